What follows belongs to an exercise in optimizing a design on an open flow for small area, a short achievable clock period and few clock cycles per item; a production flow would make more cautious choices. The RTL was checked by simulation tests, not by an equivalence proof against the original design. Order is by start time. A run may have started before the one above it ended, and the first run may already hold edits. Not every run is shown, and edits may drop behaviour that the tests do not exercise.

--- design/flow/constraint.sdc ---
create_clock -name core_clock -period 12.5 [get_ports {clk}]
set_input_delay 2.5000 -clock core_clock [delete_from_list [all_inputs] [get_ports {clk}]]
set_output_delay 2.5000 -clock core_clock [all_outputs]
set_load 0.01 [all_outputs]
--- design/flow/run.sh ---
#!/bin/bash
# synth_recipe.tcl (not shown) runs the flow's synth.tcl, then flattens the netlist and writes it again
# the make line also repeats each setting of config.mk as NAME=value (left out here)
make -C /OpenROAD-flow-scripts/flow DESIGN_CONFIG=/design/flow/config.mk WORK_HOME=/design/flow/orfs CLKGATE_MAP_FILE= SYNTH_SCRIPT=/design/flow/synth_recipe.tcl finish
--- design/flow/design.v ---
package dfr_pkg;
    localparam int N_NODES     = 8;
    localparam int N_OUT       = 4;
    localparam int MAX_SAMPLES = 16;
    localparam int NODE_W      = 16;
    localparam int ACC_W       = 32;
    localparam int ADDR_W      = 8;
    localparam int WB_DATA_W   = 32;
    localparam int NODE_IDX_W   = $clog2(N_NODES);
    localparam int SAMPLE_IDX_W = $clog2(MAX_SAMPLES);
    localparam int OUT_IDX_W    = $clog2(N_OUT);
    localparam int WEIGHT_IDX_W = $clog2(N_OUT * N_NODES);
    localparam int CNT_W        = SAMPLE_IDX_W + 1;   
    localparam logic [ADDR_W-1:0] REG_CTRL     = 8'h00;
    localparam logic [ADDR_W-1:0] REG_STATUS   = 8'h01;
    localparam logic [ADDR_W-1:0] REG_INIT_CNT = 8'h02;
    localparam logic [ADDR_W-1:0] REG_MAIN_CNT = 8'h03;
    localparam logic [ADDR_W-1:0] OUT_BASE     = 8'h08;
    localparam logic [ADDR_W-1:0] MASK_BASE    = 8'h10;
    localparam logic [ADDR_W-1:0] SAMPLE_BASE  = 8'h20;
    localparam logic [ADDR_W-1:0] WEIGHT_BASE  = 8'h40;   
    localparam logic [2:0] DONE          = 3'd0;
    localparam logic [2:0] RES_INIT      = 3'd1;
    localparam logic [2:0] RES_INIT_WAIT = 3'd2;
    localparam logic [2:0] RES_RUN       = 3'd3;
    localparam logic [2:0] RES_RUN_WAIT  = 3'd4;
    localparam logic [2:0] READOUT       = 3'd5;
endpackage
import dfr_pkg::*;
module dfr_mac_lane (
    input  logic              clk,
    input  logic              rst,
    input  logic              clr,
    input  logic              en,
    input  logic [NODE_W-1:0] node,
    input  logic [NODE_W-1:0] weight,
    output logic [ACC_W-1:0]  sum
);
    logic signed [2*NODE_W-1:0] prod_q;
    logic                       prod_vld;
    always_ff @(posedge clk) begin
        prod_q <= $signed(node) * $signed(weight);
    end
    always_ff @(posedge clk) begin
        if (rst || clr) begin
            prod_vld <= 1'b0;
            sum      <= '0;
        end else begin
            prod_vld <= en;
            if (prod_vld) sum <= sum + ACC_W'(prod_q);   
        end
    end
endmodule
import dfr_pkg::*;
module dfr_readout (
    input  logic                           clk,
    input  logic                           rst,
    input  logic                           readout_start,
    input  logic [N_NODES-1:0][NODE_W-1:0] history,
    input  logic [N_OUT-1:0][NODE_W-1:0]   weight_row,
    output logic [NODE_IDX_W-1:0]          weight_idx,
    output logic                           readout_busy,
    output logic [N_OUT-1:0][ACC_W-1:0]    out_sums,
    output logic                           out_valid
);
    logic [NODE_IDX_W:0]   step;   
    logic                  last;
    logic                  lane_en;
    logic [NODE_W-1:0]     node;
    assign last       = step == (NODE_IDX_W + 1)'(N_NODES);
    assign lane_en    = readout_busy && !last;
    assign weight_idx = step[NODE_IDX_W-1:0];
    assign node       = history[weight_idx];
    always_ff @(posedge clk) begin
        if (rst) begin
            readout_busy <= 1'b0;
            step         <= '0;
            out_valid    <= 1'b0;
        end else begin
            out_valid <= readout_busy && last;   
            if (readout_start) begin
                readout_busy <= 1'b1;
                step         <= '0;
            end else if (readout_busy) begin
                if (last) readout_busy <= 1'b0;
                step <= step + 1'b1;
            end
        end
    end
    for (genvar j = 0; j < N_OUT; j++) begin : g_lane
        dfr_mac_lane u_lane (
            .clk    (clk),
            .rst    (rst),
            .clr    (readout_start),
            .en     (lane_en),
            .node   (node),
            .weight (weight_row[j]),
            .sum    (out_sums[j])
        );
    end
endmodule
import dfr_pkg::*;
module dfr_reservoir (
    input  logic                          clk,
    input  logic                          rst,
    input  logic                          res_clr,
    input  logic                          res_en,
    input  logic                          sample_cnt_en,
    input  logic                          init_cnt_en,
    input  logic                          history_en,
    input  logic [CNT_W-1:0]              init_cnt,
    input  logic [CNT_W-1:0]              main_cnt,
    input  logic [NODE_W-1:0]             sample,
    input  logic [NODE_W-1:0]             mask,
    output logic [SAMPLE_IDX_W-1:0]       sample_idx,
    output logic [NODE_IDX_W-1:0]         node_idx,
    output logic                          res_init_busy,
    output logic                          res_busy,
    output logic                          res_valid,
    output logic                          res_filled,
    output logic [N_NODES-1:0][NODE_W-1:0] history
);
    logic signed [NODE_W-1:0]   node_mem [N_NODES];
    logic                       running;
    logic [NODE_IDX_W-1:0]      step;
    logic [CNT_W-1:0]           sample_cnt, init_done, main_done;
    logic signed [2*NODE_W-1:0] prod;
    logic signed [2*NODE_W:0]   prod_ext, old_ext, pre_sat;
    logic signed [NODE_W-1:0]   node_new;
    always_ff @(posedge clk) begin
        if (rst || res_clr) begin
            running <= 1'b0;
            step    <= '0;
        end else if (res_en) begin
            running <= 1'b1;
            step    <= '0;
        end else if (running) begin
            running <= step != NODE_IDX_W'(N_NODES - 1);
            step    <= step + 1'b1;
        end
    end
    assign res_valid = running && step == NODE_IDX_W'(N_NODES - 1);
    assign node_idx  = step;
    always_ff @(posedge clk) begin
        if (rst || res_clr) begin
            sample_cnt <= '0;
            init_done  <= '0;
        end else begin
            if (sample_cnt_en) sample_cnt <= sample_cnt + 1'b1;
            if (init_cnt_en) init_done <= init_done + 1'b1;
        end
    end
    assign main_done     = sample_cnt - init_done;
    assign sample_idx    = sample_cnt[SAMPLE_IDX_W-1:0];
    assign res_init_busy = init_done < init_cnt;
    assign res_busy      = main_done < main_cnt;
    assign res_filled    = main_done != '0;
    assign prod     = $signed(mask) * $signed(sample);
    assign prod_ext = prod;
    assign old_ext  = node_mem[step];
    assign pre_sat  = (prod_ext >>> 4) + (old_ext >>> 1);
    always_comb begin
        if (pre_sat[2*NODE_W:NODE_W-1] == '0 || pre_sat[2*NODE_W:NODE_W-1] == '1) begin
            node_new = pre_sat[NODE_W-1:0];
        end else if (pre_sat[2*NODE_W]) begin
            node_new = {1'b1, {(NODE_W-1){1'b0}}};
        end else begin
            node_new = {1'b0, {(NODE_W-1){1'b1}}};
        end
    end
    always_ff @(posedge clk) begin
        if (res_clr) begin
            for (int k = 0; k < N_NODES; k++) node_mem[k] <= '0;
            history <= '0;
        end else begin
            if (running) node_mem[step] <= node_new;
            if (history_en) begin
                for (int k = 0; k < N_NODES; k++) history[k] <= node_mem[k];
            end
        end
    end
endmodule
import dfr_pkg::*;
module dfr_core_controller (
    input  logic        clk,
    input  logic        rst,
    input  logic        start,
    input  logic        res_init_busy,
    input  logic        res_busy,
    input  logic        res_valid,
    input  logic        res_filled,
    input  logic        readout_busy,
    output logic        core_busy,
    output logic        core_done,
    output logic        res_en,
    output logic        res_clr,
    output logic        sample_cnt_en,
    output logic        init_cnt_en,
    output logic        history_en,
    output logic        readout_start,
    output logic [2:0]  state
);
    logic [2:0] next_state;
    always_ff @(posedge clk) begin
        if (rst) state <= DONE;
        else state <= next_state;
    end
    always_comb begin
        next_state    = state;
        core_busy     = 1'b1;
        core_done     = 1'b0;
        res_en        = 1'b0;
        res_clr       = 1'b0;
        sample_cnt_en = 1'b0;
        init_cnt_en   = 1'b0;
        history_en    = 1'b0;
        readout_start = 1'b0;
        case (state)
            DONE: begin
                core_busy = 1'b0;
                if (start) begin
                    res_clr    = 1'b1;   
                    next_state = RES_INIT;
                end else begin
                    core_done = 1'b1;
                end
            end
            RES_INIT: begin
                if (res_init_busy) begin
                    res_en     = 1'b1;
                    next_state = RES_INIT_WAIT;
                end else begin
                    next_state = RES_RUN;
                end
            end
            RES_INIT_WAIT: begin
                if (res_valid) begin
                    sample_cnt_en = 1'b1;
                    init_cnt_en   = 1'b1;
                    next_state    = RES_INIT;
                end
            end
            RES_RUN: begin
                history_en = res_filled;   
                if (res_busy) begin
                    res_en     = 1'b1;
                    next_state = RES_RUN_WAIT;
                end else begin
                    readout_start = 1'b1;
                    next_state    = READOUT;
                end
            end
            RES_RUN_WAIT: begin
                if (res_valid) begin
                    sample_cnt_en = 1'b1;
                    next_state    = RES_RUN;
                end
            end
            READOUT: begin
                if (!readout_busy) next_state = DONE;
            end
            default: next_state = DONE;
        endcase
    end
endmodule
import dfr_pkg::*;
module dfr_wb_regs (
    input  logic                                 clk,
    input  logic                                 rst,
    input  logic                                 wb_cyc,
    input  logic                                 wb_stb,
    input  logic                                 wb_we,
    input  logic [ADDR_W-1:0]                    wb_adr,
    input  logic [WB_DATA_W-1:0]                 wb_dat_w,
    output logic [WB_DATA_W-1:0]                 wb_dat_r,
    output logic                                 wb_ack,
    input  logic                                 core_busy,
    input  logic                                 core_done,
    output logic                                 start,
    output logic [CNT_W-1:0]                     init_cnt,
    output logic [CNT_W-1:0]                     main_cnt,
    input  logic [SAMPLE_IDX_W-1:0]              sample_idx,
    output logic [NODE_W-1:0]                    sample,
    input  logic [NODE_IDX_W-1:0]                node_idx,
    output logic [NODE_W-1:0]                    mask,
    input  logic [NODE_IDX_W-1:0]                weight_idx,
    output logic [N_OUT-1:0][NODE_W-1:0]         weight_row,
    input  logic [N_OUT-1:0][ACC_W-1:0]          out_sums,
    input  logic                                 out_valid
);
    logic [NODE_W-1:0] mask_mem   [N_NODES];
    logic [NODE_W-1:0] sample_mem [MAX_SAMPLES];
    logic [NODE_W-1:0] weight_mem [N_OUT * N_NODES];
    logic [ACC_W-1:0]  out_q      [N_OUT];
    logic [ADDR_W-1:0] mask_off, sample_off, weight_off, out_off;
    logic              in_mask, in_sample, in_weight, in_out;
    logic              req, wr, mem_wr;
    assign req    = wb_cyc && wb_stb && !wb_ack;   
    assign wr     = req && wb_we;
    assign mem_wr = wr && !core_busy;
    assign mask_off   = wb_adr - MASK_BASE;
    assign sample_off = wb_adr - SAMPLE_BASE;
    assign weight_off = wb_adr - WEIGHT_BASE;
    assign out_off    = wb_adr - OUT_BASE;
    assign in_mask    = mask_off < ADDR_W'(N_NODES);
    assign in_sample  = sample_off < ADDR_W'(MAX_SAMPLES);
    assign in_weight  = weight_off < ADDR_W'(N_OUT * N_NODES);
    assign in_out     = out_off < ADDR_W'(N_OUT);
    always_ff @(posedge clk) begin
        if (rst) begin
            wb_ack   <= 1'b0;
            start    <= 1'b0;
            init_cnt <= '0;
            main_cnt <= '0;
        end else begin
            wb_ack <= req;
            start  <= wr && wb_adr == REG_CTRL && wb_dat_w[0] && !core_busy;
            if (mem_wr && wb_adr == REG_INIT_CNT) init_cnt <= wb_dat_w[CNT_W-1:0];
            if (mem_wr && wb_adr == REG_MAIN_CNT) main_cnt <= wb_dat_w[CNT_W-1:0];
        end
    end
    always_ff @(posedge clk) begin
        if (mem_wr && in_mask) mask_mem[mask_off[NODE_IDX_W-1:0]] <= wb_dat_w[NODE_W-1:0];
        if (mem_wr && in_sample) begin
            sample_mem[sample_off[SAMPLE_IDX_W-1:0]] <= wb_dat_w[NODE_W-1:0];
        end
        if (mem_wr && in_weight) begin
            weight_mem[weight_off[WEIGHT_IDX_W-1:0]] <= wb_dat_w[NODE_W-1:0];
        end
        if (out_valid) begin
            for (int j = 0; j < N_OUT; j++) out_q[j] <= out_sums[j];
        end
    end
    assign sample = sample_mem[sample_idx];
    assign mask   = mask_mem[node_idx];
    always_comb begin
        for (int j = 0; j < N_OUT; j++) weight_row[j] = weight_mem[j * N_NODES + int'(weight_idx)];
    end
    always_comb begin
        wb_dat_r = '0;
        if (wb_ack) begin
            if (wb_adr == REG_STATUS) wb_dat_r = WB_DATA_W'({core_done, core_busy});
            else if (wb_adr == REG_INIT_CNT) wb_dat_r = WB_DATA_W'(init_cnt);
            else if (wb_adr == REG_MAIN_CNT) wb_dat_r = WB_DATA_W'(main_cnt);
            else if (in_out) wb_dat_r = WB_DATA_W'(out_q[out_off[OUT_IDX_W-1:0]]);
            else if (in_mask) wb_dat_r = WB_DATA_W'(mask_mem[mask_off[NODE_IDX_W-1:0]]);
            else if (in_sample) begin
                wb_dat_r = WB_DATA_W'(sample_mem[sample_off[SAMPLE_IDX_W-1:0]]);
            end else if (in_weight) begin
                wb_dat_r = WB_DATA_W'(weight_mem[weight_off[WEIGHT_IDX_W-1:0]]);
            end
        end
    end
endmodule
import dfr_pkg::*;
module dfr_top (
    input  logic                 clk,
    input  logic                 rst,
    input  logic                 wb_cyc,
    input  logic                 wb_stb,
    input  logic                 wb_we,
    input  logic [ADDR_W-1:0]    wb_adr,
    input  logic [WB_DATA_W-1:0] wb_dat_w,
    output logic [WB_DATA_W-1:0] wb_dat_r,
    output logic                 wb_ack
);
    logic                           start, core_busy, core_done;
    logic                           res_en, res_clr, sample_cnt_en, init_cnt_en, history_en;
    logic                           res_init_busy, res_busy, res_valid, res_filled;
    logic                           readout_start, readout_busy, out_valid;
    logic [CNT_W-1:0]               init_cnt, main_cnt;
    logic [SAMPLE_IDX_W-1:0]        sample_idx;
    logic [NODE_IDX_W-1:0]          node_idx, weight_idx;
    logic [NODE_W-1:0]              sample, mask;
    logic [N_OUT-1:0][NODE_W-1:0]   weight_row;
    logic [N_NODES-1:0][NODE_W-1:0] history;
    logic [N_OUT-1:0][ACC_W-1:0]    out_sums;
    dfr_wb_regs u_regs (.*);
    dfr_core_controller u_ctrl (
        .*,
        .state ()
    );
    dfr_reservoir u_res (.*);
    dfr_readout u_readout (.*);
endmodule
--- design/flow/config.mk ---
export PLATFORM = sky130hd
export DESIGN_NAME = dfr_top
export DESIGN_NICKNAME = dfr_top
export VERILOG_FILES = /design/flow/design.v
export SDC_FILE = /design/flow/constraint.sdc
export NUM_CORES = 4
export LEC_CHECK = 0
export CAP_MARGIN = 20
export CORE_MARGIN = 2
export CORE_UTILIZATION = 40
export SLEW_MARGIN = 20
==> Implementation_results.wiki, run 1 <==
{| class="wikitable"
! Metric !! Value
|-
| Count of state elements after synthesis || 1,582
|-
| Total wire length || 347,000 µm
|-
| Number of fillers in the final layout || 27,551
|-
| Post-synthesis adder-cell area fraction || 0.278
|-
| Post-layout nets || 12,186
|-
| Post-synth EDFFs || 1,152
|-
| Dominant delay contributor by cell family on the critical path || adder cells
|-
| # rows || 202
|-
| Post-synthesis cell count || 10,288
|-
| Cts repair resizes || 0
|-
| Final weighted congestion in routability-driven placement || 0.909
|-
| Cell taking the most area after synthesis || sky130_fd_sc_hd__edfxtp_1
|-
| First-pass iteration count of the detailed router || 6
|-
| H-Tree Level Count || 4
|-
| Unrepaired setup endpoints after global routing || false
|-
| Crit start category || flip-flop
|-
| Main combinational cell family by area after synthesis || adder cells
|-
| Worst relative slew slack || 0.204
|-
| Portion of netlist area occupied by mux cells || 0.135
|-
| Outcome || complete, no violations
|-
| Mapped Avg Cell Area || 11.8 µm²
|-
| Setup Total Neg Slack || 0 ns
|-
| Vias in the first global route || 84,537
|-
| Transition time of the tightest slew-check pin || 1.17 ns
|-
| Post-synth top area share || 0.285
|-
| Hold Crit Class || flip-flop to flip-flop
|-
| Worst path arrival time || 12.26 ns
|-
| Fraction of final layout cells with drive strength greater than 1 || 0.125
|-
| Total GRT Usage || 0.226
|-
| DRC violation count after routing || 0
|-
| Pin count of the biggest net entering global routing || 113
|-
| Count of boundary I/O pins || 78
|-
| Number of post-CTS setup repair buffers || 0
|-
| Final cycle utilization of the critical path || 0.930
|-
| Fin Clk Skew || 0.102 ns
|-
| Routed wire per std cell || 24.1 µm
|-
| Most used flip-flop cell after synthesis || sky130_fd_sc_hd__edfxtp_1
|-
| Buffers and inverters on the worst path || 7
|-
| Core Footprint || 0.302 mm²
|-
| Final HPWL DP || 251,000 µm
|-
| Crit path time final || 11.62 ns
|-
| CTS tree || done
|-
| Yosys warning count || 6
|-
| Minimum setup slack after placement || 0.910 ns
|-
| Clock latency on the worst-skew pair || 0.90 ns
|-
| Simple-gate portion of the synthesized area || 0.0896
|-
| Crit path largest cell delay || 0.67 ns
|-
| Number of antenna violations at the first check in global routing || 27
|-
| Footprint of the multi-input gates || 0.0711 mm²
|-
| CP endpoint kind || flip-flop
|-
| Syn nets || 12,234
|-
| TritonCTS buffer count || 171
|-
| Number of buffers between clock root and the deepest sink || 3
|-
| Number of buffers inserted by port buffering || 61
|-
| Wire length of the first global-routing pass || 522,000 µm
|-
| Vertical extent of the die || 555 µm
|-
| Max_cap viols || 0
|-
| Clock-pin slew of the registers on the worst-case setup and hold paths || 0.06 ns
|-
| Global route overflow || 0
|-
| Max Transition Viols Final || 0
|-
| Seq/Total Area, Yosys || 0.356
|-
| Data required time at the worst endpoint || 13.14 ns
|-
| Count of routing violations after the opening detailed-route iteration || 7,742
|-
| Cell types with the largest area share after synthesis || sky130_fd_sc_hd__edfxtp_1 (29%), sky130_fd_sc_hd__fa_1 (22%), sky130_fd_sc_hd__mux4_2 (11%)
|-
| Clock tree root buffer cell || sky130_fd_sc_hd__clkbuf_16
|-
| Via-per-instance ratio || 5.58
|-
| Share of flip-flops with an asynchronous set or reset after synthesis || 0
|-
| Hold-fix buffer count after cts || 0
|-
| Post-synthesis instance area || 0.121 mm²
|-
| Worst hold margin || 0.383 ns
|-
| Overall die width || 555 µm
|-
| Worst setup margin || 0.879 ns
|-
| Via count || 80,145
|-
| Cell with the most instances on the worst path || sky130_fd_sc_hd__fa_1
|-
| Type of the worst setup path || flip-flop to flip-flop
|-
| Area growth from synthesis to final layout || 9.52%
|-
| Finish-stage setup viols || 0
|-
| Cell with the biggest individual delay on the critical path || sky130_fd_sc_hd__dfxtp_4
|-
| Internal reg-to-reg setup slack || 0.88 ns
|-
| Unique masters post-synth || 85
|-
| Area fraction in compound gates after synthesis || 0.0580
|-
| Die outline area || 0.308 mm²
|-
| Sequential Area || 0.0432 mm²
|-
| Final antenna-violating net count || 0
|-
| Crit Path Max Fanout || 112
|-
| Hold violation total from the final report || 0
|-
| XOR/XNOR Fraction of Synth Area || 0.0223
|-
| Sinks on the clock net || 1,582
|-
| Starting utilization of the core area || 0.401
|-
| Maximum clock frequency || 86.1 MHz
|}
[path summary, 6_finish.rpt]
| kind | from | cells after the start | to |
|---|---|---|---|
| min reg2reg | u_readout.g_lane[2].u_lane.sum[4] | 0 | u_regs.out_q[2][4] |
| max | flip-flop | 38 | u_res.node_mem[3][12] |
| min | u_readout.g_lane[2].u_lane.sum[4] | 0 | u_regs.out_q[2][4] |
| max reg2reg | flip-flop | 38 | u_res.node_mem[3][12] |
[cells by family (layout without fill, tap and decap cells)]
logic type,after synthesis,count (layout)
AND/OR/NAND/NOR,2550,2550
AO/OA/AOI/OAI,1124,1124
flip-flops,1582,1582
other,0,7
adder cells (fa/ha/maj),1901,1901
buffers and inverters,1944,2041
multiplexers,878,878
XOR/XNOR,309,309
[worst register-to-register path, delay by kind of cell, from the launching register on]
family / cells / cell delay (ns)
AND/OR/NAND/NOR: 6 / 1.46
multiplexers: 3 / 1.22
XOR/XNOR: 1 / 0.27
buffers and inverters: 7 / 1.04
flip-flops: 1 / 0.67
AO/OA/AOI/OAI: 13 / 3.02
adder cells (fa/ha/maj): 8 / 3.71
[metrics by stage]
stage	utilization	std cells	area, µm²
2_1_floorplan	-	10288	121000
3_3_place_gp	0.420	14043	127000
3_5_place_dp	0.420	14043	127000
4_1_cts	0.439	14361	133000
5_1_grt	0.439	14364	133000
6_report	0.439	14370	133000
[per-layer routing]
layer  vias up  global-route usage  routed length (µm)
met2      3238               0.366              161000
met4        10              0.0712               11300
li1      34801                   -                   -
met1     41503               0.302              143000
met3       593              0.0492               31100
met5         -                   0                  68
[cells in the mapped netlist (all sizes together) (101+ instances only)]
cell / count
buf: 107
mux2i: 178
ha: 585
edfxtp: 1152
and2: 106
clkbuf: 371
a21o: 135
xnor2: 231
nor2: 786
a21oi: 429
nand2: 1224
mux4: 599
o21ai: 178
fa: 1316
inv: 1465
mux2: 101
dfxtp: 430
[flip-flops by register name, summed over array words and instances, names as in the netlist, named ones only]
name / cells
u_ctrl.state: 3
u_readout.g_lane.u_lane.prod_q: 128
u_readout.g_lane.u_lane.prod_vld: 1
u_readout.g_lane.u_lane.sum: 128
u_readout.out_valid: 1
u_readout.readout_busy: 1
u_readout.step: 4
u_regs.init_cnt: 5
u_regs.main_cnt: 5
u_regs.mask_mem: 128
u_regs.out_q: 128
u_regs.sample_mem: 256
u_regs.start: 1
u_regs.wb_ack: 1
u_regs.weight_mem: 512
u_res.history: 128
u_res.init_done: 5
u_res.node_mem: 128
u_res.running: 1
u_res.sample_cnt: 5
u_res.step: 3
[layout by cell type, fill, tap and decap left out, drive strengths merged, types with 40 or more instances in the layout]
cell,instances
inv,1472
fa,1316
nand2,1224
edfxtp,1152
nor2,786
mux4,599
ha,585
dfxtp,430
a21oi,429
xnor2,231
clkbuf,221
buf,216
o21ai,178
mux2i,178
a21o,135
and2,106
mux2,101
xor2,78
o31ai,76
nor3,73
clkinv,69
nand2b,63
nand3,56
nor2b,56
and3,44
or2,43
clkdlybuf4s50,41
o21a,40
[layout make-up]
| class | instances | area share |
|---|---|---|
| Sequential cell | 1582 | 0.326 |
| Tap cell | 3978 | 0.0375 |
| Antenna cell | 7 | 0.000132 |
| Multi-Input combinational cell | 6762 | 0.535 |
| Timing Repair Buffer | 257 | 0.0161 |
| Clock buffer | 221 | 0.0343 |
| Inverter | 1466 | 0.0414 |
| Clock inverter | 97 | 0.00990 |
Testbench counts, summed over its fixed seeds: cycles 34,158, jobs 256.
Power of run 1 is not shown: the default activity estimate is doubtful for this run.
==> inputs of run 2 (changes only) <==
==> design/flow/design.v (replaced) <==
package dfr_pkg;
    localparam int N_NODES     = 8;
    localparam int N_OUT       = 4;
    localparam int MAX_SAMPLES = 16;
    localparam int NODE_W      = 16;
    localparam int ACC_W       = 32;
    localparam int ADDR_W      = 8;
    localparam int WB_DATA_W   = 32;
    localparam int N_LANES     = 4;
    localparam int NPL         = N_NODES / N_LANES;
    localparam int NPL_W       = (NPL > 1) ? $clog2(NPL) : 1;
    localparam int NODE_IDX_W   = $clog2(N_NODES);
    localparam int SAMPLE_IDX_W = $clog2(MAX_SAMPLES);
    localparam int OUT_IDX_W    = $clog2(N_OUT);
    localparam int WEIGHT_IDX_W = $clog2(N_OUT * N_NODES);
    localparam int CNT_W        = 5;
    localparam int TOT_W        = CNT_W + 1;   
    localparam logic [ADDR_W-1:0] REG_CTRL     = 8'h00;
    localparam logic [ADDR_W-1:0] REG_STATUS   = 8'h01;
    localparam logic [ADDR_W-1:0] REG_INIT_CNT = 8'h02;
    localparam logic [ADDR_W-1:0] REG_MAIN_CNT = 8'h03;
    localparam logic [ADDR_W-1:0] OUT_BASE     = 8'h08;
    localparam logic [ADDR_W-1:0] MASK_BASE    = 8'h10;
    localparam logic [ADDR_W-1:0] SAMPLE_BASE  = 8'h20;
    localparam logic [ADDR_W-1:0] WEIGHT_BASE  = 8'h40;   
endpackage
import dfr_pkg::*;
module dfr_mac_lane (
    input  logic                        clk,
    input  logic                        iss_run,
    input  logic                        iss_zero,
    input  logic [NODE_W-1:0]           lane_mask,
    input  logic [NODE_W-1:0]           lane_weight,
    input  logic [NODE_W-1:0]           sample_u,
    input  logic [NODE_W-1:0]           node_bcast,
    input  logic                        wb_run,
    input  logic                        wb_rd,
    input  logic                        wb_s0,
    input  logic                        wb_first,
    input  logic [NPL_W-1:0]            wb_i,
    output logic [NODE_W-1:0]           node_new,
    output logic [NPL-1:0][NODE_W-1:0]  node_r,
    output logic [ACC_W-1:0]            out_sum
);
    logic [NODE_W-1:0]   node_old, a_sel, b_sel;
    logic [NODE_W-1:0]   a_q, b_q;
    logic [7:0][2:0]     b_enc;   
    logic [2*NODE_W-1:0] pp_s, pp_c, cs_s, cs_c;
    assign a_sel = iss_run ? lane_mask : (iss_zero ? '0 : node_bcast);
    assign b_sel = iss_run ? sample_u : lane_weight;
    dfr_booth_enc u_enc (
        .b   (b_q),
        .enc (b_enc)
    );
    dfr_booth_mul u_mul (
        .a   (a_q),
        .enc (b_enc),
        .s   (pp_s),
        .c   (pp_c)
    );
    always_ff @(posedge clk) begin
        a_q     <= a_sel;
        b_q     <= b_sel;
        cs_s    <= pp_s;   
        cs_c    <= pp_c;
    end
    always_comb begin
        logic [32:0] p_full;
        logic        ovf, cin4, flip;
        logic [17:0] h18, w, x17e, pre;
        node_old = wb_s0 ? '0 : node_r[wb_i];
        p_full   = {1'b0, cs_s} + {1'b0, cs_c};
        ovf      = !(p_full[31:20] == '0 || p_full[31:20] == '1);
        cin4     = (5'(cs_s[3:0]) + 5'(cs_c[3:0])) >> 4;
        h18      = 18'($signed(node_old) >>> 1);
        x17e     = 18'(cs_s[20:4]) + 18'(cs_c[20:4]) + 18'(cin4);
        w        = 18'(cs_s[20:4]) + 18'(cs_c[20:4]) + 18'(cin4) + h18;
        flip     = x17e[16] ^ x17e[17];
        pre      = {w[17] ^ flip, w[16:0]};
        if (ovf) node_new = p_full[31] ? 16'h8000 : 16'h7fff;
        else if (pre[17:15] == '0 || pre[17:15] == '1) node_new = pre[15:0];
        else node_new = pre[17] ? 16'h8000 : 16'h7fff;
    end
    always_ff @(posedge clk) begin
        for (int k = 0; k < NPL; k++) begin
            if (wb_run && wb_i == NPL_W'(k)) node_r[k] <= node_new;
        end
    end
    dfr_readout u_acc (
        .clk      (clk),
        .prod_s   (cs_s),
        .prod_c   (cs_c),
        .rd_v     (wb_rd),
        .rd_first (wb_first),
        .out_sum  (out_sum)
    );
endmodule
module dfr_booth_enc (
    input  logic [15:0]     b,
    output logic [7:0][2:0] enc
);
    logic [16:0] bx;
    assign bx = {b, 1'b0};
    always_comb begin
        for (int i = 0; i < 8; i++) begin
            logic [2:0] t;
            t      = bx[2*i +: 3];
            enc[i] = {t[2], (t == 3'b100) || (t == 3'b011), t[1] ^ t[0]};
        end
    end
endmodule
module dfr_booth_mul (
    input  logic [15:0]     a,
    input  logic [7:0][2:0] enc,
    output logic [31:0]     s,
    output logic [31:0]     c
);
    logic [8:0][31:0] row;
    logic [31:0]      negrow;
    logic [31:0]      s1, c1, s2, c2, s3, c3, s4, c4, s5, c5, s6, c6;
    always_comb begin
        negrow = 32'haaab_0000;   
        for (int i = 0; i < 8; i++) begin
            logic [16:0] m, x;
            m   = enc[i][0] ? {a[15], a} : (enc[i][1] ? {a, 1'b0} : 17'd0);
            x   = enc[i][2] ? ~m : m;
            row[i]      = 32'({~x[16], x[15:0]}) << (2 * i);
            negrow[2*i] = enc[i][2];
        end
        row[8] = negrow;
    end
    assign s1 = row[0] ^ row[1] ^ row[2];
    assign c1 = ((row[0] & row[1]) | (row[0] & row[2]) | (row[1] & row[2])) << 1;
    assign s2 = row[3] ^ row[4] ^ row[5];
    assign c2 = ((row[3] & row[4]) | (row[3] & row[5]) | (row[4] & row[5])) << 1;
    assign s3 = row[6] ^ row[7] ^ row[8];
    assign c3 = ((row[6] & row[7]) | (row[6] & row[8]) | (row[7] & row[8])) << 1;
    assign s4 = s1 ^ c1 ^ s2;
    assign c4 = ((s1 & c1) | (s1 & s2) | (c1 & s2)) << 1;
    assign s5 = c2 ^ s3 ^ c3;
    assign c5 = ((c2 & s3) | (c2 & c3) | (s3 & c3)) << 1;
    assign s6 = s4 ^ c4 ^ s5;
    assign c6 = ((s4 & c4) | (s4 & s5) | (c4 & s5)) << 1;
    assign s  = s6 ^ c6 ^ c5;
    assign c  = ((s6 & c6) | (s6 & c5) | (c6 & c5)) << 1;
endmodule
import dfr_pkg::*;
module dfr_readout (
    input  logic               clk,
    input  logic [ACC_W-1:0]   prod_s,
    input  logic [ACC_W-1:0]   prod_c,
    input  logic               rd_v,
    input  logic               rd_first,
    output logic [ACC_W-1:0]   out_sum
);
    logic [ACC_W-1:0] acc, s1, c1;
    assign acc = rd_first ? '0 : out_sum;
    assign s1  = prod_s ^ prod_c ^ acc;
    assign c1  = ((prod_s & prod_c) | (prod_s & acc) | (prod_c & acc)) << 1;
    always_ff @(posedge clk) begin
        if (rd_v) out_sum <= s1 + c1;   
    end
endmodule
import dfr_pkg::*;
module dfr_reservoir (
    input  logic                              clk,
    input  logic                              rst,
    input  logic                              iss_v,
    input  logic                              iss_run,
    input  logic                              iss_s0,
    input  logic                              iss_zero,
    input  logic                              iss_last,
    input  logic [NPL_W-1:0]                  iss_i,
    input  logic [NODE_IDX_W-1:0]             iss_k,
    input  logic [N_LANES-1:0][NODE_W-1:0]    lane_mask,
    input  logic [N_LANES-1:0][NODE_W-1:0]    lane_weight,
    input  logic [NODE_W-1:0]                 sample_u,
    output logic                              last_p1,
    output logic                              rd_last,
    output logic [N_OUT-1:0][ACC_W-1:0]       out_sums
);
    logic                 v1, run1, s01, first1, last1, v2, run2, s02, first2, last2;
    logic [NPL_W-1:0]     i1, i2;
    logic                 wb_run;
    logic [NODE_W-1:0]    node_bcast;
    logic [N_LANES-1:0][NODE_W-1:0]           node_new;
    logic [N_LANES-1:0][NPL-1:0][NODE_W-1:0]  node_r;
    always_ff @(posedge clk) begin
        if (rst) begin
            v1 <= 1'b0;
            v2 <= 1'b0;
        end else begin
            v1 <= iss_v;
            v2 <= v1;
        end
    end
    always_ff @(posedge clk) begin
        run1   <= iss_run;
        s01    <= iss_s0;
        first1 <= iss_k == '0;
        last1  <= iss_last;
        i1     <= iss_i;
        run2   <= run1;
        s02    <= s01;
        first2 <= first1;
        last2  <= last1;
        i2     <= i1;
    end
    assign last_p1 = v1 && last1;
    assign rd_last = v2 && last2;
    assign wb_run  = v2 && run2;
    always_comb begin
        logic [NODE_IDX_W-1:0] k;
        k = iss_k;
        if (wb_run && i2 == k[NPL_W-1:0] && NPL > 1) node_bcast = node_new[k / NPL];
        else if (wb_run && NPL == 1) node_bcast = node_new[k];
        else node_bcast = node_r[k / NPL][k % NPL];
    end
    for (genvar l = 0; l < N_LANES; l++) begin : g_lane
        dfr_mac_lane u_lane (
            .clk         (clk),
            .iss_run     (iss_run),
            .iss_zero    (iss_zero),
            .lane_mask   (lane_mask[l]),
            .lane_weight (lane_weight[l]),
            .sample_u    (sample_u),
            .node_bcast  (node_bcast),
            .wb_run      (wb_run),
            .wb_rd       (v2 && !run2),
            .wb_s0       (s02),
            .wb_first    (first2),
            .wb_i        (i2),
            .node_new    (node_new[l]),
            .node_r      (node_r[l]),
            .out_sum     (out_sums[l])
        );
    end
endmodule
import dfr_pkg::*;
module dfr_core_controller (
    input  logic                    clk,
    input  logic                    rst,
    input  logic                    start,       
    input  logic [CNT_W-1:0]        init_cnt,
    input  logic [CNT_W-1:0]        main_cnt,
    input  logic                    last_p1,     
    input  logic                    last_wb,     
    output logic                    core_busy,
    output logic                    stat_done,
    output logic                    iss_v,
    output logic                    iss_run,
    output logic                    iss_s0,      
    output logic                    iss_zero,    
    output logic                    iss_last,
    output logic [NPL_W-1:0]        iss_i,
    output logic [NODE_IDX_W-1:0]   iss_k,
    output logic [SAMPLE_IDX_W-1:0] sample_idx
);
    localparam logic [1:0] IDLE = 2'd0, RUN = 2'd1, READ = 2'd3;
    logic [1:0]       phase;
    logic [TOT_W-1:0] rem;
    logic             i_last;
    assign i_last    = NPL == 1 || iss_i == NPL_W'(NPL - 1);
    assign iss_v     = phase == RUN || phase == READ;
    assign iss_run   = phase == RUN;
    assign iss_last  = phase == READ && iss_k == NODE_IDX_W'(N_NODES - 1);
    assign stat_done = !core_busy || last_wb || last_p1;
    always_ff @(posedge clk) begin
        if (rst) begin
            phase      <= IDLE;
            core_busy  <= 1'b0;
            rem        <= '0;
            iss_i      <= '0;
            iss_k      <= '0;
            iss_s0     <= 1'b0;
            iss_zero   <= 1'b0;
            sample_idx <= '0;
        end else begin
            if (last_wb) core_busy <= 1'b0;
            case (phase)
                IDLE: begin
                    if (start) begin
                        core_busy  <= 1'b1;
                        iss_i      <= '0;
                        iss_k      <= '0;
                        iss_s0     <= 1'b1;
                        sample_idx <= '0;
                        rem        <= TOT_W'(init_cnt) + TOT_W'(main_cnt);
                        iss_zero   <= main_cnt == '0;
                        phase      <= main_cnt == '0 ? READ : RUN;
                    end
                end
                RUN: begin
                    iss_i <= i_last ? '0 : iss_i + 1'b1;
                    if (i_last) begin
                        iss_s0     <= 1'b0;
                        sample_idx <= sample_idx + 1'b1;
                        rem        <= rem - 1'b1;
                        if (rem == TOT_W'(1)) phase <= READ;
                    end
                end
                READ: begin
                    iss_k <= iss_k + 1'b1;
                    if (iss_last) phase <= IDLE;
                end
                default: phase <= IDLE;
            endcase
        end
    end
endmodule
import dfr_pkg::*;
module dfr_wb_regs (
    input  logic                              clk,
    input  logic                              rst,
    input  logic                              wb_cyc,
    input  logic                              wb_stb,
    input  logic                              wb_we,
    input  logic [ADDR_W-1:0]                 wb_adr,
    input  logic [WB_DATA_W-1:0]              wb_dat_w,
    output logic [WB_DATA_W-1:0]              wb_dat_r,
    output logic                              wb_ack,
    input  logic                              core_busy,
    input  logic                              stat_done,
    output logic                              start,
    output logic [CNT_W-1:0]                  init_cnt,
    output logic [CNT_W-1:0]                  main_cnt,
    input  logic [NPL_W-1:0]                  iss_i,
    input  logic [NODE_IDX_W-1:0]             iss_k,
    input  logic [SAMPLE_IDX_W-1:0]           sample_idx,
    output logic [N_LANES-1:0][NODE_W-1:0]    lane_mask,     
    output logic [N_LANES-1:0][NODE_W-1:0]    lane_weight,   
    output logic [NODE_W-1:0]                 sample_u,      
    input  logic [N_OUT-1:0][ACC_W-1:0]       out_sums
);
    logic [NODE_W-1:0]    mask_mem   [N_NODES];
    logic [NODE_W-1:0]    sample_mem [MAX_SAMPLES];
    logic [NODE_W-1:0]    weight_mem [N_OUT * N_NODES];
    logic                 req, wr, mem_wr;
    logic                 in_mask, in_sample, in_weight;
    logic [WB_DATA_W-1:0] rd;
    logic [NPL_W-1:0]        msel;
    logic [NODE_IDX_W-1:0]   wsel;
    logic [SAMPLE_IDX_W-1:0] ssel;
    assign req    = wb_cyc && wb_stb && !wb_ack;   
    assign wr     = req && wb_we;
    assign mem_wr = wr && !core_busy;
    assign start  = wr && wb_adr == REG_CTRL && wb_dat_w[0] && !core_busy;   
    assign in_mask   = wb_adr[7:3] == 5'b00010;
    assign in_sample = wb_adr[7:4] == 4'b0010;
    assign in_weight = wb_adr[7:5] == 3'b010;
    always_ff @(posedge clk) begin
        if (rst) begin
            wb_ack   <= 1'b0;
            init_cnt <= '0;
            main_cnt <= '0;
        end else begin
            wb_ack <= req;
            if (mem_wr && wb_adr == REG_INIT_CNT) init_cnt <= wb_dat_w[CNT_W-1:0];
            if (mem_wr && wb_adr == REG_MAIN_CNT) main_cnt <= wb_dat_w[CNT_W-1:0];
        end
    end
    always_ff @(posedge clk) begin
        if (mem_wr && in_mask) mask_mem[wb_adr[2:0]] <= wb_dat_w[NODE_W-1:0];
        if (mem_wr && in_sample) sample_mem[wb_adr[3:0]] <= wb_dat_w[NODE_W-1:0];
        if (mem_wr && in_weight) weight_mem[wb_adr[4:0]] <= wb_dat_w[NODE_W-1:0];
    end
    assign msel = core_busy ? iss_i : wb_adr[NPL_W-1:0];
    assign wsel = core_busy ? iss_k : wb_adr[2:0];
    assign ssel = core_busy ? sample_idx : wb_adr[3:0];
    always_comb begin
        for (int l = 0; l < N_LANES; l++) begin
            lane_mask[l]   = mask_mem[l * NPL + int'(msel)];
            lane_weight[l] = weight_mem[l * N_NODES + int'(wsel)];
        end
    end
    assign sample_u = sample_mem[ssel];
    always_comb begin
        rd = '0;
        case (wb_adr[7:4])
            4'h0: begin
                if (wb_adr[3]) begin
                    if (!wb_adr[2]) rd = out_sums[wb_adr[1:0]];
                end else begin
                    case (wb_adr[2:0])
                        3'd1:    rd = WB_DATA_W'({stat_done, !stat_done});
                        3'd2:    rd = WB_DATA_W'(init_cnt);
                        3'd3:    rd = WB_DATA_W'(main_cnt);
                        default: rd = '0;
                    endcase
                end
            end
            4'h1:       if (!wb_adr[3]) rd = WB_DATA_W'(lane_mask[wb_adr[2:NPL_W]]);
            4'h2:       rd = WB_DATA_W'(sample_u);
            4'h4, 4'h5: rd = WB_DATA_W'(lane_weight[wb_adr[4:3]]);
            default:    rd = '0;
        endcase
    end
    always_ff @(posedge clk) wb_dat_r <= rd;
endmodule
import dfr_pkg::*;
module dfr_top (
    input  logic                 clk,
    input  logic                 rst,
    input  logic                 wb_cyc,
    input  logic                 wb_stb,
    input  logic                 wb_we,
    input  logic [ADDR_W-1:0]    wb_adr,
    input  logic [WB_DATA_W-1:0] wb_dat_w,
    output logic [WB_DATA_W-1:0] wb_dat_r,
    output logic                 wb_ack
);
    logic                           start, core_busy, stat_done;
    logic                           iss_v, iss_run, iss_last, iss_s0, iss_zero;
    logic                           last_p1, rd_last;
    logic [NPL_W-1:0]               iss_i;
    logic [NODE_IDX_W-1:0]          iss_k;
    logic [SAMPLE_IDX_W-1:0]        sample_idx;
    logic [CNT_W-1:0]               init_cnt, main_cnt;
    logic [N_LANES-1:0][NODE_W-1:0] lane_mask, lane_weight;
    logic [NODE_W-1:0]              sample_u;
    logic [N_OUT-1:0][ACC_W-1:0]    out_sums;
    dfr_wb_regs u_regs (.*);
    dfr_core_controller u_ctrl (
        .*,
        .last_wb (rd_last)
    );
    dfr_reservoir u_res (.*);
endmodule
==> design/flow/flow/run.sh (new file) <==
#!/bin/bash
export SETUP_SLACK_MARGIN=7
bash standard.sh > standard.log 2>&1
==> design/flow/standard.sh (new file) <==
#!/bin/bash
# synth_recipe.tcl (not shown) runs the flow's synth.tcl, then flattens the netlist and writes it again
# the make line also repeats each setting of config.mk as NAME=value (left out here)
make -C /OpenROAD-flow-scripts/flow DESIGN_CONFIG=/design/flow/config.mk WORK_HOME=/design/flow/orfs CLKGATE_MAP_FILE= SYNTH_SCRIPT=/design/flow/synth_recipe.tcl "${@:-finish}"
removed: design/flow/run.sh
==> run 2 against run 1 <==
Against the previous run: still clean on timing, DRC and antenna; design area is 17% lower; sequential cell count is 12 higher; first-iteration DRC count is 13% lower; critical endpoint is now u_res.g_lane[2].u_lane.a_q[12].
==> Implementation_results.wiki, run 2 <==
{| class="wikitable"
! Metric !! Value
|-
| Outcome || complete, no violations
|-
| Count of boundary I/O pins || 78 (unchanged)
|-
| Cell with the most instances on the worst path || sky130_fd_sc_hd__buf_4
|-
| Vertical extent of the die || 501 µm (-9.6%)
|-
| Startpoint of the tightest hold check path || u_res.first1
|-
| Dominant delay contributor by cell family on the critical path || compound AO/OA/AOI/OAI gates
|-
| Buffers and inverters on the worst path || 6 (-1)
|-
| Area growth from synthesis to final layout || 11.9%
|-
| Cell taking the most area after synthesis || sky130_fd_sc_hd__edfxtp_1
|-
| # rows || 182 (-9.9%)
|-
| DRC violation count after routing || 0 (unchanged)
|-
| Setup Total Neg Slack || 0 ns (unchanged)
|-
| CP endpoint kind || flip-flop
|-
| Mapped Avg Cell Area || 12.1 µm² (+2.3%)
|-
| Core Footprint || 0.246 mm² (-19%)
|-
| Clock latency on the worst-skew pair || 0.85 ns (-0.05 ns)
|-
| Maximum clock frequency || 180 MHz (+110%)
|-
| Syn nets || 9,309 (-24%)
|-
| First-pass iteration count of the detailed router || 6 (unchanged)
|-
| Portion of netlist area occupied by mux cells || 0.0923 (-0.0431)
|-
| Fin Clk Skew || 0.0738 ns (-0.0284 ns)
|-
| Share of flip-flops with an asynchronous set or reset after synthesis || 0 (unchanged)
|-
| Area fraction in compound gates after synthesis || 0.121 (+0.0626)
|-
| Post-synthesis adder-cell area fraction || 0.169 (-0.109)
|-
| Clock-pin slew of the registers on the worst-case setup and hold paths || 0.06 ns (about the same)
|-
| H-Tree Level Count || 4 (unchanged)
|-
| Seq/Total Area, Yosys || 0.439 (+0.0828)
|-
| Fraction of final layout cells with drive strength greater than 1 || 0.139 (+0.0140)
|-
| Post-synthesis cell count || 8,204 (-20%)
|-
| Final Util || 0.450 (+0.0108)
|-
| TritonCTS buffer count || 175 (+2.3%)
|-
| Final HPWL DP || 227,000 µm (-9.8%)
|-
| Post-synthesis instance area || 0.0990 mm² (-18%)
|-
| Via count || 67,051 (-16%)
|-
| Max FFs per register || 512 (unchanged)
|-
| Most common cell after layout, fill and taps aside || sky130_fd_sc_hd__edfxtp_1
|-
| Crit path largest cell delay || 0.36 ns (-0.31 ns)
|-
| Via-per-instance ratio || 5.81 (+4.1%)
|-
| Cell count after placement || 11,116 (-21%)
|-
| Simple-gate portion of the synthesized area || 0.0698 (-0.0197)
|-
| Post-synth EDFFs || 1,152 (unchanged)
|-
| Type of the worst setup path || flip-flop to flip-flop
|-
| Highest-count cells in the layout ignoring fill and taps || sky130_fd_sc_hd__edfxtp_1 (1,152), sky130_fd_sc_hd__ha_1 (589), sky130_fd_sc_hd__xnor2_1 (578)
|-
| Count of routing violations after the opening detailed-route iteration || 6,720 (-13%)
|-
| Count of state elements after synthesis || 1,594 (+0.76%)
|-
| Number of buffers inserted by port buffering || 61 (unchanged)
|-
| Sinks on the clock net || 1,594 (+0.76%)
|-
| Pin count of the biggest net entering global routing || 101 (-11%)
|-
| Wire length of the first global-routing pass || 451,000 µm (-14%)
|-
| Vias in the first global route || 66,881 (-21%)
|-
| Number of antenna violations at the first check in global routing || 26 (-3.7%)
|-
| Max Transition Viols Final || 0 (unchanged)
|-
| Number of buffers between clock root and the deepest sink || 3 (unchanged)
|-
| Starting utilization of the core area || 0.402 (+0.00118)
|-
| CTS tree || done
|-
| Clock tree root buffer cell || sky130_fd_sc_hd__clkbuf_16
|-
| Cell with the biggest individual delay on the critical path || sky130_fd_sc_hd__dfxtp_4
|-
| Launch point of the critical path || u_res.g_lane[3].u_lane.cs_c[2]
|-
| Overall die width || 501 µm (-9.6%)
|-
| Most numerous cell types in the synthesized netlist || sky130_fd_sc_hd__edfxtp_1 (1,152), sky130_fd_sc_hd__ha_1 (603), sky130_fd_sc_hd__xnor2_1 (590)
|-
| Unique masters post-synth || 128 (+51%)
|-
| Global route overflow || 0 (unchanged)
|-
| Total GRT Usage || 0.242 (+0.0158)
|-
| Unrepaired setup endpoints after global routing || true
|-
| Hold-fix buffer count after cts || 0 (unchanged)
|-
| Post-layout nets || 9,270 (-24%)
|-
| Data required time at the worst endpoint || 13.18 ns (+0.04 ns)
|-
| Fin cells || 11,544 (-20%)
|-
| Transition time of the tightest slew-check pin || 1.19 ns (+0.0164 ns)
|-
| Most used flip-flop cell after synthesis || sky130_fd_sc_hd__edfxtp_1
|-
| Number of fillers in the final layout || 22,321 (-19%)
|-
| Final weighted congestion in routability-driven placement || 0.934 (+2.8%)
|-
| Crit start category || flip-flop
|-
| Leading cell type by number of instances after synthesis || sky130_fd_sc_hd__edfxtp_1
|-
| Post-synth top area share || 0.350 (+0.0643)
|-
| Internal reg-to-reg setup slack || 6.96 ns (+6.08 ns)
|-
| Hold Crit Class || flip-flop to flip-flop
|-
| Main combinational cell family by area after synthesis || adder cells
|-
| Worst path arrival time || 6.22 ns (-6.04 ns)
|-
| Die outline area || 0.251 mm² (-18%)
|-
| Total wire length || 307,000 µm (-11%)
|-
| Routed wire per std cell || 26.6 µm (+10%)
|-
| Worst relative slew slack || 0.208 (+0.00364)
|-
| Finish-stage setup viols || 0 (unchanged)
|-
| Hold violation total from the final report || 0 (unchanged)
|-
| Crit Path Max Fanout || 9 (-92%)
|-
| Worst flop-to-flop path startpoint || u_res.g_lane[3].u_lane.cs_c[2]
|-
| Final antenna-violating net count || 0 (unchanged)
|-
| XOR/XNOR Fraction of Synth Area || 0.0677 (+0.0454)
|-
| Max_cap viols || 0 (unchanged)
|-
| Final cycle utilization of the critical path || 0.443 (-0.486)
|-
| Cell types with the largest area share after synthesis || sky130_fd_sc_hd__edfxtp_1 (35%), sky130_fd_sc_hd__fa_1 (9.2%), sky130_fd_sc_hd__dfxtp_1 (8.9%)
|-
| Yosys warning count || 7 (+1)
|-
| Crit path time final || 5.54 ns (-6.08 ns)
|}
-- run 2: cells by family after synthesis --
group                    Yosys count
AND/OR/NAND/NOR                 1415
flip-flops                      1594
AO/OA/AOI/OAI                   1792
adder cells (fa/ha/maj)         1060
buffers and inverters           1032
XOR/XNOR                         761
multiplexers                     550
-- run 2: cell type report --
type                            count  area, µm²  share of cell area
Timing Repair Buffer              292       2530              0.0229
Multi-Input combinational cell   5581      52900               0.477
Clock buffer                      229       4790              0.0432
Clock inverter                     94       1030             0.00928
Inverter                          521       1970              0.0178
Tap cell                         3220       4030              0.0364
Antenna cell                       13       32.5            0.000294
Sequential cell                  1594      43500               0.393
-- run 2: final timing paths --
check                           cells after the start                        endpoint
worst max-delay path                               27  u_res.g_lane[2].u_lane.a_q[12]
worst min-delay path                                0                    u_res.first2
worst max register to register                     27  u_res.g_lane[2].u_lane.a_q[12]
worst min register to register                      0                    u_res.first2
-- run 2: metrics by stage --
stage                     worst slack, ns  area [µm²]  hold WS, ns
after floorplan                      7.07       99000        0.310
after global placement               5.28      103000        0.313
after detailed placement             5.21      103000        0.325
after CTS                            6.92      110000        0.339
after global routing                 6.82      111000        0.338
final                                6.96      111000        0.338
-- run 2: layer usage --
layer	share of wire	GRT usage	wire, µm
met1	0.42	0.324	128000
met2	0.45	0.376	139000
met3	0.075	0.0447	23100
met4	0.055	0.118	16800
met5	0.00049	0	152
-- run 2: repair_timing --
action | CTS | global route
gates cloned | 5 | 1
pin swaps | 49 | 61
endpoints found under the setup margin | 349 | 188
resized for setup | 191 | 146
setup buffers | 57 | 28
Testbench counts for the RTL of run 2, summed over its fixed seeds: cycles 16,820, jobs 256.
Power of run 2 is not shown: the default activity estimate is doubtful for this run.
==> inputs of run 3 (changes only) <==
--- a/design/flow/design.v
+++ b/design/flow/design.v
@@ -35,2 +35,4 @@
     input  logic [NODE_W-1:0]           node_bcast,
+    input  logic                        node_byp,     
+    input  logic [NODE_W-1:0]           node_new_0,
     input  logic                        wb_run,
@@ -39,3 +41,2 @@
     input  logic                        wb_first,
-    input  logic [NPL_W-1:0]            wb_i,
     output logic [NODE_W-1:0]           node_new,
@@ -48,3 +49,3 @@
     logic [2*NODE_W-1:0] pp_s, pp_c, cs_s, cs_c;
-    assign a_sel = iss_run ? lane_mask : (iss_zero ? '0 : node_bcast);
+    assign a_sel = node_byp ? node_new_0 : (iss_run ? lane_mask : (iss_zero ? '0 : node_bcast));
     assign b_sel = iss_run ? sample_u : lane_weight;
@@ -70,3 +71,3 @@
         logic [17:0] h18, w, x17e, pre;
-        node_old = wb_s0 ? '0 : node_r[wb_i];
+        node_old = wb_s0 ? '0 : node_r[0];
         p_full   = {1'b0, cs_s} + {1'b0, cs_c};
@@ -84,4 +85,5 @@
     always_ff @(posedge clk) begin
-        for (int k = 0; k < NPL; k++) begin
-            if (wb_run && wb_i == NPL_W'(k)) node_r[k] <= node_new;
+        if (wb_run) begin
+            for (int k = 0; k < NPL - 1; k++) node_r[k] <= node_r[k+1];
+            node_r[NPL-1] <= node_new;
         end
@@ -182,3 +184,2 @@
     logic                 v1, run1, s01, first1, last1, v2, run2, s02, first2, last2;
-    logic [NPL_W-1:0]     i1, i2;
     logic                 wb_run;
@@ -201,3 +202,2 @@
         last1  <= iss_last;
-        i1     <= iss_i;
         run2   <= run1;
@@ -206,3 +206,2 @@
         last2  <= last1;
-        i2     <= i1;
     end
@@ -211,9 +210,3 @@
     assign wb_run  = v2 && run2;
-    always_comb begin
-        logic [NODE_IDX_W-1:0] k;
-        k = iss_k;
-        if (wb_run && i2 == k[NPL_W-1:0] && NPL > 1) node_bcast = node_new[k / NPL];
-        else if (wb_run && NPL == 1) node_bcast = node_new[k];
-        else node_bcast = node_r[k / NPL][k % NPL];
-    end
+    assign node_bcast = node_r[iss_k / NPL][iss_k % NPL];
     for (genvar l = 0; l < N_LANES; l++) begin : g_lane
@@ -227,2 +220,4 @@
             .node_bcast  (node_bcast),
+            .node_byp    (wb_run && !iss_run),
+            .node_new_0  (node_new[0]),
             .wb_run      (wb_run),
@@ -231,3 +226,2 @@
             .wb_first    (first2),
-            .wb_i        (i2),
             .node_new    (node_new[l]),
==> run 3 against run 2 <==
Against the previous run: hold slack lost 0.013 ns; utilization decreased by 0.40 points; setup slack improved by 0.19 ns; non-clock buffer count is 44 lower; critical path depth shrank 18; design area fell by 2.1%; sequential cell count decreased by 2; global-route usage down 0.79 points; critical endpoint is now u_regs.wb_dat_r[14]; largest cell class unchanged.
==> Implementation_results.wiki, run 3 <==
{| class="wikitable"
! Metric !! Value
|-
| Number of antenna violations at the first check in global routing || 21 (-19%)
|-
| Crit path time final || 5.35 ns (-0.188 ns)
|-
| Final weighted congestion in routability-driven placement || 0.966 (+3.4%)
|-
| Outcome || complete, no violations
|-
| Hold violation total from the final report || 0 (unchanged)
|-
| Data required time at the worst endpoint || 13.19 ns (about the same)
|-
| CP endpoint kind || flip-flop
|-
| Number of buffers between clock root and the deepest sink || 3 (unchanged)
|-
| Post-synthesis cell count || 8,001 (-2.5%)
|-
| Overall die width || 498 µm (-0.63%)
|-
| CTS tree || done
|-
| Highest-count cells in the layout ignoring fill and taps || sky130_fd_sc_hd__edfxtp_1 (1,152), sky130_fd_sc_hd__ha_1 (598), sky130_fd_sc_hd__xnor2_1 (580)
|-
| Vertical extent of the die || 498 µm (-0.63%)
|-
| Share of flip-flops with an asynchronous set or reset after synthesis || 0 (unchanged)
|-
| Setup Total Neg Slack || 0 ns (unchanged)
|-
| Via count || 65,480 (-2.3%)
|-
| Starting utilization of the core area || 0.402 (about the same)
|-
| Fin cells || 11,306 (-2.1%)
|-
| Cells traversed along the worst timing path || clkdlybuf4s50_1 > buf_4 > nor2b_1 > a21oi_4 > buf_4 > buf_6 > mux2i_1 > mux4_2 > o21ai_0
|-
| Launch point of the critical path || wb_adr[2]
|-
| Unique masters post-synth || 110 (-14%)
|-
| Startpoint of the tightest hold check path || u_res.s01
|-
| Hold-fix buffer count after cts || 0 (unchanged)
|-
| Clock-pin slew of the registers on the worst-case setup and hold paths || 0.06 ns (about the same)
|-
| Crit path largest cell delay || 0.61 ns (+0.25 ns)
|-
| Routed wire per std cell || 26.1 µm (-2.0%)
|-
| Worst relative slew slack || 0.221 (+0.0137)
|-
| Hold worst-path end || u_res.s02
|-
| Area growth from synthesis to final layout || 10.9%
|-
| Vias in the first global route || 64,352 (-3.8%)
|-
| Final HPWL DP || 213,000 µm (-5.9%)
|-
| Transition time of the tightest slew-check pin || 1.16 ns (-0.0235 ns)
|-
| Pin count of the biggest net entering global routing || 129 (+28%)
|-
| Worst path arrival time || 6.04 ns (-0.18 ns)
|-
| Buffers and inverters on the worst path || 4 (-2)
|-
| Cell with the biggest individual delay on the critical path || sky130_fd_sc_hd__buf_6
|-
| Cell types with the largest area share after synthesis || sky130_fd_sc_hd__edfxtp_1 (35%), sky130_fd_sc_hd__fa_1 (9.4%), sky130_fd_sc_hd__dfxtp_1 (9.0%)
|-
| Worst flop-to-flop path startpoint || u_res.g_lane[2].u_lane.b_q[7]
|-
| Post-synthesis instance area || 0.0977 mm² (-1.3%)
|-
| Clock latency on the worst-skew pair || 0.85 ns (about the same)
|-
| Cell taking the most area after synthesis || sky130_fd_sc_hd__edfxtp_1
|-
| Number of buffers inserted by port buffering || 61 (unchanged)
|-
| First-pass iteration count of the detailed router || 7 (+1)
|-
| Fin Clk Skew || 0.0455 ns (-0.0283 ns)
|-
| Type of the worst setup path || input pin to flip-flop
|-
| Most used flip-flop cell after synthesis || sky130_fd_sc_hd__edfxtp_1
|-
| Final cycle utilization of the critical path || 0.428 (-0.0150)
|-
| Max_cap viols || 0 (unchanged)
|-
| Die outline area || 0.248 mm² (-1.2%)
|-
| Syn nets || 9,106 (-2.2%)
|-
| Crit start category || input pin
|-
| Most numerous cell types in the synthesized netlist || sky130_fd_sc_hd__edfxtp_1 (1,152), sky130_fd_sc_hd__ha_1 (603), sky130_fd_sc_hd__xnor2_1 (583)
|-
| Crit Path Max Fanout || 40 (+31)
|-
| Finish-stage setup viols || 0 (unchanged)
|-
| Cell with the most instances on the worst path || sky130_fd_sc_hd__buf_4
|-
| Number of fillers in the final layout || 21,930 (-1.8%)
|-
| Mapped Avg Cell Area || 12.2 µm² (+1.2%)
|-
| Count of boundary I/O pins || 78 (unchanged)
|-
| Worst hold margin || 0.325 ns (-0.0130 ns)
|-
| Crit Reg-Reg Endpoint || u_res.g_lane[2].u_lane.cs_s[18]
|-
| Fraction of final layout cells with drive strength greater than 1 || 0.119 (-0.0195)
|-
| Max FFs per register || 512 (unchanged)
|-
| H-Tree Level Count || 4 (unchanged)
|-
| Yosys warning count || 7 (unchanged)
|-
| Max Transition Viols Final || 0 (unchanged)
|-
| Total GRT Usage || 0.234 (-0.00791)
|-
| Internal reg-to-reg setup slack || 7.15 ns (+0.19 ns)
|-
| Total wire length || 295,000 µm (-4.0%)
|-
| Hold Crit Class || flip-flop to flip-flop
|-
| TritonCTS buffer count || 176 (+0.57%)
|-
| # rows || 181 (-0.55%)
|-
| Dominant delay contributor by cell family on the critical path || buffers and inverters
|-
| Cell count after placement || 10,926 (-1.7%)
|-
| Most common cell after layout, fill and taps aside || sky130_fd_sc_hd__edfxtp_1
|-
| Via-per-instance ratio || 5.79 (-0.29%)
|-
| Post-synth top area share || 0.354 (+0.00445)
|-
| Number of cells traversed by the worst register-to-register path || 12 (-56%)
|-
| Clock tree root buffer cell || sky130_fd_sc_hd__clkbuf_16
|-
| Final antenna-violating net count || 0 (unchanged)
|-
| Cells on Worst Hold Path || 0 (unchanged)
|-
| Leading cell type by number of instances after synthesis || sky130_fd_sc_hd__edfxtp_1
|-
| Post-synth EDFFs || 1,152 (unchanged)
|-
| Sinks on the clock net || 1,592 (-0.13%)
|-
| Global route overflow || 0 (unchanged)
|-
| Seq/Total Area, Yosys || 0.444 (+0.00518)
|-
| Unrepaired setup endpoints after global routing || false
|-
| Core Footprint || 0.243 mm² (-1.2%)
|-
| Count of state elements after synthesis || 1,592 (-0.13%)
|-
| Post-layout nets || 9,046 (-2.4%)
|-
| DRC violation count after routing || 0 (unchanged)
|-
| Wire length of the first global-routing pass || 433,000 µm (-4.0%)
|-
| Count of routing violations after the opening detailed-route iteration || 7,269 (+8.2%)
|-
| Maximum clock frequency || 187 MHz (+3.5%)
|}
-- run 3: cell count changes after synthesis, sizes merged, moves of 10 or more --
cell    change
buf        -20
inv        +13
mux2i      -61
nand2      +12
nor2       -79
nor2b      +43
nor3       +10
o21a       -30
o21ai     -150
o221ai     +47
or2        +13
-- run 3: how the worst max path moves through the flow --
stage | to | slack [ns] | cells past startpoint
after floorplan | u_regs.wb_dat_r[15] | 7.36 | 11
after global placement | u_regs.wb_dat_r[10] | 5.71 | 9
after detailed placement | u_regs.wb_dat_r[10] | 5.70 | 9
after CTS | u_res.g_lane[2].u_lane.node_r[29] | 7.02 | 22
after global routing | u_res.g_lane[1].u_lane.node_r[23] | 6.97 | 28
final | u_regs.wb_dat_r[14] | 7.15 | 9
-- run 3: area by class of cell --
type | count | area (µm²) | share of cell area
Multi-Input combinational cell | 5389 | 51000 | 0.470
Sequential cell | 1592 | 43400 | 0.401
Clock buffer | 232 | 4830 | 0.0445
Tap cell | 3202 | 4010 | 0.0370
Timing Repair Buffer | 248 | 2220 | 0.0205
Inverter | 534 | 2010 | 0.0186
Clock inverter | 99 | 905 | 0.00834
Antenna cell | 10 | 25.0 | 0.000231
-- run 3: stage by stage --
step	utilization	cell area (µm²)	setup slack, ns
finish	0.446	108000	7.15
global route	0.446	108000	6.97
CTS	0.444	108000	7.02
detailed placement	0.418	102000	5.70
global placement	0.418	102000	5.71
floorplan	-	97700	7.36
-- run 3: logic make-up (layout without fill, tap and decap cells) --
logic type,after synthesis,in the layout,share of synthesized area
buf+inv,1020,1113,0.0401
xor+xnor,753,753,0.0679
simple gates,1416,1416,0.0718
other cells,0,10,0
mux,490,490,0.0872
flops,1592,1592,0.444
compound gates,1670,1670,0.118
fa+ha+maj,1060,1060,0.171
-- run 3: layer usage --
| metal | share of wire | vias to the layer above | global-route usage |
|---|---|---|---|
| met4 | 0.052 | 2 | 0.108 |
| met1 | 0.43 | 33005 | 0.329 |
| met2 | 0.43 | 2853 | 0.348 |
| met3 | 0.086 | 439 | 0.0447 |
| li1 | - | 29181 | - |
| met5 | 0.000034 | - | 0 |
-- run 3: repair_timing --
action,4_1_cts,5_1_grt
resized for setup,56,75
pin swaps,15,25
endpoints found under the setup margin,253,191
gates cloned,0,2
setup buffers,15,21
Testbench counts for the RTL of run 3, summed over its fixed seeds: cycles 16,820, jobs 256.
Power of run 3 is not shown: the default activity estimate is doubtful for this run.
==> inputs of run 4 (changes only) <==
--- a/design/flow/design.v
+++ b/design/flow/design.v
@@ -29,2 +29,3 @@
     input  logic                        clk,
+    input  logic                        idle,
     input  logic                        iss_run,
@@ -34,2 +35,4 @@
     input  logic [NODE_W-1:0]           sample_u,
+    input  logic [NODE_W-1:0]           lane_mask0,
+    input  logic [NODE_W-1:0]           sample0,
     input  logic [NODE_W-1:0]           node_bcast,
@@ -37,3 +40,4 @@
     input  logic [NODE_W-1:0]           node_new_0,
-    input  logic                        wb_run,
+    input  logic                        wb1_run,    
+    input  logic                        wb_run,     
     input  logic                        wb_rd,
@@ -49,4 +53,5 @@
     logic [2*NODE_W-1:0] pp_s, pp_c, cs_s, cs_c;
-    assign a_sel = node_byp ? node_new_0 : (iss_run ? lane_mask : (iss_zero ? '0 : node_bcast));
-    assign b_sel = iss_run ? sample_u : lane_weight;
+    assign a_sel = node_byp ? node_new_0 :
+                   (idle ? lane_mask0 : (iss_run ? lane_mask : (iss_zero ? '0 : node_bcast)));
+    assign b_sel = idle ? sample0 : (iss_run ? sample_u : lane_weight);
     dfr_booth_enc u_enc (
@@ -67,16 +72,23 @@
     end
+    logic               ovf_q, sign_q, ovf, sign;
+    logic signed [16:0] x_q, x;
     always_comb begin
-        logic [32:0] p_full;
-        logic        ovf, cin4, flip;
-        logic [17:0] h18, w, x17e, pre;
+        logic [31:0] p;
+        p    = cs_s + cs_c;
+        ovf  = !(p[31:20] == '0 || p[31:20] == '1);
+        sign = p[31];
+        x    = p[20:4];
+    end
+    always_ff @(posedge clk) begin
+        if (wb1_run) begin
+            ovf_q  <= ovf;
+            sign_q <= sign;
+            x_q    <= x;
+        end
+    end
+    always_comb begin
+        logic signed [17:0] pre;
         node_old = wb_s0 ? '0 : node_r[0];
-        p_full   = {1'b0, cs_s} + {1'b0, cs_c};
-        ovf      = !(p_full[31:20] == '0 || p_full[31:20] == '1);
-        cin4     = (5'(cs_s[3:0]) + 5'(cs_c[3:0])) >> 4;
-        h18      = 18'($signed(node_old) >>> 1);
-        x17e     = 18'(cs_s[20:4]) + 18'(cs_c[20:4]) + 18'(cin4);
-        w        = 18'(cs_s[20:4]) + 18'(cs_c[20:4]) + 18'(cin4) + h18;
-        flip     = x17e[16] ^ x17e[17];
-        pre      = {w[17] ^ flip, w[16:0]};
-        if (ovf) node_new = p_full[31] ? 16'h8000 : 16'h7fff;
+        pre      = 18'(x_q) + 18'($signed(node_old) >>> 1);
+        if (ovf_q) node_new = sign_q ? 16'h8000 : 16'h7fff;
         else if (pre[17:15] == '0 || pre[17:15] == '1) node_new = pre[15:0];
@@ -169,2 +181,4 @@
     input  logic                              rst,
+    input  logic                              idle,
+    input  logic                              pre_v,
     input  logic                              iss_v,
@@ -179,2 +193,4 @@
     input  logic [NODE_W-1:0]                 sample_u,
+    input  logic [N_LANES-1:0][NODE_W-1:0]    lane_mask0,
+    input  logic [NODE_W-1:0]                 sample0,
     output logic                              last_p1,
@@ -184,2 +200,3 @@
     logic                 v1, run1, s01, first1, last1, v2, run2, s02, first2, last2;
+    logic                 v3, s03;
     logic                 wb_run;
@@ -192,5 +209,7 @@
             v2 <= 1'b0;
+            v3 <= 1'b0;
         end else begin
-            v1 <= iss_v;
+            v1 <= iss_v || pre_v;
             v2 <= v1;
+            v3 <= v2 && run2;
         end
@@ -198,4 +217,4 @@
     always_ff @(posedge clk) begin
-        run1   <= iss_run;
-        s01    <= iss_s0;
+        run1   <= iss_run || pre_v;
+        s01    <= iss_s0 || pre_v;
         first1 <= iss_k == '0;
@@ -206,2 +225,3 @@
         last2  <= last1;
+        s03    <= s02;
     end
@@ -209,3 +229,3 @@
     assign rd_last = v2 && last2;
-    assign wb_run  = v2 && run2;
+    assign wb_run  = v3;
     assign node_bcast = node_r[iss_k / NPL][iss_k % NPL];
@@ -214,2 +234,3 @@
             .clk         (clk),
+            .idle        (idle),
             .iss_run     (iss_run),
@@ -219,2 +240,4 @@
             .sample_u    (sample_u),
+            .lane_mask0  (lane_mask0[l]),
+            .sample0     (sample0),
             .node_bcast  (node_bcast),
@@ -222,5 +245,6 @@
             .node_new_0  (node_new[0]),
+            .wb1_run     (v2 && run2),
             .wb_run      (wb_run),
             .wb_rd       (v2 && !run2),
-            .wb_s0       (s02),
+            .wb_s0       (s03),
             .wb_first    (first2),
@@ -243,2 +267,4 @@
     output logic                    stat_done,
+    output logic                    idle,        
+    output logic                    pre_v,       
     output logic                    iss_v,
@@ -252,3 +278,3 @@
 );
-    localparam logic [1:0] IDLE = 2'd0, RUN = 2'd1, READ = 2'd3;
+    localparam logic [1:0] IDLE = 2'd0, RUN = 2'd1, GAP = 2'd2, READ = 2'd3;
     logic [1:0]       phase;
@@ -257,2 +283,4 @@
     assign i_last    = NPL == 1 || iss_i == NPL_W'(NPL - 1);
+    assign idle      = phase == IDLE;
+    assign pre_v     = idle && start && main_cnt != '0;
     assign iss_v     = phase == RUN || phase == READ;
@@ -277,3 +305,3 @@
                         core_busy  <= 1'b1;
-                        iss_i      <= '0;
+                        iss_i      <= NPL_W'(1);   
                         iss_k      <= '0;
@@ -292,5 +320,6 @@
                         rem        <= rem - 1'b1;
-                        if (rem == TOT_W'(1)) phase <= READ;
+                        if (rem == TOT_W'(1)) phase <= GAP;
                     end
                 end
+                GAP: phase <= READ;   
                 READ: begin
@@ -326,2 +355,4 @@
     output logic [NODE_W-1:0]                 sample_u,      
+    output logic [N_LANES-1:0][NODE_W-1:0]    lane_mask0,    
+    output logic [NODE_W-1:0]                 sample0,       
     input  logic [N_OUT-1:0][ACC_W-1:0]       out_sums
@@ -370,2 +401,6 @@
     assign sample_u = sample_mem[ssel];
+    assign sample0  = sample_mem[0];
+    always_comb begin
+        for (int l = 0; l < N_LANES; l++) lane_mask0[l] = mask_mem[l * NPL];
+    end
     always_comb begin
@@ -406,3 +441,3 @@
     logic                           start, core_busy, stat_done;
-    logic                           iss_v, iss_run, iss_last, iss_s0, iss_zero;
+    logic                           idle, pre_v, iss_v, iss_run, iss_last, iss_s0, iss_zero;
     logic                           last_p1, rd_last;
@@ -413,3 +448,4 @@
     logic [N_LANES-1:0][NODE_W-1:0] lane_mask, lane_weight;
-    logic [NODE_W-1:0]              sample_u;
+    logic [NODE_W-1:0]              sample_u, sample0;
+    logic [N_LANES-1:0][NODE_W-1:0] lane_mask0;
     logic [N_OUT-1:0][ACC_W-1:0]    out_sums;
==> design/flow/flow/run.sh (replaced) <==
#!/bin/bash
export SETUP_SLACK_MARGIN=8
bash standard.sh > standard.log 2>&1
--- a/design/flow/config.mk
+++ b/design/flow/config.mk
@@ -10,2 +10,4 @@
 export CORE_UTILIZATION = 40
+export CTS_CLUSTER_DIAMETER = 100
+export CTS_CLUSTER_SIZE = 20
 export SLEW_MARGIN = 20
==> run 4 against run 3 <==
Against the previous run: still clean; critical path depth grew 3; register-to-register slack gained 0.93 ns; design area grew 2.9%; routed wire length grew 0.15%; non-clock buffer count grew 89; hold slack gained 0.0019 ns; clock skew grew 0.013 ns; synthesized cell count grew 4.4%; critical path type unchanged.
==> Implementation_results.wiki, run 4 <==
{| class="wikitable"
! Metric !! Value
|-
| Die outline area || 0.254 mm² (+2.5%)
|-
| Max FFs per register || 512 (unchanged)
|-
| Transition time of the tightest slew-check pin || 1.17 ns (+0.00334 ns)
|-
| Most common cell after layout, fill and taps aside || sky130_fd_sc_hd__edfxtp_1
|-
| DRC violation count after routing || 0 (unchanged)
|-
| Total wire length || 296,000 µm (+0.15%)
|-
| Post-synthesis instance area || 0.100 mm² (+2.5%)
|-
| GR met2 Demand/Resource || 0.340 (-0.00739)
|-
| Final antenna-violating net count || 0 (unchanged)
|-
| Fin Clk Skew || 0.0588 ns (+0.0133 ns)
|-
| Hold violation total from the final report || 0 (unchanged)
|-
| Clock latency on the worst-skew pair || 0.83 ns (-0.02 ns)
|-
| Internal reg-to-reg setup slack || 8.08 ns (+0.93 ns)
|-
| Post-synthesis cell count || 8,350 (+4.4%)
|-
| Final HPWL DP || 212,000 µm (-0.50%)
|-
| # rows || 183 (+1.1%)
|-
| Via-per-instance ratio || 5.61 (-3.1%)
|-
| Finish-stage setup viols || 0 (unchanged)
|-
| Count of boundary I/O pins || 78 (unchanged)
|-
| Share of flip-flops with an asynchronous set or reset after synthesis || 0 (unchanged)
|-
| Maximum clock frequency || 222 MHz (+19%)
|-
| Crit start category || input pin
|-
| First-pass iteration count of the detailed router || 5 (-2)
|-
| Hold-fix buffer count after cts || 0 (unchanged)
|-
| Global route overflow || 0 (unchanged)
|-
| Sinks on the clock net || 1,670 (+4.9%)
|-
| Crit path time final || 4.51 ns (-0.842 ns)
|-
| Setup Total Neg Slack || 0 ns (unchanged)
|-
| Outcome || complete, no violations
|-
| Count of routing violations after the opening detailed-route iteration || 7,136 (-1.8%)
|-
| Leading cell type by number of instances after synthesis || sky130_fd_sc_hd__edfxtp_1
|-
| Data required time at the worst endpoint || 13.14 ns (-0.05 ns)
|-
| Number of antenna violations at the first check in global routing || 26 (+24%)
|-
| Final cycle utilization of the critical path || 0.361 (-0.0673)
|-
| Core Footprint || 0.249 mm² (+2.4%)
|-
| Fraction of final layout cells with drive strength greater than 1 || 0.131 (+0.0114)
|-
| Clock tree root buffer cell || sky130_fd_sc_hd__clkbuf_16
|-
| Cell taking the most area after synthesis || sky130_fd_sc_hd__edfxtp_1
|-
| Overall die width || 504 µm (+1.2%)
|-
| Vertical extent of the die || 504 µm (+1.2%)
|-
| Max Transition Viols Final || 0 (unchanged)
|-
| Mapped Avg Cell Area || 12.0 µm² (-1.8%)
|-
| Post-synth EDFFs || 1,228 (+6.6%)
|-
| Highest-count cells in the layout ignoring fill and taps || sky130_fd_sc_hd__edfxtp_1 (1,228), sky130_fd_sc_hd__inv_1 (905), sky130_fd_sc_hd__xnor2_1 (606)
|-
| Seq/Total Area, Yosys || 0.457 (+0.0124)
|-
| TritonCTS buffer count || 103 (-41%)
|-
| Clock-pin slew of the registers on the worst-case setup and hold paths || 0.08 ns (+0.02 ns)
|-
| CP endpoint kind || flip-flop
|-
| Unrepaired setup endpoints after global routing || true
|-
| Max_cap viols || 0 (unchanged)
|-
| Crit Path Max Fanout || 10 (-75%)
|-
| Final weighted congestion in routability-driven placement || 0.919 (-4.9%)
|-
| Most used flip-flop cell after synthesis || sky130_fd_sc_hd__edfxtp_1
|-
| Worst relative slew slack || 0.222 (+0.000640)
|-
| CTS tree || done
|-
| Vias in the first global route || 64,090 (-0.41%)
|-
| Post-layout nets || 9,433 (+4.3%)
|-
| Pin count of the biggest net entering global routing || 107 (-17%)
|-
| Type of the worst setup path || input pin to flip-flop
|-
| Count of state elements after synthesis || 1,670 (+4.9%)
|-
| Syn nets || 9,451 (+3.8%)
|-
| Wire length of the first global-routing pass || 431,000 µm (-0.47%)
|-
| Number of buffers inserted by port buffering || 61 (unchanged)
|-
| Via count || 66,036 (+0.85%)
|-
| Met3 layer usage reported by global route || 0.0362 (-0.00850)
|-
| Hold Crit Class || flip-flop to flip-flop
|-
| Yosys warning count || 7 (unchanged)
|-
| Most numerous cell types in the synthesized netlist || sky130_fd_sc_hd__edfxtp_1 (1,228), sky130_fd_sc_hd__inv_1 (909), sky130_fd_sc_hd__xnor2_1 (606)
|-
| Unique masters post-synth || 94 (-15%)
|-
| Busiest layer in global routing || met2
|-
| H-Tree Level Count || 3 (-1)
|-
| Number of buffers between clock root and the deepest sink || 3 (unchanged)
|-
| Post-synth top area share || 0.368 (+0.0142)
|-
| Total GRT Usage || 0.226 (-0.00741)
|-
| Worst path arrival time || 5.15 ns (-0.89 ns)
|-
| M1 GR Usage || 0.320 (-0.00923)
|-
| Cell types with the largest area share after synthesis || sky130_fd_sc_hd__edfxtp_1 (37%), sky130_fd_sc_hd__fa_1 (9.1%), sky130_fd_sc_hd__dfxtp_1 (8.8%)
|-
| Routed wire per std cell || 25.1 µm (-3.7%)
|-
| Area growth from synthesis to final layout || 11.4%
|-
| Starting utilization of the core area || 0.402 (about the same)
|}
run 4: changes by cell type after synthesis, moves of 39 or more:
cell,delta
sky130_fd_sc_hd__o221ai_1,-49
sky130_fd_sc_hd__a21oi_1,-115
sky130_fd_sc_hd__mux2i_1,-39
sky130_fd_sc_hd__nand2b_1,+106
sky130_fd_sc_hd__inv_1,+396
sky130_fd_sc_hd__nor2_1,-53
sky130_fd_sc_hd__edfxtp_1,+76
sky130_fd_sc_hd__nand2_1,+56
sky130_fd_sc_hd__o21ai_0,+174
sky130_fd_sc_hd__nor2b_1,-60
run 4: critical path: stages:
cell	delay [ns]
sky130_fd_sc_hd__buf_6	0.14
sky130_fd_sc_hd__buf_16	0.14
sky130_fd_sc_hd__nor2b_4	0.15
sky130_fd_sc_hd__a21oi_4	0.17
sky130_fd_sc_hd__buf_12	0.16
sky130_fd_sc_hd__buf_16	0.16
sky130_fd_sc_hd__mux4_2	0.51
sky130_fd_sc_hd__and2_1	0.22
sky130_fd_sc_hd__a211oi_4	0.29
sky130_fd_sc_hd__a31oi_2	0.12
sky130_fd_sc_hd__a22oi_2	0.39
sky130_fd_sc_hd__o21ai_0	0.19
run 4: logic make-up after synthesis:
family	Yosys count	synth area share
adders and majority gates	1056	0.166
AOI/OAI and AO/OA	1632	0.108
xor gates and xnor gates	763	0.0667
buffers and inverters	1386	0.0522
and+or+nand+nor	1383	0.0670
DFF	1670	0.457
muxes	460	0.0837
run 4: repair_timing:
item                        CTS  global route
setup buffers               119            54
setup endpoints to repair  1111           769
resized for setup           276           122
cloned                        9             2
pin swaps                    69            51
run 4: final cells by class:
cell class	instances	area (µm²)
fillers	22532	137000
multi-input cells	5295	51100
flip-flops and latches	1670	45700
well taps	3330	4170
repair buffers	337	3710
inverters	925	3490
clock buffers	168	2860
clock inverters	27	424
diodes	12	30.0
run 4: path summary, 6_finish.rpt:
kind	from	to	depth (start not counted)
hold / removal	u_res.first1	u_res.first2	0
setup reg to reg	u_res.g_lane[2].u_lane.b_q[3]	u_res.g_lane[2].u_lane.cs_s[14]	13
hold reg to reg	u_res.first1	u_res.first2	0
setup / recovery	wb_adr[0]	u_res.g_lane[3].u_lane.b_q[0]	12
run 4: stage by stage:
| stage | setup slack [ns] | cell area (µm²) | hold slack (ns) | instances | utilization |
|---|---|---|---|---|---|
| after floorplan | 7.62 | 101000 | 0.310 | 8350 | - |
| after global placement | 5.39 | 104000 | 0.310 | 11371 | 0.418 |
| after detailed placement | 5.33 | 104000 | 0.312 | 11372 | 0.419 |
| after CTS | 7.70 | 110000 | 0.328 | 11695 | 0.443 |
| after global routing | 7.99 | 111000 | 0.331 | 11754 | 0.448 |
| final | 7.99 | 112000 | 0.327 | 11764 | 0.448 |
run 4: routing by layer:
layer,routed length (µm),up-vias
met5,25,-
met4,16000,4
met3,22800,420
met2,129000,2648
met1,128000,33312
li1,-,29652
Testbench counts for the RTL of run 4, summed over its fixed seeds: cycles 16,820, jobs 256.
Power of run 4 is not shown: default switching activity piles up to over one toggle a cycle in this logic, so the estimate is an artifact.
==> inputs of run 5 (changes only) <==
--- a/design/flow/config.mk
+++ b/design/flow/config.mk
@@ -10,4 +10,2 @@
 export CORE_UTILIZATION = 40
-export CTS_CLUSTER_DIAMETER = 100
-export CTS_CLUSTER_SIZE = 20
 export SLEW_MARGIN = 20
==> run 5 against run 4 <==
Against the previous run: fmax down 0.49%; clock skew up 0.023 ns; setup slack worse by 0.022 ns; die area unchanged; non-clock buffer count down 23; cell count up 1.1%; sequential cell count unchanged; synthesized area unchanged.
==> Implementation_results.wiki, run 5 <==
{| class="wikitable"
! Metric !! Value
|-
| Die outline area || 0.254 mm² (unchanged)
|-
| Unique masters post-synth || 94 (unchanged)
|-
| Post-layout nets || 9,490 (+0.60%)
|-
| XOR/XNOR Fraction of Synth Area || 0.0667 (unchanged)
|-
| Sinks on the clock net || 1,670 (unchanged)
|-
| Cell with the biggest individual delay on the critical path || sky130_fd_sc_hd__mux4_2
|-
| Most used flip-flop cell after synthesis || sky130_fd_sc_hd__edfxtp_1
|-
| Final cycle utilization of the critical path || 0.363 (+0.00178)
|-
| Pin count of the biggest net entering global routing || 107 (unchanged)
|-
| Vertical extent of the die || 504 µm (unchanged)
|-
| Clock tree root buffer cell || sky130_fd_sc_hd__clkbuf_16
|-
| Type of the worst setup path || input pin to flip-flop
|-
| Hold violation total from the final report || 0 (unchanged)
|-
| Mapped Avg Cell Area || 12.0 µm² (unchanged)
|-
| Hold-fix buffer count after cts || 0 (unchanged)
|-
| Worst path arrival time || 5.22 ns (+0.07 ns)
|-
| Fraction of final layout cells with drive strength greater than 1 || 0.144 (+0.0133)
|-
| Number of antenna violations at the first check in global routing || 24 (-7.7%)
|-
| Hold Crit Class || flip-flop to flip-flop
|-
| Number of buffers between clock root and the deepest sink || 3 (unchanged)
|-
| Post-synthesis instance area || 0.100 mm² (unchanged)
|-
| Cells traversed along the worst timing path || buf_6 > buf_16 > nor2b_4 > a21oi_4 > buf_12 > buf_12 > buf_16 > mux4_2 > a211oi_2 > a31oi_1 > a22oi_2 > o21ai_0
|-
| Sequential Area || 0.0458 mm² (about the same)
|-
| Main combinational cell family by area after synthesis || adder cells
|-
| Footprint of the multi-input gates || 0.0510 mm² (-0.14%)
|-
| Starting utilization of the core area || 0.402 (unchanged)
|-
| Portion of netlist area occupied by mux cells || 0.0837 (unchanged)
|-
| Leading cell type by number of instances after synthesis || sky130_fd_sc_hd__edfxtp_1
|-
| Wire length of the first global-routing pass || 435,000 µm (+0.98%)
|-
| Setup Total Neg Slack || 0 ns (unchanged)
|-
| # rows || 183 (unchanged)
|-
| Max_cap viols || 0 (unchanged)
|-
| Final antenna-violating net count || 0 (unchanged)
|-
| Via-per-instance ratio || 5.59 (-0.40%)
|-
| Seq/Total Area, Yosys || 0.457 (unchanged)
|-
| Share of flip-flops with an asynchronous set or reset after synthesis || 0 (unchanged)
|-
| Clock-pin slew of the registers on the worst-case setup and hold paths || 0.06 ns (-0.02 ns)
|-
| Data required time at the worst endpoint || 13.19 ns (+0.05 ns)
|-
| Final HPWL DP || 212,000 µm (unchanged)
|-
| Count of boundary I/O pins || 78 (unchanged)
|-
| Simple-gate portion of the synthesized area || 0.0670 (unchanged)
|-
| Final weighted congestion in routability-driven placement || 0.919 (unchanged)
|-
| Max Transition Viols Final || 0 (unchanged)
|-
| Count of routing violations after the opening detailed-route iteration || 7,239 (+1.4%)
|-
| Crit path largest cell delay || 0.53 ns (+0.02 ns)
|-
| Worst relative slew slack || 0.233 (+0.0114)
|-
| Most numerous cell types in the synthesized netlist || sky130_fd_sc_hd__edfxtp_1 (1,228), sky130_fd_sc_hd__inv_1 (909), sky130_fd_sc_hd__xnor2_1 (606)
|-
| Fin Clk Skew || 0.0822 ns (+0.0233 ns)
|-
| Maximum clock frequency || 221 MHz (-0.49%)
|-
| Transition time of the tightest slew-check pin || 1.15 ns (-0.0171 ns)
|-
| Unrepaired setup endpoints after global routing || true
|-
| Routed wire per std cell || 25.0 µm (-0.30%)
|-
| Most common cell after layout, fill and taps aside || sky130_fd_sc_hd__edfxtp_1
|-
| Post-synthesis cell count || 8,350 (unchanged)
|-
| Crit path time final || 4.53 ns (+0.0222 ns)
|-
| Max FFs per register || 512 (unchanged)
|-
| Finish-stage setup viols || 0 (unchanged)
|-
| Post-synth top area share || 0.368 (unchanged)
|-
| Outcome || complete, no violations
|-
| Vias in the first global route || 65,084 (+1.6%)
|-
| Total wire length || 298,000 µm (+0.79%)
|-
| Syn nets || 9,451 (unchanged)
|-
| Area growth from synthesis to final layout || 14.0%
|-
| Number of fillers in the final layout || 22,275 (-1.1%)
|-
| Yosys warning count || 7 (unchanged)
|-
| Post-synthesis adder-cell area fraction || 0.166 (unchanged)
|-
| Minimum setup slack after placement || 5.33 ns (unchanged)
|-
| CTS tree || done
|-
| Highest-count cells in the layout ignoring fill and taps || sky130_fd_sc_hd__edfxtp_1 (1,228), sky130_fd_sc_hd__inv_1 (905), sky130_fd_sc_hd__xnor2_1 (606)
|-
| Worst setup margin || 7.97 ns (-0.0222 ns)
|-
| Cell taking the most area after synthesis || sky130_fd_sc_hd__edfxtp_1
|-
| First-pass iteration count of the detailed router || 6 (+1)
|-
| Area fraction in compound gates after synthesis || 0.108 (unchanged)
|-
| Crit start category || input pin
|-
| Core Footprint || 0.249 mm² (unchanged)
|-
| Cell types with the largest area share after synthesis || sky130_fd_sc_hd__edfxtp_1 (37%), sky130_fd_sc_hd__fa_1 (9.1%), sky130_fd_sc_hd__dfxtp_1 (8.8%)
|-
| Count of state elements after synthesis || 1,670 (unchanged)
|-
| Via count || 66,487 (+0.68%)
|-
| CP endpoint kind || flip-flop
|-
| Total GRT Usage || 0.229 (+0.00247)
|-
| Crit Path Max Fanout || 19 (+9)
|-
| DRC violation count after routing || 0 (unchanged)
|-
| Global route overflow || 0 (unchanged)
|-
| H-Tree Level Count || 4 (+1)
|-
| Post-synth EDFFs || 1,228 (unchanged)
|-
| Clock latency on the worst-skew pair || 0.88 ns (+0.05 ns)
|-
| Overall die width || 504 µm (unchanged)
|-
| Number of buffers inserted by port buffering || 61 (unchanged)
|-
| TritonCTS buffer count || 182 (+77%)
|}
## run 5: cell counts after synthesis
Identical to the previous run, type by type.
## run 5: layer usage
layer	share of wire	wire length (µm)	track usage	vias up
met5	0.00018	54	0	-
met4	0.055	16300	0.108	8
met3	0.083	24600	0.0448	476
met2	0.43	129000	0.344	2845
met1	0.43	127000	0.318	33308
li1	-	-	-	29850
## run 5: layout make-up
class	count	share of cell area
sequential	1670	0.401
clock inverter	103	0.00990
antenna	14	0.000307
multi-input combinational	5296	0.447
clock buffer	240	0.0443
timing repair buffer	314	0.0310
inverter	925	0.0305
tap	3330	0.0365
## run 5: cell families (layout without fill, tap and decap cells)
logic type                 count (synthesis)  count (layout)
and+or+nand+nor                         1383            1384
buffers and inverters                   1386            1582
other                                      0              14
xor gates and xnor gates                 763             763
DFF                                     1670            1670
muxes                                    460             460
AOI/OAI and AO/OA                       1632            1633
adders and majority gates               1056            1056
## run 5: worst paths after layout
kind                                      start                         endpoint  slack, ns  cells after the start
setup / recovery                      wb_adr[0]    u_res.g_lane[2].u_lane.b_q[0]       7.97                     12
hold / removal                     u_res.first1                     u_res.first2       0.32                      0
setup reg to reg  u_res.g_lane[2].u_lane.b_q[9]  u_res.g_lane[2].u_lane.cs_s[16]       8.10                     11
hold reg to reg                    u_res.first1                     u_res.first2       0.32                      0
## run 5: repair_timing
| item | CTS | global route |
|---|---|---|
| setup endpoints to repair | 1055 | 605 |
| setup buffers | 102 | 47 |
| resized for setup | 294 | 93 |
| gates cloned | 11 | 2 |
| pin swaps | 69 | 32 |
## run 5: through the flow
stage | hold WS [ns] | cell area (µm²) | cells | utilization
floorplan | 0.310 | 101000 | 8350 | -
global placement | 0.310 | 104000 | 11371 | 0.418
detailed placement | 0.312 | 104000 | 11372 | 0.419
CTS | 0.325 | 113000 | 11828 | 0.455
global route | 0.328 | 114000 | 11879 | 0.459
finish | 0.325 | 114000 | 11892 | 0.459
## run 5: critical path, delay by kind of cell
family                 cells  cell delay, ns
muxes                      1            0.53
buffers and inverters      5            0.75
and+or+nand+nor            1            0.15
AOI/OAI and AO/OA          5            1.27
Power of run 5 is left out for the same reason.
==> inputs of run 6 (changes only) <==
==> design/flow/flow/run.sh (replaced) <==
#!/bin/bash
export SETUP_SLACK_MARGIN=8.5
bash standard.sh > standard.log 2>&1
--- a/design/flow/config.mk
+++ b/design/flow/config.mk
@@ -10,2 +10,4 @@
 export CORE_UTILIZATION = 40
+export CTS_CLUSTER_DIAMETER = 100
+export CTS_CLUSTER_SIZE = 25
 export SLEW_MARGIN = 20
==> run 6 against run 5 <==
Against the previous run: hold slack gained 0.0057 ns; non-clock buffer count rose by 284; critical path depth grew 2; utilization is 1.3 points higher; first-iteration DRC count is 2.5% higher; sequential share of layout area fell by 1.0 points; global-route usage rose by 0.38 points; still clean; sequential cell count stayed put; setup slack better by 0.15 ns; routed wire length up 3.2%; register-to-register slack gained 0.25 ns; synthesized area unchanged.
==> Implementation_results.wiki, run 6 <==
{| class="wikitable"
! Metric !! Value
|-
| Outcome || complete, no violations
|-
| Clock latency on the worst-skew pair || 0.81 ns (-0.07 ns)
|-
| Most used flip-flop cell after synthesis || sky130_fd_sc_hd__edfxtp_1
|-
| Final weighted congestion in routability-driven placement || 0.935 (+1.7%)
|-
| Crit start category || input pin
|-
| Final HPWL DP || 211,000 µm (-0.77%)
|-
| Post-synthesis instance area || 0.100 mm² (unchanged)
|-
| DRC violation count after routing || 0 (unchanged)
|-
| Post-layout nets || 9,681 (+2.0%)
|-
| # rows || 183 (unchanged)
|-
| Starting utilization of the core area || 0.402 (unchanged)
|-
| Cells on Worst Hold Path || 0 (unchanged)
|-
| Hold Crit Class || flip-flop to flip-flop
|-
| Hold worst-path end || u_res.first2
|-
| Count of state elements after synthesis || 1,670 (unchanged)
|-
| Worst relative slew slack || 0.210 (-0.0234)
|-
| Mapped Avg Cell Area || 12.0 µm² (unchanged)
|-
| Internal reg-to-reg setup slack || 8.35 ns (+0.25 ns)
|-
| Clock-pin slew of the registers on the worst-case setup and hold paths || 0.10 ns (+0.04 ns)
|-
| Fin Clk Skew || 0.0624 ns (-0.0198 ns)
|-
| Most common cell after layout, fill and taps aside || sky130_fd_sc_hd__edfxtp_1
|-
| Core Footprint || 0.249 mm² (unchanged)
|-
| Vias in the first global route || 65,907 (+1.3%)
|-
| Worst path arrival time || 5.04 ns (-0.18 ns)
|-
| Data required time at the worst endpoint || 13.16 ns (-0.03 ns)
|-
| Fraction of final layout cells with drive strength greater than 1 || 0.202 (+0.0574)
|-
| Type of the worst setup path || input pin to flip-flop
|-
| Count of boundary I/O pins || 78 (unchanged)
|-
| Post-synthesis adder-cell area fraction || 0.166 (unchanged)
|-
| Yosys warning count || 7 (unchanged)
|-
| Post-route standard cell area excluding fillers || 0.118 mm² (+2.9%)
|-
| Total GRT Usage || 0.233 (+0.00385)
|-
| Via count || 67,752 (+1.9%)
|-
| Routed wire per std cell || 25.6 µm (+2.3%)
|-
| Syn nets || 9,451 (unchanged)
|-
| Crit path time final || 4.38 ns (-0.154 ns)
|-
| Die outline area || 0.254 mm² (unchanged)
|-
| First-pass iteration count of the detailed router || 8 (+2)
|-
| H-Tree Level Count || 3 (-1)
|-
| Total wire length || 307,000 µm (+3.2%)
|-
| Post-synth EDFFs || 1,228 (unchanged)
|-
| Vertical extent of the die || 504 µm (unchanged)
|-
| Cell types with the largest area share after synthesis || sky130_fd_sc_hd__edfxtp_1 (37%), sky130_fd_sc_hd__fa_1 (9.1%), sky130_fd_sc_hd__dfxtp_1 (8.8%)
|-
| XOR/XNOR Fraction of Synth Area || 0.0667 (unchanged)
|-
| Global route overflow || 0 (unchanged)
|-
| Seq/Total Area, Yosys || 0.457 (unchanged)
|-
| Leading cell type by number of instances after synthesis || sky130_fd_sc_hd__edfxtp_1
|-
| Clock tree root buffer cell || sky130_fd_sc_hd__clkbuf_16
|-
| Finish-stage setup viols || 0 (unchanged)
|-
| Final antenna-violating net count || 0 (unchanged)
|-
| Max FFs per register || 512 (unchanged)
|-
| Worst flop-to-flop path startpoint || u_res.first2
|-
| Pin count of the biggest net entering global routing || 129 (+21%)
|-
| Cell taking the most area after synthesis || sky130_fd_sc_hd__edfxtp_1
|-
| Max Transition Viols Final || 0 (unchanged)
|-
| Maximum clock frequency || 228 MHz (+3.5%)
|-
| Transition time of the tightest slew-check pin || 1.19 ns (+0.0351 ns)
|-
| Via-per-instance ratio || 5.65 (+1.0%)
|-
| Number of buffers inserted by port buffering || 61 (unchanged)
|-
| Total cell area at the placement stage || 0.105 mm² (+0.33%)
|-
| CTS tree || done
|-
| Count of routing violations after the opening detailed-route iteration || 7,423 (+2.5%)
|-
| Hold violation total from the final report || 0 (unchanged)
|-
| Max_cap viols || 0 (unchanged)
|-
| Unrepaired setup endpoints after global routing || true
|-
| Share of flip-flops with an asynchronous set or reset after synthesis || 0 (unchanged)
|-
| Post-synthesis cell count || 8,350 (unchanged)
|-
| Number of buffers between clock root and the deepest sink || 3 (unchanged)
|-
| Highest-count cells in the layout ignoring fill and taps || sky130_fd_sc_hd__edfxtp_1 (1,228), sky130_fd_sc_hd__inv_1 (895), sky130_fd_sc_hd__xnor2_1 (603)
|-
| Area growth from synthesis to final layout || 17.3%
|-
| Wire length of the first global-routing pass || 442,000 µm (+1.6%)
|-
| Crit Path Max Fanout || 6 (-13)
|-
| Sinks on the clock net || 1,670 (unchanged)
|-
| Setup Total Neg Slack || 0 ns (unchanged)
|-
| TritonCTS buffer count || 89 (-51%)
|-
| Area fraction in compound gates after synthesis || 0.108 (unchanged)
|-
| Simple-gate portion of the synthesized area || 0.0670 (unchanged)
|-
| Final cycle utilization of the critical path || 0.350 (-0.0124)
|-
| CP endpoint kind || flip-flop
|-
| Number of antenna violations at the first check in global routing || 24 (unchanged)
|-
| Startpoint of the tightest hold check path || u_res.first1
|-
| Crit Reg-Reg Endpoint || u_res.g_lane[1].u_lane.u_acc.out_sum[29]
|-
| Overall die width || 504 µm (unchanged)
|-
| Number of cells traversed by the worst register-to-register path || 17 (+6)
|-
| Unique masters post-synth || 94 (unchanged)
|-
| Main combinational cell family by area after synthesis || adder cells
|-
| Most numerous cell types in the synthesized netlist || sky130_fd_sc_hd__edfxtp_1 (1,228), sky130_fd_sc_hd__inv_1 (909), sky130_fd_sc_hd__xnor2_1 (606)
|-
| Post-synth top area share || 0.368 (unchanged)
|-
| Portion of netlist area occupied by mux cells || 0.0837 (unchanged)
|}
-- run 6: cell counts after synthesis --
Identical to the previous run, type by type.
-- run 6: routing by layer --
| layer | vias up | part of all wire | track usage |
|---|---|---|---|
| met2 | 2981 | 0.44 | 0.355 |
| li1 | 30150 | - | - |
| met3 | 471 | 0.086 | 0.0398 |
| met1 | 34144 | 0.41 | 0.319 |
| met5 | - | 0.000094 | 0 |
| met4 | 6 | 0.061 | 0.117 |
-- run 6: logic make-up after synthesis --
group           Yosys count
fa+ha+maj              1056
buf+inv                1386
compound gates         1632
xor+xnor                763
simple gates           1383
flops                  1670
mux                     460
-- run 6: cell type report --
| cell class | count | area [µm²] |
|---|---|---|
| Antenna cell | 11 | 27.5 |
| Clock buffer | 137 | 2450 |
| Clock inverter | 31 | 537 |
| Fill cell | 21874 | 131000 |
| Inverter | 925 | 3530 |
| Multi-Input combinational cell | 5296 | 53800 |
| Sequential cell | 1670 | 45900 |
| Tap cell | 3330 | 4170 |
| Timing Repair Buffer | 598 | 7160 |
-- run 6: worst max-delay path, cell delays in order --
cell,delay [ns]
sky130_fd_sc_hd__buf_16,0.11
sky130_fd_sc_hd__buf_16,0.13
sky130_fd_sc_hd__nor2b_4,0.14
sky130_fd_sc_hd__a21oi_4,0.18
sky130_fd_sc_hd__buf_12,0.18
sky130_fd_sc_hd__buf_6,0.12
sky130_fd_sc_hd__buf_16,0.12
sky130_fd_sc_hd__mux4_2,0.50
sky130_fd_sc_hd__and2_4,0.20
sky130_fd_sc_hd__a211oi_4,0.31
sky130_fd_sc_hd__a31oi_4,0.08
sky130_fd_sc_hd__a22oi_2,0.20
sky130_fd_sc_hd__buf_6,0.16
sky130_fd_sc_hd__o21ai_1,0.09
-- run 6: how the worst max path moves through the flow --
stage	start	endpoint	slack (ns)	cells past startpoint
3_5_place_dp	wb_adr[0]	u_res.g_lane[0].u_lane.b_q[13]	5.43	12
4_1_cts	wb_adr[0]	u_regs.wb_dat_r[10]	8.24	13
5_1_grt	wb_adr[0]	u_res.g_lane[2].u_lane.b_q[14]	8.15	14
2_1_floorplan	wb_adr[6]	u_regs.sample_mem[6][0]	7.92	4
3_3_place_gp	wb_adr[0]	u_res.g_lane[3].u_lane.b_q[13]	5.48	12
6_report	wb_adr[0]	u_res.g_lane[3].u_lane.b_q[15]	8.12	14
-- run 6: through the flow --
stage / setup slack (ns) / utilization / hold WS, ns / std cells
floorplan: 7.92 / - / 0.310 / 8350
global placement: 5.48 / 0.420 / 0.313 / 11369
detailed placement: 5.43 / 0.420 / 0.312 / 11371
CTS: 8.24 / 0.462 / 0.331 / 11866
global route: 8.15 / 0.472 / 0.347 / 11989
finish: 8.12 / 0.472 / 0.331 / 11998
-- run 6: timing repair --
item / in CTS / in global routing
setup buffers: 302 / 103
gates cloned: 25 / 17
hold buffers: 0 / 0
endpoints found under the setup margin: 1435 / 1024
pin swaps: 219 / 183
gates resized for setup: 783 / 308
Power of run 6 is left out for the same reason.
==> inputs of run 7 (changes only) <==
==> design/flow/flow/run.sh (replaced) <==
#!/bin/bash
export SETUP_SLACK_MARGIN=9
bash standard.sh > standard.log 2>&1
--- a/design/flow/config.mk
+++ b/design/flow/config.mk
@@ -11,3 +11,3 @@
 export CTS_CLUSTER_DIAMETER = 100
-export CTS_CLUSTER_SIZE = 25
+export CTS_CLUSTER_SIZE = 20
 export SLEW_MARGIN = 20
==> run 7 against run 6 <==
Against the previous run: hold slack got worse by 0.0019 ns; synthesized area did not move; design area rose by 8.8%; non-clock buffer count rose by 368; utilization rose by 4.1 points; sequential cell count did not move; clock skew rose by 0.049 ns; clock-buffer cell count rose by 31; via count rose by 4.8%.
==> Implementation_results.wiki, run 7 <==
{| class="wikitable"
! Metric !! Value
|-
| Hold Crit Class || flip-flop to flip-flop
|-
| # rows || 183 (unchanged)
|-
| Final antenna-violating net count || 0 (unchanged)
|-
| Vias in the first global route || 68,768 (+4.3%)
|-
| Count of state elements after synthesis || 1,670 (unchanged)
|-
| Post-synthesis cell count || 8,350 (unchanged)
|-
| Routed wire per std cell || 26.6 µm (+3.8%)
|-
| Number of buffers inserted by port buffering || 61 (unchanged)
|-
| Final HPWL DP || 213,000 µm (+1.1%)
|-
| Number of buffers between clock root and the deepest sink || 3 (unchanged)
|-
| Final weighted congestion in routability-driven placement || 0.928 (-0.75%)
|-
| TritonCTS buffer count || 104 (+17%)
|-
| Cells on Worst Hold Path || 0 (unchanged)
|-
| Pin count of the biggest net entering global routing || 67 (-48%)
|-
| Fraction of final layout cells with drive strength greater than 1 || 0.332 (+0.130)
|-
| Highest-count cells in the layout ignoring fill and taps || sky130_fd_sc_hd__edfxtp_1 (1,228), sky130_fd_sc_hd__inv_1 (811), sky130_fd_sc_hd__xnor2_1 (517)
|-
| CP endpoint kind || flip-flop
|-
| Vertical extent of the die || 504 µm (unchanged)
|-
| Finish-stage setup viols || 0 (unchanged)
|-
| Syn nets || 9,451 (unchanged)
|-
| Crit path time final || 4.37 ns (-0.00598 ns)
|-
| Post-layout nets || 10,072 (+4.0%)
|-
| Post-synth top area share || 0.368 (unchanged)
|-
| Overall die width || 504 µm (unchanged)
|-
| Most common cell after layout, fill and taps aside || sky130_fd_sc_hd__edfxtp_1
|-
| Number of antenna violations at the first check in global routing || 25 (+4.2%)
|-
| Hold-fix buffer count after cts || 0 (unchanged)
|-
| Unrepaired setup endpoints after global routing || true
|-
| Final cycle utilization of the critical path || 0.350 (-0.000478)
|-
| CTS tree || done
|-
| Type of the worst setup path || input pin to flip-flop
|-
| Via-per-instance ratio || 5.73 (+1.4%)
|-
| H-Tree Level Count || 3 (unchanged)
|-
| Post-route standard cell area excluding fillers || 0.128 mm² (+8.8%)
|-
| Number of cells traversed by the worst register-to-register path || 23 (+6)
|-
| Outcome || complete, no violations
|-
| Most numerous cell types in the synthesized netlist || sky130_fd_sc_hd__edfxtp_1 (1,228), sky130_fd_sc_hd__inv_1 (909), sky130_fd_sc_hd__xnor2_1 (606)
|-
| Hold violation total from the final report || 0 (unchanged)
|-
| Sinks on the clock net || 1,670 (unchanged)
|-
| Total wire length || 330,000 µm (+7.2%)
|-
| Via count || 70,993 (+4.8%)
|-
| Global route overflow || 0 (unchanged)
|-
| Cell types with the largest area share after synthesis || sky130_fd_sc_hd__edfxtp_1 (37%), sky130_fd_sc_hd__fa_1 (9.1%), sky130_fd_sc_hd__dfxtp_1 (8.8%)
|-
| Seq/Total Area, Yosys || 0.457 (unchanged)
|-
| Area growth from synthesis to final layout || 27.7%
|-
| Total GRT Usage || 0.249 (+0.0165)
|-
| Worst path arrival time || 5.08 ns (+0.04 ns)
|-
| Max_cap viols || 0 (unchanged)
|-
| Count of routing violations after the opening detailed-route iteration || 8,210 (+11%)
|-
| Count of boundary I/O pins || 78 (unchanged)
|-
| Unique masters post-synth || 94 (unchanged)
|-
| Starting utilization of the core area || 0.402 (unchanged)
|-
| Maximum clock frequency || 229 MHz (+0.14%)
|-
| Leading cell type by number of instances after synthesis || sky130_fd_sc_hd__edfxtp_1
|-
| Fin Clk Skew || 0.111 ns (+0.0487 ns)
|-
| Share of flip-flops with an asynchronous set or reset after synthesis || 0 (unchanged)
|-
| Fin cells || 12,400 (+3.4%)
|-
| Max FFs per register || 512 (unchanged)
|-
| Die outline area || 0.254 mm² (unchanged)
|-
| Max Transition Viols Final || 0 (unchanged)
|-
| Core Footprint || 0.249 mm² (unchanged)
|-
| Clock-pin slew of the registers on the worst-case setup and hold paths || 0.08 ns (-0.02 ns)
|-
| Most used flip-flop cell after synthesis || sky130_fd_sc_hd__edfxtp_1
|-
| Crit start category || input pin
|-
| Data required time at the worst endpoint || 13.20 ns (+0.04 ns)
|-
| DRC violation count after routing || 0 (unchanged)
|-
| Crit Path Max Fanout || 5 (-1)
|-
| Wire length of the first global-routing pass || 471,000 µm (+6.5%)
|-
| First-pass iteration count of the detailed router || 7 (-1)
|-
| Post-synthesis instance area || 0.100 mm² (unchanged)
|-
| Clock tree root buffer cell || sky130_fd_sc_hd__clkbuf_16
|-
| Number of fillers in the final layout || 20,553 (-6.0%)
|-
| Cell count after placement || 11,341 (-0.26%)
|-
| Worst relative slew slack || 0.289 (+0.0790)
|-
| Total cell area at the placement stage || 0.106 mm² (+0.94%)
|-
| Transition time of the tightest slew-check pin || 1.07 ns (-0.120 ns)
|-
| Cell taking the most area after synthesis || sky130_fd_sc_hd__edfxtp_1
|-
| Post-synth EDFFs || 1,228 (unchanged)
|-
| Mapped Avg Cell Area || 12.0 µm² (unchanged)
|-
| Yosys warning count || 7 (unchanged)
|-
| Setup Total Neg Slack || 0 ns (unchanged)
|-
| Clock latency on the worst-skew pair || 0.86 ns (+0.05 ns)
|}
-- run 7: layout make-up --
type / instances / area (µm²) / area share
flip-flops and latches: 1670 / 46000 / 0.360
multi-input cells: 5304 / 58800 / 0.460
inverters: 925 / 3640 / 0.0285
clock buffers: 168 / 2910 / 0.0227
diodes: 7 / 17.5 / 0.000137
repair buffers: 966 / 11800 / 0.0922
well taps: 3330 / 4170 / 0.0326
clock inverters: 30 / 470 / 0.00368
-- run 7: worst max-delay path: stages --
cell	delay (ns)
sky130_fd_sc_hd__buf_12	0.10
sky130_fd_sc_hd__buf_16	0.13
sky130_fd_sc_hd__nor2b_4	0.15
sky130_fd_sc_hd__a21oi_4	0.17
sky130_fd_sc_hd__buf_6	0.15
sky130_fd_sc_hd__buf_6	0.13
sky130_fd_sc_hd__buf_16	0.13
sky130_fd_sc_hd__mux4_2	0.54
sky130_fd_sc_hd__and2_4	0.20
sky130_fd_sc_hd__a211oi_4	0.31
sky130_fd_sc_hd__a31oi_4	0.08
sky130_fd_sc_hd__a22oi_2	0.23
sky130_fd_sc_hd__buf_6	0.16
sky130_fd_sc_hd__o21ai_1	0.07
-- run 7: logic make-up after synthesis --
kind of cell	count (synthesis)	synth area share
xor gates and xnor gates	763	0.0667
DFF	1670	0.457
adders and majority gates	1056	0.166
muxes	460	0.0837
AOI/OAI and AO/OA	1632	0.108
and+or+nand+nor	1383	0.0670
buffers and inverters	1386	0.0522
-- run 7: per-stage QoR --
stage	utilization	setup WS, ns	hold WS (ns)
floorplan	-	7.93	0.310
global placement	0.424	5.31	0.310
detailed placement	0.424	5.18	0.312
CTS	0.494	8.28	0.328
global route	0.514	8.14	0.347
finish	0.514	8.13	0.329
-- run 7: layer usage --
layer / GRT usage / part of all wire
met1: 0.342 / 0.41
met5: 0 / 0.00016
met4: 0.143 / 0.068
met2: 0.375 / 0.44
met3: 0.0391 / 0.088
-- run 7: repair_timing --
action                                  4_1_cts  5_1_grt
gates resized for setup                    1623      707
cloned                                       63       17
endpoints found under the setup margin     1469     1322
setup buffers                               614      159
pin swaps                                   628      475
-- run 7: path summary, 6_finish.rpt --
path / start / endpoint / slack (ns)
hold / removal: u_res.first1 / u_res.first2 / 0.33
setup reg to reg: u_res.s03 / u_res.g_lane[0].u_lane.a_q[11] / 8.41
setup / recovery: wb_adr[0] / u_res.g_lane[1].u_lane.b_q[6] / 8.13
hold reg to reg: u_res.first1 / u_res.first2 / 0.33
Power of run 7 is left out for the same reason.
==> inputs of run 8 (changes only) <==
==> design/flow/flow/run.sh (replaced) <==
#!/bin/bash
export SETUP_SLACK_MARGIN=8
bash standard.sh > standard.log 2>&1
--- a/design/flow/config.mk
+++ b/design/flow/config.mk
@@ -11,3 +11,3 @@
 export CTS_CLUSTER_DIAMETER = 100
-export CTS_CLUSTER_SIZE = 20
+export CTS_CLUSTER_SIZE = 25
 export SLEW_MARGIN = 20
==> run 8 against run 7 <==
Against the previous run: critical path depth down 2; die area is the same; sequential share of layout area increased by 5.2 points; highest routed layer unchanged; hold slack improved by 0.0017 ns; critical path type unchanged; routed wire length fell by 11%; non-clock buffer count is 641 lower; design area decreased by 13%; synthesized area did not move; utilization decreased by 6.7 points; largest cell class unchanged; synthesized cell count unchanged.
==> Implementation_results.wiki, run 8 <==
{| class="wikitable"
! Metric !! Value
|-
| Cell with the biggest individual delay on the critical path || sky130_fd_sc_hd__mux4_2
|-
| Crit Reg-Reg Endpoint || u_res.g_lane[2].u_lane.cs_s[17]
|-
| Crit Path Max Fanout || 9 (+4)
|-
| Buffers and inverters on the worst path || 4 (-2)
|-
| Number of buffers inserted by port buffering || 61 (unchanged)
|-
| Area growth from synthesis to final layout || 10.9%
|-
| Most common cell after layout, fill and taps aside || sky130_fd_sc_hd__edfxtp_1
|-
| Leading cell type by number of instances after synthesis || sky130_fd_sc_hd__edfxtp_1
|-
| Number of buffers between clock root and the deepest sink || 3 (unchanged)
|-
| CTS tree || done
|-
| Post-synth top area share || 0.368 (unchanged)
|-
| Clock latency on the worst-skew pair || 0.82 ns (-0.04 ns)
|-
| Post-synthesis cell count || 8,350 (unchanged)
|-
| # rows || 183 (unchanged)
|-
| Setup Total Neg Slack || 0 ns (unchanged)
|-
| Total wire length || 295,000 µm (-11%)
|-
| Via-per-instance ratio || 5.59 (-2.3%)
|-
| TritonCTS buffer count || 89 (-14%)
|-
| Highest-count cells in the layout ignoring fill and taps || sky130_fd_sc_hd__edfxtp_1 (1,228), sky130_fd_sc_hd__inv_1 (905), sky130_fd_sc_hd__xnor2_1 (606)
|-
| Syn nets || 9,451 (unchanged)
|-
| Max FFs per register || 512 (unchanged)
|-
| Final weighted congestion in routability-driven placement || 0.919 (-0.96%)
|-
| Sinks on the clock net || 1,670 (unchanged)
|-
| Critical path depth in cells || 12 (-2)
|-
| Vias in the first global route || 63,894 (-7.1%)
|-
| Clock-pin slew of the registers on the worst-case setup and hold paths || 0.10 ns (+0.02 ns)
|-
| Hold violation total from the final report || 0 (unchanged)
|-
| First-pass iteration count of the detailed router || 6 (-1)
|-
| H-Tree Level Count || 3 (unchanged)
|-
| Crit path time final || 4.56 ns (+0.186 ns)
|-
| Wire length of the first global-routing pass || 430,000 µm (-8.7%)
|-
| CP endpoint kind || flip-flop
|-
| Worst relative slew slack || 0.218 (-0.0705)
|-
| Fraction of final layout cells with drive strength greater than 1 || 0.128 (-0.204)
|-
| Fin Clk Skew || 0.0576 ns (-0.0534 ns)
|-
| Outcome || complete, no violations
|-
| Yosys warning count || 7 (unchanged)
|-
| Worst setup margin || 7.94 ns (-0.186 ns)
|-
| Crit start category || input pin
|-
| Busiest layer in global routing || met2
|-
| GR met2 Demand/Resource || 0.340 (-0.0350)
|-
| Final Util || 0.446 (-0.0673)
|-
| Number of cells traversed by the worst register-to-register path || 11 (-52%)
|-
| Die outline area || 0.254 mm² (unchanged)
|-
| Worst flop-to-flop path startpoint || u_res.g_lane[2].u_lane.b_q[9]
|-
| M1 GR Usage || 0.317 (-0.0247)
|-
| Final antenna-violating net count || 0 (unchanged)
|-
| Share of flip-flops with an asynchronous set or reset after synthesis || 0 (unchanged)
|-
| Internal reg-to-reg setup slack || 8.12 ns (-0.29 ns)
|-
| Via count || 65,504 (-7.7%)
|-
| Mapped Avg Cell Area || 12.0 µm² (unchanged)
|-
| Unrepaired setup endpoints after global routing || true
|-
| Minimum setup slack after placement || 5.33 ns (+0.147 ns)
|-
| Overall die width || 504 µm (unchanged)
|-
| Starting utilization of the core area || 0.402 (unchanged)
|-
| Met3 layer usage reported by global route || 0.0402 (+0.00113)
|-
| Post-layout nets || 9,407 (-6.6%)
|-
| Number of antenna violations at the first check in global routing || 29 (+16%)
|-
| Worst hold margin || 0.330 ns (+0.00167 ns)
|-
| Total GRT Usage || 0.226 (-0.0233)
|-
| Most used flip-flop cell after synthesis || sky130_fd_sc_hd__edfxtp_1
|-
| Finish-stage setup viols || 0 (unchanged)
|-
| Most numerous cell types in the synthesized netlist || sky130_fd_sc_hd__edfxtp_1 (1,228), sky130_fd_sc_hd__inv_1 (909), sky130_fd_sc_hd__xnor2_1 (606)
|-
| Launch point of the critical path || wb_adr[0]
|-
| Vertical extent of the die || 504 µm (unchanged)
|-
| Count of routing violations after the opening detailed-route iteration || 7,101 (-14%)
|-
| Count of boundary I/O pins || 78 (unchanged)
|-
| Type of the worst setup path || input pin to flip-flop
|-
| Hold Crit Class || flip-flop to flip-flop
|-
| Core Footprint || 0.249 mm² (unchanged)
|-
| Clock tree root buffer cell || sky130_fd_sc_hd__clkbuf_16
|-
| Count of state elements after synthesis || 1,670 (unchanged)
|-
| Cell with the most instances on the worst path || sky130_fd_sc_hd__buf_16
|-
| Cells traversed along the worst timing path || buf_6 > buf_16 > nor2b_4 > a21oi_4 > buf_12 > buf_16 > mux4_2 > and2_1 > a211oi_4 > a31oi_1 > a22oi_2 > o21ai_0
|-
| Crit path largest cell delay || 0.49 ns (-0.05 ns)
|-
| Routed wire per std cell || 25.1 µm (-5.4%)
|-
| Global route overflow || 0 (unchanged)
|-
| Final cycle utilization of the critical path || 0.365 (+0.0149)
|-
| Dominant delay contributor by cell family on the critical path || compound AO/OA/AOI/OAI gates
|-
| Post-synth EDFFs || 1,228 (unchanged)
|-
| DRC violation count after routing || 0 (unchanged)
|-
| Pin count of the biggest net entering global routing || 107 (+60%)
|-
| Max Transition Viols Final || 0 (unchanged)
|-
| Max_cap viols || 0 (unchanged)
|-
| Data required time at the worst endpoint || 13.14 ns (-0.06 ns)
|-
| Post-synthesis instance area || 0.100 mm² (unchanged)
|-
| Cell types with the largest area share after synthesis || sky130_fd_sc_hd__edfxtp_1 (37%), sky130_fd_sc_hd__fa_1 (9.1%), sky130_fd_sc_hd__dfxtp_1 (8.8%)
|-
| Worst setup path endpoint || u_res.g_lane[3].u_lane.b_q[3]
|-
| Worst path arrival time || 5.20 ns (+0.12 ns)
|-
| Cell taking the most area after synthesis || sky130_fd_sc_hd__edfxtp_1
|-
| Seq/Total Area, Yosys || 0.457 (unchanged)
|-
| Transition time of the tightest slew-check pin || 1.17 ns (+0.107 ns)
|-
| Final HPWL DP || 212,000 µm (-0.32%)
|-
| Unique masters post-synth || 94 (unchanged)
|-
| Maximum clock frequency || 219 MHz (-4.1%)
|}
==> run 8: cell counts after synthesis <==
Identical to the previous run, type by type.
==> run 8: metal layers <==
layer	wire (µm)	vias to the layer above	share of wire
met5	62	-	0.00021
met4	15800	10	0.054
met3	23200	434	0.079
met2	128000	2674	0.44
met1	127000	32819	0.43
li1	-	29567	-
==> run 8: area by class of cell <==
class / instances / area [µm²]
antenna: 12 / 30.0
clock buffer: 118 / 2370
clock inverter: 36 / 586
fill: 22532 / 138000
inverter: 925 / 3490
multi-input combinational: 5295 / 51000
sequential: 1670 / 45800
tap: 3330 / 4170
timing repair buffer: 325 / 3660
==> run 8: what timing repair did <==
item	CTS	global route
cloned	9	0
hold buffers	0	0
pin swaps	61	47
setup buffers	107	56
setup endpoints to repair	1122	860
gates resized for setup	255	123
==> run 8: cells by family after synthesis <==
family / share of synthesized area
AO/OA/AOI/OAI: 0.108
XOR/XNOR: 0.0667
adder cells (fa/ha/maj): 0.166
buffers and inverters: 0.0522
flip-flops: 0.457
multiplexers: 0.0837
AND/OR/NAND/NOR: 0.0670
==> run 8: worst min path at each step <==
| stage | start | endpoint | slack, ns | cells past startpoint |
|---|---|---|---|---|
| detailed placement | u_res.first1 | u_res.first2 | 0.31 | 0 |
| finish | u_res.first1 | u_res.first2 | 0.33 | 0 |
| floorplan | u_res.first1 | u_res.first2 | 0.31 | 0 |
| global placement | u_res.first1 | u_res.first2 | 0.31 | 0 |
| global route | u_res.first1 | u_res.first2 | 0.33 | 0 |
| CTS | u_res.first1 | u_res.first2 | 0.33 | 0 |
==> run 8: metrics by stage <==
stage,cell area [µm²],instances
after detailed placement,104000,11372
final,111000,11711
after global routing,111000,11701
after global placement,104000,11371
after CTS,110000,11642
after floorplan,101000,8350
==> run 8: worst reg2reg max path: cells and delay by family (launching register included) <==
family | cells | cell delay [ns]
fa+ha+maj | 5 | 2.48
xor+xnor | 1 | 0.20
compound gates | 1 | 0.16
buf+inv | 3 | 0.40
simple gates | 1 | 0.43
flops | 1 | 0.56
Power of run 8 is left out for the same reason.
==> inputs of run 9 (changes only) <==
--- a/design/flow/config.mk
+++ b/design/flow/config.mk
@@ -9,5 +9,5 @@
 export CORE_MARGIN = 2
-export CORE_UTILIZATION = 40
+export CORE_UTILIZATION = 50
 export CTS_CLUSTER_DIAMETER = 100
-export CTS_CLUSTER_SIZE = 25
+export CTS_CLUSTER_SIZE = 20
 export SLEW_MARGIN = 20
==> run 9 against run 8 <==
Against the previous run: still clean; sequential share of layout area rose by 0.11 points; first-iteration DRC count fell by 5.2%; cell count fell by 5.4%; global-route usage rose by 6.1 points; critical path depth rose by 1; clock-buffer cell count rose by 47; synthesized cell count did not move; design area fell by 0.26%; via count rose by 0.60%.
==> Implementation_results.wiki, run 9 <==
{| class="wikitable"
! Metric !! Value
|-
| Max FFs per register || 512 (unchanged)
|-
| Max Transition Viols Final || 0 (unchanged)
|-
| Clock latency on the worst-skew pair || 0.82 ns (about the same)
|-
| Cell count after placement || 10,703 (-5.9%)
|-
| Cell with the biggest individual delay on the critical path || sky130_fd_sc_hd__mux4_2
|-
| Most used flip-flop cell after synthesis || sky130_fd_sc_hd__edfxtp_1
|-
| Highest-count cells in the layout ignoring fill and taps || sky130_fd_sc_hd__edfxtp_1 (1,228), sky130_fd_sc_hd__inv_1 (906), sky130_fd_sc_hd__xnor2_1 (605)
|-
| Leading cell type by number of instances after synthesis || sky130_fd_sc_hd__edfxtp_1
|-
| Count of routing violations after the opening detailed-route iteration || 6,729 (-5.2%)
|-
| Cell types with the largest area share after synthesis || sky130_fd_sc_hd__edfxtp_1 (37%), sky130_fd_sc_hd__fa_1 (9.1%), sky130_fd_sc_hd__dfxtp_1 (8.8%)
|-
| Total GRT Usage || 0.287 (+0.0614)
|-
| First-pass iteration count of the detailed router || 8 (+2)
|-
| Crit start category || input pin
|-
| Vertical extent of the die || 452 µm (-10%)
|-
| Yosys warning count || 7 (unchanged)
|-
| Worst setup margin || 7.97 ns (+0.0254 ns)
|-
| Final cycle utilization of the critical path || 0.363 (-0.00203)
|-
| Total wire length || 297,000 µm (+0.70%)
|-
| Worst relative slew slack || 0.222 (+0.00373)
|-
| Unique masters post-synth || 94 (unchanged)
|-
| Global route overflow || 0 (unchanged)
|-
| Maximum clock frequency || 221 MHz (+0.56%)
|-
| Vias in the first global route || 64,114 (+0.34%)
|-
| Sinks on the clock net || 1,670 (unchanged)
|-
| Fraction of final layout cells with drive strength greater than 1 || 0.132 (+0.00479)
|-
| Area growth from synthesis to final layout || 10.6%
|-
| Wire length of the first global-routing pass || 432,000 µm (+0.44%)
|-
| Internal reg-to-reg setup slack || 8.07 ns (-0.05 ns)
|-
| Post-synth EDFFs || 1,228 (unchanged)
|-
| Post-synthesis cell count || 8,350 (unchanged)
|-
| Most numerous cell types in the synthesized netlist || sky130_fd_sc_hd__edfxtp_1 (1,228), sky130_fd_sc_hd__inv_1 (909), sky130_fd_sc_hd__xnor2_1 (606)
|-
| Number of buffers inserted by port buffering || 61 (unchanged)
|-
| Via-per-instance ratio || 5.95 (+6.3%)
|-
| Starting utilization of the core area || 0.502 (+0.0997)
|-
| Syn nets || 9,451 (unchanged)
|-
| CTS tree || done
|-
| Final weighted congestion in routability-driven placement || 0.996 (+8.4%)
|-
| Routed wire per std cell || 26.8 µm (+6.4%)
|-
| Type of the worst setup path || input pin to flip-flop
|-
| Core Footprint || 0.199 mm² (-20%)
|-
| Crit path largest cell delay || 0.49 ns (about the same)
|-
| Outcome || complete, no violations
|-
| Number of antenna violations at the first check in global routing || 18 (-38%)
|-
| Dominant delay contributor by cell family on the critical path || compound AO/OA/AOI/OAI gates
|-
| Post-synth top area share || 0.368 (unchanged)
|-
| Data required time at the worst endpoint || 13.19 ns (+0.05 ns)
|-
| Max_cap viols || 0 (unchanged)
|-
| # rows || 164 (-10%)
|-
| Crit path time final || 4.53 ns (-0.0254 ns)
|-
| CP endpoint kind || flip-flop
|-
| Final HPWL DP || 211,000 µm (-0.58%)
|-
| Setup Total Neg Slack || 0 ns (unchanged)
|-
| Hold Crit Class || flip-flop to flip-flop
|-
| Final Util || 0.555 (+0.109)
|-
| Hold violation total from the final report || 0 (unchanged)
|-
| Buffers and inverters on the worst path || 5 (+1)
|-
| Overall die width || 452 µm (-10%)
|-
| DRC violation count after routing || 0 (unchanged)
|-
| Fin cells || 11,081 (-5.4%)
|-
| Count of boundary I/O pins || 78 (unchanged)
|-
| Seq/Total Area, Yosys || 0.457 (unchanged)
|-
| Die outline area || 0.204 mm² (-20%)
|-
| Post-layout nets || 9,435 (+0.30%)
|-
| Clock tree root buffer cell || sky130_fd_sc_hd__clkbuf_16
|-
| Most common cell after layout, fill and taps aside || sky130_fd_sc_hd__edfxtp_1
|-
| Fin Clk Skew || 0.0929 ns (+0.0353 ns)
|-
| Worst path arrival time || 5.22 ns (+0.02 ns)
|-
| TritonCTS buffer count || 100 (+12%)
|-
| Share of flip-flops with an asynchronous set or reset after synthesis || 0 (unchanged)
|-
| Finish-stage setup viols || 0 (unchanged)
|-
| Cells traversed along the worst timing path || buf_4 > buf_16 > nor2b_4 > a21oi_4 > buf_12 > buf_16 > buf_12 > mux4_2 > and2_4 > a211oi_4 > a31oi_4 > a221oi_2 > o21ai_1
|-
| Number of buffers between clock root and the deepest sink || 3 (unchanged)
|-
| Transition time of the tightest slew-check pin || 1.17 ns (-0.00560 ns)
|-
| Post-synthesis instance area || 0.100 mm² (unchanged)
|-
| Hold-fix buffer count after cts || 0 (unchanged)
|-
| Clock-pin slew of the registers on the worst-case setup and hold paths || 0.08 ns (-0.02 ns)
|-
| Count of state elements after synthesis || 1,670 (unchanged)
|-
| Final antenna-violating net count || 0 (unchanged)
|-
| Via count || 65,897 (+0.60%)
|-
| Cell taking the most area after synthesis || sky130_fd_sc_hd__edfxtp_1
|-
| Number of fillers in the final layout || 16,764 (-26%)
|-
| Minimum setup slack after placement || 4.92 ns (-0.410 ns)
|-
| H-Tree Level Count || 3 (unchanged)
|-
| Unrepaired setup endpoints after global routing || true
|-
| Pin count of the biggest net entering global routing || 94 (-12%)
|-
| Mapped Avg Cell Area || 12.0 µm² (unchanged)
|-
| Crit Path Max Fanout || 9 (unchanged)
|}
-- run 9: through the flow --
step	hold WS, ns	instance area (µm²)
3_5_place_dp	0.312	103000
4_1_cts	0.328	110000
6_report	0.327	111000
2_1_floorplan	0.310	101000
3_3_place_gp	0.312	103000
5_1_grt	0.333	111000
-- run 9: cell type report --
class                           count  area (µm²)  area share
Multi-Input combinational cell   5295       51300       0.463
Tap cell                         2656        3320      0.0300
Inverter                          925        3490      0.0315
Timing Repair Buffer              342        3790      0.0342
Clock buffer                      165        2830      0.0255
Clock inverter                     24         344     0.00311
Sequential cell                  1670       45800       0.413
Antenna cell                        4        10.0   0.0000903
-- run 9: path summary, 6_finish.rpt --
kind / startpoint / to / depth (start not counted)
hold / removal: u_res.first1 / u_res.first2 / 0
setup / recovery: wb_adr[0] / u_regs.wb_dat_r[6] / 13
setup reg to reg: u_res.first2 / u_res.g_lane[1].u_lane.u_acc.out_sum[29] / 16
hold reg to reg: u_res.first1 / u_res.first2 / 0
-- run 9: worst register-to-register path, stage by stage (launching register included) --
cell and delay (ns):
sky130_fd_sc_hd__dfxtp_4 0.41, sky130_fd_sc_hd__buf_12 0.16, sky130_fd_sc_hd__buf_4 0.13, sky130_fd_sc_hd__clkbuf_16 0.21, sky130_fd_sc_hd__nand2b_1 0.19, sky130_fd_sc_hd__fa_1 0.48
sky130_fd_sc_hd__inv_1 0.05, sky130_fd_sc_hd__ha_1 0.33, sky130_fd_sc_hd__and3_1 0.22, sky130_fd_sc_hd__a221o_1 0.42, sky130_fd_sc_hd__nor3_4 0.29, sky130_fd_sc_hd__a31oi_1 0.21
sky130_fd_sc_hd__a21o_1 0.27, sky130_fd_sc_hd__a2111oi_2 0.32, sky130_fd_sc_hd__o21bai_1 0.13, sky130_fd_sc_hd__a21o_1 0.20, sky130_fd_sc_hd__xor2_1 0.13
-- run 9: what timing repair did --
| action | CTS | global route |
|---|---|---|
| gates resized for setup | 290 | 135 |
| pin swaps | 75 | 49 |
| hold endpoints to repair | 0 | 0 |
| gates cloned | 10 | 5 |
| setup buffers | 124 | 45 |
| endpoints found under the setup margin | 1014 | 566 |
-- run 9: cell families (layout without fill, tap and decap cells) --
| family | after synthesis | after routing | share of synthesized area |
|---|---|---|---|
| other | 0 | 4 | 0 |
| flip-flops | 1670 | 1670 | 0.457 |
| AND/OR/NAND/NOR | 1383 | 1384 | 0.0670 |
| multiplexers | 460 | 460 | 0.0837 |
| AO/OA/AOI/OAI | 1632 | 1632 | 0.108 |
| buffers and inverters | 1386 | 1456 | 0.0522 |
| adder cells (fa/ha/maj) | 1056 | 1056 | 0.166 |
| XOR/XNOR | 763 | 763 | 0.0667 |
-- run 9: per-layer routing --
layer  global-route usage  part of all wire  vias to the layer above  wire, µm
li1                     -                 -                    29623         -
met1                0.397              0.42                    33201    125000
met2                0.440              0.44                     2570    132000
met3               0.0432             0.070                      493     20800
met4                0.150             0.062                       10     18400
met5                    0           0.00025                        -        75
Power of run 9 is left out for the same reason.
==> inputs of run 10 (changes only) <==
==> design/flow/flow/run.sh (replaced) <==
#!/bin/bash
export SETUP_SLACK_MARGIN=8.2
bash standard.sh > standard.log 2>&1
--- a/design/flow/config.mk
+++ b/design/flow/config.mk
@@ -9,3 +9,3 @@
 export CORE_MARGIN = 2
-export CORE_UTILIZATION = 50
+export CORE_UTILIZATION = 40
 export CTS_CLUSTER_DIAMETER = 100
==> run 10 against run 9 <==
Against the previous run: clock skew is 0.013 ns lower; synthesized area did not move; setup slack better by 0.16 ns; hold slack improved by 0.0017 ns; still clean on timing, DRC and antenna; clock-buffer cell count shrank 13; sequential cell count stayed put; global-route usage decreased by 5.8 points.
==> Implementation_results.wiki, run 10 <==
{| class="wikitable"
! Metric !! Value
|-
| TritonCTS buffer count || 100 (unchanged)
|-
| Buffers and inverters on the worst path || 3 (-2)
|-
| Vertical extent of the die || 504 µm (+12%)
|-
| Vias in the first global route || 64,578 (+0.72%)
|-
| Most used flip-flop cell after synthesis || sky130_fd_sc_hd__edfxtp_1
|-
| Overall die width || 504 µm (+12%)
|-
| Clock tree root buffer cell || sky130_fd_sc_hd__clkbuf_16
|-
| Most common cell after layout, fill and taps aside || sky130_fd_sc_hd__edfxtp_1
|-
| CP endpoint kind || flip-flop
|-
| Post-route standard cell area excluding fillers || 0.112 mm² (+1.5%)
|-
| Number of antenna violations at the first check in global routing || 23 (+5)
|-
| Area fraction in compound gates after synthesis || 0.108 (unchanged)
|-
| Starting utilization of the core area || 0.402 (-0.0997)
|-
| Clock-pin slew of the registers on the worst-case setup and hold paths || 0.08 ns (about the same)
|-
| Via count || 66,590 (+1.1%)
|-
| Share of flip-flops with an asynchronous set or reset after synthesis || 0 (unchanged)
|-
| Total GRT Usage || 0.229 (-0.0578)
|-
| Post-layout nets || 9,473 (+0.40%)
|-
| Global route overflow || 0 (unchanged)
|-
| Setup Total Neg Slack || 0 ns (unchanged)
|-
| Outcome || complete, no violations
|-
| Crit Path Max Fanout || 8 (-1)
|-
| Data required time at the worst endpoint || 13.03 ns (-0.16 ns)
|-
| Total wire length || 301,000 µm (+1.4%)
|-
| Seq/Total Area, Yosys || 0.457 (unchanged)
|-
| Worst hold margin || 0.329 ns (+0.00172 ns)
|-
| Total cell area at the placement stage || 0.104 mm² (+0.90%)
|-
| Max FFs per register || 512 (unchanged)
|-
| Area growth from synthesis to final layout || 12.3%
|-
| Final HPWL DP || 212,000 µm (+0.41%)
|-
| H-Tree Level Count || 3 (unchanged)
|-
| Maximum clock frequency || 229 MHz (+3.7%)
|-
| Wire length of the first global-routing pass || 436,000 µm (+1.0%)
|-
| Dominant delay contributor by cell family on the critical path || simple AND/OR/NAND/NOR gates
|-
| Clock latency on the worst-skew pair || 0.82 ns (about the same)
|-
| Post-synthesis cell count || 8,350 (unchanged)
|-
| Crit path time final || 4.37 ns (-0.160 ns)
|-
| Highest-count cells in the layout ignoring fill and taps || sky130_fd_sc_hd__edfxtp_1 (1,228), sky130_fd_sc_hd__inv_1 (905), sky130_fd_sc_hd__xnor2_1 (606)
|-
| Count of state elements after synthesis || 1,670 (unchanged)
|-
| Max Transition Viols Final || 0 (unchanged)
|-
| Fraction of final layout cells with drive strength greater than 1 || 0.141 (+0.00900)
|-
| Worst relative slew slack || 0.232 (+0.00944)
|-
| Type of the worst setup path || input pin to flip-flop
|-
| First-pass iteration count of the detailed router || 6 (-2)
|-
| Crit path largest cell delay || 0.71 ns (+0.22 ns)
|-
| Cell with the biggest individual delay on the critical path || sky130_fd_sc_hd__or3_2
|-
| # rows || 183 (+12%)
|-
| Post-synthesis instance area || 0.100 mm² (unchanged)
|-
| Yosys warning count || 7 (unchanged)
|-
| Hold violation total from the final report || 0 (unchanged)
|-
| Finish-stage setup viols || 0 (unchanged)
|-
| Cells traversed along the worst timing path || clkdlybuf4s50_1 > nand3b_1 > nor3b_2 > buf_4 > nand3_1 > or3_2 > nor2_4 > buf_4
|-
| Cell with the most instances on the worst path || sky130_fd_sc_hd__buf_4
|-
| Crit start category || input pin
|-
| Simple-gate portion of the synthesized area || 0.0670 (unchanged)
|-
| Unique masters post-synth || 94 (unchanged)
|-
| Final antenna-violating net count || 0 (unchanged)
|-
| Leading cell type by number of instances after synthesis || sky130_fd_sc_hd__edfxtp_1
|-
| CTS tree || done
|-
| Mapped Avg Cell Area || 12.0 µm² (unchanged)
|-
| Sinks on the clock net || 1,670 (unchanged)
|-
| Post-synth top area share || 0.368 (unchanged)
|-
| Final cycle utilization of the critical path || 0.350 (-0.0128)
|-
| Die outline area || 0.254 mm² (+25%)
|-
| Count of boundary I/O pins || 78 (unchanged)
|-
| Count of routing violations after the opening detailed-route iteration || 7,127 (+5.9%)
|-
| Max_cap viols || 0 (unchanged)
|-
| Portion of netlist area occupied by mux cells || 0.0837 (unchanged)
|-
| Hold-fix buffer count after cts || 0 (unchanged)
|-
| Syn nets || 9,451 (unchanged)
|-
| Worst path arrival time || 4.90 ns (-0.32 ns)
|-
| Cell types with the largest area share after synthesis || sky130_fd_sc_hd__edfxtp_1 (37%), sky130_fd_sc_hd__fa_1 (9.1%), sky130_fd_sc_hd__dfxtp_1 (8.8%)
|-
| Post-synth EDFFs || 1,228 (unchanged)
|-
| Pin count of the biggest net entering global routing || 107 (+14%)
|-
| Cell taking the most area after synthesis || sky130_fd_sc_hd__edfxtp_1
|-
| Final weighted congestion in routability-driven placement || 0.931 (-6.5%)
|-
| Main combinational cell family by area after synthesis || adder cells
|-
| Most numerous cell types in the synthesized netlist || sky130_fd_sc_hd__edfxtp_1 (1,228), sky130_fd_sc_hd__inv_1 (909), sky130_fd_sc_hd__xnor2_1 (606)
|-
| Core Footprint || 0.249 mm² (+25%)
|-
| Via-per-instance ratio || 5.65 (-5.0%)
|-
| Routed wire per std cell || 25.5 µm (-4.7%)
|-
| Number of buffers between clock root and the deepest sink || 3 (unchanged)
|-
| Hold Crit Class || flip-flop to flip-flop
|-
| Number of buffers inserted by port buffering || 61 (unchanged)
|-
| Post-synthesis adder-cell area fraction || 0.166 (unchanged)
|-
| Transition time of the tightest slew-check pin || 1.14 ns (-0.0224 ns)
|-
| DRC violation count after routing || 0 (unchanged)
|-
| Fin Clk Skew || 0.0800 ns (-0.0129 ns)
|-
| Unrepaired setup endpoints after global routing || true
|-
| XOR/XNOR Fraction of Synth Area || 0.0667 (unchanged)
|}
==> run 10: cell type report <==
type,instances,area (µm²)
tap,3330,4170
clock buffer,152,2780
inverter,925,3490
timing repair buffer,378,4360
sequential,1670,45800
multi-input combinational,5297,51500
clock inverter,22,380
antenna,15,37.5
fill,22407,136000
==> run 10: what timing repair did <==
item / CTS / global route
setup buffers: 155 / 47
cloned: 13 / 9
resized for setup: 314 / 176
pin swaps: 88 / 72
endpoints found under the setup margin: 1322 / 621
==> run 10: final timing paths <==
check,start,to,slack [ns],cells past startpoint
max,wb_stb,u_regs.weight_mem[3][5],8.13,8
min,u_res.s02,u_res.s03,0.33,0
max reg2reg,u_res.s03,u_res.g_lane[2].u_lane.a_q[13],8.22,16
min reg2reg,u_res.s02,u_res.s03,0.33,0
==> run 10: stage by stage <==
step,setup slack [ns],util,cells
floorplan,7.73,-,8350
global placement,5.39,0.419,11373
detailed placement,5.38,0.419,11374
CTS,8.12,0.446,11716
global route,8.10,0.452,11775
finish,8.13,0.452,11789
==> run 10: cells by family after synthesis <==
family | Yosys count
buffers and inverters | 1386
flip-flops | 1670
multiplexers | 460
adder cells (fa/ha/maj) | 1056
XOR/XNOR | 763
AO/OA/AOI/OAI | 1632
AND/OR/NAND/NOR | 1383
==> run 10: metal layers <==
| layer | share of wire | routed length (µm) | up-vias | track usage |
|---|---|---|---|---|
| met1 | 0.43 | 129000 | 33562 | 0.324 |
| li1 | - | - | 29699 | - |
| met5 | 0.00017 | 51 | - | 0 |
| met2 | 0.43 | 131000 | 2859 | 0.344 |
| met4 | 0.052 | 15700 | 8 | 0.100 |
| met3 | 0.084 | 25300 | 462 | 0.0430 |
Power of run 10 is left out for the same reason.
==> inputs of run 11 (changes only) <==
==> design/flow/flow/run.sh (replaced) <==
#!/bin/bash
export SETUP_SLACK_MARGIN=8.1
bash standard.sh > standard.log 2>&1
==> run 11 against run 10 <==
Against the previous run: non-clock buffer count fell by 9; fmax is 1.2% lower; setup slack got worse by 0.052 ns; cell count down 0.11%; design area is 0.76% lower; die area did not move; routed wire length down 1.4%; clock-buffer cell count unchanged; register-to-register slack is essentially flat; global-route usage fell by 0.40 points.
==> Implementation_results.wiki, run 11 <==
{| class="wikitable"
! Metric !! Value
|-
| Busiest layer in global routing || met2
|-
| DRC violation count after routing || 0 (unchanged)
|-
| Starting utilization of the core area || 0.402 (unchanged)
|-
| Dominant delay contributor by cell family on the critical path || multiplexers
|-
| First-pass iteration count of the detailed router || 6 (unchanged)
|-
| Number of antenna violations at the first check in global routing || 28 (+22%)
|-
| Finish-stage setup viols || 0 (unchanged)
|-
| Post-synth EDFFs || 1,228 (unchanged)
|-
| Global route overflow || 0 (unchanged)
|-
| Post-layout nets || 9,465 (-0.084%)
|-
| Cell count after placement || 11,368 (-0.053%)
|-
| Clock tree root buffer cell || sky130_fd_sc_hd__clkbuf_16
|-
| Minimum setup slack after placement || 5.86 ns (+0.481 ns)
|-
| Cell with the biggest individual delay on the critical path || sky130_fd_sc_hd__mux4_2
|-
| Crit path time final || 4.43 ns (+0.0521 ns)
|-
| Pin count of the biggest net entering global routing || 107 (unchanged)
|-
| Seq/Total Area, Yosys || 0.457 (unchanged)
|-
| Worst setup margin || 8.07 ns (-0.0521 ns)
|-
| Final cycle utilization of the critical path || 0.354 (+0.00417)
|-
| Number of fillers in the final layout || 22,441 (+0.15%)
|-
| Maximum clock frequency || 226 MHz (-1.2%)
|-
| Hold-fix buffer count after cts || 0 (unchanged)
|-
| Routed wire per std cell || 25.2 µm (-1.3%)
|-
| Most numerous cell types in the synthesized netlist || sky130_fd_sc_hd__edfxtp_1 (1,228), sky130_fd_sc_hd__inv_1 (909), sky130_fd_sc_hd__xnor2_1 (606)
|-
| Data required time at the worst endpoint || 13.23 ns (+0.20 ns)
|-
| Met3 layer usage reported by global route || 0.0422 (-0.000779)
|-
| Cells on Worst Hold Path || 0 (unchanged)
|-
| Final HPWL DP || 211,000 µm (-0.45%)
|-
| H-Tree Level Count || 3 (unchanged)
|-
| Crit start category || input pin
|-
| CP endpoint kind || flip-flop
|-
| Count of routing violations after the opening detailed-route iteration || 7,280 (+2.1%)
|-
| Max FFs per register || 512 (unchanged)
|-
| Hold Crit Class || flip-flop to flip-flop
|-
| Number of buffers between clock root and the deepest sink || 3 (unchanged)
|-
| Leading cell type by number of instances after synthesis || sky130_fd_sc_hd__edfxtp_1
|-
| GR met2 Demand/Resource || 0.337 (-0.00735)
|-
| Internal reg-to-reg setup slack || 8.21 ns (about the same)
|-
| Footprint of the multi-input gates || 0.0509 mm² (-1.2%)
|-
| Vertical extent of the die || 504 µm (unchanged)
|-
| Crit path largest cell delay || 0.56 ns (-0.15 ns)
|-
| TritonCTS buffer count || 104 (+4.0%)
|-
| Number of buffers inserted by port buffering || 61 (unchanged)
|-
| Overall die width || 504 µm (unchanged)
|-
| Fin Clk Skew || 0.101 ns (+0.0214 ns)
|-
| Fraction of final layout cells with drive strength greater than 1 || 0.135 (-0.00667)
|-
| Share of flip-flops with an asynchronous set or reset after synthesis || 0 (unchanged)
|-
| Cells traversed along the worst timing path || buf_2 > nor2b_4 > a21oi_4 > buf_12 > bufbuf_16 > mux4_2 > mux2i_1 > mux4_2 > o21ai_0
|-
| Count of state elements after synthesis || 1,670 (unchanged)
|-
| Worst path arrival time || 5.15 ns (+0.25 ns)
|-
| Crit Reg-Reg Endpoint || u_res.g_lane[3].u_lane.ovf_q
|-
| Yosys warning count || 7 (unchanged)
|-
| Die outline area || 0.254 mm² (unchanged)
|-
| Number of cells traversed by the worst register-to-register path || 12 (-4)
|-
| Highest-count cells in the layout ignoring fill and taps || sky130_fd_sc_hd__edfxtp_1 (1,228), sky130_fd_sc_hd__inv_1 (905), sky130_fd_sc_hd__xnor2_1 (606)
|-
| Unique masters post-synth || 94 (unchanged)
|-
| Most used flip-flop cell after synthesis || sky130_fd_sc_hd__edfxtp_1
|-
| Post-synthesis instance area || 0.100 mm² (unchanged)
|-
| Outcome || complete, no violations
|-
| Total wire length || 296,000 µm (-1.4%)
|-
| Cell taking the most area after synthesis || sky130_fd_sc_hd__edfxtp_1
|-
| Final weighted congestion in routability-driven placement || 0.933 (+0.25%)
|-
| Max Transition Viols Final || 0 (unchanged)
|-
| Mapped Avg Cell Area || 12.0 µm² (unchanged)
|-
| Fin cells || 11,776 (-0.11%)
|-
| Sequential Area || 0.0458 mm² (about the same)
|-
| Buffers and inverters on the worst path || 3 (unchanged)
|-
| Cell types with the largest area share after synthesis || sky130_fd_sc_hd__edfxtp_1 (37%), sky130_fd_sc_hd__fa_1 (9.1%), sky130_fd_sc_hd__dfxtp_1 (8.8%)
|-
| M1 GR Usage || 0.312 (-0.0113)
|-
| Sinks on the clock net || 1,670 (unchanged)
|-
| Worst relative slew slack || 0.228 (-0.00363)
|-
| Startpoint of the tightest hold check path || u_res.first1
|-
| Worst flop-to-flop path startpoint || u_res.g_lane[3].u_lane.cs_s[14]
|-
| Total GRT Usage || 0.225 (-0.00400)
|-
| Wire length of the first global-routing pass || 428,000 µm (-1.8%)
|-
| Vias in the first global route || 63,958 (-0.96%)
|-
| Post-synthesis cell count || 8,350 (unchanged)
|-
| Most common cell after layout, fill and taps aside || sky130_fd_sc_hd__edfxtp_1
|-
| # rows || 183 (unchanged)
|-
| Area growth from synthesis to final layout || 11.5%
|-
| Core Footprint || 0.249 mm² (unchanged)
|-
| Syn nets || 9,451 (unchanged)
|-
| Setup Total Neg Slack || 0 ns (unchanged)
|-
| Clock latency on the worst-skew pair || 0.85 ns (+0.03 ns)
|-
| Hold violation total from the final report || 0 (unchanged)
|-
| Transition time of the tightest slew-check pin || 1.16 ns (+0.0137 ns)
|-
| Via count || 66,350 (-0.36%)
|-
| Clock-pin slew of the registers on the worst-case setup and hold paths || 0.09 ns (about the same)
|-
| Count of boundary I/O pins || 78 (unchanged)
|-
| Max_cap viols || 0 (unchanged)
|-
| Final antenna-violating net count || 0 (unchanged)
|-
| CTS tree || done
|-
| Type of the worst setup path || input pin to flip-flop
|-
| Cell with the most instances on the worst path || sky130_fd_sc_hd__mux4_2
|-
| Hold worst-path end || u_res.first2
|-
| Crit Path Max Fanout || 24 (+16)
|-
| Post-synth top area share || 0.368 (unchanged)
|-
| Via-per-instance ratio || 5.63 (-0.25%)
|-
| Unrepaired setup endpoints after global routing || true
|}
## run 11: cell families (layout without fill, tap and decap cells)
kind of cell | after synthesis | after routing | synth area share
compound gates | 1632 | 1632 | 0.108
xor+xnor | 763 | 763 | 0.0667
fa+ha+maj | 1056 | 1056 | 0.166
buf+inv | 1386 | 1475 | 0.0522
flops | 1670 | 1670 | 0.457
mux | 460 | 460 | 0.0837
other cells | 0 | 7 | 0
simple gates | 1383 | 1383 | 0.0670
## run 11: worst register-to-register path, cell delays in order (launching register included)
cell and delay [ns]:
sky130_fd_sc_hd__dfxtp_1 0.36, sky130_fd_sc_hd__ha_1 0.39, sky130_fd_sc_hd__and4_1 0.28, sky130_fd_sc_hd__and2_1 0.20
sky130_fd_sc_hd__a221oi_1 0.40, sky130_fd_sc_hd__o2bb2ai_2 0.17, sky130_fd_sc_hd__o22a_2 0.25, sky130_fd_sc_hd__a21oi_1 0.17
sky130_fd_sc_hd__xor2_1 0.21, sky130_fd_sc_hd__or4_1 0.54, sky130_fd_sc_hd__or4_1 0.43, sky130_fd_sc_hd__nor4_2 0.19
sky130_fd_sc_hd__a41oi_2 0.34
## run 11: what timing repair did
| item | CTS | global route |
|---|---|---|
| gates resized for setup | 244 | 118 |
| gates cloned | 8 | 6 |
| pin swaps | 86 | 29 |
| endpoints found under the setup margin | 1257 | 655 |
| setup buffers | 162 | 41 |
## run 11: cell type report
class                      count  share of cell area
antenna                        7            0.000157
multi-input combinational   5294               0.456
tap                         3330              0.0373
timing repair buffer         369              0.0360
clock inverter                29             0.00406
sequential                  1670               0.410
clock buffer                 152              0.0255
inverter                     925              0.0313
## run 11: worst max-delay path by stage
stage	depth (start not counted)	from	end
6_report	9	wb_adr[0]	u_regs.wb_dat_r[0]
5_1_grt	17	u_res.first2	u_res.g_lane[3].u_lane.u_acc.out_sum[31]
4_1_cts	8	wb_stb	u_regs.weight_mem[2][1]
3_5_place_dp	11	wb_adr[0]	u_res.g_lane[2].u_lane.b_q[11]
3_3_place_gp	11	wb_adr[0]	u_res.g_lane[3].u_lane.b_q[7]
2_1_floorplan	5	wb_adr[3]	u_regs.weight_mem[24][0]
## run 11: metal layers
layer	vias to the layer above	part of all wire
met4	2	0.061
met3	471	0.085
li1	29698	-
met2	2877	0.43
met5	-	0.000061
met1	33302	0.42
## run 11: metrics by stage
stage	util	hold slack [ns]	instance area [µm²]
after CTS	0.444	0.331	111000
after floorplan	-	0.310	101000
after global placement	0.419	0.310	104000
final	0.449	0.333	112000
after detailed placement	0.419	0.313	104000
after global routing	0.448	0.335	112000
Power of run 11 is left out for the same reason.
==> inputs of run 12 (changes only) <==
==> design/flow/flow/run.sh (replaced) <==
#!/bin/bash
export SETUP_SLACK_MARGIN=8.3
bash standard.sh > standard.log 2>&1
==> run 12 against run 11 <==
Against the previous run: critical path depth increased by 5; cell count is 0.48% higher; clock-buffer cell count unchanged; sequential share of layout area down 0.92 points; hold slack worse by 0.0010 ns; setup slack worse by 0.0093 ns; highest routed layer unchanged; utilization rose by 1.0 points; design area up 2.3%; still clean on timing, DRC and antenna.
==> Implementation_results.wiki, run 12 <==
{| class="wikitable"
! Metric !! Value
|-
| Maximum clock frequency || 225 MHz (-0.21%)
|-
| Fraction of final layout cells with drive strength greater than 1 || 0.157 (+0.0220)
|-
| # rows || 183 (unchanged)
|-
| Post-synth top area share || 0.368 (unchanged)
|-
| Post-synthesis cell count || 8,350 (unchanged)
|-
| TritonCTS buffer count || 101 (-2.9%)
|-
| Outcome || complete, no violations
|-
| Area growth from synthesis to final layout || 14.0%
|-
| Footprint of the multi-input gates || 0.0523 mm² (+2.8%)
|-
| Setup Total Neg Slack || 0 ns (unchanged)
|-
| Hold Crit Class || flip-flop to flip-flop
|-
| Number of fillers in the final layout || 22,171 (-1.2%)
|-
| Clock tree root buffer cell || sky130_fd_sc_hd__clkbuf_16
|-
| Hold-fix buffer count after cts || 0 (unchanged)
|-
| Die outline area || 0.254 mm² (unchanged)
|-
| Post-synthesis instance area || 0.100 mm² (unchanged)
|-
| Count of state elements after synthesis || 1,670 (unchanged)
|-
| Most common cell after layout, fill and taps aside || sky130_fd_sc_hd__edfxtp_1
|-
| Cell taking the most area after synthesis || sky130_fd_sc_hd__edfxtp_1
|-
| Starting utilization of the core area || 0.402 (unchanged)
|-
| Most numerous cell types in the synthesized netlist || sky130_fd_sc_hd__edfxtp_1 (1,228), sky130_fd_sc_hd__inv_1 (909), sky130_fd_sc_hd__xnor2_1 (606)
|-
| Number of buffers between clock root and the deepest sink || 3 (unchanged)
|-
| Global route overflow || 0 (unchanged)
|-
| Mapped Avg Cell Area || 12.0 µm² (unchanged)
|-
| Share of flip-flops with an asynchronous set or reset after synthesis || 0 (unchanged)
|-
| Seq/Total Area, Yosys || 0.457 (unchanged)
|-
| Count of boundary I/O pins || 78 (unchanged)
|-
| Via count || 66,597 (+0.37%)
|-
| Finish-stage setup viols || 0 (unchanged)
|-
| Core Footprint || 0.249 mm² (unchanged)
|-
| Total GRT Usage || 0.228 (+0.00240)
|-
| Syn nets || 9,451 (unchanged)
|-
| Pin count of the biggest net entering global routing || 107 (unchanged)
|-
| Vertical extent of the die || 504 µm (unchanged)
|-
| Count of routing violations after the opening detailed-route iteration || 6,886 (-5.4%)
|-
| Max_cap viols || 0 (unchanged)
|-
| Wire length of the first global-routing pass || 434,000 µm (+1.4%)
|-
| Final antenna-violating net count || 0 (unchanged)
|-
| Vias in the first global route || 64,805 (+1.3%)
|-
| Unrepaired setup endpoints after global routing || true
|-
| Unique masters post-synth || 94 (unchanged)
|-
| Via-per-instance ratio || 5.63 (-0.11%)
|-
| Max FFs per register || 512 (unchanged)
|-
| Number of antenna violations at the first check in global routing || 21 (-25%)
|-
| Overall die width || 504 µm (unchanged)
|-
| H-Tree Level Count || 3 (unchanged)
|-
| Hold violation total from the final report || 0 (unchanged)
|-
| Transition time of the tightest slew-check pin || 1.10 ns (-0.0553 ns)
|-
| Post-synth EDFFs || 1,228 (unchanged)
|-
| Data required time at the worst endpoint || 13.17 ns (-0.06 ns)
|-
| First-pass iteration count of the detailed router || 6 (unchanged)
|-
| Leading cell type by number of instances after synthesis || sky130_fd_sc_hd__edfxtp_1
|-
| Cell types with the largest area share after synthesis || sky130_fd_sc_hd__edfxtp_1 (37%), sky130_fd_sc_hd__fa_1 (9.1%), sky130_fd_sc_hd__dfxtp_1 (8.8%)
|-
| Sinks on the clock net || 1,670 (unchanged)
|-
| Crit path time final || 4.43 ns (+0.00934 ns)
|-
| Number of buffers inserted by port buffering || 61 (unchanged)
|-
| Sequential Area || 0.0458 mm² (about the same)
|-
| Fin cells || 11,833 (+0.48%)
|-
| Most used flip-flop cell after synthesis || sky130_fd_sc_hd__edfxtp_1
|-
| Post-layout nets || 9,519 (+0.57%)
|-
| Routed wire per std cell || 25.2 µm (+0.24%)
|-
| Total wire length || 298,000 µm (+0.72%)
|-
| Cell count after placement || 11,365 (-0.026%)
|-
| Final weighted congestion in routability-driven placement || 0.939 (+0.63%)
|-
| Yosys warning count || 7 (unchanged)
|-
| Crit Path Max Fanout || 5 (-79%)
|-
| Crit start category || input pin
|-
| Max Transition Viols Final || 0 (unchanged)
|-
| Worst path arrival time || 5.10 ns (-0.05 ns)
|-
| Final HPWL DP || 210,000 µm (-0.42%)
|-
| Clock latency on the worst-skew pair || 0.82 ns (-0.03 ns)
|-
| Final cycle utilization of the critical path || 0.355 (+0.000747)
|-
| Fin Clk Skew || 0.0741 ns (-0.0273 ns)
|-
| CTS tree || done
|-
| Highest-count cells in the layout ignoring fill and taps || sky130_fd_sc_hd__edfxtp_1 (1,228), sky130_fd_sc_hd__inv_1 (905), sky130_fd_sc_hd__xnor2_1 (606)
|-
| Worst relative slew slack || 0.262 (+0.0335)
|-
| DRC violation count after routing || 0 (unchanged)
|-
| Type of the worst setup path || input pin to flip-flop
|-
| Clock-pin slew of the registers on the worst-case setup and hold paths || 0.09 ns (about the same)
|-
| CP endpoint kind || flip-flop
|}
-- run 12: cell types whose count changed in the layout (fill, tap and decap cells not counted), sizes merged, moves of 2 or more --
cell / before / now
bufbuf: 5 / 8
buf: 317 / 370
inv: 931 / 933
clkinv: 18 / 12
clkdlybuf4s50: 36 / 19
diode: 7 / 11
dlygate4sd2: 1 / 19
-- run 12: what timing repair did --
action                                 4_1_cts  5_1_grt
endpoints found under the hold margin        0        0
setup endpoints to repair                 1358      770
setup buffers                              200       53
gates cloned                                18        8
pin swaps                                  132       97
gates resized for setup                    494      208
-- run 12: final cells by class --
class / count / area share
Antenna cell: 11 / 0.000241
Clock buffer: 152 / 0.0241
Clock inverter: 25 / 0.00363
Inverter: 925 / 0.0307
Multi-Input combinational cell: 5295 / 0.458
Sequential cell: 1670 / 0.401
Tap cell: 3330 / 0.0365
Timing Repair Buffer: 425 / 0.0460
-- run 12: worst paths after layout --
path	start	to	slack, ns	cells past startpoint
setup reg to reg	u_res.first2	u_res.g_lane[1].u_lane.u_acc.out_sum[29]	8.33	16
setup / recovery	wb_adr[0]	u_regs.wb_dat_r[7]	8.07	14
hold / removal	u_res.run1	u_res.run2	0.33	0
hold reg to reg	u_res.run1	u_res.run2	0.33	0
-- run 12: logic make-up (layout without fill, tap and decap cells) --
group / after synthesis / in the layout / synth area share
DFF: 1670 / 1670 / 0.457
other: 0 / 11 / 0
muxes: 460 / 460 / 0.0837
xor gates and xnor gates: 763 / 763 / 0.0667
adders and majority gates: 1056 / 1056 / 0.166
buffers and inverters: 1386 / 1527 / 0.0522
AOI/OAI and AO/OA: 1632 / 1632 / 0.108
and+or+nand+nor: 1383 / 1384 / 0.0670
-- run 12: per-stage QoR --
stage	util	instance area (µm²)	hold slack [ns]	setup WS [ns]
6_report	0.459	114000	0.332	8.07
5_1_grt	0.459	114000	0.336	8.08
4_1_cts	0.453	113000	0.328	8.20
3_5_place_dp	0.419	104000	0.312	5.44
3_3_place_gp	0.419	104000	0.310	5.49
2_1_floorplan	-	101000	0.310	7.71
-- run 12: metal layers --
| metal | GRT usage | part of all wire | vias to the layer above |
|---|---|---|---|
| met1 | 0.318 | 0.42 | 33502 |
| met4 | 0.108 | 0.056 | 6 |
| met5 | 0 | 0.00012 | - |
| met2 | 0.346 | 0.44 | 2829 |
| li1 | - | - | 29798 |
| met3 | 0.0368 | 0.082 | 462 |
-- run 12: worst max-delay path, cell delays in order --
cell                       delay (ns)
sky130_fd_sc_hd__buf_12          0.10
sky130_fd_sc_hd__buf_16          0.12
sky130_fd_sc_hd__nor2b_4         0.15
sky130_fd_sc_hd__a21oi_4         0.16
sky130_fd_sc_hd__buf_12          0.13
sky130_fd_sc_hd__buf_12          0.10
sky130_fd_sc_hd__buf_16          0.11
sky130_fd_sc_hd__buf_12          0.12
sky130_fd_sc_hd__mux4_2          0.50
sky130_fd_sc_hd__and2_4          0.20
sky130_fd_sc_hd__a211oi_4        0.25
sky130_fd_sc_hd__a31oi_4         0.10
sky130_fd_sc_hd__a221oi_4        0.40
sky130_fd_sc_hd__o21ai_1         0.14
Power of run 12 is left out for the same reason.

## re-timing with driven ports
How much do the figures lean on ideal ports? The routed layouts below were timed once more, with nothing changed but the port constraints. Step 1 assumes that a clkbuf_16 drives the clock port and a buf_2 every other input. Step 2, shift: input delay + t, output delay - t, t = (earliest + latest rising clock arrival at the registers) / 2. This alone moves slack from input paths to output paths. Three values: ideal, step 1, step 2; two values: the first two.
run | t (ns) | slack for setup (ns) | worst hold slack (ns) | worst setup path at the end
run 1 | 0.928 | 0.879 / 0.879 / 0.879 | 0.383 / 0.383 / 0.383 | register to register
run 2 | 0.912 | 6.959 / 6.959 / 6.148 | 0.338 / 0.338 / 0.338 | input to register
run 3 | 0.918 | 7.147 / 7.149 / 6.295 | 0.325 / 0.325 / 0.325 | input to register
run 4 | 0.902 | 7.989 / 7.933 / 7.084 | 0.327 / 0.327 / 0.327 | input to register
run 5 | 0.934 | 7.967 / 7.951 / 7.066 | 0.325 / 0.325 / 0.325 | input to register
run 6 | 0.878 | 8.121 / 8.153 / 7.275 | 0.331 / 0.331 / 0.331 | input to register
run 7 | 0.904 | 8.127 / 8.182 / 7.278 | 0.329 / 0.329 / 0.329 | input to register
run 8 | 0.883 | 7.941 / 7.935 / 7.089 | 0.330 / 0.330 / 0.330 | input to register
run 9 | 0.864 | 7.967 / 7.998 / 7.146 | 0.327 / 0.327 / 0.327 | input to register
run 10 | 0.882 | 8.127 / 8.150 / 7.268 | 0.329 / 0.329 / 0.329 | input to register
run 11 | 0.906 | 8.075 / 8.021 / 7.242 | 0.333 / 0.333 / 0.333 | input to register
run 12 | 0.887 | 8.065 / 8.113 / 7.226 | 0.332 / 0.332 / 0.332 | input to register
After both steps every run listed still meets setup and hold. The setup slack of run 4, which loses most, moves by -0.056 ns with the drivers and by -0.905 ns with both steps.
